This is an optimization exercise on Yosys and OpenROAD, whose aim is small area, not a production implementation.
Function was checked by simulation only, so behaviour that the tests miss may differ from the original.
Runs are listed by start time; runs that overlapped did not see each other's results, and the first one shown may already differ from the original design.
Not every run is shown, and edits may drop behaviour that the tests do not exercise.
The flow treats the clock pin as an ideal source, which a real chip does not have.

==> design/flow/design.v <==
module entrySequencer #(
  parameter int slotCount = 18,
  parameter int slotWidth = 5
) (
  input  logic                 clk,
  input  logic                 resetn,
  input  logic                 go,
  output logic                 loadElem,
  output logic [slotWidth-1:0] slot,
  output logic                 loadOp,
  output logic                 compute
);
  localparam logic [2:0] stLoad     = 3'd0;
  localparam logic [2:0] stLoadWait = 3'd1;
  localparam logic [2:0] stOp       = 3'd2;
  localparam logic [2:0] stOpWait   = 3'd3;
  localparam logic [2:0] stCompute  = 3'd4;
  logic [2:0]           state;
  logic [2:0]           nextState;
  logic [slotWidth-1:0] slotCnt;
  logic                 lastSlot;
  assign lastSlot = (slotCnt == slotWidth'(slotCount - 1));
  always_comb begin
    nextState = state;
    case (state)
      stLoad: begin
        if (go) begin
          nextState = stLoadWait;
        end
      end
      stLoadWait: begin
        if (!go) begin
          nextState = lastSlot ? stOp : stLoad;
        end
      end
      stOp: begin
        if (go) begin
          nextState = stOpWait;
        end
      end
      stOpWait: begin
        if (!go) begin
          nextState = stCompute;
        end
      end
      stCompute: begin
        nextState = stLoad;
      end
      default: begin
        nextState = stLoad;
      end
    endcase
  end
  always_ff @(posedge clk) begin
    if (!resetn) begin
      state <= stLoad;
      slotCnt <= '0;
    end else begin
      state <= nextState;
      if (state == stCompute) begin
        slotCnt <= '0;
      end else if (state == stLoadWait && !go && !lastSlot) begin
        slotCnt <= slotCnt + 1'b1;
      end
    end
  end
  assign loadElem = (state == stLoad);
  assign slot = slotCnt;
  assign loadOp = (state == stOp);
  assign compute = (state == stCompute);
endmodule
module operandStore #(
  parameter int elemWidth = 3,
  parameter int elemCount = 9,
  parameter int slotWidth = 5,
  parameter int ledWidth  = 10
) (
  input  logic                           clk,
  input  logic                           resetn,
  input  logic [elemWidth-1:0]           dataIn,
  input  logic [1:0]                     opIn,
  input  logic                           loadElem,
  input  logic [slotWidth-1:0]           slot,
  input  logic                           loadOp,
  output logic [elemCount*elemWidth-1:0] matA,
  output logic [elemCount*elemWidth-1:0] matB,
  output logic [1:0]                     op,
  output logic [ledWidth-1:0]            led
);
  always_ff @(posedge clk) begin
    if (!resetn) begin
      matA <= '0;
      matB <= '0;
    end else if (loadElem) begin
      for (int i = 0; i < elemCount; i++) begin
        if (slot == slotWidth'(i)) begin
          matA[i*elemWidth +: elemWidth] <= dataIn;
        end
        if (slot == slotWidth'(i + elemCount)) begin
          matB[i*elemWidth +: elemWidth] <= dataIn;
        end
      end
    end
  end
  always_ff @(posedge clk) begin
    if (!resetn) begin
      op <= 2'd0;
    end else if (loadOp) begin
      op <= opIn;
    end
  end
  always_ff @(posedge clk) begin
    if (!resetn) begin
      led <= '0;
    end else if (loadElem) begin
      led <= ledWidth'(slot);
    end
  end
endmodule
module matrixAlu #(
  parameter int elemWidth   = 3,
  parameter int resultWidth = 8,
  parameter int matDim      = 3
) (
  input  logic                                     clk,
  input  logic                                     resetn,
  input  logic [matDim*matDim*elemWidth-1:0]       matA,
  input  logic [matDim*matDim*elemWidth-1:0]       matB,
  input  logic [1:0]                               op,
  input  logic                                     compute,
  output logic [matDim*matDim*resultWidth-1:0]     results
);
  localparam logic [1:0] opAdd = 2'd0;
  localparam logic [1:0] opSub = 2'd1;
  localparam logic [1:0] opMul = 2'd2;
  localparam logic [1:0] opDot = 2'd3;
  logic [matDim*matDim*resultWidth-1:0] nextResults;
  logic [resultWidth-1:0]               dotRow0;
  always_comb begin
    dotRow0 = '0;
    for (int k = 0; k < matDim; k++) begin
      dotRow0 = dotRow0 + resultWidth'(matA[k*elemWidth +: elemWidth]) *
                          resultWidth'(matB[k*elemWidth +: elemWidth]);
    end
  end
  always_comb begin
    logic [resultWidth-1:0] prodSum;
    logic [resultWidth-1:0] a;
    logic [resultWidth-1:0] b;
    int                     idx;
    nextResults = '0;
    for (int r = 0; r < matDim; r++) begin
      for (int c = 0; c < matDim; c++) begin
        idx = r * matDim + c;
        prodSum = '0;
        for (int k = 0; k < matDim; k++) begin
          prodSum = prodSum + resultWidth'(matA[(r*matDim+k)*elemWidth +: elemWidth]) *
                              resultWidth'(matB[(k*matDim+c)*elemWidth +: elemWidth]);
        end
        a = resultWidth'(matA[idx*elemWidth +: elemWidth]);
        b = resultWidth'(matB[idx*elemWidth +: elemWidth]);
        case (op)
          opAdd:   nextResults[idx*resultWidth +: resultWidth] = a + b;
          opSub:   nextResults[idx*resultWidth +: resultWidth] = a - b;
          opMul:   nextResults[idx*resultWidth +: resultWidth] = prodSum;
          default: nextResults[idx*resultWidth +: resultWidth] = dotRow0;
        endcase
      end
    end
  end
  always_ff @(posedge clk) begin
    if (!resetn) begin
      results <= '0;
    end else if (compute) begin
      results <= nextResults;
    end
  end
endmodule
module resultDisplay #(
  parameter int resultWidth = 8,
  parameter int matDim      = 3
) (
  input  logic [matDim*matDim*resultWidth-1:0] results,
  input  logic [1:0]                           rowSel,
  output logic [6:0]                           hex0,
  output logic [6:0]                           hex1,
  output logic [6:0]                           hex2,
  output logic [6:0]                           hex3,
  output logic [6:0]                           hex4,
  output logic [6:0]                           hex5
);
  logic [resultWidth-1:0] rowVals [matDim];
  function automatic logic [6:0] segOf(input logic [3:0] nibble);
    case (nibble)
      4'h0: segOf = 7'h40;
      4'h1: segOf = 7'h79;
      4'h2: segOf = 7'h24;
      4'h3: segOf = 7'h30;
      4'h4: segOf = 7'h19;
      4'h5: segOf = 7'h12;
      4'h6: segOf = 7'h02;
      4'h7: segOf = 7'h78;
      4'h8: segOf = 7'h00;
      4'h9: segOf = 7'h18;
      4'hA: segOf = 7'h08;
      4'hB: segOf = 7'h03;
      4'hC: segOf = 7'h46;
      4'hD: segOf = 7'h21;
      4'hE: segOf = 7'h06;
      default: segOf = 7'h0E;
    endcase
  endfunction
  always_comb begin
    int base;
    base = (rowSel == 2'd3) ? 0 : int'(rowSel) * matDim;
    for (int c = 0; c < matDim; c++) begin
      rowVals[c] = results[(base + c)*resultWidth +: resultWidth];
    end
  end
  assign hex5 = segOf(rowVals[0][7:4]);
  assign hex4 = segOf(rowVals[0][3:0]);
  assign hex3 = segOf(rowVals[1][7:4]);
  assign hex2 = segOf(rowVals[1][3:0]);
  assign hex1 = segOf(rowVals[2][7:4]);
  assign hex0 = segOf(rowVals[2][3:0]);
endmodule
module matrixCalcTop (
  input  logic       clk,
  input  logic       resetn,
  input  logic       go,
  input  logic [2:0] dataIn,
  input  logic [1:0] opIn,
  input  logic [1:0] rowSel,
  output logic [9:0] led,
  output logic [6:0] hex0,
  output logic [6:0] hex1,
  output logic [6:0] hex2,
  output logic [6:0] hex3,
  output logic [6:0] hex4,
  output logic [6:0] hex5
);
  localparam int elemWidth   = 3;
  localparam int resultWidth = 8;
  localparam int matDim      = 3;
  localparam int elemCount   = matDim * matDim;
  localparam int slotCount   = 2 * elemCount;
  localparam int slotWidth   = $clog2(slotCount);
  localparam int ledWidth    = 10;
  logic                             loadElem;
  logic [slotWidth-1:0]             slot;
  logic                             loadOp;
  logic                             compute;
  logic [elemCount*elemWidth-1:0]   matA;
  logic [elemCount*elemWidth-1:0]   matB;
  logic [1:0]                       op;
  logic [elemCount*resultWidth-1:0] results;
  entrySequencer #(
    .slotCount (slotCount),
    .slotWidth (slotWidth)
  ) sequencer (
    .clk      (clk),
    .resetn   (resetn),
    .go       (go),
    .loadElem (loadElem),
    .slot     (slot),
    .loadOp   (loadOp),
    .compute  (compute)
  );
  operandStore #(
    .elemWidth (elemWidth),
    .elemCount (elemCount),
    .slotWidth (slotWidth),
    .ledWidth  (ledWidth)
  ) store (
    .clk      (clk),
    .resetn   (resetn),
    .dataIn   (dataIn),
    .opIn     (opIn),
    .loadElem (loadElem),
    .slot     (slot),
    .loadOp   (loadOp),
    .matA     (matA),
    .matB     (matB),
    .op       (op),
    .led      (led)
  );
  matrixAlu #(
    .elemWidth   (elemWidth),
    .resultWidth (resultWidth),
    .matDim      (matDim)
  ) alu (
    .clk     (clk),
    .resetn  (resetn),
    .matA    (matA),
    .matB    (matB),
    .op      (op),
    .compute (compute),
    .results (results)
  );
  resultDisplay #(
    .resultWidth (resultWidth),
    .matDim      (matDim)
  ) display (
    .results (results),
    .rowSel  (rowSel),
    .hex0    (hex0),
    .hex1    (hex1),
    .hex2    (hex2),
    .hex3    (hex3),
    .hex4    (hex4),
    .hex5    (hex5)
  );
endmodule
==> design/flow/run.sh <==
#!/bin/bash
# synth_recipe.tcl (not shown) runs the flow's synth.tcl, then flattens the netlist and writes it again
# the make line also repeats each setting of config.mk as NAME=value (left out here)
make -C /OpenROAD-flow-scripts/flow DESIGN_CONFIG=/design/flow/config.mk WORK_HOME=/design/flow/orfs CLKGATE_MAP_FILE= SYNTH_SCRIPT=/design/flow/synth_recipe.tcl finish
==> design/flow/config.mk <==
export PLATFORM = sky130hd
export DESIGN_NAME = matrixCalcTop
export DESIGN_NICKNAME = matrixCalcTop
export VERILOG_FILES = /design/flow/design.v
export SDC_FILE = /design/flow/constraint.sdc
export NUM_CORES = 4
export LEC_CHECK = 0
export CAP_MARGIN = 20
export CORE_MARGIN = 2
export CORE_UTILIZATION = 40
export SLEW_MARGIN = 20
==> design/flow/constraint.sdc <==
create_clock -name core_clock -period 20.0 [get_ports {clk}]
set_input_delay 4.0000 -clock core_clock [delete_from_list [all_inputs] [get_ports {clk}]]
set_output_delay 4.0000 -clock core_clock [all_outputs]
set_load 0.01 [all_outputs]
==> flow_metrics.env, run 1 <==
export IMPL_synth_warnings=5
export IMPL_synth_ff_type="dfxtp_1"
export IMPL_drt_iter0_markers=1335
export IMPL_cts_buffers=17
export IMPL_final_cell_mix="ha_1, inv_1, nand2_1"
export IMPL_cp_required_ns=16.00
export IMPL_worstPathArrival_ns=9.05
export IMPL_clk_latency_ns=0.44
export IMPL_dp_cells=2873
export IMPL_dieArea_sq_um=50230
export IMPL_antenna_found_initial=1
export IMPL_grt_pass1_wl_mm=97.08
export IMPL_core_sq_um=47750
export IMPL_worstHoldEndpoint="store.led[4]$_SDFFE_PN0P_"
export IMPL_wl_per_cell_microns=21.53
export IMPL_dr_pass1_iters=6
export IMPL_crit_buf_inv=4
export IMPL_die_x_microns=224.1
export IMPL_r2r_start="store.matB[8]$_SDFFE_PN0P_"
export IMPL_avgViaCountPerCell=5.663
export IMPL_final_cells=2904
export IMPL_rsz0062_at_grt="no"
export IMPL_ys_async_sr_fraction=0
export IMPL_numClockSinks=141
export IMPL_r2r_end="alu.results[71]$_SDFFE_PN0P_"
export IMPL_overflow=0
export IMPL_grt_pass1_vias=16419
export IMPL_ant_nets=0
export IMPL_max_stage_delay_ns=0.97
export IMPL_drc=0
export IMPL_hp_start="store.led[4]$_SDFFE_PN0P_"
export IMPL_fp_row_count=80
export IMPL_netlist_instances=2290
export IMPL_postCtsSetupBuffers=0
export IMPL_critPathLaunchType="primary input"
export IMPL_finalCritPeriodShare=0.6525
export IMPL_drv_cap=0
export IMPL_fillerInstances=4701
export IMPL_netlist_top_cell_by_area="ha_1"
export IMPL_path_max_fanout=45
export IMPL_finalSetupViolations=0
export IMPL_finClkSkew_ns=0.01175
export IMPL_tritoncts="done"
export IMPL_ys_ff_latch=141
export IMPL_slew_headroom=0.3101
export IMPL_initial_core_util=0.4059
export IMPL_hpwlAfterDp_mm=50.34
export IMPL_synthDistinctLibCells=70
export IMPL_final_core_util=0.4382
export IMPL_postCtsHoldBufs=0
export IMPL_track_usage=0.2515
export IMPL_ys_seq_area_frac=0.1457
export IMPL_cts_resized=0
export IMPL_synth_area_leaders="ha_1, fa_1, dfxtp_1"
export IMPL_worst_setup_path_type="in -> out"
export IMPL_worstMarginPinSlew_ns=1.032
export IMPL_synth_avg_cell_area_sq_um=8.463
export IMPL_routed_wl_mm=62.51
export IMPL_diodes=0
export IMPL_worstHoldPathCells=2
export IMPL_gp_congestion=0.9581
export IMPL_setup_worst_path_end_class="output pin"
export IMPL_tns_ns=0
export IMPL_grt_max_degree=87
export IMPL_cts_root_buf="clkbuf_16"
export IMPL_fmaxAchievable_ghz=0.07663
export IMPL_layout_commonest_cell="ha_1"
export IMPL_synth_top_cell_area_share=0.1821
export IMPL_r2r_slack_ns=14.84
export IMPL_drv_slew=0
export IMPL_period_needed_ns=13.05
export IMPL_synth_edf_count=0
export IMPL_synthToLayoutAreaGrowth_pct=7.948
export IMPL_portBuffers=56
export IMPL_num_vias=16446
export IMPL_hold_violations=0
export IMPL_die_h_microns=224.1
export IMPL_crit_path_cell_trace="clkdlybuf4s50_1, inv_1, ha_2, nor2b_1, nor4b_2, nand2_1, o21ai_1, inv_1, ha_1, nor2_1, a211oi_1, nor3_1, clkdlybuf4s50_1"
export IMPL_clk_pin_slew_ns=0.06
export IMPL_drive_above_1_share=0.05286
export IMPL_outcome="complete, no violations"
export IMPL_cts_path_max_buffers=2
export IMPL_path_delay_family="simple AND/OR/NAND/NOR gates"
export IMPL_htreeDepth=4
export IMPL_rr_worst_depth=15
export IMPL_synth_area_sq_um=19380
export IMPL_hold_class="reg -> reg"
export IMPL_nNetsFinal=2723
export IMPL_io_pins=62
export IMPL_crit_slowest_cell="nor4b_2"
## cell usage after synthesis (53+ instances only)
cell	count
clkbuf_1	68
mux2i_1	97
dfxtp_1	141
inv_1	253
fa_1	154
o21ai_0	102
a21o_1	53
nand2_1	216
a21oi_1	134
nand3_1	55
and2_1	108
nor2_1	191
ha_1	282
## kinds of logic after synthesis
kind of cell | share of synthesized area
and+or+nand+nor | 0.1664
AOI/OAI and AO/OA | 0.1500
buffers and inverters | 0.07793
muxes | 0.08671
other | 0.0001935
adders and majority gates | 0.3411
xor gates and xnor gates | 0.03196
DFF | 0.1457
## metrics by stage
stage / setup WS [ns] / hold WS [ns] / cell area (sq um)
final: 6.951 / 0.4609 / 20920
after global routing: 6.527 / 0.4906 / 20920
after CTS: 7.047 / 0.4675 / 20920
after detailed placement: 7.066 / 0.4525 / 20340
after global placement: 7.233 / 0.4477 / 20340
after floorplan: 9.588 / 0.4387 / 19390
## sequential cells by signal, summed over array words and instances, names as in the netlist
name and count:
store.led 5, store.op 2, sequencer.state 3, sequencer.slotCnt 5, store.matA 27, store.matB 27
alu.results 72
## worst min-delay path, stage by stage, from the launching register on
cell and delay [ns]:
dfxtp_1 0.31, nand2_1 0.05, a21oi_1 0.05
## cell type report
class	instances	area (sq um)	area share
Sequential cell	141	2824	0.1350
Multi-Input combinational cell	1786	15080	0.7208
Clock buffer	19	442.9	0.02117
Timing Repair Buffer	76	710.7	0.03397
Tap cell	615	769.5	0.03678
Clock inverter	12	137.6	0.006579
Inverter	255	957.2	0.04575
## how the worst max path moves through the flow
stage	to	cells after the start	start
global route	hex1[1]	13	rowSel[0]
detailed placement	hex0[1]	13	rowSel[0]
CTS	hex0[1]	13	rowSel[0]
floorplan	hex5[3]	14	rowSel[0]
global placement	hex0[1]	13	rowSel[0]
finish	hex1[3]	13	rowSel[0]
## per-layer routing
layer	track usage	wire length, microns
met1	0.3303	27530
met4	0.1116	2830
met2	0.4078	28410
met5	0	14
met3	0.04066	3723
Power of run 1 is not shown: the default activity estimate is doubtful for this run.
==> inputs of run 2 (changes only) <==
==> design/flow/design.v (replaced) <==
module entrySequencer (
  input  logic       clk,
  input  logic       resetn,
  input  logic       go,
  output logic       shift,
  output logic       loadOp,
  output logic       compute,
  output logic [4:0] led
);
  localparam logic [2:0] stLoad     = 3'd0;
  localparam logic [2:0] stLoadNext = 3'd1;
  localparam logic [2:0] stLoadWait = 3'd2;
  localparam logic [2:0] stOp       = 3'd4;
  localparam logic [2:0] stOpWait   = 3'd5;
  localparam logic [2:0] stCompute  = 3'd6;
  logic [2:0] state;
  logic [2:0] nextState;
  logic [4:0] ledCnt;
  logic       inLoad;
  logic       lastSlot;
  assign inLoad = (state == stLoad) || (state == stLoadNext);
  assign lastSlot = ledCnt[4] & ledCnt[0];
  always_comb begin
    nextState = state;
    case (state)
      stLoad, stLoadNext: nextState = go ? stLoadWait : stLoad;
      stLoadWait: if (!go) nextState = lastSlot ? stOp : stLoadNext;
      stOp:       if (go) nextState = stOpWait;
      stOpWait:   if (!go) nextState = stCompute;
      stCompute:  nextState = stLoadNext;
      default:    nextState = stLoad;
    endcase
  end
  always_ff @(posedge clk) begin
    if (!resetn) begin
      state <= stLoad;
      ledCnt <= '0;
    end else begin
      state <= nextState;
      if (state == stLoadNext) begin
        ledCnt <= lastSlot ? 5'd0 : ledCnt + 5'd1;
      end
    end
  end
  assign shift = inLoad & go;
  assign loadOp = (state == stOp);
  assign compute = (state == stCompute);
  assign led = ledCnt;
endmodule
module operandStore (
  input  logic        clk,
  input  logic [2:0]  dataIn,
  input  logic [1:0]  opIn,
  input  logic        shift,
  input  logic        loadOp,
  output logic [53:0] chain,
  output logic [1:0]  op
);
  always_ff @(posedge clk) begin
    if (shift) begin
      chain <= {chain[50:0], dataIn};
    end
  end
  always_ff @(posedge clk) begin
    if (loadOp) begin
      op <= opIn;
    end
  end
endmodule
module matrixAlu (
  input  logic        clk,
  input  logic        resetn,
  input  logic [53:0] chain,
  input  logic [1:0]  op,
  input  logic        compute,
  output logic [26:0] matA,
  output logic [26:0] matB,
  output logic [1:0]  opHeld,
  output logic        valid
);
  always_ff @(posedge clk) begin
    if (compute) begin
      for (int s = 0; s < 9; s++) begin
        matA[s*3 +: 3] <= chain[(17-s)*3 +: 3];
        matB[s*3 +: 3] <= chain[(8-s)*3 +: 3];
      end
      opHeld <= op;
    end
  end
  always_ff @(posedge clk) begin
    if (!resetn) begin
      valid <= 1'b0;
    end else if (compute) begin
      valid <= 1'b1;
    end
  end
endmodule
module resultDisplay (
  input  logic [26:0] matA,
  input  logic [26:0] matB,
  input  logic [1:0]  op,
  input  logic        valid,
  input  logic [1:0]  rowSel,
  output logic [6:0]  hex0,
  output logic [6:0]  hex1,
  output logic [6:0]  hex2,
  output logic [6:0]  hex3,
  output logic [6:0]  hex4,
  output logic [6:0]  hex5
);
  function automatic logic [6:0] segOf(input logic [3:0] nibble);
    case (nibble)
      4'h0: segOf = 7'h40;
      4'h1: segOf = 7'h79;
      4'h2: segOf = 7'h24;
      4'h3: segOf = 7'h30;
      4'h4: segOf = 7'h19;
      4'h5: segOf = 7'h12;
      4'h6: segOf = 7'h02;
      4'h7: segOf = 7'h78;
      4'h8: segOf = 7'h00;
      4'h9: segOf = 7'h18;
      4'hA: segOf = 7'h08;
      4'hB: segOf = 7'h03;
      4'hC: segOf = 7'h46;
      4'hD: segOf = 7'h21;
      4'hE: segOf = 7'h06;
      default: segOf = 7'h0E;
    endcase
  endfunction
  logic       isDot;
  logic       sel0, sel1, sel2;
  logic [2:0] a [3];
  logic [2:0] b [3];
  logic [2:0] bc [3][3];
  logic [7:0] v [3];
  assign isDot = (op == 2'd3);
  assign sel1 = valid & ~isDot & (rowSel == 2'd1);
  assign sel2 = valid & ~isDot & (rowSel == 2'd2);
  assign sel0 = valid & ~sel1 & ~sel2;
  always_comb begin
    for (int c = 0; c < 3; c++) begin
      a[c] = ({3{sel0}} & matA[(0+c)*3 +: 3]) |
             ({3{sel1}} & matA[(3+c)*3 +: 3]) |
             ({3{sel2}} & matA[(6+c)*3 +: 3]);
      b[c] = ({3{sel0}} & matB[(0+c)*3 +: 3]) |
             ({3{sel1}} & matB[(3+c)*3 +: 3]) |
             ({3{sel2}} & matB[(6+c)*3 +: 3]);
    end
    for (int c = 0; c < 3; c++) begin
      for (int k = 0; k < 3; k++) begin
        bc[c][k] = isDot ? matB[k*3 +: 3] : matB[(k*3+c)*3 +: 3];
      end
    end
    for (int c = 0; c < 3; c++) begin
      case (op)
        2'd0: v[c] = 8'(a[c]) + 8'(b[c]);
        2'd1: v[c] = 8'(a[c]) - 8'(b[c]);
        default: v[c] = 8'(a[0]) * 8'(bc[c][0]) + 8'(a[1]) * 8'(bc[c][1]) +
                        8'(a[2]) * 8'(bc[c][2]);
      endcase
    end
  end
  assign hex5 = segOf(v[0][7:4]);
  assign hex4 = segOf(v[0][3:0]);
  assign hex3 = segOf(v[1][7:4]);
  assign hex2 = segOf(v[1][3:0]);
  assign hex1 = segOf(v[2][7:4]);
  assign hex0 = segOf(v[2][3:0]);
endmodule
module matrixCalcTop (
  input  logic       clk,
  input  logic       resetn,
  input  logic       go,
  input  logic [2:0] dataIn,
  input  logic [1:0] opIn,
  input  logic [1:0] rowSel,
  output logic [9:0] led,
  output logic [6:0] hex0,
  output logic [6:0] hex1,
  output logic [6:0] hex2,
  output logic [6:0] hex3,
  output logic [6:0] hex4,
  output logic [6:0] hex5
);
  logic        shift;
  logic        loadOp;
  logic        compute;
  logic [4:0]  slotLed;
  logic [53:0] chain;
  logic [1:0]  op;
  logic [26:0] matA;
  logic [26:0] matB;
  logic [1:0]  opHeld;
  logic        valid;
  entrySequencer sequencer (
    .clk     (clk),
    .resetn  (resetn),
    .go      (go),
    .shift   (shift),
    .loadOp  (loadOp),
    .compute (compute),
    .led     (slotLed)
  );
  operandStore store (
    .clk    (clk),
    .dataIn (dataIn),
    .opIn   (opIn),
    .shift  (shift),
    .loadOp (loadOp),
    .chain  (chain),
    .op     (op)
  );
  matrixAlu alu (
    .clk     (clk),
    .resetn  (resetn),
    .chain   (chain),
    .op      (op),
    .compute (compute),
    .matA    (matA),
    .matB    (matB),
    .opHeld  (opHeld),
    .valid   (valid)
  );
  resultDisplay display (
    .matA   (matA),
    .matB   (matB),
    .op     (opHeld),
    .valid  (valid),
    .rowSel (rowSel),
    .hex0   (hex0),
    .hex1   (hex1),
    .hex2   (hex2),
    .hex3   (hex3),
    .hex4   (hex4),
    .hex5   (hex5)
  );
  assign led = {5'd0, slotLed};
endmodule
==> flow_metrics.env, run 2 <==
export IMPL_cts_resized=0
export IMPL_synthToLayoutAreaGrowth_pct=15.64
export IMPL_finClkSkew_ns=0.006776
export IMPL_worstPathArrival_ns=10.61
export IMPL_die_x_microns=157.6
export IMPL_ys_async_sr_fraction=0
export IMPL_synth_area_sq_um=9439
export IMPL_drv_slew=0
export IMPL_hold_violations=0
export IMPL_die_h_microns=157.6
export IMPL_core_sq_um=23330
export IMPL_grt_pass1_wl_mm=33.15
export IMPL_wl_per_cell_microns=15.41
export IMPL_gp_congestion=0.8561
export IMPL_netlist_instances=915
export IMPL_synth_ff_type="edfxtp_1"
export IMPL_synth_area_leaders="edfxtp_1, ha_1, fa_1"
export IMPL_numClockSinks=121
export IMPL_fp_row_count=56
export IMPL_ys_seq_area_frac=0.3754
export IMPL_worstHoldEndpoint="alu.matA[0]$_DFFE_PN_"
export IMPL_path_max_fanout=14
export IMPL_worstMarginPinSlew_ns=0.9431
export IMPL_hold_class="reg -> reg"
export IMPL_slew_headroom=0.3533
export IMPL_cts_root_buf="clkbuf_16"
export IMPL_largest_reg_flops=54
export IMPL_layout_commonest_cell="inv_1"
export IMPL_synth_avg_cell_area_sq_um=10.32
export IMPL_nNetsFinal=1133
export IMPL_overflow=0
export IMPL_cts_buffers=17
export IMPL_tns_ns=0
export IMPL_grt_max_degree=58
export IMPL_synth_top_cell_area_share=0.3563
export IMPL_initial_core_util=0.4045
export IMPL_netlist_top_cell_by_area="edfxtp_1"
export IMPL_cp_required_ns=16.00
export IMPL_antenna_found_initial=0
export IMPL_rr_worst_depth=3
export IMPL_synth_edf_count=112
export IMPL_tritoncts="done"
export IMPL_synthDistinctLibCells=69
export IMPL_critPathLaunchType="primary input"
export IMPL_cts_path_max_buffers=2
export IMPL_hp_start="store.chain[51]$_DFFE_PP_"
export IMPL_regMostFlops="store.chain"
export IMPL_r2r_slack_ns=18.09
export IMPL_portBuffers=56
export IMPL_ys_top_cells_by_count="inv_1, edfxtp_1, ha_1"
export IMPL_dr_pass1_iters=5
export IMPL_fmaxAchievable_ghz=0.06844
export IMPL_dieArea_sq_um=24840
export IMPL_finalCritPeriodShare=0.7306
export IMPL_synth_warnings=8
export IMPL_num_vias=6669
export IMPL_r2r_end="store.chain[6]$_DFFE_PP_"
export IMPL_worstHoldPathCells=0
export IMPL_htreeDepth=4
export IMPL_postCtsSetupBuffers=0
export IMPL_drt_iter0_markers=630
export IMPL_grt_pass1_vias=6492
export IMPL_final_cell_mix="inv_1, edfxtp_1, ha_1"
export IMPL_io_pins=62
export IMPL_fillerInstances=2177
export IMPL_period_needed_ns=14.61
export IMPL_rsz0062_at_grt="no"
export IMPL_outcome="complete, no violations"
export IMPL_top_regs="store.chain: 54 flops, alu.matA: 27 flops, alu.matB: 27 flops"
export IMPL_diodes=0
export IMPL_setup_worst_path_end_class="output pin"
export IMPL_r2r_start="sequencer.state[2]$_SDFFE_PN0P_"
export IMPL_finalSetupViolations=0
export IMPL_routed_wl_mm=20.08
export IMPL_drive_above_1_share=0.06606
export IMPL_postCtsHoldBufs=0
export IMPL_yosysMostFrequentCell="inv_1"
export IMPL_hpwlAfterDp_mm=15.37
export IMPL_ys_ff_latch=121
export IMPL_avgViaCountPerCell=5.118
export IMPL_clk_latency_ns=0.40
export IMPL_drv_cap=0
export IMPL_ant_nets=0
export IMPL_clk_pin_slew_ns=0.05
export IMPL_worst_setup_path_type="in -> out"
export IMPL_drc=0
export IMPL_track_usage=0.1695
[run 2: cell count changes after synthesis, moves of 101 or more]
cell      before  now
edfxtp_1       0  112
dfxtp_1      141    9
inv_1        253  119
nand2_1      216   42
ha_1         282  108
and2_1       108    7
fa_1         154   44
[run 2: per-stage QoR]
stage / setup slack [ns] / hold slack (ns) / std cells / area [sq um] / utilization
after global placement: 5.461 / 0.4013 / 1271 / 10340 / 0.4432
after detailed placement: 5.408 / 0.4063 / 1271 / 10350 / 0.4434
after global routing: 4.788 / 0.4179 / 1303 / 10920 / 0.4678
after CTS: 5.392 / 0.4157 / 1303 / 10920 / 0.4678
after floorplan: 6.632 / 0.4003 / 919 / 9454 / -
final: 5.388 / 0.4122 / 1303 / 10920 / 0.4678
[run 2: area by class of cell]
class,count,area [sq um],area share
clock buffer,21,440.4,0.04035
clock inverter,11,128.9,0.01181
inverter,119,446.7,0.04092
multi-input combinational,642,5291,0.4848
sequential,121,3543,0.3246
tap,319,399.1,0.03657
timing repair buffer,70,665.6,0.06098
[run 2: critical path, cell delays in order]
cell and delay, ns:
clkdlybuf4s50_1 0.72, xor2_1 0.27, a21boi_0 0.12, buf_4 0.24, a222oi_1 0.38, buf_4 0.26
nor2_1 0.08, fa_1 0.47, ha_1 0.24, fa_1 0.48, inv_1 0.05, fa_1 0.52
inv_1 0.04, ha_1 0.32, a21o_1 0.19, a21oi_1 0.21, xnor2_1 0.14, nor2_1 0.08
nor2_1 0.21, inv_1 0.11, ha_1 0.35, inv_1 0.07, nor2_1 0.11, a211oi_1 0.07
a311oi_1 0.27, clkdlybuf4s50_1 0.59
[run 2: per-layer routing]
metal  share of wire  global-route usage  up-vias
met3           0.044             0.03175       11
met1            0.48              0.2354     3153
met5               0                   0        -
li1                -                   -     3338
met4           0.014             0.04199        0
met2            0.46              0.2745      167
[run 2: worst max-delay path by stage]
stage	cells after the start	from	slack, ns	to
after floorplan	24	rowSel[0]	6.63	hex5[3]
after global placement	21	rowSel[0]	5.46	hex5[5]
after detailed placement	23	rowSel[0]	5.41	hex3[3]
after CTS	23	rowSel[1]	5.39	hex3[3]
after global routing	26	rowSel[1]	4.79	hex1[3]
final	26	rowSel[0]	5.39	hex1[3]
[run 2: cells by family (layout without fill, tap and decap cells)]
kind of cell	count (synthesis)	in the layout	share of synthesized area
AO/OA/AOI/OAI	205	205	0.1511
XOR/XNOR	27	27	0.02664
flip-flops	121	121	0.3754
multiplexers	25	25	0.02757
AND/OR/NAND/NOR	228	228	0.1153
adder cells (fa/ha/maj)	152	152	0.2365
other	1	5	0.0003973
buffers and inverters	156	221	0.06707
Power of run 2 is not shown: the default activity estimate is doubtful for this run.
==> inputs of run 3 (changes only) <==
--- a/design/flow/config.mk
+++ b/design/flow/config.mk
@@ -9,3 +9,6 @@
 export CORE_MARGIN = 2
 export CORE_UTILIZATION = 40
+export CTS_BUF_LIST = sky130_fd_sc_hd__clkbuf_4
+export CTS_CLUSTER_DIAMETER = 100
+export CTS_CLUSTER_SIZE = 30
 export SLEW_MARGIN = 20
==> flow_metrics.env, run 3 <==
export IMPL_rr_worst_depth=3
export IMPL_worstHoldPathCells=0
export IMPL_drc=0
export IMPL_grt_pass1_wl_mm=32.85
export IMPL_slew_headroom=0.3533
export IMPL_track_usage=0.1681
export IMPL_synthToLayoutAreaGrowth_pct=12.65
export IMPL_clk_latency_ns=0.49
export IMPL_outcome="complete, no violations"
export IMPL_worstHoldEndpoint="alu.matA[0]$_DFFE_PN_"
export IMPL_overflow=0
export IMPL_r2r_start="sequencer.state[2]$_SDFFE_PN0P_"
export IMPL_hold_class="reg -> reg"
export IMPL_critPathLaunchType="primary input"
export IMPL_fp_row_count=56
export IMPL_cp_required_ns=16.00
export IMPL_finalCritPeriodShare=0.7314
export IMPL_synth_ff_type="edfxtp_1"
export IMPL_clk_pin_slew_ns=0.10
export IMPL_nNetsFinal=1133
export IMPL_r2r_end="store.chain[6]$_DFFE_PP_"
export IMPL_whs_ns=0.4215
export IMPL_regMostFlops="store.chain"
export IMPL_worst_setup_path_type="in -> out"
export IMPL_routed_wl_mm=19.86
export IMPL_avgViaCountPerCell=5.145
export IMPL_hp_start="store.chain[51]$_DFFE_PP_"
export IMPL_fillerInstances=2215
export IMPL_cts_path_max_buffers=2
export IMPL_synth_top_cell_area_share=0.3563
export IMPL_hold_violations=0
export IMPL_die_x_microns=157.6
export IMPL_drive_above_1_share=0.07012
export IMPL_ant_nets=0
export IMPL_die_h_microns=157.6
export IMPL_initial_core_util=0.4045
export IMPL_core_sq_um=23330
export IMPL_drv_slew=0
export IMPL_multi_input_area_sq_um=5291
export IMPL_synth_area_sq_um=9439
export IMPL_io_pins=62
export IMPL_cts_root_buf="clkbuf_4"
export IMPL_seq_area_sq_um=3543
export IMPL_netlist_instances=915
export IMPL_tritoncts="done"
export IMPL_yosysMostFrequentCell="inv_1"
export IMPL_portBuffers=56
export IMPL_postCtsHoldBufs=0
export IMPL_setup_worst_path_end_class="output pin"
export IMPL_netlist_top_cell_by_area="edfxtp_1"
export IMPL_wl_per_cell_microns=15.24
export IMPL_fmaxAchievable_ghz=0.06836
export IMPL_finClkSkew_ns=0.01470
export IMPL_hpwlAfterDp_mm=15.37
export IMPL_synth_warnings=8
export IMPL_synth_edf_count=112
export IMPL_final_core_util=0.4557
export IMPL_worstMarginPinSlew_ns=0.9431
export IMPL_period_needed_ns=14.63
export IMPL_worstPathArrival_ns=10.63
export IMPL_synth_simple_area_share=0.1153
export IMPL_grt_max_degree=58
export IMPL_muxShareOfSynthArea=0.02757
export IMPL_synth_area_leaders="edfxtp_1, ha_1, fa_1"
export IMPL_ys_async_sr_fraction=0
export IMPL_antenna_found_initial=0
export IMPL_grt_pass1_vias=6446
export IMPL_numClockSinks=121
export IMPL_postCtsSetupBuffers=0
export IMPL_drt_iter0_markers=502
export IMPL_top_regs="store.chain: 54 flops, alu.matA: 27 flops, alu.matB: 27 flops"
export IMPL_diodes=0
export IMPL_synthAdderAreaFrac=0.2365
export IMPL_dpl_worst_slack_ns=5.408
export IMPL_drv_cap=0
export IMPL_largest_reg_flops=54
export IMPL_num_vias=6704
export IMPL_path_max_fanout=14
export IMPL_finalWorstSetupSlack_ns=5.372
export IMPL_synth_comb_area_leader="adder cells"
export IMPL_cts_resized=0
export IMPL_ys_ff_latch=121
export IMPL_finalSetupViolations=0
export IMPL_r2r_slack_ns=18.08
export IMPL_final_cell_mix="inv_1, edfxtp_1, ha_1"
export IMPL_synth_xor_area_share=0.02664
export IMPL_rsz0062_at_grt="no"
export IMPL_synth_avg_cell_area_sq_um=10.32
export IMPL_cts_buffers=17
export IMPL_layout_commonest_cell="inv_1"
export IMPL_synthDistinctLibCells=69
export IMPL_dieArea_sq_um=24840
export IMPL_tns_ns=0
export IMPL_ys_seq_area_frac=0.3754
export IMPL_ys_top_cells_by_count="inv_1, edfxtp_1, ha_1"
export IMPL_gp_congestion=0.8561
export IMPL_htreeDepth=4
export IMPL_dr_pass1_iters=5
export IMPL_synth_compound_area_frac=0.1511
[run 3: per-stage QoR]
| step | cell area (sq um) | std cells |
|---|---|---|
| after floorplan | 9454 | 919 |
| final | 10630 | 1303 |
| after CTS | 10630 | 1303 |
| after global routing | 10630 | 1303 |
| after detailed placement | 10350 | 1271 |
| after global placement | 10340 | 1271 |
[run 3: worst max-delay path, cell delays in order]
cell and delay (ns):
clkdlybuf4s50_1 0.72, xor2_1 0.27, a21boi_0 0.12, buf_4 0.24, a222oi_1 0.39, buf_4 0.26
nor2_1 0.08, fa_1 0.47, ha_1 0.24, fa_1 0.48, inv_1 0.05, fa_1 0.52
inv_1 0.04, ha_1 0.32, a21o_1 0.19, a21oi_1 0.21, xnor2_1 0.14, nor2_1 0.08
nor2_1 0.21, inv_1 0.11, ha_1 0.35, inv_1 0.07, nor2_1 0.11, a211oi_1 0.07
a311oi_1 0.27, clkdlybuf4s50_1 0.59
[run 3: worst max-delay path by stage]
stage | cells after the start | end | start
2_1_floorplan | 24 | hex5[3] | rowSel[0]
3_3_place_gp | 21 | hex5[5] | rowSel[0]
3_5_place_dp | 23 | hex3[3] | rowSel[0]
4_1_cts | 23 | hex3[3] | rowSel[1]
5_1_grt | 26 | hex1[3] | rowSel[1]
6_report | 26 | hex1[3] | rowSel[0]
[run 3: area by class of cell]
class                           count  area share
Clock inverter                     11     0.01212
Sequential cell                   121      0.3333
Timing Repair Buffer               70     0.06260
Multi-Input combinational cell    642      0.4976
Inverter                          119     0.04201
Clock buffer                       21     0.01483
Tap cell                          319     0.03754
[run 3: kinds of logic (layout without fill, tap and decap cells)]
| logic type | Yosys count | after routing |
|---|---|---|
| xor gates and xnor gates | 27 | 27 |
| other | 1 | 5 |
| AOI/OAI and AO/OA | 205 | 205 |
| muxes | 25 | 25 |
| adders and majority gates | 152 | 152 |
| and+or+nand+nor | 228 | 228 |
| buffers and inverters | 156 | 221 |
| DFF | 121 | 121 |
[run 3: metal layers]
metal / vias up / share of wire / track usage
li1: 3343 / - / -
met1: 3186 / 0.49 / 0.2363
met2: 162 / 0.46 / 0.2712
met3: 13 / 0.040 / 0.03093
met4: 0 / 0.013 / 0.03810
met5: - / 0 / 0
Power of run 3 is not shown: the default activity estimate is doubtful for this run.
==> inputs of run 4 (changes only) <==
--- a/design/flow/design.v
+++ b/design/flow/design.v
@@ -109,63 +109,250 @@
   output logic [6:0]  hex5
 );
-  function automatic logic [6:0] segOf(input logic [3:0] nibble);
-    case (nibble)
-      4'h0: segOf = 7'h40;
-      4'h1: segOf = 7'h79;
-      4'h2: segOf = 7'h24;
-      4'h3: segOf = 7'h30;
-      4'h4: segOf = 7'h19;
-      4'h5: segOf = 7'h12;
-      4'h6: segOf = 7'h02;
-      4'h7: segOf = 7'h78;
-      4'h8: segOf = 7'h00;
-      4'h9: segOf = 7'h18;
-      4'hA: segOf = 7'h08;
-      4'hB: segOf = 7'h03;
-      4'hC: segOf = 7'h46;
-      4'hD: segOf = 7'h21;
-      4'hE: segOf = 7'h06;
-      default: segOf = 7'h0E;
+  function automatic logic [6:0] segLo(input logic [3:0] n);
+    case (n)
+      4'h0: segLo = 7'h40;
+      4'h1: segLo = 7'h79;
+      4'h2: segLo = 7'h24;
+      4'h3: segLo = 7'h30;
+      4'h4: segLo = 7'h19;
+      4'h5: segLo = 7'h12;
+      4'h6: segLo = 7'h02;
+      4'h7: segLo = 7'h78;
+      4'h8: segLo = 7'h00;
+      4'h9: segLo = 7'h18;
+      4'hA: segLo = 7'h08;
+      4'hB: segLo = 7'h03;
+      4'hC: segLo = 7'h46;
+      4'hD: segLo = 7'h21;
+      4'hE: segLo = 7'h06;
+      4'hF: segLo = 7'h0E;
     endcase
   endfunction
-  logic       isDot;
+  function automatic logic [6:0] segHi(input logic [3:0] n);
+    case (n)
+      4'h0: segHi = 7'h40;
+      4'h1: segHi = 7'h79;
+      4'h2: segHi = 7'h24;
+      4'h3: segHi = 7'h30;
+      4'h4: segHi = 7'h19;
+      4'h5: segHi = 7'h12;
+      4'h6: segHi = 7'h02;
+      4'h7: segHi = 7'h78;
+      4'h8: segHi = 7'h00;
+      4'h9: segHi = 7'h18;
+      4'hA: segHi = 7'h24;
+      4'hB: segHi = 7'h24;
+      4'hC: segHi = 7'h19;
+      4'hD: segHi = 7'h12;
+      4'hE: segHi = 7'h06;
+      4'hF: segHi = 7'h0E;
+    endcase
+  endfunction
+  logic       isAdd, isSub, isMul, isDot, addSub;
   logic       sel0, sel1, sel2;
   logic [2:0] a [3];
   logic [2:0] b [3];
-  logic [2:0] bc [3][3];
+  logic [2:0] c [3][3];
   logic [7:0] v [3];
+  assign isAdd = (op == 2'd0);
+  assign isSub = (op == 2'd1);
+  assign isMul = (op == 2'd2);
   assign isDot = (op == 2'd3);
+  assign addSub = ~op[1];
   assign sel1 = valid & ~isDot & (rowSel == 2'd1);
   assign sel2 = valid & ~isDot & (rowSel == 2'd2);
   assign sel0 = valid & ~sel1 & ~sel2;
   always_comb begin
-    for (int c = 0; c < 3; c++) begin
-      a[c] = ({3{sel0}} & matA[(0+c)*3 +: 3]) |
-             ({3{sel1}} & matA[(3+c)*3 +: 3]) |
-             ({3{sel2}} & matA[(6+c)*3 +: 3]);
-      b[c] = ({3{sel0}} & matB[(0+c)*3 +: 3]) |
-             ({3{sel1}} & matB[(3+c)*3 +: 3]) |
-             ({3{sel2}} & matB[(6+c)*3 +: 3]);
+    for (int j = 0; j < 3; j++) begin
+      a[j] = ({3{sel0}} & matA[(0+j)*3 +: 3]) |
+             ({3{sel1}} & matA[(3+j)*3 +: 3]) |
+             ({3{sel2}} & matA[(6+j)*3 +: 3]);
+      b[j] = {3{addSub}} & (({3{sel0}} & matB[(0+j)*3 +: 3]) |
+             ({3{sel1}} & matB[(3+j)*3 +: 3]) |
+             ({3{sel2}} & matB[(6+j)*3 +: 3]));
     end
-    for (int c = 0; c < 3; c++) begin
+  end
+  always_comb begin
+    for (int j = 0; j < 3; j++) begin
       for (int k = 0; k < 3; k++) begin
-        bc[c][k] = isDot ? matB[k*3 +: 3] : matB[(k*3+c)*3 +: 3];
+        c[j][k] = ({3{isMul}} & matB[(k*3+j)*3 +: 3]) | ({3{isDot}} & matB[k*3 +: 3]) |
+                  ((k == j) ? {2'b00, addSub} : 3'b000);
       end
     end
-    for (int c = 0; c < 3; c++) begin
-      case (op)
-        2'd0: v[c] = 8'(a[c]) + 8'(b[c]);
-        2'd1: v[c] = 8'(a[c]) - 8'(b[c]);
-        default: v[c] = 8'(a[0]) * 8'(bc[c][0]) + 8'(a[1]) * 8'(bc[c][1]) +
-                        8'(a[2]) * 8'(bc[c][2]);
-      endcase
-    end
   end
-  assign hex5 = segOf(v[0][7:4]);
-  assign hex4 = segOf(v[0][3:0]);
-  assign hex3 = segOf(v[1][7:4]);
-  assign hex2 = segOf(v[1][3:0]);
-  assign hex1 = segOf(v[2][7:4]);
-  assign hex0 = segOf(v[2][3:0]);
+  logic s0_1, k0_2, s0_3, k0_4, s0_5, k0_6, s0_7, k0_8, s0_9, k0_10, s0_11, k0_12, s0_13, k0_14, s0_15, k0_16, s0_17, k0_18, s0_19, k0_20, s0_21, k0_22, s0_23, k0_24, s0_25, k0_26, s0_27, k0_28, s0_29, k0_30, s0_31, k0_32, s0_33, k0_34, s0_35, k0_36, s0_37, k0_38, s0_39, k0_40, s0_41, k0_42, s0_43, k0_44, s0_45, k0_46, s0_47, k0_48, s0_49, k0_50, s0_51, k0_52;
+  assign s0_1 = (a[0][0] & c[0][0][0]) ^ (a[1][0] & c[0][1][0]) ^ (a[2][0] & c[0][2][0]);
+  assign k0_2 = ((a[0][0] & c[0][0][0]) & (a[1][0] & c[0][1][0])) | ((a[2][0] & c[0][2][0]) & ((a[0][0] & c[0][0][0]) ^ (a[1][0] & c[0][1][0])));
+  assign s0_3 = (b[0][0] ^ isSub) ^ isSub ^ s0_1;
+  assign k0_4 = ((b[0][0] ^ isSub) & isSub) | (s0_1 & ((b[0][0] ^ isSub) ^ isSub));
+  assign s0_5 = (a[0][0] & c[0][0][1]) ^ (a[0][1] & c[0][0][0]) ^ (a[1][0] & c[0][1][1]);
+  assign k0_6 = ((a[0][0] & c[0][0][1]) & (a[0][1] & c[0][0][0])) | ((a[1][0] & c[0][1][1]) & ((a[0][0] & c[0][0][1]) ^ (a[0][1] & c[0][0][0])));
+  assign s0_7 = (a[1][1] & c[0][1][0]) ^ (a[2][0] & c[0][2][1]) ^ (a[2][1] & c[0][2][0]);
+  assign k0_8 = ((a[1][1] & c[0][1][0]) & (a[2][0] & c[0][2][1])) | ((a[2][1] & c[0][2][0]) & ((a[1][1] & c[0][1][0]) ^ (a[2][0] & c[0][2][1])));
+  assign s0_9 = (b[0][1] ^ isSub) ^ k0_2 ^ k0_4;
+  assign k0_10 = ((b[0][1] ^ isSub) & k0_2) | (k0_4 & ((b[0][1] ^ isSub) ^ k0_2));
+  assign s0_11 = s0_5 ^ s0_7 ^ s0_9;
+  assign k0_12 = (s0_5 & s0_7) | (s0_9 & (s0_5 ^ s0_7));
+  assign s0_13 = (a[0][0] & c[0][0][2]) ^ (a[0][1] & c[0][0][1]) ^ (a[0][2] & c[0][0][0]);
+  assign k0_14 = ((a[0][0] & c[0][0][2]) & (a[0][1] & c[0][0][1])) | ((a[0][2] & c[0][0][0]) & ((a[0][0] & c[0][0][2]) ^ (a[0][1] & c[0][0][1])));
+  assign s0_15 = (a[1][0] & c[0][1][2]) ^ (a[1][1] & c[0][1][1]) ^ (a[1][2] & c[0][1][0]);
+  assign k0_16 = ((a[1][0] & c[0][1][2]) & (a[1][1] & c[0][1][1])) | ((a[1][2] & c[0][1][0]) & ((a[1][0] & c[0][1][2]) ^ (a[1][1] & c[0][1][1])));
+  assign s0_17 = (a[2][0] & c[0][2][2]) ^ (a[2][1] & c[0][2][1]) ^ (a[2][2] & c[0][2][0]);
+  assign k0_18 = ((a[2][0] & c[0][2][2]) & (a[2][1] & c[0][2][1])) | ((a[2][2] & c[0][2][0]) & ((a[2][0] & c[0][2][2]) ^ (a[2][1] & c[0][2][1])));
+  assign s0_19 = (b[0][2] ^ isSub) ^ k0_6 ^ k0_8;
+  assign k0_20 = ((b[0][2] ^ isSub) & k0_6) | (k0_8 & ((b[0][2] ^ isSub) ^ k0_6));
+  assign s0_21 = k0_10 ^ k0_12 ^ s0_13;
+  assign k0_22 = (k0_10 & k0_12) | (s0_13 & (k0_10 ^ k0_12));
+  assign s0_23 = s0_15 ^ s0_17 ^ s0_19;
+  assign k0_24 = (s0_15 & s0_17) | (s0_19 & (s0_15 ^ s0_17));
+  assign s0_25 = s0_21 ^ s0_23;
+  assign k0_26 = s0_21 & s0_23;
+  assign s0_27 = (a[0][1] & c[0][0][2]) ^ (a[0][2] & c[0][0][1]) ^ (a[1][1] & c[0][1][2]);
+  assign k0_28 = ((a[0][1] & c[0][0][2]) & (a[0][2] & c[0][0][1])) | ((a[1][1] & c[0][1][2]) & ((a[0][1] & c[0][0][2]) ^ (a[0][2] & c[0][0][1])));
+  assign s0_29 = (a[1][2] & c[0][1][1]) ^ (a[2][1] & c[0][2][2]) ^ (a[2][2] & c[0][2][1]);
+  assign k0_30 = ((a[1][2] & c[0][1][1]) & (a[2][1] & c[0][2][2])) | ((a[2][2] & c[0][2][1]) & ((a[1][2] & c[0][1][1]) ^ (a[2][1] & c[0][2][2])));
+  assign s0_31 = k0_14 ^ k0_16 ^ k0_18;
+  assign k0_32 = (k0_14 & k0_16) | (k0_18 & (k0_14 ^ k0_16));
+  assign s0_33 = k0_20 ^ k0_22 ^ k0_24;
+  assign k0_34 = (k0_20 & k0_22) | (k0_24 & (k0_20 ^ k0_22));
+  assign s0_35 = k0_26 ^ s0_27 ^ s0_29;
+  assign k0_36 = (k0_26 & s0_27) | (s0_29 & (k0_26 ^ s0_27));
+  assign s0_37 = s0_31 ^ s0_33 ^ s0_35;
+  assign k0_38 = (s0_31 & s0_33) | (s0_35 & (s0_31 ^ s0_33));
+  assign s0_39 = (a[0][2] & c[0][0][2]) ^ (a[1][2] & c[0][1][2]) ^ (a[2][2] & c[0][2][2]);
+  assign k0_40 = ((a[0][2] & c[0][0][2]) & (a[1][2] & c[0][1][2])) | ((a[2][2] & c[0][2][2]) & ((a[0][2] & c[0][0][2]) ^ (a[1][2] & c[0][1][2])));
+  assign s0_41 = k0_28 ^ k0_30 ^ k0_32;
+  assign k0_42 = (k0_28 & k0_30) | (k0_32 & (k0_28 ^ k0_30));
+  assign s0_43 = k0_34 ^ k0_36 ^ k0_38;
+  assign k0_44 = (k0_34 & k0_36) | (k0_38 & (k0_34 ^ k0_36));
+  assign s0_45 = s0_39 ^ s0_41 ^ s0_43;
+  assign k0_46 = (s0_39 & s0_41) | (s0_43 & (s0_39 ^ s0_41));
+  assign s0_47 = k0_40 ^ k0_42 ^ k0_44;
+  assign k0_48 = (k0_40 & k0_42) | (k0_44 & (k0_40 ^ k0_42));
+  assign s0_49 = k0_46 ^ s0_47;
+  assign k0_50 = k0_46 & s0_47;
+  assign s0_51 = k0_48 ^ k0_50;
+  assign k0_52 = k0_48 & k0_50;
+  logic [7:0] t0;
+  assign t0 = {k0_52, s0_51, s0_49, s0_45, s0_37, s0_25, s0_11, s0_3};
+  assign v[0] = {t0[7:4] | {4{isSub & ~t0[3]}}, t0[3] ^ isSub, t0[2:0]};
+  logic s1_1, k1_2, s1_3, k1_4, s1_5, k1_6, s1_7, k1_8, s1_9, k1_10, s1_11, k1_12, s1_13, k1_14, s1_15, k1_16, s1_17, k1_18, s1_19, k1_20, s1_21, k1_22, s1_23, k1_24, s1_25, k1_26, s1_27, k1_28, s1_29, k1_30, s1_31, k1_32, s1_33, k1_34, s1_35, k1_36, s1_37, k1_38, s1_39, k1_40, s1_41, k1_42, s1_43, k1_44, s1_45, k1_46, s1_47, k1_48, s1_49, k1_50, s1_51, k1_52;
+  assign s1_1 = (a[0][0] & c[1][0][0]) ^ (a[1][0] & c[1][1][0]) ^ (a[2][0] & c[1][2][0]);
+  assign k1_2 = ((a[0][0] & c[1][0][0]) & (a[1][0] & c[1][1][0])) | ((a[2][0] & c[1][2][0]) & ((a[0][0] & c[1][0][0]) ^ (a[1][0] & c[1][1][0])));
+  assign s1_3 = (b[1][0] ^ isSub) ^ isSub ^ s1_1;
+  assign k1_4 = ((b[1][0] ^ isSub) & isSub) | (s1_1 & ((b[1][0] ^ isSub) ^ isSub));
+  assign s1_5 = (a[0][0] & c[1][0][1]) ^ (a[0][1] & c[1][0][0]) ^ (a[1][0] & c[1][1][1]);
+  assign k1_6 = ((a[0][0] & c[1][0][1]) & (a[0][1] & c[1][0][0])) | ((a[1][0] & c[1][1][1]) & ((a[0][0] & c[1][0][1]) ^ (a[0][1] & c[1][0][0])));
+  assign s1_7 = (a[1][1] & c[1][1][0]) ^ (a[2][0] & c[1][2][1]) ^ (a[2][1] & c[1][2][0]);
+  assign k1_8 = ((a[1][1] & c[1][1][0]) & (a[2][0] & c[1][2][1])) | ((a[2][1] & c[1][2][0]) & ((a[1][1] & c[1][1][0]) ^ (a[2][0] & c[1][2][1])));
+  assign s1_9 = (b[1][1] ^ isSub) ^ k1_2 ^ k1_4;
+  assign k1_10 = ((b[1][1] ^ isSub) & k1_2) | (k1_4 & ((b[1][1] ^ isSub) ^ k1_2));
+  assign s1_11 = s1_5 ^ s1_7 ^ s1_9;
+  assign k1_12 = (s1_5 & s1_7) | (s1_9 & (s1_5 ^ s1_7));
+  assign s1_13 = (a[0][0] & c[1][0][2]) ^ (a[0][1] & c[1][0][1]) ^ (a[0][2] & c[1][0][0]);
+  assign k1_14 = ((a[0][0] & c[1][0][2]) & (a[0][1] & c[1][0][1])) | ((a[0][2] & c[1][0][0]) & ((a[0][0] & c[1][0][2]) ^ (a[0][1] & c[1][0][1])));
+  assign s1_15 = (a[1][0] & c[1][1][2]) ^ (a[1][1] & c[1][1][1]) ^ (a[1][2] & c[1][1][0]);
+  assign k1_16 = ((a[1][0] & c[1][1][2]) & (a[1][1] & c[1][1][1])) | ((a[1][2] & c[1][1][0]) & ((a[1][0] & c[1][1][2]) ^ (a[1][1] & c[1][1][1])));
+  assign s1_17 = (a[2][0] & c[1][2][2]) ^ (a[2][1] & c[1][2][1]) ^ (a[2][2] & c[1][2][0]);
+  assign k1_18 = ((a[2][0] & c[1][2][2]) & (a[2][1] & c[1][2][1])) | ((a[2][2] & c[1][2][0]) & ((a[2][0] & c[1][2][2]) ^ (a[2][1] & c[1][2][1])));
+  assign s1_19 = (b[1][2] ^ isSub) ^ k1_6 ^ k1_8;
+  assign k1_20 = ((b[1][2] ^ isSub) & k1_6) | (k1_8 & ((b[1][2] ^ isSub) ^ k1_6));
+  assign s1_21 = k1_10 ^ k1_12 ^ s1_13;
+  assign k1_22 = (k1_10 & k1_12) | (s1_13 & (k1_10 ^ k1_12));
+  assign s1_23 = s1_15 ^ s1_17 ^ s1_19;
+  assign k1_24 = (s1_15 & s1_17) | (s1_19 & (s1_15 ^ s1_17));
+  assign s1_25 = s1_21 ^ s1_23;
+  assign k1_26 = s1_21 & s1_23;
+  assign s1_27 = (a[0][1] & c[1][0][2]) ^ (a[0][2] & c[1][0][1]) ^ (a[1][1] & c[1][1][2]);
+  assign k1_28 = ((a[0][1] & c[1][0][2]) & (a[0][2] & c[1][0][1])) | ((a[1][1] & c[1][1][2]) & ((a[0][1] & c[1][0][2]) ^ (a[0][2] & c[1][0][1])));
+  assign s1_29 = (a[1][2] & c[1][1][1]) ^ (a[2][1] & c[1][2][2]) ^ (a[2][2] & c[1][2][1]);
+  assign k1_30 = ((a[1][2] & c[1][1][1]) & (a[2][1] & c[1][2][2])) | ((a[2][2] & c[1][2][1]) & ((a[1][2] & c[1][1][1]) ^ (a[2][1] & c[1][2][2])));
+  assign s1_31 = k1_14 ^ k1_16 ^ k1_18;
+  assign k1_32 = (k1_14 & k1_16) | (k1_18 & (k1_14 ^ k1_16));
+  assign s1_33 = k1_20 ^ k1_22 ^ k1_24;
+  assign k1_34 = (k1_20 & k1_22) | (k1_24 & (k1_20 ^ k1_22));
+  assign s1_35 = k1_26 ^ s1_27 ^ s1_29;
+  assign k1_36 = (k1_26 & s1_27) | (s1_29 & (k1_26 ^ s1_27));
+  assign s1_37 = s1_31 ^ s1_33 ^ s1_35;
+  assign k1_38 = (s1_31 & s1_33) | (s1_35 & (s1_31 ^ s1_33));
+  assign s1_39 = (a[0][2] & c[1][0][2]) ^ (a[1][2] & c[1][1][2]) ^ (a[2][2] & c[1][2][2]);
+  assign k1_40 = ((a[0][2] & c[1][0][2]) & (a[1][2] & c[1][1][2])) | ((a[2][2] & c[1][2][2]) & ((a[0][2] & c[1][0][2]) ^ (a[1][2] & c[1][1][2])));
+  assign s1_41 = k1_28 ^ k1_30 ^ k1_32;
+  assign k1_42 = (k1_28 & k1_30) | (k1_32 & (k1_28 ^ k1_30));
+  assign s1_43 = k1_34 ^ k1_36 ^ k1_38;
+  assign k1_44 = (k1_34 & k1_36) | (k1_38 & (k1_34 ^ k1_36));
+  assign s1_45 = s1_39 ^ s1_41 ^ s1_43;
+  assign k1_46 = (s1_39 & s1_41) | (s1_43 & (s1_39 ^ s1_41));
+  assign s1_47 = k1_40 ^ k1_42 ^ k1_44;
+  assign k1_48 = (k1_40 & k1_42) | (k1_44 & (k1_40 ^ k1_42));
+  assign s1_49 = k1_46 ^ s1_47;
+  assign k1_50 = k1_46 & s1_47;
+  assign s1_51 = k1_48 ^ k1_50;
+  assign k1_52 = k1_48 & k1_50;
+  logic [7:0] t1;
+  assign t1 = {k1_52, s1_51, s1_49, s1_45, s1_37, s1_25, s1_11, s1_3};
+  assign v[1] = {t1[7:4] | {4{isSub & ~t1[3]}}, t1[3] ^ isSub, t1[2:0]};
+  logic s2_1, k2_2, s2_3, k2_4, s2_5, k2_6, s2_7, k2_8, s2_9, k2_10, s2_11, k2_12, s2_13, k2_14, s2_15, k2_16, s2_17, k2_18, s2_19, k2_20, s2_21, k2_22, s2_23, k2_24, s2_25, k2_26, s2_27, k2_28, s2_29, k2_30, s2_31, k2_32, s2_33, k2_34, s2_35, k2_36, s2_37, k2_38, s2_39, k2_40, s2_41, k2_42, s2_43, k2_44, s2_45, k2_46, s2_47, k2_48, s2_49, k2_50, s2_51, k2_52;
+  assign s2_1 = (a[0][0] & c[2][0][0]) ^ (a[1][0] & c[2][1][0]) ^ (a[2][0] & c[2][2][0]);
+  assign k2_2 = ((a[0][0] & c[2][0][0]) & (a[1][0] & c[2][1][0])) | ((a[2][0] & c[2][2][0]) & ((a[0][0] & c[2][0][0]) ^ (a[1][0] & c[2][1][0])));
+  assign s2_3 = (b[2][0] ^ isSub) ^ isSub ^ s2_1;
+  assign k2_4 = ((b[2][0] ^ isSub) & isSub) | (s2_1 & ((b[2][0] ^ isSub) ^ isSub));
+  assign s2_5 = (a[0][0] & c[2][0][1]) ^ (a[0][1] & c[2][0][0]) ^ (a[1][0] & c[2][1][1]);
+  assign k2_6 = ((a[0][0] & c[2][0][1]) & (a[0][1] & c[2][0][0])) | ((a[1][0] & c[2][1][1]) & ((a[0][0] & c[2][0][1]) ^ (a[0][1] & c[2][0][0])));
+  assign s2_7 = (a[1][1] & c[2][1][0]) ^ (a[2][0] & c[2][2][1]) ^ (a[2][1] & c[2][2][0]);
+  assign k2_8 = ((a[1][1] & c[2][1][0]) & (a[2][0] & c[2][2][1])) | ((a[2][1] & c[2][2][0]) & ((a[1][1] & c[2][1][0]) ^ (a[2][0] & c[2][2][1])));
+  assign s2_9 = (b[2][1] ^ isSub) ^ k2_2 ^ k2_4;
+  assign k2_10 = ((b[2][1] ^ isSub) & k2_2) | (k2_4 & ((b[2][1] ^ isSub) ^ k2_2));
+  assign s2_11 = s2_5 ^ s2_7 ^ s2_9;
+  assign k2_12 = (s2_5 & s2_7) | (s2_9 & (s2_5 ^ s2_7));
+  assign s2_13 = (a[0][0] & c[2][0][2]) ^ (a[0][1] & c[2][0][1]) ^ (a[0][2] & c[2][0][0]);
+  assign k2_14 = ((a[0][0] & c[2][0][2]) & (a[0][1] & c[2][0][1])) | ((a[0][2] & c[2][0][0]) & ((a[0][0] & c[2][0][2]) ^ (a[0][1] & c[2][0][1])));
+  assign s2_15 = (a[1][0] & c[2][1][2]) ^ (a[1][1] & c[2][1][1]) ^ (a[1][2] & c[2][1][0]);
+  assign k2_16 = ((a[1][0] & c[2][1][2]) & (a[1][1] & c[2][1][1])) | ((a[1][2] & c[2][1][0]) & ((a[1][0] & c[2][1][2]) ^ (a[1][1] & c[2][1][1])));
+  assign s2_17 = (a[2][0] & c[2][2][2]) ^ (a[2][1] & c[2][2][1]) ^ (a[2][2] & c[2][2][0]);
+  assign k2_18 = ((a[2][0] & c[2][2][2]) & (a[2][1] & c[2][2][1])) | ((a[2][2] & c[2][2][0]) & ((a[2][0] & c[2][2][2]) ^ (a[2][1] & c[2][2][1])));
+  assign s2_19 = (b[2][2] ^ isSub) ^ k2_6 ^ k2_8;
+  assign k2_20 = ((b[2][2] ^ isSub) & k2_6) | (k2_8 & ((b[2][2] ^ isSub) ^ k2_6));
+  assign s2_21 = k2_10 ^ k2_12 ^ s2_13;
+  assign k2_22 = (k2_10 & k2_12) | (s2_13 & (k2_10 ^ k2_12));
+  assign s2_23 = s2_15 ^ s2_17 ^ s2_19;
+  assign k2_24 = (s2_15 & s2_17) | (s2_19 & (s2_15 ^ s2_17));
+  assign s2_25 = s2_21 ^ s2_23;
+  assign k2_26 = s2_21 & s2_23;
+  assign s2_27 = (a[0][1] & c[2][0][2]) ^ (a[0][2] & c[2][0][1]) ^ (a[1][1] & c[2][1][2]);
+  assign k2_28 = ((a[0][1] & c[2][0][2]) & (a[0][2] & c[2][0][1])) | ((a[1][1] & c[2][1][2]) & ((a[0][1] & c[2][0][2]) ^ (a[0][2] & c[2][0][1])));
+  assign s2_29 = (a[1][2] & c[2][1][1]) ^ (a[2][1] & c[2][2][2]) ^ (a[2][2] & c[2][2][1]);
+  assign k2_30 = ((a[1][2] & c[2][1][1]) & (a[2][1] & c[2][2][2])) | ((a[2][2] & c[2][2][1]) & ((a[1][2] & c[2][1][1]) ^ (a[2][1] & c[2][2][2])));
+  assign s2_31 = k2_14 ^ k2_16 ^ k2_18;
+  assign k2_32 = (k2_14 & k2_16) | (k2_18 & (k2_14 ^ k2_16));
+  assign s2_33 = k2_20 ^ k2_22 ^ k2_24;
+  assign k2_34 = (k2_20 & k2_22) | (k2_24 & (k2_20 ^ k2_22));
+  assign s2_35 = k2_26 ^ s2_27 ^ s2_29;
+  assign k2_36 = (k2_26 & s2_27) | (s2_29 & (k2_26 ^ s2_27));
+  assign s2_37 = s2_31 ^ s2_33 ^ s2_35;
+  assign k2_38 = (s2_31 & s2_33) | (s2_35 & (s2_31 ^ s2_33));
+  assign s2_39 = (a[0][2] & c[2][0][2]) ^ (a[1][2] & c[2][1][2]) ^ (a[2][2] & c[2][2][2]);
+  assign k2_40 = ((a[0][2] & c[2][0][2]) & (a[1][2] & c[2][1][2])) | ((a[2][2] & c[2][2][2]) & ((a[0][2] & c[2][0][2]) ^ (a[1][2] & c[2][1][2])));
+  assign s2_41 = k2_28 ^ k2_30 ^ k2_32;
+  assign k2_42 = (k2_28 & k2_30) | (k2_32 & (k2_28 ^ k2_30));
+  assign s2_43 = k2_34 ^ k2_36 ^ k2_38;
+  assign k2_44 = (k2_34 & k2_36) | (k2_38 & (k2_34 ^ k2_36));
+  assign s2_45 = s2_39 ^ s2_41 ^ s2_43;
+  assign k2_46 = (s2_39 & s2_41) | (s2_43 & (s2_39 ^ s2_41));
+  assign s2_47 = k2_40 ^ k2_42 ^ k2_44;
+  assign k2_48 = (k2_40 & k2_42) | (k2_44 & (k2_40 ^ k2_42));
+  assign s2_49 = k2_46 ^ s2_47;
+  assign k2_50 = k2_46 & s2_47;
+  assign s2_51 = k2_48 ^ k2_50;
+  assign k2_52 = k2_48 & k2_50;
+  logic [7:0] t2;
+  assign t2 = {k2_52, s2_51, s2_49, s2_45, s2_37, s2_25, s2_11, s2_3};
+  assign v[2] = {t2[7:4] | {4{isSub & ~t2[3]}}, t2[3] ^ isSub, t2[2:0]};
+  assign hex5 = segHi(v[0][7:4]);
+  assign hex4 = segLo(v[0][3:0]);
+  assign hex3 = segHi(v[1][7:4]);
+  assign hex2 = segLo(v[1][3:0]);
+  assign hex1 = segHi(v[2][7:4]);
+  assign hex0 = segLo(v[2][3:0]);
 endmodule
 module matrixCalcTop (
==> flow_metrics.env, run 4 <==
export IMPL_ys_seq_area_frac=0.4272
export IMPL_postCtsHoldBufs=0
export IMPL_endpoint="hex1[1]"
export IMPL_ys_top_cells_by_count="edfxtp_1, inv_1, nand2_1"
export IMPL_synthDistinctLibCells=54
export IMPL_whs_ns=0.4303
export IMPL_cts_buffers=17
export IMPL_portBuffers=56
export IMPL_grt_pass1_wl_mm=27.63
export IMPL_outcome="complete, no violations"
export IMPL_synth_top_cell_area_share=0.4055
export IMPL_cp_required_ns=16.00
export IMPL_layout_commonest_cell="edfxtp_1"
export IMPL_htreeDepth=4
export IMPL_cts_path_max_buffers=2
export IMPL_r2r_slack_ns=18.37
export IMPL_finalSetupViolations=0
export IMPL_diodes=0
export IMPL_dieArea_sq_um=21900
export IMPL_hpwlAfterDp_mm=12.42
export IMPL_fmaxAchievable_ghz=0.05949
export IMPL_worst_setup_path_type="in -> out"
export IMPL_drv_cap=0
export IMPL_tns_ns=0
export IMPL_tritoncts="done"
export IMPL_finClkSkew_ns=0.02001
export IMPL_core_sq_um=20300
export IMPL_avgViaCountPerCell=4.981
export IMPL_synth_compound_area_frac=0.1146
export IMPL_drive_above_1_share=0.06165
export IMPL_dr_pass1_iters=5
export IMPL_grt_pass1_vias=5311
export IMPL_die_x_microns=148
export IMPL_antenna_found_initial=0
export IMPL_synth_ff_type="edfxtp_1"
export IMPL_ant_nets=0
export IMPL_muxShareOfSynthArea=0.01463
export IMPL_io_pins=62
export IMPL_top_regs="store.chain: 54 flops, alu.matA: 27 flops, alu.matB: 27 flops"
export IMPL_synth_area_sq_um=8294
export IMPL_r2r_end="alu.matA[2]$_DFFE_PN_"
export IMPL_finalCritPeriodShare=0.8404
export IMPL_hold_class="reg -> reg"
export IMPL_worstMarginPinSlew_ns=1.017
export IMPL_synth_comb_area_leader="adder cells"
export IMPL_slew_headroom=0.3220
export IMPL_cts_root_buf="clkbuf_4"
export IMPL_synth_edf_count=112
export IMPL_r2r_start="sequencer.state[2]$_SDFFE_PN0P_"
export IMPL_period_needed_ns=16.81
export IMPL_fp_row_count=52
export IMPL_num_vias=5385
export IMPL_crit_start="rowSel[0]"
export IMPL_drc=0
export IMPL_synthToLayoutAreaGrowth_pct=12.93
export IMPL_path_max_fanout=10
export IMPL_netlist_top_cell_by_area="edfxtp_1"
export IMPL_rsz0062_at_grt="no"
export IMPL_worstPathArrival_ns=12.81
export IMPL_largest_reg_flops=54
export IMPL_critPathLaunchType="primary input"
export IMPL_numClockSinks=121
export IMPL_clk_pin_slew_ns=0.11
export IMPL_cts_resized=0
export IMPL_drt_iter0_markers=355
export IMPL_hold_violations=0
export IMPL_ys_async_sr_fraction=0
export IMPL_synth_xor_area_share=0.008448
export IMPL_overflow=0
export IMPL_routed_wl_mm=16.48
export IMPL_synthAdderAreaFrac=0.2332
export IMPL_synth_avg_cell_area_sq_um=11.06
export IMPL_wl_per_cell_microns=15.25
export IMPL_setup_worst_path_end_class="output pin"
export IMPL_synth_area_leaders="edfxtp_1, fa_1, ha_1"
export IMPL_regMostFlops="store.chain"
export IMPL_nNetsFinal=923
export IMPL_postCtsSetupBuffers=0
export IMPL_clk_latency_ns=0.50
export IMPL_final_cells=1081
export IMPL_initial_core_util=0.4086
export IMPL_gp_congestion=0.8567
export IMPL_track_usage=0.1604
export IMPL_yosysMostFrequentCell="edfxtp_1"
export IMPL_die_h_microns=148
export IMPL_netlist_instances=750
export IMPL_final_cell_mix="edfxtp_1, inv_1, nand2_1"
export IMPL_grt_max_degree=58
export IMPL_dp_cells=1049
export IMPL_drv_slew=0
export IMPL_rr_worst_depth=2
export IMPL_synth_warnings=8
export IMPL_synth_simple_area_share=0.1412
export IMPL_ys_ff_latch=121
==> run 4: cell type report <==
class	count	area, sq um
clock inverters	14	156.4
multi-input cells	513	4273
clock buffers	18	135.1
repair buffers	63	613.1
fillers	1921	10930
well taps	270	337.8
flip-flops and latches	121	3543
inverters	82	307.8
==> run 4: layer usage <==
layer,part of all wire,GRT usage,up-vias
met5,0,0,-
li1,-,-,2642
met2,0.46,0.2468,118
met1,0.49,0.2292,2606
met3,0.032,0.02623,19
met4,0.019,0.06095,0
==> run 4: worst min path at each step <==
stage	startpoint	to	slack [ns]	depth (start not counted)
2_1_floorplan	store.chain[51]$_DFFE_PP_	alu.matA[0]$_DFFE_PN_	0.40	0
3_3_place_gp	store.chain[53]$_DFFE_PP_	alu.matA[2]$_DFFE_PN_	0.40	0
3_5_place_dp	store.op[1]$_DFFE_PP_	alu.opHeld[1]$_DFFE_PN_	0.41	0
4_1_cts	store.chain[51]$_DFFE_PP_	alu.matA[0]$_DFFE_PN_	0.43	0
5_1_grt	store.op[1]$_DFFE_PP_	alu.opHeld[1]$_DFFE_PN_	0.44	0
6_report	store.chain[51]$_DFFE_PP_	alu.matA[0]$_DFFE_PN_	0.43	0
==> run 4: kinds of logic after synthesis <==
logic type                 count (synthesis)
DFF                                      121
and+or+nand+nor                          234
other                                      1
muxes                                     12
AOI/OAI and AO/OA                        139
adders and majority gates                115
xor gates and xnor gates                   8
buffers and inverters                    120
==> run 4: through the flow <==
stage	area, sq um	setup WS, ns	utilization
3_5_place_dp	9075	3.211	0.4471
5_1_grt	9366	2.717	0.4614
3_3_place_gp	9075	3.369	0.4471
4_1_cts	9366	3.190	0.4614
6_report	9366	3.191	0.4614
2_1_floorplan	8309	4.798	-
==> run 4: critical path, stage by stage <==
cell             delay (ns)
clkdlybuf4s50_1        0.66
nor2b_1                0.71
and3_1                 0.46
a22o_1                 0.20
a21o_1                 0.30
nor2b_1                0.26
fa_1                   0.48
nor4bb_1               0.16
a21oi_1                0.17
fa_1                   0.46
fa_1                   0.40
fa_1                   0.51
inv_1                  0.04
ha_1                   0.19
inv_1                  0.08
fa_1                   0.38
inv_1                  0.07
fa_1                   0.15
inv_1                  0.05
fa_1                   0.47
inv_1                  0.05
fa_1                   0.36
ha_1                   0.36
nor2_1                 0.29
ha_1                   0.28
or4b_2                 0.60
o21ai_0                0.09
clkdlybuf4s50_1        0.55
Power of run 4 is not shown: the default activity estimate is doubtful for this run.
==> inputs of run 5 (changes only) <==
==> design/flow/flow/run.sh (new file) <==
#!/bin/bash
# Own layout flow: the standard ORFS flow, with
#  - synthesis: the standard script, but without the fa/ha adder-cell extraction and
#    with a deeper area-oriented ABC script (flow/abc_area_deep.script)
#  - port buffers of the smallest buffer cell
#  - a clock tree of small buffers and no dummy loads
# Each tool's output goes to a log file in this folder (make.log, def.log) and
# ORFS's own per-step logs under orfs/logs/.
set -euo pipefail
HERE=$(pwd)
FL=$HERE/flow

# synthesis script: the standard flow's, with abc given our script
{
  head -n 1 synth_recipe.tcl
  cat <<TCL
proc abc {args} {
  set i [lsearch -exact \$args -script]
  if { \$i >= 0 } { lset args [expr {\$i + 1}] $FL/abc_area_deep.script }
  yosys abc {*}\$args
}
TCL
  tail -n +2 synth_recipe.tcl
} > my_synth.tcl

# the make line of standard.sh, with our settings
MAKELINE=$(grep '^make ' standard.sh)
MAKELINE=${MAKELINE% \"\$\{@:-finish\}\"}
MAKELINE=$(echo "$MAKELINE" | sed "s#SYNTH_SCRIPT=[^ ]*#SYNTH_SCRIPT=$HERE/my_synth.tcl#")
CTS="-sink_clustering_enable -repair_clock_nets -dont_use_dummy_load -buf_list sky130_fd_sc_hd__clkbuf_4 -sink_clustering_size 30 -sink_clustering_max_diameter 100"
eval "$MAKELINE" ADDER_MAP_FILE= \
  "BUFFER_PORTS_ARGS=\"-buffer_cell sky130_fd_sc_hd__buf_1\"" \
  "CTS_ARGS=\"$CTS\"" \
  finish > make.log 2>&1

# final DEF, as standard.sh writes it
ODB=$(grep -o '[^ ]*6_final.odb' standard.sh | head -1)
: # left out here: write the final layout as DEF
==> design/flow/flow/abc_area_deep.script (new file) <==
strash
&get -n
&deepsyn -T 30
&put
dch -f
map -a
topo
==> design/flow/standard.sh (new file) <==
#!/bin/bash
# synth_recipe.tcl (not shown) runs the flow's synth.tcl, then flattens the netlist and writes it again
# the make line also repeats each setting of config.mk as NAME=value (left out here)
make -C /OpenROAD-flow-scripts/flow DESIGN_CONFIG=/design/flow/config.mk WORK_HOME=/design/flow/orfs CLKGATE_MAP_FILE= SYNTH_SCRIPT=/design/flow/synth_recipe.tcl "${@:-finish}"
--- a/design/flow/config.mk
+++ b/design/flow/config.mk
@@ -9,6 +9,3 @@
 export CORE_MARGIN = 2
 export CORE_UTILIZATION = 40
-export CTS_BUF_LIST = sky130_fd_sc_hd__clkbuf_4
-export CTS_CLUSTER_DIAMETER = 100
-export CTS_CLUSTER_SIZE = 30
 export SLEW_MARGIN = 20
removed: design/flow/run.sh
==> flow_metrics.env, run 5 <==
export IMPL_synth_compound_area_frac=0.1141
export IMPL_diodes=0
export IMPL_worst_setup_path_type="in -> out"
export IMPL_critPathLaunchType="primary input"
export IMPL_synthDistinctLibCells=37
export IMPL_ys_async_sr_fraction=0
export IMPL_postCtsSetupBuffers=0
export IMPL_drc=0
export IMPL_synth_avg_cell_area_sq_um=8.288
export IMPL_cts_root_buf="clkbuf_4"
export IMPL_synth_xor_area_share=0.07497
export IMPL_antenna_found_initial=0
export IMPL_slew_headroom=0.3175
export IMPL_yosysMostFrequentCell="nand2_1"
export IMPL_synth_ff_type="edfxtp_1"
export IMPL_top_regs="store.chain: 54 flops, alu.matA: 27 flops, alu.matB: 27 flops"
export IMPL_hpwlAfterDp_mm=12.91
export IMPL_largest_reg_flops=54
export IMPL_crit_slowest_cell="nor3_2"
export IMPL_die_x_microns=139.6
export IMPL_wl_per_cell_microns=14.22
export IMPL_grt_pass1_wl_mm=28.21
export IMPL_portBuffers=56
export IMPL_hold_class="reg -> reg"
export IMPL_max_stage_delay_ns=0.90
export IMPL_ant_nets=0
export IMPL_routed_wl_mm=16.96
export IMPL_cts_path_max_buffers=2
export IMPL_worstMarginPinSlew_ns=1.018
export IMPL_ys_ff_latch=121
export IMPL_drive_above_1_share=0.06743
export IMPL_path_common_cell="clkinv_1"
export IMPL_drv_cap=0
export IMPL_synth_area_leaders="edfxtp_1, nand2_1, nor2_1"
export IMPL_use_met1=0.2360
export IMPL_use_met2=0.3062
export IMPL_finClkSkew_ns=0.03325
export IMPL_cts_buffers=17
export IMPL_ys_seq_area_frac=0.4815
export IMPL_dr_pass1_iters=5
export IMPL_cp_required_ns=16.00
export IMPL_fmaxAchievable_ghz=0.06843
export IMPL_period_needed_ns=14.61
export IMPL_finalCritPeriodShare=0.7307
export IMPL_outcome="complete, no violations"
export IMPL_regMostFlops="store.chain"
export IMPL_cts_resized=0
export IMPL_tns_ns=0
export IMPL_synth_top_cell_area_share=0.4570
export IMPL_drv_slew=0
export IMPL_hold_violations=0
export IMPL_muxShareOfSynthArea=0
export IMPL_use_met3=0.03338
export IMPL_grt_max_degree=58
export IMPL_clk_latency_ns=0.50
export IMPL_layout_commonest_cell="nand2_1"
export IMPL_nNetsFinal=976
export IMPL_gp_congestion=0.9410
export IMPL_ys_top_cells_by_count="nand2_1, edfxtp_1, nor2_1"
export IMPL_clk_pin_slew_ns=0.06
export IMPL_tritoncts="done"
export IMPL_dieArea_sq_um=19500
export IMPL_initial_core_util=0.4083
export IMPL_rsz0062_at_grt="no"
export IMPL_finalSetupViolations=0
export IMPL_postCtsHoldBufs=0
export IMPL_track_usage=0.1805
export IMPL_io_pins=62
export IMPL_final_cell_mix="nand2_1, edfxtp_1, nor2_1"
export IMPL_synth_edf_count=112
export IMPL_synth_simple_area_share=0.2623
export IMPL_synth_area_sq_um=7360
export IMPL_synth_comb_area_leader="simple AND/OR/NAND/NOR gates"
export IMPL_path_max_fanout=18
export IMPL_top_usage_layer="met2"
export IMPL_fp_row_count=49
export IMPL_synthAdderAreaFrac=0.01360
export IMPL_avgViaCountPerCell=5.199
export IMPL_overflow=0
export IMPL_htreeDepth=4
export IMPL_die_h_microns=139.6
export IMPL_synthToLayoutAreaGrowth_pct=8.874
export IMPL_worstPathArrival_ns=10.61
export IMPL_grt_pass1_vias=5761
export IMPL_num_vias=6202
export IMPL_netlist_instances=888
export IMPL_setup_worst_path_end_class="output pin"
export IMPL_drt_iter0_markers=306
export IMPL_numClockSinks=121
export IMPL_netlist_top_cell_by_area="edfxtp_1"
export IMPL_core_sq_um=18020
export IMPL_synth_warnings=8
## run 5: changes by cell type after synthesis, moves of 31 or more
cell and delta:
nand2_1 +178, xnor2_1 +31, inv_1 -82, clkinv_1 +94
nor2_1 +59, fa_1 -66, nand2b_1 -31, ha_1 -49
## run 5: critical path: cells and delay by family
family | cells | cell delay (ns)
AO/OA/AOI/OAI | 6 | 1.07
buffers and inverters | 8 | 1.38
XOR/XNOR | 2 | 0.39
AND/OR/NAND/NOR | 16 | 3.74
## run 5: logic make-up after synthesis
kind of cell / count (synthesis)
xor gates and xnor gates: 63
buffers and inverters: 99
adders and majority gates: 10
DFF: 121
other: 1
and+or+nand+nor: 461
AOI/OAI and AO/OA: 133
## run 5: layout make-up
| type | count | area (sq um) |
|---|---|---|
| Clock buffer | 17 | 127.6 |
| Fill cell | 1837 | 10010 |
| Inverter | 94 | 352.8 |
| Multi-Input combinational cell | 672 | 3462 |
| Sequential cell | 121 | 3543 |
| Tap cell | 229 | 286.5 |
| Timing Repair Buffer | 60 | 240.2 |
## run 5: final timing paths
| kind | start | depth (start not counted) | to | slack (ns) |
|---|---|---|---|---|
| worst min register to register | store.chain[53]$_DFFE_PP_ | 0 | alu.matA[2]$_DFFE_PN_ | 0.42 |
| worst min-delay path | store.chain[53]$_DFFE_PP_ | 0 | alu.matA[2]$_DFFE_PN_ | 0.42 |
| worst max-delay path | rowSel[1] | 32 | hex5[5] | 5.39 |
| worst max register to register | sequencer.state[2]$_SDFFE_PN0P_ | 3 | alu.matA[0]$_DFFE_PN_ | 18.22 |
## run 5: layer usage
layer  up-vias  part of all wire
met4         0             0.021
li1       3170                 -
met5         -                 0
met1      2847              0.46
met3        25             0.043
met2       160              0.48
## run 5: stage by stage
step | area [sq um] | hold slack [ns] | std cells | setup WS [ns] | util
finish | 8013 | 0.4211 | 1193 | 5.386 | 0.4445
global placement | 7885 | 0.4024 | 1176 | 5.631 | 0.4375
floorplan | 7375 | 0.4003 | 892 | 5.438 | -
global route | 8013 | 0.4492 | 1193 | 4.538 | 0.4445
CTS | 8013 | 0.4235 | 1193 | 5.425 | 0.4445
detailed placement | 7885 | 0.4071 | 1176 | 5.458 | 0.4375
Power of run 5 is not shown: the default activity estimate is doubtful for this run.
==> inputs of run 6 (changes only) <==
==> design/flow/flow/abc_area_deep.script (replaced) <==
strash
&get -n
&deepsyn -T 30
&put
dch -f
amap -A 1000
topo
==> flow_metrics.env, run 6 <==
export IMPL_nNetsFinal=883
export IMPL_final_cell_mix="nor2_1, edfxtp_1, o21ai_0"
export IMPL_gp_congestion=0.9280
export IMPL_period_needed_ns=14.06
export IMPL_die_x_microns=135.1
export IMPL_layout_commonest_cell="nor2_1"
export IMPL_synth_xor_area_share=0.001274
export IMPL_ant_nets=0
export IMPL_largest_reg_flops=54
export IMPL_finalCritPeriodShare=0.7028
export IMPL_dieArea_sq_um=18250
export IMPL_dr_pass1_iters=7
export IMPL_fillerInstances=1659
export IMPL_ys_seq_area_frac=0.5155
export IMPL_path_common_cell="o21ai_0"
export IMPL_finalSetupViolations=0
export IMPL_final_cells=1091
export IMPL_drv_cap=0
export IMPL_num_vias=5952
export IMPL_netlist_top_cell_by_area="edfxtp_1"
export IMPL_synth_warnings=8
export IMPL_outcome="complete, no violations"
export IMPL_postCtsSetupBuffers=0
export IMPL_wl_per_cell_microns=14.37
export IMPL_io_pins=62
export IMPL_hpwlAfterDp_mm=11.59
export IMPL_yosysMostFrequentCell="nor2_1"
export IMPL_synth_area_leaders="edfxtp_1, nor2_1, o21ai_0"
export IMPL_drc=0
export IMPL_hold_violations=0
export IMPL_worstPathArrival_ns=10.06
export IMPL_avgViaCountPerCell=5.456
export IMPL_worstMarginPinSlew_ns=0.9761
export IMPL_rsz0062_at_grt="no"
export IMPL_postCtsHoldBufs=0
export IMPL_htreeDepth=4
export IMPL_finClkSkew_ns=0.03121
export IMPL_ys_async_sr_fraction=0
export IMPL_r2r_slack_ns=18.29
export IMPL_synth_avg_cell_area_sq_um=8.746
export IMPL_grt_pass1_vias=5106
export IMPL_core_sq_um=16700
export IMPL_tritoncts="done"
export IMPL_numClockSinks=121
export IMPL_clk_latency_ns=0.49
export IMPL_diodes=0
export IMPL_ys_top_cells_by_count="nor2_1, edfxtp_1, o21ai_0"
export IMPL_synthToLayoutAreaGrowth_pct=10.39
export IMPL_drv_slew=0
export IMPL_slew_headroom=0.3493
export IMPL_clk_pin_slew_ns=0.06
export IMPL_cts_root_buf="clkbuf_4"
export IMPL_drive_above_1_share=0.04018
export IMPL_synth_top_cell_area_share=0.4893
export IMPL_antenna_found_initial=0
export IMPL_track_usage=0.1750
export IMPL_worstHoldPathCells=0
export IMPL_critPathLaunchType="primary input"
export IMPL_grt_max_degree=58
export IMPL_cts_buffers=17
export IMPL_path_max_fanout=19
export IMPL_routed_wl_mm=15.68
export IMPL_setup_worst_path_end_class="output pin"
export IMPL_overflow=0
export IMPL_die_h_microns=135.1
export IMPL_synthAdderAreaFrac=0
export IMPL_rr_worst_depth=3
export IMPL_crit_slowest_cell="a222oi_1"
export IMPL_regMostFlops="store.chain"
export IMPL_cts_path_max_buffers=2
export IMPL_hold_class="reg -> reg"
export IMPL_initial_core_util=0.4116
export IMPL_fp_row_count=47
export IMPL_netlist_instances=786
export IMPL_synth_area_sq_um=6874
export IMPL_drt_iter0_markers=625
export IMPL_ys_ff_latch=121
export IMPL_fmaxAchievable_ghz=0.07115
export IMPL_synth_ff_type="edfxtp_1"
export IMPL_worst_setup_path_type="in -> out"
export IMPL_cts_resized=0
export IMPL_portBuffers=56
export IMPL_synth_comb_area_leader="compound AO/OA/AOI/OAI gates"
export IMPL_cp_required_ns=16.00
export IMPL_synthDistinctLibCells=39
export IMPL_synth_simple_area_share=0.2100
export IMPL_grt_pass1_wl_mm=25.15
export IMPL_muxShareOfSynthArea=0
export IMPL_synth_compound_area_frac=0.2410
export IMPL_dp_cells=1074
export IMPL_synth_edf_count=112
export IMPL_final_core_util=0.4544
export IMPL_tns_ns=0
export IMPL_top_regs="store.chain: 54 flops, alu.matA: 27 flops, alu.matB: 27 flops"
export IMPL_max_stage_delay_ns=0.80
run 6: path summary, 6_finish.rpt:
check	to	from
worst max-delay path	hex3[1]	rowSel[1]
worst min-delay path	alu.matA[1]$_DFFE_PN_	store.chain[52]$_DFFE_PP_
worst max register to register	alu.matB[15]$_DFFE_PN_	sequencer.state[1]$_SDFFE_PN0P_
worst min register to register	alu.matA[1]$_DFFE_PN_	store.chain[52]$_DFFE_PP_
run 6: cell families (layout without fill, tap and decap cells):
group	Yosys count	after routing
flip-flops	121	121
AO/OA/AOI/OAI	265	265
AND/OR/NAND/NOR	345	345
buffers and inverters	53	134
other	1	5
XOR/XNOR	1	1
run 6: final cells by class:
type | count | area, sq um | share of cell area
flip-flops and latches | 121 | 3543 | 0.4669
multi-input cells | 616 | 3154 | 0.4157
repair buffers | 69 | 307.8 | 0.04056
well taps | 220 | 275.3 | 0.03627
inverters | 48 | 180.2 | 0.02374
clock buffers | 17 | 127.6 | 0.01682
run 6: layer usage:
layer,wire length (microns),up-vias,part of all wire,global-route usage
met4,285,0,0.018,0.06192
met1,7634,2626,0.49,0.2575
met3,917,21,0.058,0.03453
met2,6842,202,0.44,0.2575
li1,-,3103,-,-
met5,0,-,0,0
run 6: critical path, delay by kind of cell:
| kind | cells | cell delay [ns] |
|---|---|---|
| simple gates | 13 | 1.82 |
| compound gates | 12 | 3.33 |
| buf+inv | 6 | 0.90 |
run 6: per-stage QoR:
step,hold slack [ns],instance area [sq um],setup slack (ns)
floorplan,0.4003,6889,5.299
global placement,0.4007,7461,6.114
detailed placement,0.4045,7461,5.991
CTS,0.4213,7589,5.979
global route,0.4343,7589,5.250
finish,0.4191,7589,5.945
Power of run 6 is not shown: the default activity estimate is doubtful for this run.
==> inputs of run 7 (changes only) <==
==> design/flow/design.v (replaced) <==
module entrySequencer (
  input  logic       clk,
  input  logic       resetn,
  input  logic       go,
  output logic       shift,
  output logic       loadOp,
  output logic       compute,
  output logic [4:0] led
);
  localparam logic [2:0] stLoad     = 3'd0;
  localparam logic [2:0] stLoadNext = 3'd1;
  localparam logic [2:0] stLoadWait = 3'd2;
  localparam logic [2:0] stOp       = 3'd4;
  localparam logic [2:0] stOpWait   = 3'd5;
  localparam logic [2:0] stCompute  = 3'd6;
  logic [2:0] state;
  logic [2:0] nextState;
  logic [4:0] ledCnt;
  logic       inLoad;
  logic       lastSlot;
  assign inLoad = (state == stLoad) || (state == stLoadNext);
  assign lastSlot = ledCnt[4] & ledCnt[0];
  always_comb begin
    nextState = state;
    case (state)
      stLoad, stLoadNext: nextState = go ? stLoadWait : stLoad;
      stLoadWait: if (!go) nextState = lastSlot ? stOp : stLoadNext;
      stOp:       if (go) nextState = stOpWait;
      stOpWait:   if (!go) nextState = stCompute;
      stCompute:  nextState = stLoadNext;
      default:    nextState = stLoad;
    endcase
  end
  always_ff @(posedge clk) begin
    if (!resetn) begin
      state <= stLoad;
      ledCnt <= '0;
    end else begin
      state <= nextState;
      if (state == stLoadNext) begin
        ledCnt <= lastSlot ? 5'd0 : ledCnt + 5'd1;
      end
    end
  end
  assign shift = inLoad & go;
  assign loadOp = (state == stOp);
  assign compute = (state == stCompute);
  assign led = ledCnt;
endmodule
module operandStore (
  input  logic        clk,
  input  logic [2:0]  dataIn,
  input  logic [1:0]  opIn,
  input  logic        shift,
  input  logic        loadOp,
  output logic [53:0] chain,
  output logic [1:0]  op
);
  always_ff @(posedge clk) begin
    if (shift) begin
      chain <= {chain[50:0], dataIn};
    end
  end
  always_ff @(posedge clk) begin
    if (loadOp) begin
      op <= opIn;
    end
  end
endmodule
module matrixAlu (
  input  logic        clk,
  input  logic        resetn,
  input  logic [53:0] chain,
  input  logic [1:0]  op,
  input  logic        compute,
  output logic [26:0] matA,
  output logic [26:0] matB,
  output logic [1:0]  opHeld,
  output logic        valid
);
  always_ff @(posedge clk) begin
    if (compute) begin
      for (int s = 0; s < 9; s++) begin
        matA[s*3 +: 3] <= chain[(17-s)*3 +: 3];
        matB[s*3 +: 3] <= chain[(8-s)*3 +: 3];
      end
      opHeld <= op;
    end
  end
  always_ff @(posedge clk) begin
    if (!resetn) begin
      valid <= 1'b0;
    end else if (compute) begin
      valid <= 1'b1;
    end
  end
endmodule
module resultDisplay (
  input  logic [26:0] matA,
  input  logic [26:0] matB,
  input  logic [1:0]  op,
  input  logic        valid,
  input  logic [1:0]  rowSel,
  output logic [6:0]  hex0,
  output logic [6:0]  hex1,
  output logic [6:0]  hex2,
  output logic [6:0]  hex3,
  output logic [6:0]  hex4,
  output logic [6:0]  hex5
);
  function automatic logic [6:0] segLo(input logic [3:0] n);
    case (n)
      4'h0: segLo = 7'h40;
      4'h1: segLo = 7'h79;
      4'h2: segLo = 7'h24;
      4'h3: segLo = 7'h30;
      4'h4: segLo = 7'h19;
      4'h5: segLo = 7'h12;
      4'h6: segLo = 7'h02;
      4'h7: segLo = 7'h78;
      4'h8: segLo = 7'h00;
      4'h9: segLo = 7'h18;
      4'hA: segLo = 7'h08;
      4'hB: segLo = 7'h03;
      4'hC: segLo = 7'h46;
      4'hD: segLo = 7'h21;
      4'hE: segLo = 7'h06;
      4'hF: segLo = 7'h0E;
    endcase
  endfunction
  function automatic logic [6:0] segHi(input logic [3:0] n);
    case (n)
      4'h0: segHi = 7'h40;
      4'h1: segHi = 7'h79;
      4'h2: segHi = 7'h24;
      4'h3: segHi = 7'h30;
      4'h4: segHi = 7'h19;
      4'h5: segHi = 7'h12;
      4'h6: segHi = 7'h02;
      4'h7: segHi = 7'h78;
      4'h8: segHi = 7'h00;
      4'h9: segHi = 7'h18;
      4'hA: segHi = 7'h24;
      4'hB: segHi = 7'h24;
      4'hC: segHi = 7'h19;
      4'hD: segHi = 7'h12;
      4'hE: segHi = 7'h06;
      4'hF: segHi = 7'h0E;
    endcase
  endfunction
  logic       isMul, isDot, isSub, addSub;
  logic       sel0, sel1, sel2;
  logic [2:0] aRow [3];
  logic [2:0] bRow [3];
  logic [2:0] a [3];
  logic [2:0] c [3][3];
  logic [7:0] v [3];
  assign isMul  = valid & (op == 2'd2);
  assign isDot  = valid & (op == 2'd3);
  assign isSub  = valid & (op == 2'd1);
  assign addSub = valid & ~op[1];
  assign sel1 = valid & ~isDot & (rowSel == 2'd1);
  assign sel2 = valid & ~isDot & (rowSel == 2'd2);
  assign sel0 = valid & ~sel1 & ~sel2;
  always_comb begin
    for (int j = 0; j < 3; j++) begin
      aRow[j] = ({3{sel0}} & matA[(0+j)*3 +: 3]) |
                ({3{sel1}} & matA[(3+j)*3 +: 3]) |
                ({3{sel2}} & matA[(6+j)*3 +: 3]);
      bRow[j] = ({3{sel0}} & matB[(0+j)*3 +: 3]) |
                ({3{sel1}} & matB[(3+j)*3 +: 3]) |
                ({3{sel2}} & matB[(6+j)*3 +: 3]);
      a[j] = {aRow[j][2:1] & {2{~addSub}}, aRow[j][0] | addSub};
    end
    for (int j = 0; j < 3; j++) begin
      c[j][0] = ({3{isMul}} & matB[(0*3+j)*3 +: 3]) | ({3{isDot}} & matB[0*3 +: 3]) |
                ({3{addSub}} & aRow[j]);
      c[j][1] = ({3{isMul}} & matB[(1*3+j)*3 +: 3]) | ({3{isDot}} & matB[1*3 +: 3]) |
                ({3{addSub}} & (bRow[j] ^ {3{isSub}}));
      c[j][2] = ({3{isMul}} & matB[(2*3+j)*3 +: 3]) | ({3{isDot}} & matB[2*3 +: 3]) |
                {2'b00, isSub};
    end
  end
  logic s0_1, k0_2, s0_3, k0_4, s0_5, k0_6, s0_7, k0_8, s0_9, k0_10, s0_11, k0_12, s0_13, k0_14, s0_15, k0_16, s0_17, k0_18, s0_19, k0_20, s0_21, k0_22, s0_23, k0_24, s0_25, k0_26, s0_27, k0_28, s0_29, k0_30, s0_31, k0_32, s0_33, k0_34, s0_35, k0_36, s0_37, k0_38, s0_39, k0_40, s0_41, k0_42, s0_43, k0_44, s0_45, k0_46;
  assign s0_1 = (a[0][0] & c[0][0][0]) ^ (a[1][0] & c[0][1][0]) ^ (a[2][0] & c[0][2][0]);
  assign k0_2 = ((a[0][0] & c[0][0][0]) & (a[1][0] & c[0][1][0])) | ((a[2][0] & c[0][2][0]) & ((a[0][0] & c[0][0][0]) ^ (a[1][0] & c[0][1][0])));
  assign s0_3 = (a[0][0] & c[0][0][1]) ^ (a[0][1] & c[0][0][0]) ^ (a[1][0] & c[0][1][1]);
  assign k0_4 = ((a[0][0] & c[0][0][1]) & (a[0][1] & c[0][0][0])) | ((a[1][0] & c[0][1][1]) & ((a[0][0] & c[0][0][1]) ^ (a[0][1] & c[0][0][0])));
  assign s0_5 = (a[1][1] & c[0][1][0]) ^ (a[2][0] & c[0][2][1]) ^ (a[2][1] & c[0][2][0]);
  assign k0_6 = ((a[1][1] & c[0][1][0]) & (a[2][0] & c[0][2][1])) | ((a[2][1] & c[0][2][0]) & ((a[1][1] & c[0][1][0]) ^ (a[2][0] & c[0][2][1])));
  assign s0_7 = k0_2 ^ s0_3 ^ s0_5;
  assign k0_8 = (k0_2 & s0_3) | (s0_5 & (k0_2 ^ s0_3));
  assign s0_9 = (a[0][0] & c[0][0][2]) ^ (a[0][1] & c[0][0][1]) ^ (a[0][2] & c[0][0][0]);
  assign k0_10 = ((a[0][0] & c[0][0][2]) & (a[0][1] & c[0][0][1])) | ((a[0][2] & c[0][0][0]) & ((a[0][0] & c[0][0][2]) ^ (a[0][1] & c[0][0][1])));
  assign s0_11 = (a[1][0] & c[0][1][2]) ^ (a[1][1] & c[0][1][1]) ^ (a[1][2] & c[0][1][0]);
  assign k0_12 = ((a[1][0] & c[0][1][2]) & (a[1][1] & c[0][1][1])) | ((a[1][2] & c[0][1][0]) & ((a[1][0] & c[0][1][2]) ^ (a[1][1] & c[0][1][1])));
  assign s0_13 = (a[2][0] & c[0][2][2]) ^ (a[2][1] & c[0][2][1]) ^ (a[2][2] & c[0][2][0]);
  assign k0_14 = ((a[2][0] & c[0][2][2]) & (a[2][1] & c[0][2][1])) | ((a[2][2] & c[0][2][0]) & ((a[2][0] & c[0][2][2]) ^ (a[2][1] & c[0][2][1])));
  assign s0_15 = k0_4 ^ k0_6 ^ k0_8;
  assign k0_16 = (k0_4 & k0_6) | (k0_8 & (k0_4 ^ k0_6));
  assign s0_17 = s0_9 ^ s0_11 ^ s0_13;
  assign k0_18 = (s0_9 & s0_11) | (s0_13 & (s0_9 ^ s0_11));
  assign s0_19 = s0_15 ^ s0_17;
  assign k0_20 = s0_15 & s0_17;
  assign s0_21 = (a[0][1] & c[0][0][2]) ^ (a[0][2] & c[0][0][1]) ^ (a[1][1] & c[0][1][2]);
  assign k0_22 = ((a[0][1] & c[0][0][2]) & (a[0][2] & c[0][0][1])) | ((a[1][1] & c[0][1][2]) & ((a[0][1] & c[0][0][2]) ^ (a[0][2] & c[0][0][1])));
  assign s0_23 = (a[1][2] & c[0][1][1]) ^ (a[2][1] & c[0][2][2]) ^ (a[2][2] & c[0][2][1]);
  assign k0_24 = ((a[1][2] & c[0][1][1]) & (a[2][1] & c[0][2][2])) | ((a[2][2] & c[0][2][1]) & ((a[1][2] & c[0][1][1]) ^ (a[2][1] & c[0][2][2])));
  assign s0_25 = k0_10 ^ k0_12 ^ k0_14;
  assign k0_26 = (k0_10 & k0_12) | (k0_14 & (k0_10 ^ k0_12));
  assign s0_27 = k0_16 ^ k0_18 ^ k0_20;
  assign k0_28 = (k0_16 & k0_18) | (k0_20 & (k0_16 ^ k0_18));
  assign s0_29 = s0_21 ^ s0_23 ^ s0_25;
  assign k0_30 = (s0_21 & s0_23) | (s0_25 & (s0_21 ^ s0_23));
  assign s0_31 = s0_27 ^ s0_29;
  assign k0_32 = s0_27 & s0_29;
  assign s0_33 = (a[0][2] & c[0][0][2]) ^ (a[1][2] & c[0][1][2]) ^ (a[2][2] & c[0][2][2]);
  assign k0_34 = ((a[0][2] & c[0][0][2]) & (a[1][2] & c[0][1][2])) | ((a[2][2] & c[0][2][2]) & ((a[0][2] & c[0][0][2]) ^ (a[1][2] & c[0][1][2])));
  assign s0_35 = k0_22 ^ k0_24 ^ k0_26;
  assign k0_36 = (k0_22 & k0_24) | (k0_26 & (k0_22 ^ k0_24));
  assign s0_37 = k0_28 ^ k0_30 ^ k0_32;
  assign k0_38 = (k0_28 & k0_30) | (k0_32 & (k0_28 ^ k0_30));
  assign s0_39 = s0_33 ^ s0_35 ^ s0_37;
  assign k0_40 = (s0_33 & s0_35) | (s0_37 & (s0_33 ^ s0_35));
  assign s0_41 = k0_34 ^ k0_36 ^ k0_38;
  assign k0_42 = (k0_34 & k0_36) | (k0_38 & (k0_34 ^ k0_36));
  assign s0_43 = k0_40 ^ s0_41;
  assign k0_44 = k0_40 & s0_41;
  assign s0_45 = k0_42 ^ k0_44;
  assign k0_46 = k0_42 & k0_44;
  logic [7:0] t0;
  assign t0 = {k0_46, s0_45, s0_43, s0_39, s0_31, s0_19, s0_7, s0_1};
  assign v[0] = {t0[7:4] | {4{isSub & ~t0[3]}}, t0[3] ^ isSub, t0[2:0]};
  logic s1_1, k1_2, s1_3, k1_4, s1_5, k1_6, s1_7, k1_8, s1_9, k1_10, s1_11, k1_12, s1_13, k1_14, s1_15, k1_16, s1_17, k1_18, s1_19, k1_20, s1_21, k1_22, s1_23, k1_24, s1_25, k1_26, s1_27, k1_28, s1_29, k1_30, s1_31, k1_32, s1_33, k1_34, s1_35, k1_36, s1_37, k1_38, s1_39, k1_40, s1_41, k1_42, s1_43, k1_44, s1_45, k1_46;
  assign s1_1 = (a[0][0] & c[1][0][0]) ^ (a[1][0] & c[1][1][0]) ^ (a[2][0] & c[1][2][0]);
  assign k1_2 = ((a[0][0] & c[1][0][0]) & (a[1][0] & c[1][1][0])) | ((a[2][0] & c[1][2][0]) & ((a[0][0] & c[1][0][0]) ^ (a[1][0] & c[1][1][0])));
  assign s1_3 = (a[0][0] & c[1][0][1]) ^ (a[0][1] & c[1][0][0]) ^ (a[1][0] & c[1][1][1]);
  assign k1_4 = ((a[0][0] & c[1][0][1]) & (a[0][1] & c[1][0][0])) | ((a[1][0] & c[1][1][1]) & ((a[0][0] & c[1][0][1]) ^ (a[0][1] & c[1][0][0])));
  assign s1_5 = (a[1][1] & c[1][1][0]) ^ (a[2][0] & c[1][2][1]) ^ (a[2][1] & c[1][2][0]);
  assign k1_6 = ((a[1][1] & c[1][1][0]) & (a[2][0] & c[1][2][1])) | ((a[2][1] & c[1][2][0]) & ((a[1][1] & c[1][1][0]) ^ (a[2][0] & c[1][2][1])));
  assign s1_7 = k1_2 ^ s1_3 ^ s1_5;
  assign k1_8 = (k1_2 & s1_3) | (s1_5 & (k1_2 ^ s1_3));
  assign s1_9 = (a[0][0] & c[1][0][2]) ^ (a[0][1] & c[1][0][1]) ^ (a[0][2] & c[1][0][0]);
  assign k1_10 = ((a[0][0] & c[1][0][2]) & (a[0][1] & c[1][0][1])) | ((a[0][2] & c[1][0][0]) & ((a[0][0] & c[1][0][2]) ^ (a[0][1] & c[1][0][1])));
  assign s1_11 = (a[1][0] & c[1][1][2]) ^ (a[1][1] & c[1][1][1]) ^ (a[1][2] & c[1][1][0]);
  assign k1_12 = ((a[1][0] & c[1][1][2]) & (a[1][1] & c[1][1][1])) | ((a[1][2] & c[1][1][0]) & ((a[1][0] & c[1][1][2]) ^ (a[1][1] & c[1][1][1])));
  assign s1_13 = (a[2][0] & c[1][2][2]) ^ (a[2][1] & c[1][2][1]) ^ (a[2][2] & c[1][2][0]);
  assign k1_14 = ((a[2][0] & c[1][2][2]) & (a[2][1] & c[1][2][1])) | ((a[2][2] & c[1][2][0]) & ((a[2][0] & c[1][2][2]) ^ (a[2][1] & c[1][2][1])));
  assign s1_15 = k1_4 ^ k1_6 ^ k1_8;
  assign k1_16 = (k1_4 & k1_6) | (k1_8 & (k1_4 ^ k1_6));
  assign s1_17 = s1_9 ^ s1_11 ^ s1_13;
  assign k1_18 = (s1_9 & s1_11) | (s1_13 & (s1_9 ^ s1_11));
  assign s1_19 = s1_15 ^ s1_17;
  assign k1_20 = s1_15 & s1_17;
  assign s1_21 = (a[0][1] & c[1][0][2]) ^ (a[0][2] & c[1][0][1]) ^ (a[1][1] & c[1][1][2]);
  assign k1_22 = ((a[0][1] & c[1][0][2]) & (a[0][2] & c[1][0][1])) | ((a[1][1] & c[1][1][2]) & ((a[0][1] & c[1][0][2]) ^ (a[0][2] & c[1][0][1])));
  assign s1_23 = (a[1][2] & c[1][1][1]) ^ (a[2][1] & c[1][2][2]) ^ (a[2][2] & c[1][2][1]);
  assign k1_24 = ((a[1][2] & c[1][1][1]) & (a[2][1] & c[1][2][2])) | ((a[2][2] & c[1][2][1]) & ((a[1][2] & c[1][1][1]) ^ (a[2][1] & c[1][2][2])));
  assign s1_25 = k1_10 ^ k1_12 ^ k1_14;
  assign k1_26 = (k1_10 & k1_12) | (k1_14 & (k1_10 ^ k1_12));
  assign s1_27 = k1_16 ^ k1_18 ^ k1_20;
  assign k1_28 = (k1_16 & k1_18) | (k1_20 & (k1_16 ^ k1_18));
  assign s1_29 = s1_21 ^ s1_23 ^ s1_25;
  assign k1_30 = (s1_21 & s1_23) | (s1_25 & (s1_21 ^ s1_23));
  assign s1_31 = s1_27 ^ s1_29;
  assign k1_32 = s1_27 & s1_29;
  assign s1_33 = (a[0][2] & c[1][0][2]) ^ (a[1][2] & c[1][1][2]) ^ (a[2][2] & c[1][2][2]);
  assign k1_34 = ((a[0][2] & c[1][0][2]) & (a[1][2] & c[1][1][2])) | ((a[2][2] & c[1][2][2]) & ((a[0][2] & c[1][0][2]) ^ (a[1][2] & c[1][1][2])));
  assign s1_35 = k1_22 ^ k1_24 ^ k1_26;
  assign k1_36 = (k1_22 & k1_24) | (k1_26 & (k1_22 ^ k1_24));
  assign s1_37 = k1_28 ^ k1_30 ^ k1_32;
  assign k1_38 = (k1_28 & k1_30) | (k1_32 & (k1_28 ^ k1_30));
  assign s1_39 = s1_33 ^ s1_35 ^ s1_37;
  assign k1_40 = (s1_33 & s1_35) | (s1_37 & (s1_33 ^ s1_35));
  assign s1_41 = k1_34 ^ k1_36 ^ k1_38;
  assign k1_42 = (k1_34 & k1_36) | (k1_38 & (k1_34 ^ k1_36));
  assign s1_43 = k1_40 ^ s1_41;
  assign k1_44 = k1_40 & s1_41;
  assign s1_45 = k1_42 ^ k1_44;
  assign k1_46 = k1_42 & k1_44;
  logic [7:0] t1;
  assign t1 = {k1_46, s1_45, s1_43, s1_39, s1_31, s1_19, s1_7, s1_1};
  assign v[1] = {t1[7:4] | {4{isSub & ~t1[3]}}, t1[3] ^ isSub, t1[2:0]};
  logic s2_1, k2_2, s2_3, k2_4, s2_5, k2_6, s2_7, k2_8, s2_9, k2_10, s2_11, k2_12, s2_13, k2_14, s2_15, k2_16, s2_17, k2_18, s2_19, k2_20, s2_21, k2_22, s2_23, k2_24, s2_25, k2_26, s2_27, k2_28, s2_29, k2_30, s2_31, k2_32, s2_33, k2_34, s2_35, k2_36, s2_37, k2_38, s2_39, k2_40, s2_41, k2_42, s2_43, k2_44, s2_45, k2_46;
  assign s2_1 = (a[0][0] & c[2][0][0]) ^ (a[1][0] & c[2][1][0]) ^ (a[2][0] & c[2][2][0]);
  assign k2_2 = ((a[0][0] & c[2][0][0]) & (a[1][0] & c[2][1][0])) | ((a[2][0] & c[2][2][0]) & ((a[0][0] & c[2][0][0]) ^ (a[1][0] & c[2][1][0])));
  assign s2_3 = (a[0][0] & c[2][0][1]) ^ (a[0][1] & c[2][0][0]) ^ (a[1][0] & c[2][1][1]);
  assign k2_4 = ((a[0][0] & c[2][0][1]) & (a[0][1] & c[2][0][0])) | ((a[1][0] & c[2][1][1]) & ((a[0][0] & c[2][0][1]) ^ (a[0][1] & c[2][0][0])));
  assign s2_5 = (a[1][1] & c[2][1][0]) ^ (a[2][0] & c[2][2][1]) ^ (a[2][1] & c[2][2][0]);
  assign k2_6 = ((a[1][1] & c[2][1][0]) & (a[2][0] & c[2][2][1])) | ((a[2][1] & c[2][2][0]) & ((a[1][1] & c[2][1][0]) ^ (a[2][0] & c[2][2][1])));
  assign s2_7 = k2_2 ^ s2_3 ^ s2_5;
  assign k2_8 = (k2_2 & s2_3) | (s2_5 & (k2_2 ^ s2_3));
  assign s2_9 = (a[0][0] & c[2][0][2]) ^ (a[0][1] & c[2][0][1]) ^ (a[0][2] & c[2][0][0]);
  assign k2_10 = ((a[0][0] & c[2][0][2]) & (a[0][1] & c[2][0][1])) | ((a[0][2] & c[2][0][0]) & ((a[0][0] & c[2][0][2]) ^ (a[0][1] & c[2][0][1])));
  assign s2_11 = (a[1][0] & c[2][1][2]) ^ (a[1][1] & c[2][1][1]) ^ (a[1][2] & c[2][1][0]);
  assign k2_12 = ((a[1][0] & c[2][1][2]) & (a[1][1] & c[2][1][1])) | ((a[1][2] & c[2][1][0]) & ((a[1][0] & c[2][1][2]) ^ (a[1][1] & c[2][1][1])));
  assign s2_13 = (a[2][0] & c[2][2][2]) ^ (a[2][1] & c[2][2][1]) ^ (a[2][2] & c[2][2][0]);
  assign k2_14 = ((a[2][0] & c[2][2][2]) & (a[2][1] & c[2][2][1])) | ((a[2][2] & c[2][2][0]) & ((a[2][0] & c[2][2][2]) ^ (a[2][1] & c[2][2][1])));
  assign s2_15 = k2_4 ^ k2_6 ^ k2_8;
  assign k2_16 = (k2_4 & k2_6) | (k2_8 & (k2_4 ^ k2_6));
  assign s2_17 = s2_9 ^ s2_11 ^ s2_13;
  assign k2_18 = (s2_9 & s2_11) | (s2_13 & (s2_9 ^ s2_11));
  assign s2_19 = s2_15 ^ s2_17;
  assign k2_20 = s2_15 & s2_17;
  assign s2_21 = (a[0][1] & c[2][0][2]) ^ (a[0][2] & c[2][0][1]) ^ (a[1][1] & c[2][1][2]);
  assign k2_22 = ((a[0][1] & c[2][0][2]) & (a[0][2] & c[2][0][1])) | ((a[1][1] & c[2][1][2]) & ((a[0][1] & c[2][0][2]) ^ (a[0][2] & c[2][0][1])));
  assign s2_23 = (a[1][2] & c[2][1][1]) ^ (a[2][1] & c[2][2][2]) ^ (a[2][2] & c[2][2][1]);
  assign k2_24 = ((a[1][2] & c[2][1][1]) & (a[2][1] & c[2][2][2])) | ((a[2][2] & c[2][2][1]) & ((a[1][2] & c[2][1][1]) ^ (a[2][1] & c[2][2][2])));
  assign s2_25 = k2_10 ^ k2_12 ^ k2_14;
  assign k2_26 = (k2_10 & k2_12) | (k2_14 & (k2_10 ^ k2_12));
  assign s2_27 = k2_16 ^ k2_18 ^ k2_20;
  assign k2_28 = (k2_16 & k2_18) | (k2_20 & (k2_16 ^ k2_18));
  assign s2_29 = s2_21 ^ s2_23 ^ s2_25;
  assign k2_30 = (s2_21 & s2_23) | (s2_25 & (s2_21 ^ s2_23));
  assign s2_31 = s2_27 ^ s2_29;
  assign k2_32 = s2_27 & s2_29;
  assign s2_33 = (a[0][2] & c[2][0][2]) ^ (a[1][2] & c[2][1][2]) ^ (a[2][2] & c[2][2][2]);
  assign k2_34 = ((a[0][2] & c[2][0][2]) & (a[1][2] & c[2][1][2])) | ((a[2][2] & c[2][2][2]) & ((a[0][2] & c[2][0][2]) ^ (a[1][2] & c[2][1][2])));
  assign s2_35 = k2_22 ^ k2_24 ^ k2_26;
  assign k2_36 = (k2_22 & k2_24) | (k2_26 & (k2_22 ^ k2_24));
  assign s2_37 = k2_28 ^ k2_30 ^ k2_32;
  assign k2_38 = (k2_28 & k2_30) | (k2_32 & (k2_28 ^ k2_30));
  assign s2_39 = s2_33 ^ s2_35 ^ s2_37;
  assign k2_40 = (s2_33 & s2_35) | (s2_37 & (s2_33 ^ s2_35));
  assign s2_41 = k2_34 ^ k2_36 ^ k2_38;
  assign k2_42 = (k2_34 & k2_36) | (k2_38 & (k2_34 ^ k2_36));
  assign s2_43 = k2_40 ^ s2_41;
  assign k2_44 = k2_40 & s2_41;
  assign s2_45 = k2_42 ^ k2_44;
  assign k2_46 = k2_42 & k2_44;
  logic [7:0] t2;
  assign t2 = {k2_46, s2_45, s2_43, s2_39, s2_31, s2_19, s2_7, s2_1};
  assign v[2] = {t2[7:4] | {4{isSub & ~t2[3]}}, t2[3] ^ isSub, t2[2:0]};
  assign hex5 = segHi(v[0][7:4]);
  assign hex4 = segLo(v[0][3:0]);
  assign hex3 = segHi(v[1][7:4]);
  assign hex2 = segLo(v[1][3:0]);
  assign hex1 = segHi(v[2][7:4]);
  assign hex0 = segLo(v[2][3:0]);
endmodule
module matrixCalcTop (
  input  logic       clk,
  input  logic       resetn,
  input  logic       go,
  input  logic [2:0] dataIn,
  input  logic [1:0] opIn,
  input  logic [1:0] rowSel,
  output logic [9:0] led,
  output logic [6:0] hex0,
  output logic [6:0] hex1,
  output logic [6:0] hex2,
  output logic [6:0] hex3,
  output logic [6:0] hex4,
  output logic [6:0] hex5
);
  logic        shift;
  logic        loadOp;
  logic        compute;
  logic [4:0]  slotLed;
  logic [53:0] chain;
  logic [1:0]  op;
  logic [26:0] matA;
  logic [26:0] matB;
  logic [1:0]  opHeld;
  logic        valid;
  entrySequencer sequencer (
    .clk     (clk),
    .resetn  (resetn),
    .go      (go),
    .shift   (shift),
    .loadOp  (loadOp),
    .compute (compute),
    .led     (slotLed)
  );
  operandStore store (
    .clk    (clk),
    .dataIn (dataIn),
    .opIn   (opIn),
    .shift  (shift),
    .loadOp (loadOp),
    .chain  (chain),
    .op     (op)
  );
  matrixAlu alu (
    .clk     (clk),
    .resetn  (resetn),
    .chain   (chain),
    .op      (op),
    .compute (compute),
    .matA    (matA),
    .matB    (matB),
    .opHeld  (opHeld),
    .valid   (valid)
  );
  resultDisplay display (
    .matA   (matA),
    .matB   (matB),
    .op     (opHeld),
    .valid  (valid),
    .rowSel (rowSel),
    .hex0   (hex0),
    .hex1   (hex1),
    .hex2   (hex2),
    .hex3   (hex3),
    .hex4   (hex4),
    .hex5   (hex5)
  );
  assign led = {5'd0, slotLed};
endmodule
--- a/design/flow/flow/run.sh
+++ b/design/flow/flow/run.sh
@@ -30,4 +30,5 @@
 CTS="-sink_clustering_enable -repair_clock_nets -dont_use_dummy_load -buf_list sky130_fd_sc_hd__clkbuf_4 -sink_clustering_size 30 -sink_clustering_max_diameter 100"
 eval "$MAKELINE" ADDER_MAP_FILE= \
+  "MIN_BUF_CELL_AND_PORTS=\"sky130_fd_sc_hd__buf_1 A X\"" \
   "BUFFER_PORTS_ARGS=\"-buffer_cell sky130_fd_sc_hd__buf_1\"" \
   "CTS_ARGS=\"$CTS\"" \
==> flow_metrics.env, run 7 <==
export IMPL_outcome="complete, no violations"
export IMPL_cp_required_ns=16.00
export IMPL_drv_cap=0
export IMPL_worstMarginPinSlew_ns=0.9603
export IMPL_postCtsHoldBufs=0
export IMPL_period_needed_ns=14.04
export IMPL_hp_start="store.chain[15]$_DFFE_PP_"
export IMPL_tritoncts="done"
export IMPL_top_regs="store.chain: 54 flops, alu.matA: 27 flops, alu.matB: 27 flops"
export IMPL_cts_root_buf="clkbuf_4"
export IMPL_synth_top_cell_area_share=0.4934
export IMPL_final_cell_mix="nor2_1, edfxtp_1, o21ai_0"
export IMPL_ys_async_sr_fraction=0
export IMPL_diodes=0
export IMPL_hold_violations=0
export IMPL_core_sq_um=16640
export IMPL_netlist_instances=779
export IMPL_fillerInstances=1638
export IMPL_drc=0
export IMPL_fp_row_count=47
export IMPL_setup_worst_path_end_class="output pin"
export IMPL_finClkSkew_ns=0.03720
export IMPL_drt_iter0_markers=458
export IMPL_r2r_start="sequencer.state[1]$_SDFFE_PN0P_"
export IMPL_largest_reg_flops=54
export IMPL_max_stage_delay_ns=0.82
export IMPL_synth_area_sq_um=6817
export IMPL_portBuffers=56
export IMPL_die_x_microns=134.5
export IMPL_dr_pass1_iters=7
export IMPL_dieArea_sq_um=18100
export IMPL_critPathLaunchType="primary input"
export IMPL_slew_headroom=0.3598
export IMPL_drive_above_1_share=0.03267
export IMPL_yosysMostFrequentCell="nor2_1"
export IMPL_postCtsSetupBuffers=0
export IMPL_hpwlAfterDp_mm=11.65
export IMPL_ys_seq_area_frac=0.5198
export IMPL_worstPathArrival_ns=10.04
export IMPL_ys_top_cells_by_count="nor2_1, edfxtp_1, o21ai_0"
export IMPL_grt_max_degree=58
export IMPL_rsz0062_at_grt="no"
export IMPL_ant_nets=0
export IMPL_crit_slowest_cell="a222oi_1"
export IMPL_hold_class="reg -> reg"
export IMPL_track_usage=0.1767
export IMPL_synthDistinctLibCells=34
export IMPL_netlist_top_cell_by_area="edfxtp_1"
export IMPL_layout_commonest_cell="nor2_1"
export IMPL_io_pins=62
export IMPL_initial_core_util=0.4096
export IMPL_synth_area_leaders="edfxtp_1, nor2_1, o21ai_0"
export IMPL_clk_pin_slew_ns=0.10
export IMPL_path_max_fanout=19
export IMPL_grt_pass1_wl_mm=25.36
export IMPL_clk_latency_ns=0.50
export IMPL_drv_slew=0
export IMPL_htreeDepth=4
export IMPL_crit_start="rowSel[1]"
export IMPL_synth_avg_cell_area_sq_um=8.750
export IMPL_nNetsFinal=869
export IMPL_synth_warnings=9
export IMPL_antenna_found_initial=0
export IMPL_fmaxAchievable_ghz=0.07120
export IMPL_wl_per_cell_microns=14.48
export IMPL_synthToLayoutAreaGrowth_pct=10.00
export IMPL_die_h_microns=134.5
export IMPL_grt_pass1_vias=5087
export IMPL_num_vias=5790
export IMPL_worst_setup_path_type="in -> out"
export IMPL_avgViaCountPerCell=5.376
export IMPL_finalCritPeriodShare=0.7022
export IMPL_synth_ff_type="edfxtp_1"
export IMPL_routed_wl_mm=15.59
export IMPL_synth_edf_count=112
export IMPL_cts_path_max_buffers=2
export IMPL_finalSetupViolations=0
export IMPL_cts_resized=0
export IMPL_overflow=0
export IMPL_ys_ff_latch=121
export IMPL_tns_ns=0
export IMPL_gp_congestion=0.9140
export IMPL_cts_buffers=17
export IMPL_numClockSinks=121
export IMPL_regMostFlops="store.chain"
[run 7: cell families after synthesis]
kind of cell           Yosys count  synth area share
buffers and inverters           56           0.03084
AO/OA/AOI/OAI                  282            0.2507
other                            1         0.0005501
AND/OR/NAND/NOR                319            0.1981
flip-flops                     121            0.5198
[run 7: final cells by class]
cell class	count	area [sq um]	share of cell area
Sequential cell	121	3543	0.4726
Clock buffer	17	127.6	0.01702
Timing Repair Buffer	62	255.2	0.03404
Tap cell	220	275.3	0.03671
Inverter	51	191.4	0.02553
Multi-Input combinational cell	606	3105	0.4142
[run 7: path summary, 6_finish.rpt]
path	end	slack, ns	cells past startpoint
max	hex4[1]	5.96	32
min	alu.matB[9]$_DFFE_PN_	0.41	0
max reg2reg	alu.matB[22]$_DFFE_PN_	18.26	3
min reg2reg	alu.matB[9]$_DFFE_PN_	0.41	0
[run 7: through the flow]
step | util | instance area (sq um) | hold WS (ns) | std cells | setup WS (ns)
floorplan | - | 6832 | 0.4003 | 783 | 6.175
global placement | 0.4429 | 7371 | 0.4018 | 1060 | 6.108
detailed placement | 0.4429 | 7371 | 0.4075 | 1060 | 6.058
CTS | 0.4506 | 7498 | 0.4205 | 1077 | 6.006
global route | 0.4506 | 7498 | 0.4362 | 1077 | 5.137
finish | 0.4506 | 7498 | 0.4119 | 1077 | 5.956
[run 7: per-layer routing]
layer | wire, microns | up-vias | GRT usage
met3 | 987 | 23 | 0.03941
met4 | 261 | 0 | 0.05439
met2 | 6715 | 200 | 0.2625
met1 | 7628 | 2516 | 0.2586
met5 | 0 | - | 0
li1 | - | 3051 | -
[run 7: critical path: cells and delay by family]
family	cells	cell delay [ns]
AOI/OAI and AO/OA	15	3.28
buffers and inverters	5	0.91
and+or+nand+nor	12	1.85
Power of run 7 is not shown: the default activity estimate is doubtful for this run.
==> inputs of run 8 (changes only) <==
--- a/design/flow/flow/run.sh
+++ b/design/flow/flow/run.sh
@@ -4,5 +4,6 @@
 #    with a deeper area-oriented ABC script (flow/abc_area_deep.script)
 #  - port buffers of the smallest buffer cell
-#  - a clock tree of small buffers and no dummy loads
+#  - a clock tree built by hand before CTS (flow/clock_tree.tcl): two levels of
+#    small buffers over balanced groups of registers; CTS then adds nothing
 # Each tool's output goes to a log file in this folder (make.log, def.log) and
 # ORFS's own per-step logs under orfs/logs/.
@@ -29,5 +30,8 @@
 MAKELINE=$(echo "$MAKELINE" | sed "s#SYNTH_SCRIPT=[^ ]*#SYNTH_SCRIPT=$HERE/my_synth.tcl#")
 CTS="-sink_clustering_enable -repair_clock_nets -dont_use_dummy_load -buf_list sky130_fd_sc_hd__clkbuf_4 -sink_clustering_size 30 -sink_clustering_max_diameter 100"
-eval "$MAKELINE" ADDER_MAP_FILE= \
+export PRE_CTS_TCL=$FL/clock_tree.tcl
+EXTRA=""
+if [[ -f $FL/extra_vars.txt ]]; then EXTRA=$(grep -v '^#' $FL/extra_vars.txt | tr '\n' ' '); fi
+eval "$MAKELINE" ADDER_MAP_FILE= $EXTRA \
   "MIN_BUF_CELL_AND_PORTS=\"sky130_fd_sc_hd__buf_1 A X\"" \
   "BUFFER_PORTS_ARGS=\"-buffer_cell sky130_fd_sc_hd__buf_1\"" \
==> design/flow/flow/abc_area_deep.script (replaced) <==
strash
&get -n
&deepsyn -T 30
&put
dch -f
amap -m -F 4 -A 10 -C 2000
topo
==> design/flow/flow/clock_tree.tcl (new file) <==
# Clock tree built by hand: the register clock pins are split by recursive bisection
# into groups of at most MAXS sinks; each group gets a leaf buffer at its centroid,
# and one root buffer drives the leaves. All paths have the same two buffer levels.
proc mt_split { pts nleaf } {
  if { $nleaf <= 1 } { return [list $pts] }
  set xs [lmap q $pts { lindex $q 1 }]
  set ys [lmap q $pts { lindex $q 2 }]
  set dx [expr { [tcl::mathfunc::max {*}$xs] - [tcl::mathfunc::min {*}$xs] }]
  set dy [expr { [tcl::mathfunc::max {*}$ys] - [tcl::mathfunc::min {*}$ys] }]
  set idx [expr { $dx >= $dy ? 1 : 2 }]
  set sorted [lsort -integer -index $idx $pts]
  set n1 [expr { $nleaf / 2 }]
  set n2 [expr { $nleaf - $n1 }]
  set cut [expr { int(round([llength $pts] * double($n1) / $nleaf)) }]
  return [concat [mt_split [lrange $sorted 0 [expr {$cut - 1}]] $n1] \
                 [mt_split [lrange $sorted $cut end] $n2]]
}
proc manual_clock_tree { clkname maxs leafcell rootcell } {
  set pins [get_pins -of_objects [get_nets $clkname] -filter "direction==input"]
  set pts {}
  foreach p $pins {
    set bb [[sta::sta_to_db_inst [$p instance]] getBBox]
    lappend pts [list $p [expr {([$bb xMin] + [$bb xMax]) / 2}] [expr {([$bb yMin] + [$bb yMax]) / 2}]]
  }
  set nleaf [expr { int(ceil([llength $pts] / double($maxs))) }]
  set i 0
  foreach g [mt_split $pts $nleaf] {
    set sx 0; set sy 0
    foreach q $g { incr sx [lindex $q 1]; incr sy [lindex $q 2] }
    set m [llength $g]
    set loc [list [ord::dbu_to_microns [expr {$sx / $m}]] [ord::dbu_to_microns [expr {$sy / $m}]]]
    insert_buffer -buffer_cell $leafcell -net $clkname -load_pins [lmap q $g { lindex $q 0 }] \
      -buffer_name clkleaf_$i -net_name clkleaf_net_$i -location $loc
    puts "clock leaf $i: $m sinks at $loc"
    incr i
  }
  insert_buffer -buffer_cell $rootcell -net $clkname -buffer_name clkroot -net_name clkroot_net
}

# 121 registers: groups of at most 11 keep every clock pin's slew near 115 ps
manual_clock_tree clk 11 sky130_fd_sc_hd__clkbuf_4 sky130_fd_sc_hd__clkbuf_4
==> flow_metrics.env, run 8 <==
export IMPL_outcome="complete, no violations"
export IMPL_portBuffers=56
export IMPL_avgViaCountPerCell=5.391
export IMPL_multi_input_area_sq_um=3117
export IMPL_fmaxAchievable_ghz=0.07129
export IMPL_synthDistinctLibCells=34
export IMPL_drv_slew=0
export IMPL_overflow=0
export IMPL_die_h_microns=134.5
export IMPL_grt_pass1_wl_mm=24.60
export IMPL_clk_latency_ns=0.47
export IMPL_synth_area_sq_um=6817
export IMPL_drt_iter0_markers=496
export IMPL_ant_nets=0
export IMPL_seq_area_sq_um=3543
export IMPL_whs_ns=0.4277
export IMPL_synth_ff_type="edfxtp_1"
export IMPL_endpoint="hex4[0]"
export IMPL_netlist_instances=776
export IMPL_netlist_top_cell_by_area="edfxtp_1"
export IMPL_cp_required_ns=16.00
export IMPL_synthToLayoutAreaGrowth_pct=9.453
export IMPL_synth_avg_cell_area_sq_um=8.784
export IMPL_postCtsHoldBufs=0
export IMPL_hold_violations=0
export IMPL_dp_cells=1057
export IMPL_io_pins=62
export IMPL_r2r_end="alu.matA[16]$_DFFE_PN_"
export IMPL_period_needed_ns=14.03
export IMPL_grt_max_degree=58
export IMPL_top_regs="store.chain: 54 flops, alu.matA: 27 flops, alu.matB: 27 flops"
export IMPL_max_stage_delay_ns=0.59
export IMPL_drc=0
export IMPL_hp_start="store.op[1]$_DFFE_PP_"
export IMPL_critPathLaunchType="primary input"
export IMPL_setup_worst_path_end_class="output pin"
export IMPL_fillerInstances=1606
export IMPL_nNetsFinal=861
export IMPL_antenna_found_initial=0
export IMPL_gp_congestion=0.9439
export IMPL_worst_setup_path_type="in -> out"
export IMPL_synth_warnings=9
export IMPL_layout_commonest_cell="nor2_1"
export IMPL_core_sq_um=16640
export IMPL_final_cell_mix="nor2_1, edfxtp_1, nand2_1"
export IMPL_ys_top_cells_by_count="nor2_1, edfxtp_1, nand2_1"
export IMPL_worstPathArrival_ns=10.03
export IMPL_yosysMostFrequentCell="nor2_1"
export IMPL_synth_edf_count=112
export IMPL_synth_area_leaders="edfxtp_1, nor2_1, o21ai_0"
export IMPL_rsz0062_at_grt="no"
export IMPL_r2r_slack_ns=18.26
export IMPL_regMostFlops="store.chain"
export IMPL_die_x_microns=134.5
export IMPL_path_common_cell="o21ai_0"
export IMPL_path_max_fanout=19
export IMPL_largest_reg_flops=54
export IMPL_crit_buf_inv=4
export IMPL_drive_above_1_share=0.02709
export IMPL_worstMarginPinSlew_ns=0.8336
export IMPL_fp_row_count=47
export IMPL_tns_ns=0
export IMPL_final_cells=1069
export IMPL_clk_pin_slew_ns=0.10
export IMPL_ys_seq_area_frac=0.5198
export IMPL_ys_async_sr_fraction=0
export IMPL_initial_core_util=0.4096
export IMPL_dieArea_sq_um=18100
export IMPL_path_depth=29
export IMPL_finalCritPeriodShare=0.7013
export IMPL_cts_resized=0
export IMPL_path_delay_family="compound AO/OA/AOI/OAI gates"
export IMPL_r2r_start="sequencer.state[1]$_SDFFE_PN0P_"
export IMPL_grt_pass1_vias=4970
export IMPL_hpwlAfterDp_mm=11.52
export IMPL_slew_headroom=0.4408
export IMPL_ys_ff_latch=121
export IMPL_num_vias=5763
export IMPL_finalSetupViolations=0
export IMPL_postCtsSetupBuffers=0
export IMPL_crit_start="rowSel[1]"
export IMPL_routed_wl_mm=15.58
export IMPL_synth_top_cell_area_share=0.4934
export IMPL_finClkSkew_ns=0.01517
export IMPL_diodes=0
export IMPL_crit_slowest_cell="or2_0"
export IMPL_wl_per_cell_microns=14.58
export IMPL_rr_worst_depth=3
export IMPL_drv_cap=0
export IMPL_track_usage=0.1648
export IMPL_hold_class="reg -> reg"
export IMPL_dr_pass1_iters=7
[run 8: cell types whose count changed in the layout (fill, tap and decap cells not counted), moves of 6 or more]
cell,before,now
a21o_1,8,20
or3_1,15,3
and2_0,8,1
o21ai_0,96,88
a21oi_1,80,55
nand2_1,76,90
o22ai_1,28,40
nor2_1,177,185
nand3_1,3,10
or2_0,18,12
[run 8: worst register-to-register path, cell delays in order (launching register included)]
cell and delay, ns:
dfxtp_1 0.47, clkinv_1 0.16, nor3_2 0.11, buf_4 0.58
[run 8: cell type report, without the clock buffers]
class	instances	area share
inverters	48	0.02415
flip-flops and latches	121	0.4749
repair buffers	62	0.03421
well taps	220	0.03689
multi-input cells	606	0.4177
[run 8: cell families after synthesis]
kind of cell	synth area share
simple gates	0.1880
compound gates	0.2575
buf+inv	0.02918
other cells	0.0005501
flops	0.5198
mux	0.004956
[run 8: worst min path at each step]
stage | endpoint | cells past startpoint | slack [ns]
final | alu.opHeld[1]$_DFFE_PN_ | 0 | 0.43
after global routing | alu.opHeld[1]$_DFFE_PN_ | 0 | 0.45
after CTS | alu.opHeld[1]$_DFFE_PN_ | 0 | 0.41
after detailed placement | alu.opHeld[1]$_DFFE_PN_ | 0 | 0.41
after global placement | alu.opHeld[1]$_DFFE_PN_ | 0 | 0.40
after floorplan | alu.matA[0]$_DFFE_PN_ | 0 | 0.40
[run 8: metal layers]
| layer | global-route usage | part of all wire | vias to the layer above |
|---|---|---|---|
| met4 | 0.03216 | 0.019 | 0 |
| met3 | 0.01126 | 0.060 | 24 |
| met2 | 0.2574 | 0.43 | 187 |
| li1 | - | - | 3042 |
| met1 | 0.2543 | 0.49 | 2510 |
| met5 | 0 | 0 | - |
[run 8: per-stage QoR]
step / util / setup WS (ns) / instance area, sq um
after detailed placement: 0.4429 / 6.037 / 7371
after CTS: 0.4483 / 5.997 / 7461
after global placement: 0.4429 / 6.156 / 7371
final: 0.4483 / 5.974 / 7461
after global routing: 0.4483 / 5.339 / 7461
after floorplan: - / 6.118 / 6832
Power of run 8 is not shown: the default activity estimate is doubtful for this run.
==> inputs of run 9 (changes only) <==
--- a/design/flow/flow/run.sh
+++ b/design/flow/flow/run.sh
@@ -12,5 +12,7 @@
 FL=$HERE/flow
 
-# synthesis script: the standard flow's, with abc given our script
+SEEDS="0 1 2 3 4 5"
+# synthesis script: the standard flow's, with abc given our script. ABC's deep synthesis is
+# randomised; it is run with several seeds and the smallest mapping is kept.
 {
   head -n 1 synth_recipe.tcl
@@ -18,6 +20,21 @@
 proc abc {args} {
   set i [lsearch -exact \$args -script]
-  if { \$i >= 0 } { lset args [expr {\$i + 1}] $FL/abc_area_deep.script }
-  yosys abc {*}\$args
+  if { \$i < 0 } { yosys abc {*}\$args; return }
+  set f [open $FL/abc_area_deep.script]; set text [read \$f]; close \$f
+  set lib [lindex \$::env(LIB_FILES) 0]
+  design -save before_abc
+  set best ""
+  foreach seed {$SEEDS} {
+    design -load before_abc
+    set script $HERE/abc_seed\$seed.script
+    set f [open \$script w]; puts -nonewline \$f [string map [list SEED \$seed] \$text]; close \$f
+    lset args [expr {\$i + 1}] \$script
+    yosys abc {*}\$args
+    regexp {Chip area for module [^:]*: ([0-9.]+)} [tee -q -s result.string stat -liberty \$lib] -> area
+    puts "abc seed \$seed: area \$area"
+    if { \$best eq "" || \$area < \$best } { set best \$area; design -save best_abc }
+  }
+  design -load best_abc
+  puts "abc: kept area \$best"
 }
 TCL
==> design/flow/flow/abc_area_deep.script (replaced) <==
strash
&get -n
&deepsyn -T 30 -S SEED
&put
dch -f
amap -m -F 4 -A 10 -C 2000
topo
==> flow_metrics.env, run 9 <==
export IMPL_routed_wl_mm=15.42
export IMPL_clk_latency_ns=0.46
export IMPL_track_usage=0.1651
export IMPL_wl_per_cell_microns=14.50
export IMPL_layout_commonest_cell="nor2_1"
export IMPL_tns_ns=0
export IMPL_hpwlAfterDp_mm=11.66
export IMPL_synth_area_leaders="edfxtp_1, nor2_1, o21ai_0"
export IMPL_synth_area_sq_um=6774
export IMPL_period_needed_ns=13.97
export IMPL_rsz0062_at_grt="no"
export IMPL_regMostFlops="store.chain"
export IMPL_antenna_found_initial=0
export IMPL_cts_resized=0
export IMPL_slew_headroom=0.4012
export IMPL_yosysMostFrequentCell="nor2_1"
export IMPL_critPathLaunchType="primary input"
export IMPL_hold_violations=0
export IMPL_drv_cap=0
export IMPL_die_x_microns=134.1
export IMPL_portBuffers=56
export IMPL_fp_row_count=47
export IMPL_io_pins=62
export IMPL_ant_nets=0
export IMPL_grt_pass1_vias=5057
export IMPL_nNetsFinal=855
export IMPL_max_stage_delay_ns=0.61
export IMPL_drt_iter0_markers=535
export IMPL_final_cell_mix="nor2_1, edfxtp_1, o21ai_0"
export IMPL_overflow=0
export IMPL_synth_edf_count=112
export IMPL_worstPathArrival_ns=9.97
export IMPL_initial_core_util=0.4085
export IMPL_largest_reg_flops=54
export IMPL_ys_async_sr_fraction=0
export IMPL_outcome="complete, no violations"
export IMPL_drive_above_1_share=0.02966
export IMPL_cp_required_ns=16.00
export IMPL_synth_ff_type="edfxtp_1"
export IMPL_diodes=0
export IMPL_avgViaCountPerCell=5.523
export IMPL_worst_setup_path_type="in -> out"
export IMPL_num_vias=5871
export IMPL_ys_seq_area_frac=0.5231
export IMPL_netlist_top_cell_by_area="edfxtp_1"
export IMPL_final_cell_area_sq_um=7437
export IMPL_finalCritPeriodShare=0.6987
export IMPL_die_h_microns=134.1
export IMPL_dr_pass1_iters=8
export IMPL_setup_worst_path_end_class="output pin"
export IMPL_drv_slew=0
export IMPL_core_sq_um=16580
export IMPL_postCtsSetupBuffers=0
export IMPL_final_cells=1063
export IMPL_synthDistinctLibCells=36
export IMPL_crit_slowest_cell="nor2b_1"
export IMPL_synthToLayoutAreaGrowth_pct=9.789
export IMPL_path_max_fanout=19
export IMPL_finalSetupViolations=0
export IMPL_synth_top_cell_area_share=0.4965
export IMPL_ys_ff_latch=121
export IMPL_clk_pin_slew_ns=0.10
export IMPL_finClkSkew_ns=0.01192
export IMPL_gp_congestion=0.8707
export IMPL_hold_class="reg -> reg"
export IMPL_top_regs="store.chain: 54 flops, alu.matA: 27 flops, alu.matB: 27 flops"
export IMPL_dieArea_sq_um=17990
export IMPL_synth_warnings=9
export IMPL_path_common_cell="nor2_1"
export IMPL_drc=0
export IMPL_netlist_instances=767
export IMPL_fmaxAchievable_ghz=0.07156
export IMPL_postCtsHoldBufs=0
export IMPL_worstMarginPinSlew_ns=0.8867
export IMPL_grt_max_degree=55
export IMPL_grt_pass1_wl_mm=24.73
export IMPL_place_area_sq_um=7347
export IMPL_synth_avg_cell_area_sq_um=8.832
export IMPL_dp_cells=1051
export IMPL_ys_top_cells_by_count="nor2_1, edfxtp_1, o21ai_0"
==> run 9: changes by cell type after synthesis, sizes merged, moves of 6 or more <==
| cell | delta |
|---|---|
| a31oi | -6 |
| nand3 | -6 |
| o21ai | -7 |
| nor3 | +8 |
| nand2 | -15 |
| o22ai | +7 |
| a22oi | -6 |
| nor2 | +12 |
==> run 9: worst paths after layout <==
kind,startpoint,endpoint,slack [ns],cells past startpoint
max,rowSel[0],hex4[1],6.03,32
min,store.chain[53]$_DFFE_PP_,alu.matA[2]$_DFFE_PN_,0.43,0
max reg2reg,sequencer.state[2]$_SDFFE_PN0P_,alu.matA[0]$_DFFE_PN_,17.78,3
min reg2reg,store.chain[53]$_DFFE_PP_,alu.matA[2]$_DFFE_PN_,0.43,0
==> run 9: layout make-up, without the clock buffers <==
class,count,area (sq um)
fill,1626,9146
sequential,121,3543
multi-input combinational,600,3082
timing repair buffer,65,277.8
tap,220,275.3
inverter,45,168.9
==> run 9: through the flow <==
step / util / setup WS, ns / hold slack, ns
after CTS: 0.4485 / 5.994 / 0.4045
after floorplan: - / 5.442 / 0.4003
after global placement: 0.4430 / 6.103 / 0.4014
after detailed placement: 0.4430 / 6.012 / 0.4045
final: 0.4485 / 6.026 / 0.4299
after global routing: 0.4485 / 5.285 / 0.4390
==> run 9: logic make-up (layout without fill, tap and decap cells) <==
group,Yosys count,in the layout,share of synthesized area
AO/OA/AOI/OAI,277,277,0.2591
other,1,5,0.0005536
flip-flops,121,121,0.5231
buffers and inverters,50,122,0.02771
AND/OR/NAND/NOR,318,318,0.1895
==> run 9: layer usage <==
layer,GRT usage,share of wire,up-vias
met1,0.2440,0.48,2634
met2,0.2695,0.45,181
met3,0.01625,0.059,21
li1,-,-,3035
met5,0,0,-
met4,0.02749,0.016,0
==> run 9: critical path: cells and delay by family <==
family / cells / cell delay (ns)
compound gates: 15 / 3.04
simple gates: 12 / 1.96
buf+inv: 5 / 0.97
Power of run 9 is not shown: the default activity estimate is doubtful for this run.
==> inputs of run 10 (changes only) <==
--- a/design/flow/design.v
+++ b/design/flow/design.v
@@ -3,17 +3,18 @@
   input  logic       resetn,
   input  logic       go,
+  input  logic [1:0] opIn,
   output logic       shift,
-  output logic       loadOp,
   output logic       compute,
+  output logic [1:0] op,
   output logic [4:0] led
 );
-  localparam logic [2:0] stLoad     = 3'd0;
-  localparam logic [2:0] stLoadNext = 3'd1;
-  localparam logic [2:0] stLoadWait = 3'd2;
-  localparam logic [2:0] stOp       = 3'd4;
-  localparam logic [2:0] stOpWait   = 3'd5;
-  localparam logic [2:0] stCompute  = 3'd6;
-  logic [2:0] state;
-  logic [2:0] nextState;
+  localparam logic [3:0] stLoad     = 4'b0000;
+  localparam logic [3:0] stLoadNext = 4'b0001;
+  localparam logic [3:0] stLoadWait = 4'b0010;
+  localparam logic [3:0] stOp       = 4'b0011;
+  localparam logic [1:0] stOpWait   = 2'b10;
+  localparam logic [1:0] stCompute  = 2'b11;
+  logic [3:0] state;
+  logic [3:0] nextState;
   logic [4:0] ledCnt;
   logic       inLoad;
@@ -23,11 +24,14 @@
   always_comb begin
     nextState = state;
-    case (state)
-      stLoad, stLoadNext: nextState = go ? stLoadWait : stLoad;
-      stLoadWait: if (!go) nextState = lastSlot ? stOp : stLoadNext;
-      stOp:       if (go) nextState = stOpWait;
-      stOpWait:   if (!go) nextState = stCompute;
-      stCompute:  nextState = stLoadNext;
-      default:    nextState = stLoad;
+    case (state[3:2])
+      2'b00: begin
+        case (state[1:0])
+          2'b00, 2'b01: nextState = go ? stLoadWait : stLoad;
+          2'b10: if (!go) nextState = lastSlot ? stOp : stLoadNext;
+          default: if (go) nextState = {stOpWait, opIn};
+        endcase
+      end
+      stOpWait: if (!go) nextState = {stCompute, state[1:0]};
+      default: nextState = stLoadNext;
     endcase
   end
@@ -44,6 +48,6 @@
   end
   assign shift = inLoad & go;
-  assign loadOp = (state == stOp);
-  assign compute = (state == stCompute);
+  assign compute = (state[3:2] == stCompute);
+  assign op = state[1:0];
   assign led = ledCnt;
 endmodule
@@ -51,9 +55,6 @@
   input  logic        clk,
   input  logic [2:0]  dataIn,
-  input  logic [1:0]  opIn,
   input  logic        shift,
-  input  logic        loadOp,
-  output logic [53:0] chain,
-  output logic [1:0]  op
+  output logic [53:0] chain
 );
   always_ff @(posedge clk) begin
@@ -62,9 +63,4 @@
     end
   end
-  always_ff @(posedge clk) begin
-    if (loadOp) begin
-      op <= opIn;
-    end
-  end
 endmodule
 module matrixAlu (
@@ -355,5 +351,4 @@
 );
   logic        shift;
-  logic        loadOp;
   logic        compute;
   logic [4:0]  slotLed;
@@ -368,7 +363,8 @@
     .resetn  (resetn),
     .go      (go),
+    .opIn    (opIn),
     .shift   (shift),
-    .loadOp  (loadOp),
     .compute (compute),
+    .op      (op),
     .led     (slotLed)
   );
@@ -376,9 +372,6 @@
     .clk    (clk),
     .dataIn (dataIn),
-    .opIn   (opIn),
     .shift  (shift),
-    .loadOp (loadOp),
-    .chain  (chain),
-    .op     (op)
+    .chain  (chain)
   );
   matrixAlu alu (
==> flow_metrics.env, run 10 <==
export IMPL_yosysMostFrequentCell="nor2_1"
export IMPL_diodes=0
export IMPL_rsz0062_at_grt="no"
export IMPL_path_delay_family="compound AO/OA/AOI/OAI gates"
export IMPL_num_vias=5735
export IMPL_grt_pass1_wl_mm=25.12
export IMPL_fmaxAchievable_ghz=0.06974
export IMPL_grt_max_degree=58
export IMPL_drc=0
export IMPL_clk_latency_ns=0.47
export IMPL_clk_pin_slew_ns=0.11
export IMPL_outcome="complete, no violations"
export IMPL_netlist_top_cell_by_area="edfxtp_1"
export IMPL_synth_edf_count=110
export IMPL_io_pins=62
export IMPL_synthDistinctLibCells=34
export IMPL_drv_cap=0
export IMPL_final_cell_mix="nor2_1, edfxtp_1, nand2_1"
export IMPL_fp_row_count=47
export IMPL_grt_pass1_vias=5047
export IMPL_hold_class="reg -> reg"
export IMPL_worstPathArrival_ns=10.34
export IMPL_finalWorstSetupSlack_ns=5.662
export IMPL_synth_area_leaders="edfxtp_1, nor2_1, a21oi_1"
export IMPL_met2_length_mm=6.729
export IMPL_crit_slowest_cell="a222oi_1"
export IMPL_drt_iter0_markers=485
export IMPL_synth_area_sq_um=6763
export IMPL_top_regs="store.chain: 54 flops, alu.matA: 27 flops, alu.matB: 27 flops"
export IMPL_top_layer="met4"
export IMPL_hold_violations=0
export IMPL_finClkSkew_ns=0.01265
export IMPL_max_stage_delay_ns=0.76
export IMPL_synth_avg_cell_area_sq_um=8.593
export IMPL_synth_warnings=9
export IMPL_dr_pass1_iters=5
export IMPL_track_usage=0.1672
export IMPL_ys_async_sr_fraction=0
export IMPL_drive_above_1_share=0.03013
export IMPL_worstMarginPinSlew_ns=0.9152
export IMPL_largest_reg_flops=54
export IMPL_fillerInstances=1633
export IMPL_slew_headroom=0.3876
export IMPL_drv_slew=0
export IMPL_tns_ns=0
export IMPL_antenna_found_initial=0
export IMPL_nNetsFinal=875
export IMPL_ys_top_cells_by_count="nor2_1, edfxtp_1, nand2_1"
export IMPL_die_x_microns=134.0
export IMPL_cts_resized=0
export IMPL_ant_nets=0
export IMPL_worst_setup_path_type="in -> out"
export IMPL_initial_core_util=0.4078
export IMPL_overflow=0
export IMPL_dr_wl_met3_microns=692
export IMPL_crit_buf_inv=6
export IMPL_critPathLaunchType="primary input"
export IMPL_met1Wirelength_mm=7.714
export IMPL_cp_required_ns=16.00
export IMPL_die_h_microns=134.0
export IMPL_postCtsHoldBufs=0
export IMPL_avgViaCountPerCell=5.295
export IMPL_synth_top_cell_area_share=0.4884
export IMPL_period_needed_ns=14.34
export IMPL_routed_wl_mm=15.30
export IMPL_dieArea_sq_um=17960
export IMPL_finalSetupViolations=0
export IMPL_dpl_worst_slack_ns=5.439
export IMPL_netlist_instances=787
export IMPL_core_sq_um=16580
export IMPL_ys_ff_latch=120
export IMPL_ys_seq_area_frac=0.5180
export IMPL_synth_ff_type="edfxtp_1"
export IMPL_regMostFlops="store.chain"
export IMPL_synthToLayoutAreaGrowth_pct=9.917
export IMPL_setup_worst_path_end_class="output pin"
export IMPL_path_common_cell="nor2_1"
export IMPL_hpwlAfterDp_mm=11.57
export IMPL_wl_per_cell_microns=14.13
export IMPL_path_max_fanout=19
export IMPL_layout_commonest_cell="nor2_1"
export IMPL_gp_congestion=0.8558
export IMPL_finalCritPeriodShare=0.7169
export IMPL_postCtsSetupBuffers=0
export IMPL_portBuffers=56
-- run 10: cell count changes after synthesis, moves of 5 or more --
cell | previous run | this run
clkinv_1 | 45 | 53
o21ai_0 | 81 | 71
o22ai_1 | 47 | 42
a22oi_1 | 14 | 19
o22a_1 | 3 | 10
nand2_1 | 75 | 80
nor2_1 | 198 | 216
a21oi_1 | 58 | 72
a221oi_1 | 6 | 0
-- run 10: logic make-up (layout without fill, tap and decap cells) --
group | after synthesis | after routing | synth area share
AO/OA/AOI/OAI | 272 | 272 | 0.2512
buffers and inverters | 58 | 130 | 0.03219
flip-flops | 120 | 120 | 0.5180
other | 1 | 5 | 0.0005545
AND/OR/NAND/NOR | 336 | 336 | 0.1980
-- run 10: layer usage --
metal  vias to the layer above  track usage
met5                         -            0
met4                         0      0.01637
met3                        14     0.009826
met2                       144       0.2655
met1                      2512       0.2627
li1                       3065            -
-- run 10: worst paths after layout --
kind	to	from	slack, ns	cells after the start
max reg2reg	store.chain[20]$_DFFE_PP_	sequencer.state[3]$_SDFFE_PN0P_	18.31	4
min	alu.matA[1]$_DFFE_PN_	store.chain[52]$_DFFE_PP_	0.43	0
min reg2reg	alu.matA[1]$_DFFE_PN_	store.chain[52]$_DFFE_PP_	0.43	0
max	hex3[2]	rowSel[1]	5.66	35
-- run 10: final cells by class, without the clock buffers --
class	count	area, sq um	share of cell area
inverters	53	198.9	0.02676
multi-input cells	613	3088	0.4154
well taps	220	275.3	0.03703
repair buffers	65	277.8	0.03737
flip-flops and latches	120	3503	0.4713
-- run 10: metrics by stage --
stage / area, sq um / hold slack, ns / util / instances
3_5_place_dp: 7336 / 0.4045 / 0.4424 / 1070
6_report: 7433 / 0.4290 / 0.4482 / 1083
4_1_cts: 7426 / 0.4045 / 0.4478 / 1082
3_3_place_gp: 7336 / 0.4013 / 0.4424 / 1070
2_1_floorplan: 6778 / 0.4003 / - / 791
5_1_grt: 7433 / 0.4455 / 0.4482 / 1083
Power of run 10 is not shown: the default activity estimate is doubtful for this run.
==> inputs of run 11 (changes only) <==
--- a/design/flow/flow/run.sh
+++ b/design/flow/flow/run.sh
@@ -12,5 +12,5 @@
 FL=$HERE/flow
 
-SEEDS="0 1 2 3 4 5"
+SEEDS="0 1 2 3 4 5 6 7 8 9 10 11"
 # synthesis script: the standard flow's, with abc given our script. ABC's deep synthesis is
 # randomised; it is run with several seeds and the smallest mapping is kept.
--- a/design/flow/flow/clock_tree.tcl
+++ b/design/flow/flow/clock_tree.tcl
@@ -38,4 +38,4 @@
 }
 
-# 121 registers: groups of at most 11 keep every clock pin's slew near 115 ps
+# 120 registers: groups of at most 11 keep every clock pin's slew near 115 ps
 manual_clock_tree clk 11 sky130_fd_sc_hd__clkbuf_4 sky130_fd_sc_hd__clkbuf_4
==> flow_metrics.env, run 11 <==
export IMPL_postCtsHoldBufs=0
export IMPL_synth_area_sq_um=6749
export IMPL_postCtsSetupBuffers=0
export IMPL_grt_pass1_vias=4903
export IMPL_tns_ns=0
export IMPL_drv_slew=0
export IMPL_crit_slowest_cell="or2_0"
export IMPL_diodes=0
export IMPL_cp_required_ns=16.00
export IMPL_ys_seq_area_frac=0.5191
export IMPL_drt_iter0_markers=579
export IMPL_clk_latency_ns=0.46
export IMPL_ys_ff_latch=120
export IMPL_path_common_cell="nor2_1"
export IMPL_netlist_instances=776
export IMPL_portBuffers=56
export IMPL_synth_edf_count=110
export IMPL_num_vias=5809
export IMPL_drive_above_1_share=0.02938
export IMPL_gp_congestion=0.8794
export IMPL_final_cell_mix="nor2_1, edfxtp_1, a21oi_1"
export IMPL_io_pins=62
export IMPL_hold_class="reg -> reg"
export IMPL_synth_top_cell_area_share=0.4894
export IMPL_dr_pass1_iters=5
export IMPL_fmaxAchievable_ghz=0.06846
export IMPL_die_x_microns=133.9
export IMPL_worstPathArrival_ns=10.61
export IMPL_grt_max_degree=58
export IMPL_synth_warnings=9
export IMPL_largest_reg_flops=54
export IMPL_synthToLayoutAreaGrowth_pct=9.918
export IMPL_core_sq_um=16520
export IMPL_fillerInstances=1625
export IMPL_initial_core_util=0.4084
export IMPL_rsz0062_at_grt="no"
export IMPL_finClkSkew_ns=0.01328
export IMPL_avgViaCountPerCell=5.424
export IMPL_outcome="complete, no violations"
export IMPL_ys_async_sr_fraction=0
export IMPL_synthDistinctLibCells=35
export IMPL_worstMarginPinSlew_ns=0.8001
export IMPL_fp_row_count=47
export IMPL_netlist_top_cell_by_area="edfxtp_1"
export IMPL_drc=0
export IMPL_period_needed_ns=14.61
export IMPL_die_h_microns=133.9
export IMPL_critPathLaunchType="primary input"
export IMPL_nNetsFinal=863
export IMPL_worst_setup_path_type="in -> out"
export IMPL_synth_ff_type="edfxtp_1"
export IMPL_track_usage=0.1628
export IMPL_drv_cap=0
export IMPL_synth_avg_cell_area_sq_um=8.697
export IMPL_grt_pass1_wl_mm=24.50
export IMPL_antenna_found_initial=0
export IMPL_setup_worst_path_end_class="output pin"
export IMPL_clk_pin_slew_ns=0.09
export IMPL_dieArea_sq_um=17930
export IMPL_slew_headroom=0.4666
export IMPL_max_stage_delay_ns=0.55
export IMPL_layout_commonest_cell="nor2_1"
export IMPL_regMostFlops="store.chain"
export IMPL_hold_violations=0
export IMPL_ys_top_cells_by_count="nor2_1, edfxtp_1, a21oi_1"
export IMPL_wl_per_cell_microns=14.16
export IMPL_hpwlAfterDp_mm=11.39
export IMPL_top_regs="store.chain: 54 flops, alu.matA: 27 flops, alu.matB: 27 flops"
export IMPL_finalCritPeriodShare=0.7303
export IMPL_cts_resized=0
export IMPL_path_max_fanout=19
export IMPL_overflow=0
export IMPL_ant_nets=0
export IMPL_routed_wl_mm=15.16
export IMPL_yosysMostFrequentCell="nor2_1"
export IMPL_synth_area_leaders="edfxtp_1, nor2_1, a21oi_1"
export IMPL_finalSetupViolations=0
run 11: changes by cell type in the layout (fill, tap and decap cells not counted), moves of 5 or more:
cell | before | now
a32oi_1 | 1 | 6
a22oi_1 | 19 | 12
clkinv_1 | 53 | 39
o22ai_1 | 42 | 35
or2_0 | 11 | 16
o21ai_0 | 71 | 66
a21oi_1 | 72 | 79
run 11: worst paths after layout:
path	start	endpoint	slack [ns]	depth (start not counted)
setup / recovery	rowSel[0]	hex3[2]	5.39	39
hold reg to reg	store.chain[51]$_DFFE_PP_	alu.matA[0]$_DFFE_PN_	0.43	0
setup reg to reg	sequencer.state[0]$_SDFFE_PN0P_	sequencer.ledCnt[4]$_SDFFE_PN0N_	18.24	8
hold / removal	store.chain[51]$_DFFE_PP_	alu.matA[0]$_DFFE_PN_	0.43	0
run 11: final cells by class, without the clock buffers:
| cell class | count | area [sq um] | area share |
|---|---|---|---|
| Timing Repair Buffer | 64 | 270.3 | 0.03643 |
| Inverter | 39 | 146.4 | 0.01973 |
| Sequential cell | 120 | 3503 | 0.4723 |
| Tap cell | 220 | 275.3 | 0.03711 |
| Multi-Input combinational cell | 616 | 3133 | 0.4223 |
run 11: critical path, delay by kind of cell:
family / cells / cell delay [ns]
AOI/OAI and AO/OA: 13 / 2.75
buffers and inverters: 4 / 0.66
and+or+nand+nor: 22 / 3.17
run 11: routing by layer:
| metal | share of wire | global-route usage |
|---|---|---|
| met1 | 0.50 | 0.2516 |
| met2 | 0.44 | 0.2519 |
| met3 | 0.049 | 0.01550 |
| met4 | 0.014 | 0.02896 |
| met5 | 0 | 0 |
run 11: through the flow:
| stage | worst slack [ns] | utilization | hold WS (ns) | std cells | cell area, sq um |
|---|---|---|---|---|---|
| detailed placement | 5.274 | 0.4431 | 0.4056 | 1059 | 7322 |
| global placement | 5.391 | 0.4431 | 0.4032 | 1059 | 7322 |
| global route | 4.544 | 0.4489 | 0.4395 | 1071 | 7418 |
| floorplan | 4.555 | - | 0.4003 | 780 | 6764 |
| finish | 5.393 | 0.4489 | 0.4273 | 1071 | 7418 |
| CTS | 5.246 | 0.4486 | 0.4056 | 1071 | 7412 |
run 11: cell families (layout without fill, tap and decap cells):
| logic type | after synthesis | count (layout) | share of synthesized area |
|---|---|---|---|
| other | 1 | 5 | 0.0005556 |
| AOI/OAI and AO/OA | 269 | 269 | 0.2497 |
| buffers and inverters | 44 | 115 | 0.02447 |
| and+or+nand+nor | 342 | 342 | 0.2062 |
| DFF | 120 | 120 | 0.5191 |
Power of run 11 is not shown: the default activity estimate is doubtful for this run.

## what the ideal ports hide
Ports are ideal in the flow. The routed layouts listed here were re-timed in OpenROAD.
Step 1 sets driving cells, clkbuf_16 on the clock port and buf_2 on the other inputs (assumed; they add their load-dependent delay and slew).
Step 2 moves the port delays by t, midway between the first and last clock arrival at a register: inputs arrive t later, outputs are due t later. That takes back most of the time a late clock gives input paths.
Three values: ideal ports, drivers, drivers and shift; two values: the first two.
run | shift t [ns] | setup WS [ns] | hold slack, ns | worst setup path after step 2 | cell pins on the clock port's net
run 1 | 0.491 | 6.951 / 6.917 / 6.917 | 0.461 / 0.461 / 0.461 | input to output | 1
run 2 | 0.435 | 5.388 / 5.364 / 5.364 | 0.412 / 0.412 / 0.412 | input to output | 1
run 3 | 0.516 | 5.372 / 5.349 / 5.349 | 0.421 / 0.421 / 0.421 | input to output | 1
run 4 | 0.519 | 3.191 / 3.153 / 3.153 | 0.430 / 0.430 / 0.430 | input to output | 1
run 5 | 0.514 | 5.386 / 5.364 / 5.364 | 0.421 / 0.421 / 0.421 | input to output | 1
run 6 | 0.506 | 5.945 / 5.912 / 5.912 | 0.419 / 0.419 / 0.419 | input to output | 1
run 7 | 0.512 | 5.956 / 5.934 / 5.934 | 0.412 / 0.412 / 0.412 | input to output | 1
run 8 | 0.473 | 5.974 / 5.941 / 5.941 | 0.428 / 0.428 / 0.428 | input to output | 1
run 9 | 0.465 | 6.026 / 6.005 / 6.005 | 0.430 / 0.430 / 0.430 | input to output | 1
run 10 | 0.476 | 5.662 / 5.638 / 5.638 | 0.429 / 0.429 / 0.429 | input to output | 1
run 11 | 0.469 | 5.393 / 5.370 / 5.370 | 0.427 / 0.427 / 0.427 | input to output | 1
After both steps setup and hold are still met in every run listed. The setup slack of run 4, which loses most, moves by -0.038 ns with the drivers and by -0.038 ns with both steps.
